Source: an optimization exercise on an open RTL-to-GDS flow (aim: small area). Production flows keep margins and buffers that such runs may drop. Where RTL was checked, it was by simulation tests only, not by an equivalence proof against the original. Runs are listed by start time; runs that overlapped did not see each other's results, and the first one shown may already differ from the original design. Not every run is shown, and edits may drop behaviour that the tests do not exercise. For runs 8, 16 and 23, only the layout was checked, not whether the RTL still works.

## flow/run.sh

```bash
#!/bin/bash
# synth_recipe.tcl (not shown) runs the flow's synth.tcl, then flattens the netlist and writes it again
# the make line also repeats each setting of config.mk as NAME=value (left out here)
make -C /OpenROAD-flow-scripts/flow DESIGN_CONFIG=/design/flow/config.mk WORK_HOME=/design/flow/orfs CLKGATE_MAP_FILE= SYNTH_SCRIPT=/design/flow/synth_recipe.tcl finish
```

## flow/config.mk

```make
export PLATFORM = sky130hd
export DESIGN_NAME = gauge_command_stepper_display
export DESIGN_NICKNAME = gauge_command_stepper_display
export VERILOG_FILES = /design/flow/design.v
export SDC_FILE = /design/flow/constraint.sdc
export NUM_CORES = 4
export LEC_CHECK = 0
export CAP_MARGIN = 20
export CORE_MARGIN = 2
export CORE_UTILIZATION = 40
export SLEW_MARGIN = 20
```

## flow/constraint.sdc

```tcl
create_clock -name core_clock -period 5.0 [get_ports {clk}]
set_input_delay 1.0000 -clock core_clock [delete_from_list [all_inputs] [get_ports {clk}]]
set_output_delay 1.0000 -clock core_clock [all_outputs]
set_load 0.01 [all_outputs]
```

## flow/design.v

```verilog
`timescale 1ns / 1ps
package gcsd_pkg;
  localparam int DISPLAY_COLUMNS = 13;
  localparam int CHAR_DEPTH      = 2 * DISPLAY_COLUMNS;
  localparam int CHAR_AW         = $clog2(CHAR_DEPTH);
  localparam int COL_W           = $clog2(DISPLAY_COLUMNS + 1);
  localparam int PHASES  = 6;
  localparam int PHASE_W = $clog2(PHASES);
  localparam int TABLE_W = 8 * PHASES;
  localparam int CFG_INDEX_W = 1;
  localparam int CFG_DATA_W  = TABLE_W;
  localparam logic [CFG_INDEX_W-1:0] REG_PHASE_TABLE_A = 1'd0;
  localparam logic [CFG_INDEX_W-1:0] REG_PHASE_TABLE_B = 1'd1;
  localparam logic [1:0] FUNC_SERIAL  = 2'd0;
  localparam logic [1:0] FUNC_TICK    = 2'd1;
  localparam logic [1:0] FUNC_DISPLAY = 2'd2;
  localparam logic OUT_KIND_STEP = 1'b0;
  localparam logic OUT_KIND_LCD  = 1'b1;
  localparam logic [7:0] SYNC_BYTE    = 8'hFF;
  localparam logic [7:0] CMD_TARGET_A = 8'h01;
  localparam logic [7:0] CMD_TARGET_B = 8'h02;
  localparam logic [7:0] CMD_CHAR     = 8'h03;
  localparam logic [1:0] FRAME_LAST   = 2'd3;
  localparam logic [7:0] ROW0_ADDR = 8'h80;
  localparam logic [7:0] ROW1_ADDR = 8'hC0;
  typedef struct packed {
    logic               tgt_a_we;
    logic               tgt_b_we;
    logic [15:0]        tgt_word;
    logic               char_we;
    logic [CHAR_AW-1:0] char_addr;
    logic [7:0]         char_data;
  } frame_cmd_t;
  function automatic logic [7:0] phase_byte(input logic [TABLE_W-1:0] tbl,
                                            input logic [PHASE_W-1:0] k);
    logic [TABLE_W-1:0] sh;
    sh = tbl >> {k, 3'b000};
    phase_byte = sh[7:0];
  endfunction
endpackage
`timescale 1ns / 1ps
module gcsd_ram #(
  parameter int WIDTH = 8,
  parameter int DEPTH = 32,
  localparam int AW   = (DEPTH > 1) ? $clog2(DEPTH) : 1
) (
  input  logic             clk,
  input  logic             we,
  input  logic [AW-1:0]    waddr,
  input  logic [WIDTH-1:0] wdata,
  input  logic             re,
  input  logic [AW-1:0]    raddr,
  output logic [WIDTH-1:0] rdata
);
  logic [WIDTH-1:0] mem [DEPTH];
  always_ff @(posedge clk) begin
    if (we) begin
      mem[waddr] <= wdata;
    end
    if (re) begin
      rdata <= mem[raddr];
    end
  end
endmodule
`timescale 1ns / 1ps
module gcsd_frame (
  input  logic                clk,
  input  logic                rst,
  input  logic                byte_en,
  input  logic [7:0]          rx_byte,
  output gcsd_pkg::frame_cmd_t cmd
);
  logic [1:0] frame_pos;
  logic [1:0] frame_pos_next;
  logic [1:0] pos_eff;
  logic [7:0] cmd_byte;      
  logic [7:0] operand_hi;    
  logic       apply;
  assign pos_eff = (rx_byte == gcsd_pkg::SYNC_BYTE) ? 2'd0 : frame_pos;
  assign apply   = byte_en && (pos_eff == gcsd_pkg::FRAME_LAST);
  always_comb begin
    frame_pos_next = frame_pos;
    if (byte_en) begin
      frame_pos_next = apply ? 2'd0 : pos_eff + 2'd1;
    end
  end
  always_ff @(posedge clk) begin
    if (rst) begin
      frame_pos <= 2'd0;
    end else begin
      frame_pos <= frame_pos_next;
    end
  end
  always_ff @(posedge clk) begin
    if (byte_en && pos_eff == 2'd1) begin
      cmd_byte <= rx_byte;
    end
    if (byte_en && pos_eff == 2'd2) begin
      operand_hi <= rx_byte;
    end
  end
  always_comb begin
    cmd.tgt_a_we  = apply && (cmd_byte == gcsd_pkg::CMD_TARGET_A);
    cmd.tgt_b_we  = apply && (cmd_byte == gcsd_pkg::CMD_TARGET_B);
    cmd.tgt_word  = {operand_hi, rx_byte};
    cmd.char_we   = apply && (cmd_byte == gcsd_pkg::CMD_CHAR) &&
                    (operand_hi < 8'(gcsd_pkg::CHAR_DEPTH));
    cmd.char_addr = gcsd_pkg::CHAR_AW'(operand_hi);
    cmd.char_data = rx_byte;
  end
endmodule
`timescale 1ns / 1ps
module gcsd_stepper (
  input  logic                                 clk,
  input  logic                                 rst,
  input  logic                                 cfg_wen,
  input  logic [gcsd_pkg::CFG_INDEX_W-1:0]     cfg_index,
  input  logic [gcsd_pkg::CFG_DATA_W-1:0]      cfg_data,
  input  gcsd_pkg::frame_cmd_t                 cmd,
  input  logic                                 tick,
  output logic [7:0]                           drive
);
  logic [gcsd_pkg::TABLE_W-1:0] phase_table_a;
  logic [gcsd_pkg::TABLE_W-1:0] phase_table_b;
  logic [15:0]                  position_a, position_b;
  logic [15:0]                  position_a_next, position_b_next;
  logic [15:0]                  target_a, target_b;
  logic [gcsd_pkg::PHASE_W-1:0] phase_a, phase_b;
  logic [gcsd_pkg::PHASE_W-1:0] phase_a_next, phase_b_next;
  localparam logic [gcsd_pkg::PHASE_W-1:0] PHASE_MAX = gcsd_pkg::PHASE_W'(gcsd_pkg::PHASES - 1);
  always_comb begin
    position_a_next = position_a;
    phase_a_next    = phase_a;
    if (position_a < target_a) begin
      position_a_next = position_a + 16'd1;
      phase_a_next    = (phase_a == PHASE_MAX) ? '0 : phase_a + 1'b1;
    end else if (position_a > target_a) begin
      position_a_next = position_a - 16'd1;
      phase_a_next    = (phase_a == '0) ? PHASE_MAX : phase_a - 1'b1;
    end
  end
  always_comb begin
    position_b_next = position_b;
    phase_b_next    = phase_b;
    if (position_b < target_b) begin
      position_b_next = position_b + 16'd1;
      phase_b_next    = (phase_b == PHASE_MAX) ? '0 : phase_b + 1'b1;
    end else if (position_b > target_b) begin
      position_b_next = position_b - 16'd1;
      phase_b_next    = (phase_b == '0) ? PHASE_MAX : phase_b - 1'b1;
    end
  end
  assign drive = gcsd_pkg::phase_byte(phase_table_a, phase_a_next) |
                 gcsd_pkg::phase_byte(phase_table_b, phase_b_next);
  always_ff @(posedge clk) begin
    if (rst) begin
      phase_table_a <= '0;
      phase_table_b <= '0;
      position_a    <= '0;
      position_b    <= '0;
      target_a      <= '0;
      target_b      <= '0;
      phase_a       <= '0;
      phase_b       <= '0;
    end else begin
      if (cfg_wen && cfg_index == gcsd_pkg::REG_PHASE_TABLE_A) begin
        phase_table_a <= cfg_data;
      end
      if (cfg_wen && cfg_index == gcsd_pkg::REG_PHASE_TABLE_B) begin
        phase_table_b <= cfg_data;
      end
      if (cmd.tgt_a_we) begin
        target_a <= cmd.tgt_word;
      end
      if (cmd.tgt_b_we) begin
        target_b <= cmd.tgt_word;
      end
      if (tick) begin
        position_a <= position_a_next;
        position_b <= position_b_next;
        phase_a    <= phase_a_next;
        phase_b    <= phase_b_next;
      end
    end
  end
endmodule
`timescale 1ns / 1ps
module gcsd_display (
  input  logic                 clk,
  input  logic                 rst,
  input  gcsd_pkg::frame_cmd_t cmd,
  input  logic                 poll,
  output logic                 is_data,
  output logic [7:0]           ctrl_byte,
  output logic [7:0]           char_byte
);
  localparam logic [gcsd_pkg::COL_W-1:0] LAST_COL = gcsd_pkg::COL_W'(gcsd_pkg::DISPLAY_COLUMNS);
  logic [gcsd_pkg::COL_W-1:0]    scan_column;
  logic                          scan_row;
  logic [gcsd_pkg::CHAR_AW-1:0]  row_base;
  logic [gcsd_pkg::CHAR_AW-1:0]  rd_addr;
  logic                          rd_en;
  logic [gcsd_pkg::CHAR_DEPTH-1:0] written;
  logic                          rd_written;
  logic [7:0]                    ram_q;
  assign is_data   = (scan_column != '0);
  assign ctrl_byte = scan_row ? gcsd_pkg::ROW1_ADDR : gcsd_pkg::ROW0_ADDR;
  assign row_base  = scan_row ? gcsd_pkg::CHAR_AW'(gcsd_pkg::DISPLAY_COLUMNS) : '0;
  assign rd_addr   = row_base + gcsd_pkg::CHAR_AW'(scan_column - 1'b1);
  assign rd_en     = poll && is_data;
  gcsd_ram #(
    .WIDTH (8),
    .DEPTH (gcsd_pkg::CHAR_DEPTH)
  ) u_char_ram (
    .clk   (clk),
    .we    (cmd.char_we),
    .waddr (cmd.char_addr),
    .wdata (cmd.char_data),
    .re    (rd_en),
    .raddr (rd_addr),
    .rdata (ram_q)
  );
  assign char_byte = rd_written ? ram_q : 8'h00;
  always_ff @(posedge clk) begin
    if (rst) begin
      scan_column <= '0;
      scan_row    <= 1'b0;
      written     <= '0;
      rd_written  <= 1'b0;
    end else begin
      if (cmd.char_we) begin
        written[cmd.char_addr] <= 1'b1;
      end
      if (rd_en) begin
        rd_written <= written[rd_addr];
      end
      if (poll) begin
        if (scan_column == LAST_COL) begin
          scan_column <= '0;
          scan_row    <= ~scan_row;
        end else begin
          scan_column <= scan_column + 1'b1;
        end
      end
    end
  end
endmodule
`timescale 1ns / 1ps
module gauge_command_stepper_display (
  input  logic                             clk,
  input  logic                             rst,
  input  logic                             in_valid,
  output logic                             in_ready,
  input  logic [1:0]                       in_func,
  input  logic [7:0]                       in_rx_byte,
  output logic                             out_valid,
  input  logic                             out_ready,
  output logic                             out_kind,
  output logic [7:0]                       out_value,
  output logic                             out_lcd_is_data,
  input  logic                             cfg_wen,
  input  logic [gcsd_pkg::CFG_INDEX_W-1:0] cfg_index,
  input  logic [gcsd_pkg::CFG_DATA_W-1:0]  cfg_data
);
  logic                 in_acc;
  logic                 tick, poll, byte_en;
  gcsd_pkg::frame_cmd_t cmd;
  logic [7:0]           drive;
  logic                 disp_is_data;
  logic [7:0]           disp_ctrl;
  logic [7:0]           disp_char;
  logic       s1_valid;
  logic       s1_kind;
  logic       s1_is_data;
  logic [7:0] s1_value;
  logic       s1_advance;
  logic       o_valid;
  logic       o_kind;
  logic       o_is_data;
  logic [7:0] o_value;
  assign s1_advance  = s1_valid && (!o_valid || out_ready);
  assign in_ready = !s1_valid || s1_advance;
  assign in_acc      = in_valid && in_ready;
  assign byte_en     = in_acc && (in_func == gcsd_pkg::FUNC_SERIAL);
  assign tick        = in_acc && (in_func == gcsd_pkg::FUNC_TICK);
  assign poll        = in_acc && (in_func == gcsd_pkg::FUNC_DISPLAY);
  gcsd_frame u_frame (
    .clk     (clk),
    .rst     (rst),
    .byte_en (byte_en),
    .rx_byte (in_rx_byte),
    .cmd     (cmd)
  );
  gcsd_stepper u_stepper (
    .clk       (clk),
    .rst       (rst),
    .cfg_wen   (cfg_wen),
    .cfg_index (cfg_index),
    .cfg_data  (cfg_data),
    .cmd       (cmd),
    .tick      (tick),
    .drive     (drive)
  );
  gcsd_display u_display (
    .clk       (clk),
    .rst       (rst),
    .cmd       (cmd),
    .poll      (poll),
    .is_data   (disp_is_data),
    .ctrl_byte (disp_ctrl),
    .char_byte (disp_char)
  );
  always_ff @(posedge clk) begin
    if (rst) begin
      s1_valid <= 1'b0;
      o_valid  <= 1'b0;
    end else begin
      if (in_acc) begin
        s1_valid <= tick || poll;
      end else if (s1_advance) begin
        s1_valid <= 1'b0;
      end
      if (s1_advance) begin
        o_valid <= 1'b1;
      end else if (out_ready) begin
        o_valid <= 1'b0;
      end
    end
  end
  always_ff @(posedge clk) begin
    if (in_acc) begin
      s1_kind    <= poll ? gcsd_pkg::OUT_KIND_LCD : gcsd_pkg::OUT_KIND_STEP;
      s1_is_data <= poll && disp_is_data;
      s1_value   <= poll ? disp_ctrl : drive;
    end
    if (s1_advance) begin
      o_kind    <= s1_kind;
      o_is_data <= s1_is_data;
      o_value   <= s1_is_data ? disp_char : s1_value;
    end
  end
  assign out_valid       = o_valid;
  assign out_kind        = o_kind;
  assign out_value       = o_value;
  assign out_lcd_is_data = o_is_data;
endmodule
```

==> impl_results.md, run 1 <==
- Status: finished clean
- EDFF count, synth: 252
- Skew-Pair Late Insertion Delay: 600 ps
- CTS tree: built
- CP startpoint: u_stepper.target_a[7]$_SDFFE_PP0P_
- RSZ-0062 raised after global routing: false
- Syn_nets: 1940
- DR vias: 13.8k
- Worst slew pin tran: 1070 ps
- Die X: around 230 um
- Area grow syn2layout: 15.8%
- Cell Rows: slightly above 80
- Die area: 0.0530 sq mm
- CP endpoint: u_stepper.position_a[14]$_SDFFE_PP0P_
- Worst Skew: 47.0 ps
- Share of the yosys chip area belonging to registers: between 50% and 60%
- Drt wl/cell: roughly 19 um
- Clk slew on worst S/H paths: roughly 60 ps
- Final period util: 89.8%
- Distinct cells, synth: 71
- Asr flop ratio synth: 0%
- Min Clock Period, post-route: 4490 ps
- CP endpoint kind: flop
- Initial antenna violation count: 2
- Worst hold path type: reg -> reg
- Hold_sp: u_stepper.phase_table_b[17]$_SDFFE_PP0P_
- Share of layout cells above drive strength 1: 12.0%
- Reg2reg setup slack: around 500 ps
- Synth cell count leaders: 312 x nand2_1, 252 x edfxtp_1, 202 x dfxtp_1, 190 x a21oi_1, 142 x nor2_1
- Met3 Wirelength: 2.55 mm
- Global-route wire length before repair: 77.7 mm
- Synth Instances: 1798
- 1st-iter DRT viols: 1030
- Syn Std Cell Area: around 0.020 sq mm
- Num ports: 76
- Final Hold Viols: 0
- DRC viols: 0
- Vias per cell: about 5.3
- CTS H-tree lvls: 2
- Max layer used: met4
- CP Max Fanout: 9
- Layout Nets: 2028
- Worst R2R Start: u_stepper.target_a[7]$_SDFFE_PP0P_
- ANT cells: 0
- Fmax achieved: 0.223 GHz
- Max_cap viols: 0
- Cell taking the most area after synthesis: edfxtp_1
- Post-synthesis register bit count: 454
- Slew HR: 28.4%
- Resize count post-CTS: 0
- Top cells by area, synth: edfxtp_1 37%, dfxtp_1 20%, mux4_2 6.9%
- Root buf cell: clkbuf_16
- Vias in the first global route: roughly 13k
- GR Overflow Total: 0
- Core Area: 0.0503 sq mm
- Remaining antenna violation count after routing: 0
- Setup tns final: 0 ps
- Total Wirelength: 50.2 mm
- Post-CTS setup buffers: 0
- Largest net degree at the start of global routing: ~140
- Routability cong.: 0.817
- Main synth FF type: edfxtp_1
- Final setup viols: 0
- Die Ht: roughly 230 um
- WS Path Type: reg -> reg
- Top cell type's share of synthesized area: a little under two fifths
- Cts hold-fix bufs: 0
- FILL cells: between 4k and 5k
- M1 wire length: 23.2 mm
- Startpoint Class: flop
- Most frequent cell after synthesis: nand2_1
- Inserted Clock Buffers: 47
- WP data arrival: 5020 ps
- Detailed placement HPWL: 32.9 mm
- IO buf count: between 70 and 80
- Reg2Reg Depth: 16
- Slew Limit Fails: 0
- Critical Path RT: 5530 ps
- Worst r2r dst: u_stepper.position_a[14]$_SDFFE_PP0P_
- Syn. warnings: 5
- CTS Sinks: around 450
- DRT Pass-1 Iters: 5
- GR Util All Layers: 18.8%
- Syn_area_per_cell: about 11 sq um
- Initial Util: 40.7%
- Met2 routed WL: 23.4 mm
- Clock Path Buffers: 3
==> cell usage in the layout (no fill, tap or decap), types with 7 or more instances in the layout <==
master           count
nor2_1             141
a21o_1               8
dfxtp_1            202
nor3_1              18
nor2b_1              8
mux2i_1             84
o211ai_1            18
buf_4               54
ha_1                73
nand3_1             14
clkinv_1             9
mux2_2              21
a31oi_1             17
clkdlybuf4s50_1     74
and3_1               8
nand4_1             14
inv_1               75
or3_1                7
mux4_2              63
clkinv_2             7
a211oi_1            10
xnor2_1             26
edfxtp_1           252
clkbuf_16           48
clkbuf_1            10
nand2_1            312
a21oi_1            190
o21ai_0             41
==> how the worst min path moves through the flow <==
stage | slack (ps) | cells past startpoint | endpoint
after global placement | 440 | 2 | u_stepper.phase_table_b[17]$_SDFFE_PP0P_
after floorplan | 400 | 0 | o_kind$_DFFE_PP_
after detailed placement | 450 | 2 | u_stepper.phase_table_b[17]$_SDFFE_PP0P_
final | 450 | 2 | u_stepper.phase_table_b[17]$_SDFFE_PP0P_
after global routing | 470 | 2 | u_stepper.phase_table_b[1]$_SDFFE_PP0P_
after CTS | 450 | 2 | u_stepper.phase_table_a[15]$_SDFFE_PP0P_
==> critical path, stage by stage (launching register included) <==
cell and delay [ps]:
dfxtp_1 330, inv_1 40, ha_1 310, nand4_1 200, a2111oi_1 630, or3_1 460, inv_1 230, fa_1 470
nor2b_1 160, o21ai_0 110, a21boi_0 290, o211ai_1 160, a21oi_1 190, o31a_1 210, a311oi_1 130, or4_1 420
nand3_1 90
==> kinds of logic after synthesis <==
kind of cell    share of synthesized area, %
compound gates                          9.65
simple gates                            11.7
xor+xnor                                1.37
fa+ha+maj                               4.88
buf+inv                                 3.37
flops                                   56.8
mux                                     12.3
==> layout make-up <==
cell class,count,area (sq um),share of cell area (%)
Clock buffer,60,1270,5.35
Tap cell,672,841,3.55
Timing Repair Buffer,131,1200,5.09
Inverter,75,282,1.19
Sequential cell,454,11600,49.0
Multi-Input combinational cell,1177,8200,34.6
Clock inverter,27,274,1.16
==> metal layers <==
| layer | vias to the layer above | global-route usage [%] |
|---|---|---|
| li1 | 6669 | - |
| met1 | 6724 | 26.2 |
| met2 | 375 | 30.6 |
| met3 | 66 | 2.64 |
| met4 | 0 | 5.30 |
| met5 | - | 0 |
==> through the flow <==
stage | area [sq um] | setup WS, ps | cells | utilization, % | hold WS [ps]
after global placement | 22100 | 706 | 2507 | 43.9 | 439
after floorplan | 20500 | 1200 | 1798 | - | 400
after detailed placement | 22100 | 585 | 2508 | 44.0 | 445
final | 23700 | 511 | 2596 | 47.1 | 452
after global routing | 23700 | 156 | 2596 | 47.1 | 467
after CTS | 23700 | 575 | 2595 | 47.1 | 454
==> state kept, by name, indices dropped and copies added (netlist names), 2 cells and up <==
name                        flops
u_display.u_char_ram.mem      208
u_stepper.phase_table_a        48
u_stepper.phase_table_b        48
u_display.written              26
u_stepper.position_a           16
u_stepper.position_b           16
u_stepper.target_a             16
u_stepper.target_b             16
o_value                         8
s1_value                        8
u_display.u_char_ram.rdata      8
u_frame.cmd_byte                8
u_frame.operand_hi              8
u_display.scan_column           4
u_stepper.phase_a               3
u_stepper.phase_b               3
u_frame.frame_pos               2
Power of run 1 is not shown: the default activity estimate is doubtful for this run.
==> inputs of run 2 (changes only) <==
==> flow/design.v (replaced) <==
`timescale 1ns / 1ps
package gcsd_pkg;
  localparam int DISPLAY_COLUMNS = 13;
  localparam int CHAR_DEPTH      = 2 * DISPLAY_COLUMNS;
  localparam int CFG_INDEX_W     = 1;
  localparam int CFG_DATA_W      = 48;
endpackage
`timescale 1ns / 1ps
module gcsd_ram (
  input  logic       clk,
  input  logic [6:0] ins,     
  input  logic [7:0] wdata,
  output logic [7:0] head     
);
  logic [7:0] slot [26];
  always_ff @(posedge clk) begin
    for (int i = 0; i < 26; i++) begin
      if (i % 4 == 0 && ins[i / 4]) begin
        slot[i] <= wdata;
      end else begin
        slot[i] <= slot[(i + 1) % 26];
      end
    end
  end
  assign head = slot[0];
endmodule
`timescale 1ns / 1ps
module gcsd_frame (
  input  logic       clk,
  input  logic       rst,
  input  logic       byte_en,
  input  logic [7:0] rx_byte,
  output logic       tgt_a_we,
  output logic       tgt_b_we,
  output logic       char_we,
  output logic [7:0] operand_hi
);
  logic [1:0] frame_pos;
  logic [1:0] pos_eff;
  logic [1:0] cmd_cls;       
  logic       apply;
  assign pos_eff = (rx_byte == 8'hFF) ? 2'd0 : frame_pos;
  assign apply   = byte_en && (pos_eff == 2'd3);
  always_ff @(posedge clk) begin
    if (rst) begin
      frame_pos <= 2'd0;
    end else if (byte_en) begin
      frame_pos <= pos_eff + 2'd1;
    end
  end
  always_ff @(posedge clk) begin
    if (byte_en && pos_eff == 2'd1) begin
      cmd_cls <= (rx_byte[7:2] == 6'd0) ? rx_byte[1:0] : 2'd0;
    end
    if (byte_en && pos_eff == 2'd2) begin
      operand_hi <= rx_byte;
    end
  end
  assign tgt_a_we = apply && (cmd_cls == 2'd1);
  assign tgt_b_we = apply && (cmd_cls == 2'd2);
  assign char_we  = apply && (cmd_cls == 2'd3) && (operand_hi < 8'd26);
endmodule
`timescale 1ns / 1ps
module gcsd_stepper (
  input  logic        clk,
  input  logic        rst,
  input  logic        cfg_wen,
  input  logic        cfg_index,
  input  logic [47:0] cfg_data,
  input  logic        tgt_a_we,
  input  logic        tgt_b_we,
  input  logic [15:0] tgt_word,
  input  logic        tick,
  output logic [7:0]  drive
);
  logic [47:0] table_a, table_b;
  logic        loaded_a, loaded_b;
  logic [15:0] position_a, position_b;
  logic [15:0] target_a, target_b;
  logic [2:0]  phase_a, phase_b;    
  logic [15:0] position_a_next, position_b_next;
  logic [2:0]  phase_a_next, phase_b_next;
  logic [7:0]  byte_a, byte_b;
  function automatic logic [2:0] phase_step(input logic [2:0] ph, input logic up,
                                            input logic dn);
    if (up)      phase_step = (ph == 3'd5) ? 3'd0 : ph + 3'd1;
    else if (dn) phase_step = (ph == 3'd0) ? 3'd5 : ph - 3'd1;
    else         phase_step = ph;
  endfunction
  logic up_a, dn_a, up_b, dn_b;
  assign up_a = position_a < target_a;
  assign dn_a = position_a > target_a;
  assign up_b = position_b < target_b;
  assign dn_b = position_b > target_b;
  assign position_a_next = position_a + {{15{dn_a}}, up_a | dn_a};
  assign position_b_next = position_b + {{15{dn_b}}, up_b | dn_b};
  assign phase_a_next    = phase_step(phase_a, up_a, dn_a);
  assign phase_b_next    = phase_step(phase_b, up_b, dn_b);
  assign byte_a = loaded_a ? table_a[8*phase_a_next +: 8] : 8'h00;
  assign byte_b = loaded_b ? table_b[8*phase_b_next +: 8] : 8'h00;
  assign drive  = byte_a | byte_b;
  always_ff @(posedge clk) begin
    if (cfg_wen && !cfg_index) table_a <= cfg_data;
    if (cfg_wen &&  cfg_index) table_b <= cfg_data;
  end
  always_ff @(posedge clk) begin
    if (rst) begin
      loaded_a   <= 1'b0;
      loaded_b   <= 1'b0;
      position_a <= '0;
      position_b <= '0;
      target_a   <= '0;
      target_b   <= '0;
      phase_a    <= '0;
      phase_b    <= '0;
    end else begin
      if (cfg_wen && !cfg_index) loaded_a <= 1'b1;
      if (cfg_wen &&  cfg_index) loaded_b <= 1'b1;
      if (tgt_a_we) target_a <= tgt_word;
      if (tgt_b_we) target_b <= tgt_word;
      if (tick) begin
        position_a <= position_a_next;
        position_b <= position_b_next;
        phase_a    <= phase_a_next;
        phase_b    <= phase_b_next;
      end
    end
  end
endmodule
`timescale 1ns / 1ps
module gcsd_display (
  input  logic       clk,
  input  logic       rst,
  input  logic       char_we,
  input  logic [4:0] char_addr,
  input  logic [7:0] char_data,
  input  logic       poll,        
  output logic       at_col0,     
  output logic       row,         
  output logic       busy,        
  output logic       rd_done,     
  output logic [7:0] rd_data
);
  logic [4:0] rot;         
  logic [4:0] entry;       
  logic       clearing;    
  logic       wpend;       
  logic [7:0] wbuf;
  logic [5:0] diff;
  logic [4:0] slot_idx;    
  logic       wr_req, wr_hit;
  logic [6:0] ins;
  logic [7:0] wdata;
  assign diff     = {1'b0, char_addr} - {1'b0, rot} - 6'd1;
  assign slot_idx = diff[5] ? diff[4:0] + 5'd26 : diff[4:0];
  assign wr_req   = char_we || wpend;
  assign wr_hit   = wr_req && (slot_idx[1:0] == 2'd0);
  always_comb begin
    for (int k = 0; k < 7; k++) begin
      ins[k] = rst || clearing || (wr_hit && slot_idx[4:2] == 3'(k));
    end
  end
  assign wdata = (rst || clearing) ? 8'h00 : (wpend ? wbuf : char_data);
  gcsd_ram u_ring (
    .clk   (clk),
    .ins   (ins),
    .wdata (wdata),
    .head  (rd_data)
  );
  assign row     = entry[0];    
  assign rd_done = busy && (rot == entry) && !wpend;
  always_ff @(posedge clk) begin
    if (char_we) wbuf <= char_data;
  end
  always_ff @(posedge clk) begin
    if (rst) begin
      rot      <= '0;
      entry    <= '0;
      at_col0  <= 1'b1;
      busy     <= 1'b0;
      clearing <= 1'b1;
      wpend    <= 1'b0;
    end else begin
      rot <= (rot == 5'd25) ? 5'd0 : rot + 5'd1;
      if (rot == 5'd2) clearing <= 1'b0;
      wpend <= wr_req && !wr_hit;
      if (poll) begin
        if (at_col0) at_col0 <= 1'b0;
        else         busy    <= 1'b1;
      end
      if (rd_done) begin
        busy    <= 1'b0;
        entry   <= (entry == 5'd25) ? 5'd0 : entry + 5'd1;
        at_col0 <= (entry == 5'd12) || (entry == 5'd25);
      end
    end
  end
endmodule
`timescale 1ns / 1ps
module gauge_command_stepper_display (
  input  logic                             clk,
  input  logic                             rst,
  input  logic                             in_valid,
  output logic                             in_ready,
  input  logic [1:0]                       in_func,
  input  logic [7:0]                       in_rx_byte,
  output logic                             out_valid,
  input  logic                             out_ready,
  output logic                             out_kind,
  output logic [7:0]                       out_value,
  output logic                             out_lcd_is_data,
  input  logic                             cfg_wen,
  input  logic [gcsd_pkg::CFG_INDEX_W-1:0] cfg_index,
  input  logic [gcsd_pkg::CFG_DATA_W-1:0]  cfg_data
);
  logic       in_acc, byte_en, tick, poll;
  logic       tgt_a_we, tgt_b_we, char_we;
  logic [7:0] operand_hi;
  logic [7:0] drive;
  logic       at_col0, row, busy, rd_done;
  logic [7:0] rd_data;
  logic       o_valid;
  logic       o_kind;
  logic       o_is_data;
  logic [7:0] o_value;
  assign in_ready = !o_valid && !busy;
  assign in_acc   = in_valid && in_ready;
  assign byte_en  = in_acc && (in_func == 2'd0);
  assign tick     = in_acc && (in_func == 2'd1);
  assign poll     = in_acc && (in_func == 2'd2);
  gcsd_frame u_frame (
    .clk        (clk),
    .rst        (rst),
    .byte_en    (byte_en),
    .rx_byte    (in_rx_byte),
    .tgt_a_we   (tgt_a_we),
    .tgt_b_we   (tgt_b_we),
    .char_we    (char_we),
    .operand_hi (operand_hi)
  );
  gcsd_stepper u_stepper (
    .clk       (clk),
    .rst       (rst),
    .cfg_wen   (cfg_wen),
    .cfg_index (cfg_index),
    .cfg_data  (cfg_data),
    .tgt_a_we  (tgt_a_we),
    .tgt_b_we  (tgt_b_we),
    .tgt_word  ({operand_hi, in_rx_byte}),
    .tick      (tick),
    .drive     (drive)
  );
  gcsd_display u_display (
    .clk       (clk),
    .rst       (rst),
    .char_we   (char_we),
    .char_addr (operand_hi[4:0]),
    .char_data (in_rx_byte),
    .poll      (poll),
    .at_col0   (at_col0),
    .row       (row),
    .busy      (busy),
    .rd_done   (rd_done),
    .rd_data   (rd_data)
  );
  always_ff @(posedge clk) begin
    if (rst) begin
      o_valid <= 1'b0;
    end else if (tick || (poll && at_col0) || rd_done) begin
      o_valid <= 1'b1;
    end else if (out_ready) begin
      o_valid <= 1'b0;
    end
  end
  always_ff @(posedge clk) begin
    if (tick || poll) begin
      o_kind    <= poll;
      o_is_data <= poll && !at_col0;
    end
    if (tick) begin
      o_value <= drive;
    end else if (poll && at_col0) begin
      o_value <= {1'b1, row, 6'd0};
    end else if (rd_done) begin
      o_value <= rd_data;
    end
  end
  assign out_valid       = o_valid;
  assign out_kind        = o_kind;
  assign out_value       = o_value;
  assign out_lcd_is_data = o_is_data;
endmodule
==> run 2 against run 1 <==
Net effect: area after synthesis shrank 23%; sequential share of layout area increased by 2.6 points; die area fell by 22%; cell area is 21% lower; critical endpoint is now u_stepper.position_a[15]$_SDFFE_PP0P_; largest cell class unchanged; sequential cell count down 33; fmax decreased by 0.82%; clock-buffer cell count decreased by 5; global-route usage down 2.2 points; setup slack worse by 37 ps.
==> impl_results.md, run 2 <==
- EDFF count, synth: 124 (-51%)
- Clock Path Buffers: 3 (unchanged)
- Main synth FF type: dfxtp_1
- Inserted Clock Buffers: 43 (-8.5%)
- Critical Path RT: 5500 ps (-30 ps)
- Max FFs per register: 208 (unchanged)
- Worst R2R Start: u_stepper.target_a[11]$_SDFFE_PP0P_
- WS Path Type: reg -> reg
- Layout Nets: 1580 (-22%)
- Syn_area_per_cell: 11.9 sq um (+4.7%)
- Cell taking the most area after synthesis: dfxtp_1
- Slew HR: 32.7% (+4.4 points)
- Min Clock Period, post-route: 4530 ps (+37.1 ps)
- Detailed placement HPWL: 23.1 mm (-30%)
- Share of layout cells above drive strength 1: 13.8% (+1.8 points)
- Remaining antenna violation count after routing: 0 (unchanged)
- Core Area: 0.0388 sq mm (-23%)
- Area grow syn2layout: 18.8%
- Top reg by flops: u_display.u_ring.slot
- Final period util: 90.5% (+0.74 points)
- Reg2reg setup slack: 470 ps (-40 ps)
- Die area: 0.0411 sq mm (-22%)
- WP data arrival: 5020 ps (about the same)
- GR Util All Layers: 16.6% (-2.2 points)
- CP endpoint: u_stepper.position_a[15]$_SDFFE_PP0P_
- 1st-iter DRT viols: 555 (-46%)
- GR Overflow Total: 0 (unchanged)
- Root buf cell: clkbuf_16
- Die Ht: 203 um (-12%)
- Syn_nets: 1471 (-24%)
- ANT cells: 0 (unchanged)
- Final Hold Viols: 0 (unchanged)
- Worst slew pin tran: 1010 ps (-63.8 ps)
- DRT Pass-1 Iters: 5 (unchanged)
- RSZ-0062 raised after global routing: false
- Post-synthesis register bit count: 421 (-7.3%)
- DR vias: 10.1k (-27%)
- Drt wl/cell: 16.9 um (-12%)
- IO buf count: 75 (unchanged)
- Fmax achieved: 0.221 GHz (-0.82%)
- Status: finished clean
- Total Wirelength: 33.6 mm (-33%)
- Initial Util: 40.6% (-0.044 points)
- Vias in the first global route: 10.1k (-25%)
- Biggest regs: u_display.u_ring.slot x208, u_stepper.table_a x48, u_stepper.table_b x48
- Vias per cell: 5.06 (-5.0%)
- CTS Sinks: 421 (-7.3%)
- Syn. warnings: 6 (+1)
- Hold_sp: u_display.u_ring.slot[7][4]$_DFF_P_
- Setup tns final: 0 ps (unchanged)
- Max_cap viols: 0 (unchanged)
- Clk slew on worst S/H paths: 60 ps (about the same)
- CP endpoint kind: flop
- Reg2Reg Depth: 18 (+2)
- Cts hold-fix bufs: 0 (unchanged)
- Startpoint Class: flop
- Most frequent cell after synthesis: dfxtp_1
- Initial antenna violation count: 0 (-2)
- Top cells by area, synth: dfxtp_1 38%, edfxtp_1 24%, ha_1 6.3%
- Die X: 203 um (-12%)
- Most frequent cells in the layout: 297 x dfxtp_1, 138 x nand2_1, 124 x edfxtp_1
- Largest net degree at the start of global routing: 55 (-59%)
- DRC viols: 0 (unchanged)
- Asr flop ratio synth: 0% (unchanged)
- CTS tree: built
- CP startpoint: u_stepper.target_a[11]$_SDFFE_PP0P_
- Final setup viols: 0 (unchanged)
- Synth cell count leaders: 297 x dfxtp_1, 138 x nand2_1, 124 x edfxtp_1, 102 x a21oi_1, 81 x inv_1
- Global-route wire length before repair: 54.0 mm (-31%)
- CTS H-tree lvls: 2 (unchanged)
- Hold Slack: 323 ps (-129 ps)
- Distinct cells, synth: 69 (-2.8%)
- Slew Limit Fails: 0 (unchanged)
- Routability cong.: 0.818 (about the same)
- Cell Rows: 72 (-12%)
- Worst Skew: 21.0 ps (-26.0 ps)
- Worst hold path type: reg -> reg
- Skew-Pair Late Insertion Delay: 580 ps (-20 ps)
- Num ports: 76 (unchanged)
- Syn Std Cell Area: 0.0158 sq mm (-23%)
- Worst r2r dst: u_stepper.position_a[15]$_SDFFE_PP0P_
- Top cell type's share of synthesized area: 37.7% (+0.68 points)
- Most common cell after layout, fill and taps aside: dfxtp_1
- CP Max Fanout: 15 (+6)
- Synth Instances: 1325 (-26%)
- Share of the yosys chip area belonging to registers: 61.3% (+4.5 points)
[run 2: changes by cell type in the layout (fill, tap and decap cells not counted), sizes merged, moves of 62 or more]
cell,previous run,this run
a21oi,190,104
mux2i,84,22
nand2,312,138
nor2,142,58
edfxtp,252,124
dfxtp,202,297
[run 2: critical path: stages (launching register included)]
cell,delay (ps)
dfxtp_1,320
inv_1,50
ha_1,320
a41o_1,240
a21oi_1,130
o22ai_1,180
o31ai_1,540
inv_1,80
buf_4,210
ha_1,300
a21o_1,110
a21oi_1,90
o21ba_2,220
o31ai_1,400
a211oi_1,210
o41ai_1,470
xnor2_1,140
or3_1,310
a21oi_1,130
[run 2: cell type report]
class | count | area, sq um
fillers | 3471 | 20100
flip-flops and latches | 421 | 9670
multi-input cells | 783 | 5660
clock buffers | 55 | 1220
repair buffers | 104 | 963
well taps | 518 | 648
inverters | 81 | 304
clock inverters | 25 | 277
[run 2: what timing repair did]
| item | in CTS | in global routing |
|---|---|---|
| setup buffers | 0 | 0 |
| resized for setup | 0 | 1 |
| endpoints found under the setup margin | 0 | 1 |
[run 2: cell families (layout without fill, tap and decap cells)]
group	after synthesis	in the layout	share of synthesized area, %
AOI/OAI and AO/OA	239	239	9.92
xor gates and xnor gates	33	33	1.83
adders and majority gates	82	82	6.64
buffers and inverters	121	265	3.00
DFF	421	421	61.3
muxes	100	100	7.53
and+or+nand+nor	329	329	9.80
[run 2: how the worst min path moves through the flow]
| stage | endpoint | slack [ps] | depth (start not counted) |
|---|---|---|---|
| 2_1_floorplan | u_display.u_ring.slot[10][0]$_DFF_P_ | 310 | 0 |
| 3_3_place_gp | u_display.u_ring.slot[17][3]$_DFF_P_ | 310 | 0 |
| 3_5_place_dp | u_display.u_ring.slot[10][2]$_DFF_P_ | 310 | 0 |
| 4_1_cts | u_display.u_ring.slot[19][3]$_DFF_P_ | 320 | 0 |
| 5_1_grt | u_display.u_ring.slot[19][3]$_DFF_P_ | 330 | 0 |
| 6_report | u_display.u_ring.slot[6][4]$_DFF_P_ | 320 | 0 |
[run 2: routing by layer]
layer | vias up | GRT usage [%] | share of wire [%]
met3 | 62 | 2.94 | 4.2
met1 | 4846 | 21.8 | 46
met2 | 179 | 27.5 | 47
li1 | 4968 | - | -
met5 | - | 0 | 0
met4 | 0 | 6.20 | 2.8
[run 2: stage by stage]
stage                     utilization [%]  setup WS, ps  area, sq um  instances
after floorplan                         -           859        15800       1325
after global placement               44.4           536        17200       1907
after detailed placement             44.4           472        17200       1907
after CTS                            48.3           434        18700       1987
after global routing                 48.3          60.7        18700       1987
final                                48.3           474        18700       1987
Power of run 2 is not shown: the default activity estimate is doubtful for this run.
==> inputs of run 3 (changes only) <==
--- a/flow/design.v
+++ b/flow/design.v
@@ -52,7 +52,7 @@
     if (byte_en && pos_eff == 2'd1) begin
       cmd_cls <= (rx_byte[7:2] == 6'd0) ? rx_byte[1:0] : 2'd0;
     end
-    if (byte_en && pos_eff == 2'd2) begin
+    if (byte_en && pos_eff[1]) begin
       operand_hi <= rx_byte;
     end
   end
@@ -88,12 +88,28 @@
     else         phase_step = ph;
   endfunction
   logic up_a, dn_a, up_b, dn_b;
-  assign up_a = position_a < target_a;
-  assign dn_a = position_a > target_a;
-  assign up_b = position_b < target_b;
-  assign dn_b = position_b > target_b;
-  assign position_a_next = position_a + {{15{dn_a}}, up_a | dn_a};
-  assign position_b_next = position_b + {{15{dn_b}}, up_b | dn_b};
+  function automatic logic [1:0] compare(input logic [15:0] p, input logic [15:0] t);
+    logic lt, gt;
+    lt = 1'b0;
+    gt = 1'b0;
+    for (int i = 15; i >= 0; i--) begin
+      lt = lt | (!gt && !p[i] && t[i]);
+      gt = gt | (!lt && p[i] && !t[i]);
+    end
+    compare = {lt, gt};
+  endfunction
+  function automatic logic [15:0] step(input logic [15:0] p, input logic up, input logic dn);
+    logic c;
+    c = up | dn;
+    for (int i = 0; i < 16; i++) begin
+      step[i] = p[i] ^ c;
+      c = c & (p[i] ^ dn);
+    end
+  endfunction
+  assign {up_a, dn_a} = compare(position_a, target_a);
+  assign {up_b, dn_b} = compare(position_b, target_b);
+  assign position_a_next = step(position_a, up_a, dn_a);
+  assign position_b_next = step(position_b, up_b, dn_b);
   assign phase_a_next    = phase_step(phase_a, up_a, dn_a);
   assign phase_b_next    = phase_step(phase_b, up_b, dn_b);
   assign byte_a = loaded_a ? table_a[8*phase_a_next +: 8] : 8'h00;
@@ -103,21 +119,23 @@
     if (cfg_wen && !cfg_index) table_a <= cfg_data;
     if (cfg_wen &&  cfg_index) table_b <= cfg_data;
   end
+  logic [15:0] tgt_word_r;
+  assign tgt_word_r   = rst ? 16'd0 : tgt_word;
+  always_ff @(posedge clk) begin
+    if (tgt_a_we || rst) target_a <= tgt_word_r;
+    if (tgt_b_we || rst) target_b <= tgt_word_r;
+  end
   always_ff @(posedge clk) begin
     if (rst) begin
       loaded_a   <= 1'b0;
       loaded_b   <= 1'b0;
       position_a <= '0;
       position_b <= '0;
-      target_a   <= '0;
-      target_b   <= '0;
       phase_a    <= '0;
       phase_b    <= '0;
     end else begin
       if (cfg_wen && !cfg_index) loaded_a <= 1'b1;
       if (cfg_wen &&  cfg_index) loaded_b <= 1'b1;
-      if (tgt_a_we) target_a <= tgt_word;
-      if (tgt_b_we) target_b <= tgt_word;
       if (tick) begin
         position_a <= position_a_next;
         position_b <= position_b_next;
@@ -131,9 +149,10 @@
 module gcsd_display (
   input  logic       clk,
   input  logic       rst,
-  input  logic       char_we,
+  input  logic       char_we,     
   input  logic [4:0] char_addr,
   input  logic [7:0] char_data,
+  input  logic [7:0] held_data,   
   input  logic       poll,        
   output logic       at_col0,     
   output logic       row,         
@@ -144,23 +163,24 @@
   logic [4:0] rot;         
   logic [4:0] entry;       
   logic       clearing;    
-  logic       wpend;       
-  logic [7:0] wbuf;
+  logic [1:0] wwait;       
+  logic [2:0] wslot;       
   logic [5:0] diff;
   logic [4:0] slot_idx;    
-  logic       wr_req, wr_hit;
   logic [6:0] ins;
   logic [7:0] wdata;
+  logic       now;
   assign diff     = {1'b0, char_addr} - {1'b0, rot} - 6'd1;
   assign slot_idx = diff[5] ? diff[4:0] + 5'd26 : diff[4:0];
-  assign wr_req   = char_we || wpend;
-  assign wr_hit   = wr_req && (slot_idx[1:0] == 2'd0);
+  assign now      = char_we && (slot_idx[1:0] == 2'd0);
   always_comb begin
     for (int k = 0; k < 7; k++) begin
-      ins[k] = rst || clearing || (wr_hit && slot_idx[4:2] == 3'(k));
+      ins[k] = rst || clearing ||
+               (now && slot_idx[4:2] == 3'(k)) ||
+               (wwait == 2'd1 && wslot == 3'(k));
     end
   end
-  assign wdata = (rst || clearing) ? 8'h00 : (wpend ? wbuf : char_data);
+  assign wdata = (rst || clearing) ? 8'h00 : (char_we ? char_data : held_data);
   gcsd_ram u_ring (
     .clk   (clk),
     .ins   (ins),
@@ -168,9 +188,9 @@
     .head  (rd_data)
   );
   assign row     = entry[0];    
-  assign rd_done = busy && (rot == entry) && !wpend;
+  assign rd_done = busy && (rot == entry) && (wwait == 2'd0);
   always_ff @(posedge clk) begin
-    if (char_we) wbuf <= char_data;
+    if (char_we) wslot <= slot_idx[4:2];
   end
   always_ff @(posedge clk) begin
     if (rst) begin
@@ -179,11 +199,12 @@
       at_col0  <= 1'b1;
       busy     <= 1'b0;
       clearing <= 1'b1;
-      wpend    <= 1'b0;
+      wwait    <= '0;
     end else begin
       rot <= (rot == 5'd25) ? 5'd0 : rot + 5'd1;
       if (rot == 5'd2) clearing <= 1'b0;
-      wpend <= wr_req && !wr_hit;
+      if (char_we)              wwait <= slot_idx[1:0];
+      else if (wwait != 2'd0)   wwait <= wwait - 2'd1;
       if (poll) begin
         if (at_col0) at_col0 <= 1'b0;
         else         busy    <= 1'b1;
@@ -256,6 +277,7 @@
     .char_we   (char_we),
     .char_addr (operand_hi[4:0]),
     .char_data (in_rx_byte),
+    .held_data (operand_hi),
     .poll      (poll),
     .at_col0   (at_col0),
     .row       (row),
--- a/flow/config.mk
+++ b/flow/config.mk
@@ -7,5 +7,9 @@
 export LEC_CHECK = 0
 export CAP_MARGIN = 20
 export CORE_MARGIN = 2
-export CORE_UTILIZATION = 40
+export CORE_UTILIZATION = 65
+export CTS_BUF_LIST = sky130_fd_sc_hd__clkbuf_4
+export CTS_CLUSTER_DIAMETER = 50
+export CTS_CLUSTER_SIZE = 10
+export PLACE_DENSITY = 0.75
 export SLEW_MARGIN = 20
==> run 3 against run 2 <==
Net effect: clock-buffer cell count increased by 11; routed wire length fell by 9.1%; still clean on timing, DRC and antenna; setup slack better by 380 ps; final cell count is 16% lower; largest cell class unchanged.
==> impl_results.md, run 3 <==
- Status: finished clean
- Vias in the first global route: 9243 (-8.4%)
- Hold_sp: u_display.u_ring.slot[19][4]$_DFF_P_
- Syn. warnings: 6 (unchanged)
- RSZ-0062 raised after global routing: false
- Initial antenna violation count: 1 (+1)
- Resize count post-CTS: 0 (unchanged)
- CTS H-tree lvls: 2 (unchanged)
- Global-route wire length before repair: 48.0 mm (-11%)
- Slew HR: 25.9% (-6.8 points)
- Worst hold path type: reg -> reg
- Syn_nets: 1301 (-12%)
- IO buf count: 75 (unchanged)
- Slew Limit Fails: 0 (unchanged)
- WS Path Type: reg -> reg
- Cts hold-fix bufs: 0 (unchanged)
- Core Area: 0.0233 sq mm (-40%)
- Die X: 157 um (-22%)
- EDFF count, synth: 151 (+22%)
- Routability cong.: 0.878 (+7.3%)
- Synth Instances: 1218 (-8.1%)
- 1st-iter DRT viols: 662 (+19%)
- Hold Path End: u_display.u_ring.slot[18][4]$_DFF_P_
- Setup tns final: 0 ps (unchanged)
- Final period util: 82.9% (-7.7 points)
- Final setup viols: 0 (unchanged)
- Inserted Clock Buffers: 49 (+14%)
- GR Overflow Total: 0 (unchanged)
- Asr flop ratio synth: 0% (unchanged)
- Cell taking the most area after synthesis: dfxtp_1
- Biggest regs: u_display.u_ring.slot x208, u_stepper.table_a x48, u_stepper.table_b x48
- Max_cap viols: 0 (unchanged)
- Fmax achieved: 0.241 GHz (+9.2%)
- Reg2Reg Depth: 11 (-7)
- Post-CTS setup buffers: 0 (unchanged)
- Total Wirelength: 30.6 mm (-9.1%)
- Hold path cells: 0 (unchanged)
- Die area: 0.0247 sq mm (-40%)
- Die Ht: 157 um (-22%)
- Critical Path RT: 5500 ps (about the same)
- CP max stage delay: 540 ps (about the same)
- Area grow syn2layout: 11.2%
- Clk slew on worst S/H paths: 120 ps (+60 ps)
- Root buf cell: clkbuf_4
- Share of the yosys chip area belonging to registers: 64.8% (+3.5 points)
- Most frequent cell after synthesis: dfxtp_1
- Vias per cell: 5.68 (+12%)
- Startpoint Class: flop
- Cell Rows: 56 (-22%)
- Layout Nets: 1406 (-11%)
- Remaining antenna violation count after routing: 0 (unchanged)
- Reg2reg setup slack: 860 ps (+380 ps)
- Most frequent cells in the layout: 266 x dfxtp_1, 151 x edfxtp_1, 89 x nor2_1
- WP data arrival: 4650 ps (-370 ps)
- GR Util All Layers: 25.1% (+8.4 points)
- Max FFs per register: 208 (unchanged)
- CP startpoint: u_stepper.position_a[4]$_SDFFE_PP0P_
- Clock Path Buffers: 3 (unchanged)
- Detailed placement HPWL: 20.8 mm (-10%)
- DRC viols: 0 (unchanged)
- Syn_area_per_cell: 12.5 sq um (+4.9%)
- Min Clock Period, post-route: 4140 ps (-383 ps)
- Num ports: 76 (unchanged)
- Post-synthesis register bit count: 417 (-0.95%)
- Skew-Pair Late Insertion Delay: 750 ps (+170 ps)
- Critical Path, Cell by Cell: nor2b_1 -> o21ai_0 -> o221a_2 -> a211oi_1 -> o21a_1 -> nor4b_1 -> o32a_1 -> buf_4 -> mux2i_1 -> nor4_1 -> or4_1
- CP endpoint kind: flop
- Hold Slack: 319 ps (-3.54 ps)
- Drt wl/cell: 18.3 um (+8.1%)
- CP Max Fanout: 20 (+5)
- Top reg by flops: u_display.u_ring.slot
- Final Hold Viols: 0 (unchanged)
- Worst R2R Start: u_stepper.position_a[4]$_SDFFE_PP0P_
- Distinct cells, synth: 75 (+8.7%)
- Syn Std Cell Area: 0.0152 sq mm (-3.5%)
- Slowest-stage cell, CP: or4_1
- Worst r2r dst: o_value[2]$_DFFE_PP_
- Main synth FF type: dfxtp_1
- Top cell type's share of synthesized area: 35.0% (-2.7 points)
- Top cells by area, synth: dfxtp_1 35%, edfxtp_1 30%, mux2_2 4.8%
- Synth cell count leaders: 266 x dfxtp_1, 151 x edfxtp_1, 89 x nor2_1, 65 x mux2_2, 51 x nand2_1
- DRT Pass-1 Iters: 5 (unchanged)
- CTS Sinks: 417 (-0.95%)
- Worst slew pin tran: 1110 ps (+106 ps)
- Largest net degree at the start of global routing: 61 (+11%)
- CTS tree: built
- DR vias: 9486 (-5.7%)
- Share of layout cells above drive strength 1: 12.9% (-0.92 points)
- Initial Util: 65.4% (+25 points)
- Worst Skew: 59.5 ps (+38.4 ps)
- Most common cell after layout, fill and taps aside: dfxtp_1
[run 3: changes by cell type after synthesis, sizes merged, moves of 24 or more]
cell    previous run  this run
nor2              58        89
mux2i             22        47
nor2b             17        41
nand2            138        51
ha                79        18
inv               81        44
edfxtp           124       151
dfxtp            297       266
nand2b             2        34
a21oi            104        37
[run 3: routing by layer]
metal	track usage, %	share of wire [%]
met5	0	0
met4	7.10	1.9
met3	4.43	4.9
met2	41.1	47
met1	34.6	46
[run 3: worst max path at each step]
stage / to / cells past startpoint / slack, ps
5_1_grt: o_value[4]$_DFFE_PP_ / 10 / 550
3_5_place_dp: o_value[4]$_DFFE_PP_ / 12 / 900
6_report: o_value[2]$_DFFE_PP_ / 11 / 860
3_3_place_gp: o_value[0]$_DFFE_PP_ / 12 / 990
4_1_cts: o_value[4]$_DFFE_PP_ / 12 / 890
2_1_floorplan: u_stepper.table_a[0]$_DFFE_PP_ / 1 / 1350
[run 3: cell families (layout without fill, tap and decap cells)]
kind of cell | count (synthesis) | in the layout | share of synthesized area (%)
multiplexers | 115 | 115 | 8.14
XOR/XNOR | 52 | 52 | 2.99
adder cells (fa/ha/maj) | 21 | 21 | 1.75
AND/OR/NAND/NOR | 339 | 339 | 11.6
AO/OA/AOI/OAI | 190 | 190 | 8.51
buffers and inverters | 84 | 215 | 2.28
other | 0 | 3 | 0
flip-flops | 417 | 417 | 64.8
[run 3: layout make-up]
type	instances	area (sq um)
antenna	3	7.51
inverter	44	165
clock buffer	66	495
tap	319	399
sequential	417	9860
timing repair buffer	94	888
fill	1646	6330
clock inverter	11	85.1
multi-input combinational	717	5030
[run 3: per-stage QoR]
step	setup WS (ps)	cell area (sq um)	std cells	utilization, %
3_3_place_gp	990	16300	1591	70.2
3_5_place_dp	897	16300	1591	70.2
5_1_grt	546	16900	1671	72.8
2_1_floorplan	1350	15200	1218	-
4_1_cts	889	16900	1668	72.7
6_report	857	16900	1671	72.8
[run 3: worst max-delay path, delay by kind of cell, from the launching register on]
kind | cells | cell delay [ps]
AO/OA/AOI/OAI | 5 | 1460
buffers and inverters | 1 | 330
flip-flops | 1 | 470
multiplexers | 1 | 250
AND/OR/NAND/NOR | 4 | 1380
Power of run 3 is not shown: the default activity estimate is doubtful for this run.
==> inputs of run 4 (changes only) <==
==> flow/flow/run.sh (new file) <==
#!/bin/bash
# The standard layout, with the port buffers made from the smallest buffer cell.
set -euo pipefail
bash standard.sh "BUFFER_PORTS_ARGS=-buffer_cell sky130_fd_sc_hd__buf_1" finish > standard.log 2>&1
==> flow/standard.sh (new file) <==
#!/bin/bash
# synth_recipe.tcl (not shown) runs the flow's synth.tcl, then flattens the netlist and writes it again
# the make line also repeats each setting of config.mk as NAME=value (left out here)
make -C /OpenROAD-flow-scripts/flow DESIGN_CONFIG=/design/flow/config.mk WORK_HOME=/design/flow/orfs CLKGATE_MAP_FILE= SYNTH_SCRIPT=/design/flow/synth_recipe.tcl "${@:-finish}"
--- a/flow/config.mk
+++ b/flow/config.mk
@@ -8,8 +8,8 @@
 export CAP_MARGIN = 20
 export CORE_MARGIN = 2
 export CORE_UTILIZATION = 65
-export CTS_BUF_LIST = sky130_fd_sc_hd__clkbuf_4
-export CTS_CLUSTER_DIAMETER = 50
-export CTS_CLUSTER_SIZE = 10
+export CTS_BUF_LIST = sky130_fd_sc_hd__clkbuf_8
+export CTS_CLUSTER_DIAMETER = 60
+export CTS_CLUSTER_SIZE = 16
 export PLACE_DENSITY = 0.75
 export SLEW_MARGIN = 20
removed: flow/run.sh
==> run 4 against run 3 <==
Net effect: still clean on timing, DRC and antenna; synthesized cell count did not move; utilization fell by 1.9 points; non-clock buffer count fell by 2; clock-buffer cell count fell by 29; final cell count fell by 1.7%; via count fell by 2.7%; critical path depth rose by 1; die area did not move; critical path type unchanged; critical endpoint unchanged; largest cell class unchanged.
==> impl_results.md, run 4 <==
- CP Max Fanout: 25 (+25%)
- Core Area: 0.0233 sq mm (unchanged)
- Top cells by area, synth: dfxtp_1 35%, edfxtp_1 30%, mux2_2 4.8%
- DRC viols: 0 (unchanged)
- CTS H-tree lvls: 2 (unchanged)
- CTS tree: built
- Worst R2R Start: u_stepper.position_a[12]$_SDFFE_PP0P_
- Worst Skew: 21.2 ps (-38.3 ps)
- EDFF count, synth: 151 (unchanged)
- Most common cell after layout, fill and taps aside: dfxtp_1
- FF/Latch Area: 0.00986 sq mm (unchanged)
- ANT cells: 0 (-3)
- Syn_area_per_cell: 12.5 sq um (unchanged)
- Inserted Clock Buffers: 34 (-31%)
- Vias in the first global route: 8923 (-3.5%)
- Worst slew pin tran: 999 ps (-112 ps)
- Remaining antenna violation count after routing: 0 (unchanged)
- Distinct cells, synth: 75 (unchanged)
- CP max stage delay: 690 ps (+150 ps)
- Routability cong.: 0.912 (+3.9%)
- Syn. warnings: 6 (unchanged)
- Clock Path Buffers: 3 (unchanged)
- Die area: 0.0247 sq mm (unchanged)
- Slowest-stage cell, CP: o31a_1
- Top delay family on crit path: compound AO/OA/AOI/OAI gates
- Max FFs per register: 208 (unchanged)
- Status: finished clean
- Startpoint Class: flop
- Cell taking the most area after synthesis: dfxtp_1
- Initial Util: 65.4% (unchanged)
- Area grow syn2layout: 8.23%
- Global-route wire length before repair: 46.2 mm (-3.6%)
- Cts hold-fix bufs: 0 (unchanged)
- Layout Nets: 1389 (-1.2%)
- Detailed placement HPWL: 20.3 mm (-2.7%)
- Hold path cells: 0 (unchanged)
- Resize count post-CTS: 0 (unchanged)
- Slew Limit Fails: 0 (unchanged)
- Final Hold Viols: 0 (unchanged)
- Worst hold path type: reg -> reg
- Post-CTS setup buffers: 0 (unchanged)
- Critical Path RT: 5300 ps (-200 ps)
- Reg2Reg Depth: 12 (+1)
- Slew HR: 33.4% (+7.5 points)
- Stages on worst setup path: 12 (+1)
- Fmax achieved: 0.238 GHz (-1.3%)
- Asr flop ratio synth: 0% (unchanged)
- Die Ht: 157 um (unchanged)
- Reg2reg setup slack: 800 ps (-50 ps)
- Num ports: 76 (unchanged)
- Synth Instances: 1218 (unchanged)
- Post-synthesis register bit count: 417 (unchanged)
- Main synth FF type: dfxtp_1
- RSZ-0062 raised after global routing: false
- Top cell type's share of synthesized area: 35.0% (unchanged)
- Top reg by flops: u_display.u_ring.slot
- Share of layout cells above drive strength 1: 10.9% (-2.0 points)
- Largest net degree at the start of global routing: 51 (-16%)
- Drt wl/cell: 18.0 um (-1.4%)
- Skew-Pair Late Insertion Delay: 550 ps (-200 ps)
- Die X: 157 um (unchanged)
- Total Wirelength: 29.7 mm (-3.0%)
- Initial antenna violation count: 0 (-1)
- Synth cell count leaders: 266 x dfxtp_1, 151 x edfxtp_1, 89 x nor2_1, 65 x mux2_2, 51 x nand2_1
- Cell Rows: 56 (unchanged)
- Critical Path, Cell by Cell: nor2b_1 -> o31ai_1 -> o21a_1 -> o21a_1 -> o31a_1 -> mux2_1 -> a221o_1 -> buf_4 -> mux2_2 -> nor2_1 -> a211oi_1 -> or4_1
- Biggest regs: u_display.u_ring.slot x208, u_stepper.table_a x48, u_stepper.table_b x48
- GR Util All Layers: 24.2% (-0.82 points)
- Syn Std Cell Area: 0.0152 sq mm (unchanged)
- WP data arrival: 4490 ps (-160 ps)
- WS Path Type: reg -> reg
- Hold_sp: u_display.u_ring.slot[4][2]$_DFF_P_
- Share of the yosys chip area belonging to registers: 64.8% (unchanged)
- Syn_nets: 1301 (unchanged)
- IO buf count: 75 (unchanged)
- FILL cells: 1716 (+4.3%)
- Hold Path End: u_display.u_ring.slot[3][2]$_DFF_P_
- CP endpoint kind: flop
- Final setup viols: 0 (unchanged)
- Root buf cell: clkbuf_8
- Vias per cell: 5.62 (-1.0%)
- CP bufs+invs: 1 (unchanged)
- DRT Pass-1 Iters: 6 (+1)
- Min Clock Period, post-route: 4200 ps (+53.5 ps)
- Crit path top cell by count: o21a_1
- CTS Sinks: 417 (unchanged)
- Setup tns final: 0 ps (unchanged)
- Clk slew on worst S/H paths: 100 ps (-20 ps)
- Max_cap viols: 0 (unchanged)
- Final period util: 83.9% (+1.1 points)
- Worst r2r dst: o_value[2]$_DFFE_PP_
- DR vias: 9234 (-2.7%)
- Most frequent cells in the layout: 266 x dfxtp_1, 151 x edfxtp_1, 89 x nor2_1
- Most frequent cell after synthesis: dfxtp_1
- Final core utilization: 70.8% (-1.9 points)
- GR Overflow Total: 0 (unchanged)
- 1st-iter DRT viols: 597 (-9.8%)
- Footprint of the multi-input gates: 0.00503 sq mm (unchanged)
- Hold Slack: 314 ps (-5.67 ps)
==> run 4: cell types whose count changed in the layout (fill, tap and decap cells not counted), moves of 2 or more <==
| cell | change |
|---|---|
| buf_1 | +74 |
| diode_2 | -3 |
| clkdlybuf4s50_1 | -74 |
| clkinv_1 | -4 |
| buf_4 | -3 |
| clkbuf_4 | -66 |
| inv_1 | +9 |
| clkbuf_8 | +37 |
| clkbuf_2 | +2 |
| inv_8 | +2 |
| clkinv_2 | -2 |
==> run 4: area by class of cell <==
cell class                      instances  share of cell area (%)
Clock buffer                           37                    3.09
Clock inverter                         17                   0.668
Tap cell                              319                    2.42
Timing Repair Buffer                   92                    2.48
Inverter                               44                    1.00
Multi-Input combinational cell        717                    30.5
Sequential cell                       417                    59.8
==> run 4: logic make-up (layout without fill, tap and decap cells) <==
logic type,after synthesis,after routing,synth area share (%)
XOR/XNOR,52,52,2.99
flip-flops,417,417,64.8
adder cells (fa/ha/maj),21,21,1.75
AO/OA/AOI/OAI,190,190,8.51
AND/OR/NAND/NOR,339,339,11.6
buffers and inverters,84,190,2.28
multiplexers,115,115,8.14
==> run 4: layer usage <==
metal	GRT usage, %	routed length (um)	vias up
li1	-	-	4553
met1	33.1	13400	4401
met2	39.0	13800	226
met3	4.96	1590	54
met4	8.31	825	0
met5	0	0	-
==> run 4: how the worst max path moves through the flow <==
| stage | slack (ps) | to | from |
|---|---|---|---|
| 2_1_floorplan | 1350 | u_stepper.table_a[0]$_DFFE_PP_ | cfg_index[0] |
| 3_3_place_gp | 1020 | o_value[6]$_DFFE_PP_ | u_stepper.target_a[8]$_DFFE_PP_ |
| 3_5_place_dp | 850 | o_value[2]$_DFFE_PP_ | u_stepper.position_a[12]$_SDFFE_PP0P_ |
| 4_1_cts | 840 | o_value[2]$_DFFE_PP_ | u_stepper.position_a[12]$_SDFFE_PP0P_ |
| 5_1_grt | 590 | o_value[4]$_DFFE_PP_ | u_stepper.position_a[12]$_SDFFE_PP0P_ |
| 6_report | 800 | o_value[2]$_DFFE_PP_ | u_stepper.position_a[12]$_SDFFE_PP0P_ |
==> run 4: metrics by stage <==
step / cell area, sq um / instances / setup slack (ps)
after global placement: 15900 / 1588 / 1020
final: 16500 / 1643 / 803
after CTS: 16500 / 1642 / 845
after floorplan: 15200 / 1218 / 1350
after detailed placement: 15900 / 1588 / 851
after global routing: 16500 / 1643 / 587
==> run 4: worst register-to-register path: stages, from the launching register on <==
cell	delay, ps
dfxtp_1	360
nor2b_1	150
o31ai_1	340
o21a_1	200
o21a_1	210
o31a_1	690
mux2_1	390
a221o_1	290
buf_4	240
mux2_2	320
nor2_1	130
a211oi_1	70
or4_1	550
Power of run 4 is not shown: the default activity estimate is doubtful for this run.
==> inputs of run 5 (changes only) <==
==> flow/run.sh (new file) <==
#!/bin/bash
# synth_recipe.tcl (not shown) runs the flow's synth.tcl, then flattens the netlist and writes it again
# the make line also repeats each setting of config.mk as NAME=value (left out here)
make -C /OpenROAD-flow-scripts/flow DESIGN_CONFIG=/design/flow/config.mk WORK_HOME=/design/flow/orfs CLKGATE_MAP_FILE= SYNTH_SCRIPT=/design/flow/synth_recipe.tcl finish
removed: flow/flow/run.sh
removed: flow/standard.sh
==> run 5 against run 4 <==
Net effect: cell area grew 3.1%; highest routed layer unchanged; area after synthesis is the same; clock skew grew 24 ps; utilization grew 2.2 points; global-route usage grew 0.43 points; routed wire length grew 2.5%; largest cell class unchanged.
==> impl_results.md, run 5 <==
- Vias per cell: 5.71 (+1.6%)
- Die Ht: 157 um (unchanged)
- Synth Instances: 1218 (unchanged)
- Detailed placement HPWL: 20.8 mm (+2.8%)
- Slew HR: 25.7% (-7.7 points)
- CTS tree: built
- Main synth FF type: dfxtp_1
- Worst Skew: 45.1 ps (+23.9 ps)
- Worst r2r dst: o_value[4]$_DFFE_PP_
- Hold path cells: 0 (unchanged)
- Syn_area_per_cell: 12.5 sq um (unchanged)
- Min Clock Period, post-route: 4150 ps (-42.9 ps)
- Largest net degree at the start of global routing: 61 (+20%)
- Total Wirelength: 30.4 mm (+2.5%)
- Max FFs per register: 208 (unchanged)
- Core Area: 0.0233 sq mm (unchanged)
- Reg2reg setup slack: 850 ps (+40 ps)
- GR Util All Layers: 24.7% (+0.43 points)
- Startpoint Class: flop
- Resize count post-CTS: 0 (unchanged)
- Hold_sp: u_display.u_ring.slot[3][4]$_DFF_P_
- Hold Path End: u_display.u_ring.slot[2][4]$_DFF_P_
- Critical Path RT: 5320 ps (+20 ps)
- Inserted Clock Buffers: 34 (unchanged)
- DRC viols: 0 (unchanged)
- EDFF count, synth: 151 (unchanged)
- ANT cells: 0 (unchanged)
- Vias in the first global route: 9060 (+1.5%)
- Top reg by flops: u_display.u_ring.slot
- Cell Rows: 56 (unchanged)
- Global-route wire length before repair: 47.2 mm (+2.1%)
- FILL cells: 1639 (-4.5%)
- Post-synthesis register bit count: 417 (unchanged)
- Status: finished clean
- CTS Sinks: 417 (unchanged)
- Worst hold path type: reg -> reg
- Layout Nets: 1391 (+0.14%)
- DRT Pass-1 Iters: 5 (-1)
- Share of the yosys chip area belonging to registers: 64.8% (unchanged)
- Top cells by area, synth: dfxtp_1 35%, edfxtp_1 30%, mux2_2 4.8%
- Top cell type's share of synthesized area: 35.0% (unchanged)
- Post-CTS setup buffers: 0 (unchanged)
- WS Path Type: reg -> reg
- Most frequent cell after synthesis: dfxtp_1
- Reg2Reg Depth: 12 (unchanged)
- DR vias: 9398 (+1.8%)
- Biggest regs: u_display.u_ring.slot x208, u_stepper.table_a x48, u_stepper.table_b x48
- Max_cap viols: 0 (unchanged)
- Routability cong.: 0.878 (-3.8%)
- Worst slew pin tran: 1110 ps (+115 ps)
- Drt wl/cell: 18.5 um (+2.3%)
- Final setup viols: 0 (unchanged)
- Area grow syn2layout: 11.6%
- Cts hold-fix bufs: 0 (unchanged)
- Final Hold Viols: 0 (unchanged)
- Remaining antenna violation count after routing: 0 (unchanged)
- Distinct cells, synth: 75 (unchanged)
- IO buf count: 75 (unchanged)
- Syn. warnings: 6 (unchanged)
- Final period util: 83.1% (-0.86 points)
- Syn Std Cell Area: 0.0152 sq mm (unchanged)
- Share of layout cells above drive strength 1: 10.9% (+0.051 points)
- Most frequent cells in the layout: 266 x dfxtp_1, 151 x edfxtp_1, 89 x nor2_1
- CP Max Fanout: 25 (unchanged)
- CP endpoint kind: flop
- Clock Path Buffers: 3 (unchanged)
- Die area: 0.0247 sq mm (unchanged)
- Most common cell after layout, fill and taps aside: dfxtp_1
- Worst R2R Start: u_stepper.position_a[12]$_SDFFE_PP0P_
- GR Overflow Total: 0 (unchanged)
- Initial antenna violation count: 0 (unchanged)
- 1st-iter DRT viols: 684 (+15%)
- Setup tns final: 0 ps (unchanged)
- Cell taking the most area after synthesis: dfxtp_1
- RSZ-0062 raised after global routing: false
- Skew-Pair Late Insertion Delay: 590 ps (+40 ps)
- Synth cell count leaders: 266 x dfxtp_1, 151 x edfxtp_1, 89 x nor2_1, 65 x mux2_2, 51 x nand2_1
- Initial Util: 65.4% (unchanged)
- CTS H-tree lvls: 2 (unchanged)
- WP data arrival: 4480 ps (about the same)
- Die X: 157 um (unchanged)
- Root buf cell: clkbuf_8
- Clk slew on worst S/H paths: 90 ps (about the same)
- Asr flop ratio synth: 0% (unchanged)
- Syn_nets: 1301 (unchanged)
- Fmax achieved: 0.241 GHz (+1.0%)
- Slew Limit Fails: 0 (unchanged)
- Num ports: 76 (unchanged)
-- run 5: cell counts after synthesis --
Identical to the previous run, type by type.
-- run 5: worst max-delay path, cell delays in order, from the launching register on --
cell and delay [ps]:
dfxtp_1 360, nor2b_1 150, o31ai_1 320, o21a_1 200, o21a_1 230, o31a_1 700
mux2_1 390, a221o_1 300, buf_4 250, mux2_2 310, nor2_1 100, a211oi_1 60
or4_1 540
-- run 5: cell families (layout without fill, tap and decap cells) --
| kind of cell | after synthesis | count (layout) | synth area share [%] |
|---|---|---|---|
| flip-flops | 417 | 417 | 64.8 |
| AO/OA/AOI/OAI | 190 | 190 | 8.51 |
| multiplexers | 115 | 115 | 8.14 |
| AND/OR/NAND/NOR | 339 | 339 | 11.6 |
| adder cells (fa/ha/maj) | 21 | 21 | 1.75 |
| buffers and inverters | 84 | 193 | 2.28 |
| XOR/XNOR | 52 | 52 | 2.99 |
-- run 5: how the worst max path moves through the flow --
stage | end | from | slack, ps | depth (start not counted)
floorplan | u_stepper.table_a[0]$_DFFE_PP_ | cfg_index[0] | 1350 | 1
global placement | o_value[0]$_DFFE_PP_ | u_stepper.target_a[8]$_DFFE_PP_ | 990 | 12
detailed placement | o_value[4]$_DFFE_PP_ | u_stepper.target_a[8]$_DFFE_PP_ | 900 | 12
CTS | o_value[4]$_DFFE_PP_ | u_stepper.position_a[12]$_SDFFE_PP0P_ | 890 | 12
global route | o_value[4]$_DFFE_PP_ | u_stepper.position_a[12]$_SDFFE_PP0P_ | 550 | 10
finish | o_value[4]$_DFFE_PP_ | u_stepper.position_a[12]$_SDFFE_PP0P_ | 850 | 12
-- run 5: routing by layer --
layer	GRT usage, %	up-vias	share of wire, %
li1	-	4562	-
met1	34.0	4553	45
met2	41.1	240	48
met3	3.85	43	4.7
met4	6.71	0	2.1
met5	0	-	0
-- run 5: layout make-up --
cell class	count	area [sq um]	share of cell area, %
clock inverter	21	183	1.08
tap	319	399	2.35
clock buffer	34	468	2.75
sequential	417	9860	58.0
multi-input combinational	717	5030	29.6
timing repair buffer	94	888	5.23
inverter	44	165	0.972
-- run 5: metrics by stage --
step / hold WS [ps] / setup slack [ps] / cell area [sq um] / util [%] / instances
floorplan: 310 / 1350 / 15200 / - / 1218
global placement: 310 / 990 / 16300 / 70.2 / 1591
detailed placement: 312 / 897 / 16300 / 70.2 / 1591
CTS: 328 / 894 / 17000 / 73.0 / 1646
global route: 335 / 550 / 17000 / 73.0 / 1646
finish: 324 / 846 / 17000 / 73.0 / 1646
Power of run 5 is not shown: the default activity estimate is doubtful for this run.
==> inputs of run 6 (changes only) <==
==> flow/flow/run.sh (new file) <==
#!/bin/bash
# The standard layout, with the port buffers made from the smallest buffer cell.
set -euo pipefail
bash standard.sh "BUFFER_PORTS_ARGS=-buffer_cell sky130_fd_sc_hd__buf_1" finish > standard.log 2>&1
==> flow/standard.sh (new file) <==
#!/bin/bash
# synth_recipe.tcl (not shown) runs the flow's synth.tcl, then flattens the netlist and writes it again
# the make line also repeats each setting of config.mk as NAME=value (left out here)
make -C /OpenROAD-flow-scripts/flow DESIGN_CONFIG=/design/flow/config.mk WORK_HOME=/design/flow/orfs CLKGATE_MAP_FILE= SYNTH_SCRIPT=/design/flow/synth_recipe.tcl "${@:-finish}"
--- a/flow/config.mk
+++ b/flow/config.mk
@@ -8,8 +8,8 @@
 export CAP_MARGIN = 20
 export CORE_MARGIN = 2
 export CORE_UTILIZATION = 65
-export CTS_BUF_LIST = sky130_fd_sc_hd__clkbuf_8
-export CTS_CLUSTER_DIAMETER = 60
-export CTS_CLUSTER_SIZE = 16
+export CTS_BUF_LIST = sky130_fd_sc_hd__clkbuf_16
+export CTS_CLUSTER_DIAMETER = 80
+export CTS_CLUSTER_SIZE = 30
 export PLACE_DENSITY = 0.75
 export SLEW_MARGIN = 20
removed: flow/run.sh
==> run 6 against run 5 <==
Net effect: clock-buffer cell count down 15; non-clock buffer count is 3 lower; first-iteration DRC count is 2.3% lower; fmax down 0.76%; critical endpoint is now o_value[2]$_DFFE_PP_.
==> impl_results.md, run 6 <==
- Status: finished clean
- Initial antenna violation count: 0 (unchanged)
- Detailed placement HPWL: 20.3 mm (-2.7%)
- Inst Count DP: 1588 (-0.19%)
- Most common cell after layout, fill and taps aside: dfxtp_1
- Cell Rows: 56 (unchanged)
- Slew Limit Fails: 0 (unchanged)
- Num ports: 76 (unchanged)
- Most frequent cells in the layout: 266 x dfxtp_1, 151 x edfxtp_1, 89 x nor2_1
- Critical Path, Cell by Cell: nor2b_1 -> o31ai_1 -> o21a_1 -> o21a_1 -> o31a_1 -> mux2_1 -> a221o_1 -> buf_4 -> mux2_2 -> nor2_1 -> a211oi_1 -> or4_1
- DRT Pass-1 Iters: 5 (unchanged)
- Routability cong.: 0.912 (+3.9%)
- Worst Skew: 21.4 ps (-23.7 ps)
- Top cells by area, synth: dfxtp_1 35%, edfxtp_1 30%, mux2_2 4.8%
- DR vias: 9154 (-2.6%)
- Share of layout cells above drive strength 1: 9.53% (-1.4 points)
- Final setup viols: 0 (unchanged)
- Syn_area_per_cell: 12.5 sq um (unchanged)
- Total Wirelength: 29.4 mm (-3.3%)
- ANT cells: 0 (unchanged)
- Distinct cells, synth: 75 (unchanged)
- Reg2Reg Depth: 12 (unchanged)
- Critical Path RT: 5280 ps (-40 ps)
- Share of the yosys chip area belonging to registers: 64.8% (unchanged)
- CTS tree: built
- Hold path cells: 0 (unchanged)
- Max_cap viols: 0 (unchanged)
- IO buf count: 75 (unchanged)
- Top reg by flops: u_display.u_ring.slot
- Worst slew pin tran: 1050 ps (-65.1 ps)
- Synth Instances: 1218 (unchanged)
- Top cell type's share of synthesized area: 35.0% (unchanged)
- Final period util: 83.7% (+0.64 points)
- Synth cell count leaders: 266 x dfxtp_1, 151 x edfxtp_1, 89 x nor2_1, 65 x mux2_2, 51 x nand2_1
- Global-route wire length before repair: 45.7 mm (-3.3%)
- Slew HR: 29.8% (+4.1 points)
- Resize count post-CTS: 0 (unchanged)
- Inserted Clock Buffers: 19 (-44%)
- Root buf cell: clkbuf_16
- Final Hold Viols: 0 (unchanged)
- Startpoint Class: flop
- 1st-iter DRT viols: 668 (-2.3%)
- Drt wl/cell: 18.1 um (-1.8%)
- Layout Nets: 1373 (-1.3%)
- CP Max Fanout: 25 (unchanged)
- Syn. warnings: 6 (unchanged)
- Die area: 0.0247 sq mm (unchanged)
- Cts hold-fix bufs: 0 (unchanged)
- GR Util All Layers: 23.8% (-0.88 points)
- Max FFs per register: 208 (unchanged)
- CP endpoint kind: flop
- Core Area: 0.0233 sq mm (unchanged)
- GR Overflow Total: 0 (unchanged)
- Vias per cell: 5.65 (-1.0%)
- Min Clock Period, post-route: 4190 ps (+31.9 ps)
- Die X: 157 um (unchanged)
- DRC viols: 0 (unchanged)
- Final core utilization: 70.7% (-2.4 points)
- Syn_nets: 1301 (unchanged)
- Asr flop ratio synth: 0% (unchanged)
- Crit path top cell by count: o21a_1
- WP data arrival: 4470 ps (about the same)
- Post-synthesis register bit count: 417 (unchanged)
- EDFF count, synth: 151 (unchanged)
- Remaining antenna violation count after routing: 0 (unchanged)
- Clock Path Buffers: 3 (unchanged)
- Syn Std Cell Area: 0.0152 sq mm (unchanged)
- Main synth FF type: dfxtp_1
- Clk slew on worst S/H paths: 110 ps (+20 ps)
- RSZ-0062 raised after global routing: false
- Biggest regs: u_display.u_ring.slot x208, u_stepper.table_a x48, u_stepper.table_b x48
- Skew-Pair Late Insertion Delay: 530 ps (-60 ps)
- WS Path Type: reg -> reg
- Non-Filler Instances: 1620 (-1.6%)
- Fmax achieved: 0.239 GHz (-0.76%)
- Vias in the first global route: 8682 (-4.2%)
- Initial Util: 65.4% (unchanged)
- Largest net degree at the start of global routing: 51 (-16%)
- Cell taking the most area after synthesis: dfxtp_1
- Die Ht: 157 um (unchanged)
- Most frequent cell after synthesis: dfxtp_1
- Slowest-stage cell, CP: o31a_1
- Setup tns final: 0 ps (unchanged)
- CTS Sinks: 417 (unchanged)
- Worst hold path type: reg -> reg
- CP max stage delay: 690 ps (about the same)
- Area grow syn2layout: 8.00%
- CTS H-tree lvls: 1 (-1)
- Post-CTS setup buffers: 0 (unchanged)
run 6: cells by family (layout without fill, tap and decap cells):
| group | after synthesis | count (layout) | synth area share (%) |
|---|---|---|---|
| AO/OA/AOI/OAI | 190 | 190 | 8.51 |
| multiplexers | 115 | 115 | 8.14 |
| XOR/XNOR | 52 | 52 | 2.99 |
| flip-flops | 417 | 417 | 64.8 |
| AND/OR/NAND/NOR | 339 | 339 | 11.6 |
| buffers and inverters | 84 | 167 | 2.28 |
| adder cells (fa/ha/maj) | 21 | 21 | 1.75 |
run 6: worst paths after layout:
check / slack (ps) / end / startpoint
max: 810 / o_value[2]$_DFFE_PP_ / u_stepper.position_a[12]$_SDFFE_PP0P_
min: 330 / u_display.u_ring.slot[1][7]$_DFF_P_ / u_display.u_ring.slot[2][7]$_DFF_P_
max reg2reg: 810 / o_value[2]$_DFFE_PP_ / u_stepper.position_a[12]$_SDFFE_PP0P_
min reg2reg: 330 / u_display.u_ring.slot[1][7]$_DFF_P_ / u_display.u_ring.slot[2][7]$_DFF_P_
run 6: stage by stage:
step / cell area [sq um] / hold slack, ps / worst slack (ps)
floorplan: 15200 / 310 / 1350
global placement: 15900 / 311 / 1020
detailed placement: 15900 / 312 / 851
CTS: 16400 / 334 / 844
global route: 16400 / 339 / 574
finish: 16400 / 328 / 814
run 6: metal layers:
metal | wire length, um | vias to the layer above | share of wire [%] | global-route usage, %
met2 | 13600 | 184 | 46 | 38.8
met1 | 13600 | 4408 | 46 | 33.5
met4 | 726 | 0 | 2.5 | 6.06
met5 | 0 | - | 0 | 0
met3 | 1480 | 40 | 5.0 | 4.02
li1 | - | 4522 | - | -
run 6: critical path, delay by kind of cell, from the launching register on:
| family | cells | cell delay [ps] |
|---|---|---|
| muxes | 2 | 690 |
| buffers and inverters | 1 | 240 |
| AOI/OAI and AO/OA | 6 | 1800 |
| DFF | 1 | 360 |
| and+or+nand+nor | 3 | 820 |
run 6: cell type report:
| class | count | area, sq um |
|---|---|---|
| flip-flops and latches | 417 | 9860 |
| inverters | 44 | 165 |
| fillers | 1698 | 6820 |
| clock inverters | 13 | 108 |
| repair buffers | 91 | 403 |
| multi-input cells | 717 | 5030 |
| well taps | 319 | 399 |
| clock buffers | 19 | 475 |
Power of run 6 is not shown: the default activity estimate is doubtful for this run.
==> inputs of run 7 (changes only) <==
==> flow/flow/run.sh (replaced) <==
#!/bin/bash
# The standard layout with two changes:
#  - synthesis maps the logic with an area-oriented ABC script (flow/abc_area.script)
#    in place of ORFS's speed script; everything else in synthesis is unchanged;
#  - the port buffers are made from the smallest buffer cell.
set -euo pipefail
here=$PWD
rm -rf scripts_area
cp -r "$FLOW_HOME/scripts" scripts_area
cp flow/abc_area.script scripts_area/abc_speed.script
bash standard.sh "SCRIPTS_DIR=$here/scripts_area" synth > synth.log 2>&1
bash standard.sh "BUFFER_PORTS_ARGS=-buffer_cell sky130_fd_sc_hd__buf_1" finish > layout.log 2>&1
==> flow/flow/abc_area.script (new file) <==
strash
balance; rewrite; refactor; balance; rewrite; rewrite -z; balance; refactor -z; rewrite -z; balance
dch -f
amap
topo
dnsize -c
--- a/flow/config.mk
+++ b/flow/config.mk
@@ -8,8 +8,8 @@
 export CAP_MARGIN = 20
 export CORE_MARGIN = 2
 export CORE_UTILIZATION = 65
-export CTS_BUF_LIST = sky130_fd_sc_hd__clkbuf_16
-export CTS_CLUSTER_DIAMETER = 80
-export CTS_CLUSTER_SIZE = 30
+export CTS_BUF_LIST = sky130_fd_sc_hd__clkbuf_8
+export CTS_CLUSTER_DIAMETER = 60
+export CTS_CLUSTER_SIZE = 16
 export PLACE_DENSITY = 0.75
 export SLEW_MARGIN = 20
==> run 7 against run 6 <==
Net effect: the flow now stops in global routing; synthesized cell count fell by 5.5%; area after synthesis fell by 7.7%.
==> impl_results.md, run 7 <==
- Largest net degree at the start of global routing: 60
- GR Util All Layers: 78.0%
- Synth cell count leaders: 266 x dfxtp_1, 157 x clkinv_1, 151 x edfxtp_1, 147 x nor2_1, 78 x a21oi_1
- GR Overflow Total: 9
- Syn. warnings: 6 (unchanged)
- Share of the yosys chip area belonging to registers: 70.2% (+5.4 points)
- Main synth FF type: dfxtp_1
- Syn Std Cell Area: 0.0141 sq mm (-7.7%)
- Root buf cell: clkbuf_8
- Clock Path Buffers: 3 (unchanged)
- Syn_area_per_cell: 12.2 sq um (-2.3%)
- Die Ht: 151 um (-3.8%)
- CTS Sinks: 417 (unchanged)
- Inst Count DP: 1648 (+3.8%)
- Post-synthesis register bit count: 417 (unchanged)
- Cell Rows: 53 (-5.4%)
- Synth Instances: 1151 (-5.5%)
- Top cell type's share of synthesized area: 37.9% (+2.9 points)
- Top cells by area, synth: dfxtp_1 38%, edfxtp_1 32%, clkinv_1 4.2%
- Asr flop ratio synth: 0% (unchanged)
- Initial Util: 66.4% (+0.99 points)
- First error: [ERROR GRT-0232] Routing congestion too high. Check the congestion heatmap in the GUI.
- IO buf count: 75 (unchanged)
- DP Worst Slack: -4200 ps (-5050 ps)
- Status: stopped before the end
- Cts hold-fix bufs: 0 (unchanged)
- Die X: 151 um (-3.8%)
- Syn_nets: 1234 (-5.1%)
- Stop stage: global routing
- Most frequent cell after synthesis: dfxtp_1
- Detailed placement HPWL: 21.5 mm (+6.2%)
- Routability cong.: 0.908 (-0.50%)
- Num ports: 76 (unchanged)
- Cell taking the most area after synthesis: dfxtp_1
- CTS H-tree lvls: 1 (unchanged)
- Distinct cells, synth: 44 (-41%)
- Inserted Clock Buffers: 30 (+11)
- EDFF count, synth: 151 (unchanged)
[run 7: changes by cell type after synthesis, sizes merged, moves of 39 or more]
cell,before,now
inv,44,0
mux2i,47,0
mux2,68,0
nor2,89,147
a221oi,1,40
clkinv,0,157
a21oi,37,78
[run 7: what timing repair did]
item | 4_1_cts
pin swaps | 75
setup buffers | 259
endpoints found under the setup margin | 46
endpoints found under the hold margin | 0
resized for setup | 193
[run 7: worst max path at each step]
stage / startpoint / cells after the start / end / slack, ps
3_5_place_dp: u_stepper.position_a[15]$_SDFFE_PP0P_ / 64 / u_stepper.position_a[15]$_SDFFE_PP0P_ / -4200
4_1_cts: u_stepper.target_a[15]$_DFFE_PP_ / 63 / u_stepper.position_a[15]$_SDFFE_PP0P_ / -3480
2_1_floorplan: u_stepper.position_a[15]$_SDFFE_PP0P_ / 64 / u_stepper.position_a[15]$_SDFFE_PP0P_ / -3690
3_3_place_gp: u_stepper.position_a[15]$_SDFFE_PP0P_ / 64 / u_stepper.position_a[15]$_SDFFE_PP0P_ / -3540
[run 7: through the flow]
stage	area [sq um]	hold WS, ps	utilization [%]	TNS [ps]
after detailed placement	16100	312	76.1	-108030
after floorplan	14300	310	-	-111400
after global placement	16100	310	76.1	-92210
after CTS	19400	325	91.7	-109030
[run 7: logic make-up after synthesis]
group                    count (synthesis)  share of synthesized area, %
adder cells (fa/ha/maj)                 19                          1.74
AND/OR/NAND/NOR                        233                          7.23
AO/OA/AOI/OAI                          324                          16.6
XOR/XNOR                                 1                        0.0623
flip-flops                             417                          70.2
buffers and inverters                  157                          4.19
[run 7: metal layers]
layer	global-route usage, %	overflow
met1	78.2	0
met2	89.4	2
met3	68.6	2
met4	71.0	3
met5	67.0	2
==> inputs of run 8 (changes only) <==
--- a/flow/design.v
+++ b/flow/design.v
@@ -77,15 +77,16 @@
   logic        loaded_a, loaded_b;
   logic [15:0] position_a, position_b;
   logic [15:0] target_a, target_b;
-  logic [2:0]  phase_a, phase_b;    
+  logic [2:0]  phase_a, phase_b;
   logic [15:0] position_a_next, position_b_next;
   logic [2:0]  phase_a_next, phase_b_next;
-  logic [7:0]  byte_a, byte_b;
   function automatic logic [2:0] phase_step(input logic [2:0] ph, input logic up,
                                             input logic dn);
-    if (up)      phase_step = (ph == 3'd5) ? 3'd0 : ph + 3'd1;
-    else if (dn) phase_step = (ph == 3'd0) ? 3'd5 : ph - 3'd1;
-    else         phase_step = ph;
+    logic [1:0] m3;
+    m3 = ph[2:1];
+    if (up)      m3 = (m3 == 2'd2) ? 2'd0 : m3 + 2'd1;
+    else if (dn) m3 = (m3 == 2'd0) ? 2'd2 : m3 - 2'd1;
+    phase_step = {m3, ph[0] ^ (up | dn)};
   endfunction
   logic up_a, dn_a, up_b, dn_b;
   function automatic logic [1:0] compare(input logic [15:0] p, input logic [15:0] t);
@@ -112,9 +113,17 @@
   assign position_b_next = step(position_b, up_b, dn_b);
   assign phase_a_next    = phase_step(phase_a, up_a, dn_a);
   assign phase_b_next    = phase_step(phase_b, up_b, dn_b);
-  assign byte_a = loaded_a ? table_a[8*phase_a_next +: 8] : 8'h00;
-  assign byte_b = loaded_b ? table_b[8*phase_b_next +: 8] : 8'h00;
-  assign drive  = byte_a | byte_b;
+  logic [5:0] sel_a, sel_b;
+  always_comb begin
+    for (int k = 0; k < 6; k++) begin
+      sel_a[k] = loaded_a && (phase_a_next == {2'(k % 3), 1'(k % 2)});
+      sel_b[k] = loaded_b && (phase_b_next == {2'(k % 3), 1'(k % 2)});
+    end
+    drive = 8'h00;
+    for (int k = 0; k < 6; k++) begin
+      drive = drive | ({8{sel_a[k]}} & table_a[8*k +: 8]) | ({8{sel_b[k]}} & table_b[8*k +: 8]);
+    end
+  end
   always_ff @(posedge clk) begin
     if (cfg_wen && !cfg_index) table_a <= cfg_data;
     if (cfg_wen &&  cfg_index) table_b <= cfg_data;
--- a/flow/config.mk
+++ b/flow/config.mk
@@ -7,9 +7,8 @@
 export LEC_CHECK = 0
 export CAP_MARGIN = 20
 export CORE_MARGIN = 2
-export CORE_UTILIZATION = 65
+export CORE_UTILIZATION = 40
 export CTS_BUF_LIST = sky130_fd_sc_hd__clkbuf_8
 export CTS_CLUSTER_DIAMETER = 60
 export CTS_CLUSTER_SIZE = 16
-export PLACE_DENSITY = 0.75
 export SLEW_MARGIN = 20
==> run 8 against run 7 <==
Net effect: the layout now fails its checks (setup timing); area after synthesis down 1.8%; synthesized cell count down 3.6%.
==> impl_results.md, run 8 <==
- Simple-gate area share of the yosys netlist: 7.01% (-0.22 points)
- Footprint of the multi-input gates: 0.00491 sq mm
- Biggest regs: u_display.u_ring.slot x208, u_stepper.table_a x48, u_stepper.table_b x48
- Area grow syn2layout: 44.3%
- Global-route wire length before repair: 58.3 mm
- DR vias: 10.7k
- DRC viols: 0
- Worst slew pin tran: 956 ps
- Status: failed layout checks
- Share of the yosys chip area belonging to registers: 71.4% (+1.3 points)
- Final core utilization: 58.1%
- Inserted Clock Buffers: 37 (+23%)
- Cts hold-fix bufs: 0 (unchanged)
- Distinct cells, synth: 42 (-4.5%)
- Main synth FF type: dfxtp_1
- Syn_nets: 1196 (-3.1%)
- Final Hold Viols: 0
- EDFF count, synth: 151 (unchanged)
- Vias in the first global route: 10.8k
- Syn_area_per_cell: 12.4 sq um (+1.9%)
- Routability cong.: 0.793 (-13%)
- Die area: 0.0360 sq mm
- Layout Nets: 1658
- Synth cell count leaders: 266 x dfxtp_1, 151 x clkinv_1, 151 x edfxtp_1, 128 x nor2_1, 86 x a21oi_1
- 1st-iter DRT viols: 721
- Largest net degree at the start of global routing: 31
- Slew HR: 36.3%
- Worst hold path type: reg -> reg
- Clk slew on worst S/H paths: 90 ps
- Combinational family with the most area after synthesis: compound AO/OA/AOI/OAI gates
- FF/Latch Area: roughly 0.0099 sq mm
- Post-synthesis register bit count: 417 (unchanged)
- Asr flop ratio synth: 0% (unchanged)
- Failing Checks: setup timing
- Cell taking the most area after synthesis: dfxtp_1
- Cell Rows: 68 (+28%)
- CP max stage delay: 420 ps
- Detailed placement HPWL: 21.8 mm (+1.2%)
- ANT cells: 0
- Compound-Gate Fraction of Synth Area: 15.3% (-1.3 points)
- Clock Path Buffers: 3 (unchanged)
- Final worst slack: -3810 ps
- WP data arrival: between 9000 and 10000 ps
- Top reg by flops: u_display.u_ring.slot
- Top cell type's share of synthesized area: 38.6% (+0.69 points)
- GR Overflow Total: 0
- Share of layout cells above drive strength 1: 37.5%
- Top cells by area, synth: dfxtp_1 39%, edfxtp_1 33%, clkinv_1 4.1%
- IO buf count: 75 (unchanged)
- Total Wirelength: about 37 mm
- Die Ht: 190 um (+26%)
- CTS tree: built
- CTS H-tree lvls: 2 (+1)
- Final period util: 176%
- Worst Skew: 33.0 ps
- Drt wl/cell: between 15 and 20 um
- Dpl cell area: 0.0164 sq mm (+2.0%)
- Min Clock Period, post-route: slightly below 9000 ps
- Crit path top cell by count: clkinv_2
- CTS Sinks: 417 (unchanged)
- Multiplexer area fraction after synthesis: 0% (unchanged)
- Max FFs per register: approximately 210
- Vias per cell: 5.21
- Most frequent cell after synthesis: dfxtp_1
- Post-synthesis adder-cell area fraction: 2.14% (+0.39 points)
- Die X: 190 um (+26%)
- Slowest-stage cell, CP: edfxtp_1
- RSZ-0062 raised after global routing: true
- Num ports: 76 (unchanged)
- Startpoint Class: flop
- FILL cells: between 2k and 3k
- Remaining antenna violation count after routing: 0
- Final setup viols: 46
- Most frequent cells in the layout: 280 x buf_4, 266 x dfxtp_1, 151 x edfxtp_1
- Fmax achieved: between 0.1 and 0.15 GHz
- Root buf cell: clkbuf_8
- Post-synthesis xor/xnor area fraction: 0% (-0.062 points)
- GR Util All Layers: 20.8%
- Initial antenna violation count: 0
- Critical Path RT: approximately 5400 ps
- Syn. warnings: 6 (unchanged)
- Most common cell after layout, fill and taps aside: buf_4
- Final Cell Area: 0.0199 sq mm
- Initial Util: 40.3% (-26 points)
- Slew Limit Fails: 0
- CP endpoint kind: flop
- Syn Std Cell Area: 0.0138 sq mm (-1.8%)
- DRT Pass-1 Iters: 6
- Max_cap viols: 0
- Skew-Pair Late Insertion Delay: 580 ps
- Hold Slack: 313 ps
- CP Max Fanout: 5
- WS Path Type: reg -> reg
- Synth Instances: 1109 (-3.6%)
- Core Area: 0.0343 sq mm
## run 8: logic make-up (layout without fill, tap and decap cells)
| group | count (synthesis) | in the layout |
|---|---|---|
| flip-flops | 417 | 417 |
| AND/OR/NAND/NOR | 221 | 221 |
| buffers and inverters | 151 | 634 |
| AO/OA/AOI/OAI | 297 | 297 |
| adder cells (fa/ha/maj) | 23 | 23 |
## run 8: routing by layer
layer | global-route usage, % | routed length [um] | share of wire (%)
met4 | 11.4 | 1990 | 5.3
met3 | 3.69 | 2000 | 5.4
met2 | 34.9 | 18200 | 49
met1 | 25.7 | 15200 | 41
met5 | 0 | 0 | 0
## run 8: path summary, 6_finish.rpt
path / startpoint / end / slack, ps / cells past startpoint
max: u_stepper.target_a[15]$_DFFE_PP_ / u_stepper.position_a[15]$_SDFFE_PP0P_ / -3810 / 63
min: u_display.u_ring.slot[15][4]$_DFF_P_ / u_display.u_ring.slot[14][4]$_DFF_P_ / 310 / 0
max reg2reg: u_stepper.target_a[15]$_DFFE_PP_ / u_stepper.position_a[15]$_SDFFE_PP0P_ / -3810 / 63
min reg2reg: u_display.u_ring.slot[15][4]$_DFF_P_ / u_display.u_ring.slot[14][4]$_DFF_P_ / 310 / 0
## run 8: through the flow
step                      setup WS, ps  TNS, ps  instances
final                            -3810  -110210       2047
after detailed placement         -4090  -106390       1827
after global placement           -3590   -91980       1827
after floorplan                  -3550   -95900       1109
after CTS                        -3210   -96990       2027
after global routing             -4310  -130190       2047
## run 8: layout make-up
cell class                 instances  share of cell area (%)
sequential                       417                    49.5
multi-input combinational        541                    24.7
timing repair buffer             423                    16.0
inverter                         151                    3.24
tap                              455                    2.86
clock buffer                      38                    2.63
clock inverter                    22                    1.07
## run 8: worst max-delay path, delay by kind of cell, from the launching register on
family / cells / cell delay, ps
DFF: 1 / 420
and+or+nand+nor: 5 / 570
buffers and inverters: 27 / 2970
AOI/OAI and AO/OA: 31 / 4650
## run 8: repair_timing
item / CTS / global route
pin swaps: 89 / 75
gates resized for setup: 221 / 80
setup buffers: 184 / 56
endpoints found under the setup margin: 46 / 46
Power of run 8 is not shown: the default activity estimate is doubtful for this run.
==> inputs of run 9 (changes only) <==
--- a/flow/design.v
+++ b/flow/design.v
@@ -78,8 +78,9 @@
   logic [15:0] position_a, position_b;
   logic [15:0] target_a, target_b;
   logic [2:0]  phase_a, phase_b;
-  logic [15:0] position_a_next, position_b_next;
   logic [2:0]  phase_a_next, phase_b_next;
+  logic        up_a, dn_a, up_b, dn_b;
+  logic        inc_a, dec_a, inc_b, dec_b;    
   function automatic logic [2:0] phase_step(input logic [2:0] ph, input logic up,
                                             input logic dn);
     logic [1:0] m3;
@@ -88,16 +89,19 @@
     else if (dn) m3 = (m3 == 2'd0) ? 2'd2 : m3 - 2'd1;
     phase_step = {m3, ph[0] ^ (up | dn)};
   endfunction
-  logic up_a, dn_a, up_b, dn_b;
   function automatic logic [1:0] compare(input logic [15:0] p, input logic [15:0] t);
-    logic lt, gt;
-    lt = 1'b0;
-    gt = 1'b0;
-    for (int i = 15; i >= 0; i--) begin
-      lt = lt | (!gt && !p[i] && t[i]);
-      gt = gt | (!lt && p[i] && !t[i]);
+    logic [15:0] lt, gt;
+    for (int i = 0; i < 16; i++) begin
+      lt[i] = !p[i] && t[i];
+      gt[i] = p[i] && !t[i];
+    end
+    for (int w = 1; w < 16; w = w * 2) begin
+      for (int i = 0; i < 16; i = i + 2 * w) begin
+        lt[i] = lt[i + w] || (!gt[i + w] && lt[i]);
+        gt[i] = gt[i + w] || (!lt[i + w] && gt[i]);
+      end
     end
-    compare = {lt, gt};
+    compare = {lt[0], gt[0]};
   endfunction
   function automatic logic [15:0] step(input logic [15:0] p, input logic up, input logic dn);
     logic c;
@@ -109,10 +113,8 @@
   endfunction
   assign {up_a, dn_a} = compare(position_a, target_a);
   assign {up_b, dn_b} = compare(position_b, target_b);
-  assign position_a_next = step(position_a, up_a, dn_a);
-  assign position_b_next = step(position_b, up_b, dn_b);
-  assign phase_a_next    = phase_step(phase_a, up_a, dn_a);
-  assign phase_b_next    = phase_step(phase_b, up_b, dn_b);
+  assign phase_a_next = phase_step(phase_a, up_a, dn_a);
+  assign phase_b_next = phase_step(phase_b, up_b, dn_b);
   logic [5:0] sel_a, sel_b;
   always_comb begin
     for (int k = 0; k < 6; k++) begin
@@ -129,7 +131,7 @@
     if (cfg_wen &&  cfg_index) table_b <= cfg_data;
   end
   logic [15:0] tgt_word_r;
-  assign tgt_word_r   = rst ? 16'd0 : tgt_word;
+  assign tgt_word_r = rst ? 16'd0 : tgt_word;
   always_ff @(posedge clk) begin
     if (tgt_a_we || rst) target_a <= tgt_word_r;
     if (tgt_b_we || rst) target_b <= tgt_word_r;
@@ -142,12 +144,20 @@
       position_b <= '0;
       phase_a    <= '0;
       phase_b    <= '0;
+      inc_a      <= 1'b0;
+      dec_a      <= 1'b0;
+      inc_b      <= 1'b0;
+      dec_b      <= 1'b0;
     end else begin
       if (cfg_wen && !cfg_index) loaded_a <= 1'b1;
       if (cfg_wen &&  cfg_index) loaded_b <= 1'b1;
+      position_a <= step(position_a, inc_a, dec_a);
+      position_b <= step(position_b, inc_b, dec_b);
+      inc_a      <= tick && up_a;
+      dec_a      <= tick && dn_a;
+      inc_b      <= tick && up_b;
+      dec_b      <= tick && dn_b;
       if (tick) begin
-        position_a <= position_a_next;
-        position_b <= position_b_next;
         phase_a    <= phase_a_next;
         phase_b    <= phase_b_next;
       end
==> run 9 against run 8 <==
Net effect: the run now finishes clean; utilization is 12 points lower; largest cell class unchanged; via count shrank 15%; clock skew shrank 4.3 ps; critical path type unchanged.
==> impl_results.md, run 9 <==
- Final Hold Viols: 0 (unchanged)
- 1st-iter DRT viols: 614 (-15%)
- IO buf count: 75 (unchanged)
- Cell Rows: 68 (unchanged)
- Area grow syn2layout: 12.2%
- Max FFs per register: 208 (unchanged)
- Initial Util: 40.7% (+0.46 points)
- Asr flop ratio synth: 0% (unchanged)
- Routability cong.: 0.833 (+5.1%)
- Final worst slack: 871 ps (+4680 ps)
- RSZ-0062 raised after global routing: false
- Max_cap viols: 0 (unchanged)
- Slowest-stage cell, CP: o21ai_0
- CTS Sinks: 421 (+0.96%)
- Worst Skew: 28.7 ps (-4.33 ps)
- GR Util All Layers: 16.5% (-4.3 points)
- Detailed placement HPWL: 20.5 mm (-5.7%)
- WS Path Type: reg -> reg
- Layout Nets: 1414 (-15%)
- Vias in the first global route: 8624 (-20%)
- CTS H-tree lvls: 2 (unchanged)
- Cts hold-fix bufs: 0 (unchanged)
- DP Worst Slack: 820 ps (+4910 ps)
- CP endpoint kind: flop
- DRT Pass-1 Iters: 5 (-1)
- Synth cell count leaders: 270 x dfxtp_1, 179 x nor2_1, 151 x edfxtp_1, 135 x clkinv_1, 86 x a21oi_1
- Critical Path RT: 5290 ps (-110 ps)
- Die area: 0.0367 sq mm (+1.8%)
- Worst hold path type: reg -> reg
- Final core utilization: 45.7% (-12 points)
- Root buf cell: clkbuf_8
- Post-CTS setup buffers: 0 (-100%)
- Footprint of the multi-input gates: 0.00366 sq mm (-26%)
- Num ports: 76 (unchanged)
- Slew Limit Fails: 0 (unchanged)
- Global-route wire length before repair: 46.9 mm (-20%)
- Largest net degree at the start of global routing: 34 (+9.7%)
- Most frequent cell after synthesis: dfxtp_1
- Cell taking the most area after synthesis: dfxtp_1
- Vias per cell: 5.05 (-3.2%)
- Fmax achieved: 0.242 GHz (+110%)
- Setup tns final: 0 ps (+110210 ps)
- Final setup viols: 0 (-100%)
- Final Cell Area: 0.0158 sq mm (-21%)
- Final period util: 82.6% (-94 points)
- Clock Path Buffers: 3 (unchanged)
- Top reg by flops: u_display.u_ring.slot
- Most common cell after layout, fill and taps aside: dfxtp_1
- CP Max Fanout: 8 (+3)
- WP data arrival: 4410 ps (-4800 ps)
- Main synth FF type: dfxtp_1
- Min Clock Period, post-route: 4130 ps (-4680 ps)
- Post-synthesis register bit count: 421 (+0.96%)
- Status: finished clean
- Reg2reg setup slack: 870 ps (+4680 ps)
- Startpoint Class: flop
- Die X: 192 um (+0.92%)
- EDFF count, synth: 151 (unchanged)
- Remaining antenna violation count after routing: 0 (unchanged)
- Initial antenna violation count: 3 (+3)
- FILL cells: 3235 (+21%)
- Slew HR: 23.9% (-12 points)
- Syn_nets: 1274 (+6.5%)
- Total Wirelength: 29.7 mm (-20%)
- Synth Instances: 1187 (+7.0%)
- Top cell type's share of synthesized area: 38.4% (-0.14 points)
- Inserted Clock Buffers: 35 (-5.4%)
- Biggest regs: u_display.u_ring.slot x208, u_stepper.table_a x48, u_stepper.table_b x48
- Crit path top cell by count: o21ai_0
- Drt wl/cell: 16.5 um (-9.3%)
- Share of layout cells above drive strength 1: 6.04% (-31 points)
- CP max stage delay: 560 ps (+140 ps)
- Distinct cells, synth: 42 (unchanged)
- Core Area: 0.0345 sq mm (+0.74%)
- Syn. warnings: 6 (unchanged)
- Clk slew on worst S/H paths: 100 ps (about the same)
- Most frequent cells in the layout: 270 x dfxtp_1, 178 x nor2_1, 151 x edfxtp_1
- Resize count post-CTS: 0 (-100%)
- FF/Latch Area: 0.00994 sq mm (+0.81%)
- Top cells by area, synth: dfxtp_1 38%, edfxtp_1 32%, nor2_1 4.8%
- Worst slew pin tran: 1140 ps (+185 ps)
- CTS tree: built
- Share of the yosys chip area belonging to registers: 70.7% (-0.75 points)
- Skew-Pair Late Insertion Delay: 560 ps (-20 ps)
- DRC viols: 0 (unchanged)
- GR Overflow Total: 0 (unchanged)
- Dpl cell area: 0.0152 sq mm (-7.6%)
- DR vias: 9081 (-15%)
- Critical Path, Cell by Cell: clkinv_1 -> o31a_1 -> a31oi_1 -> o21ai_0 -> o21ai_0 -> clkinv_1 -> o32ai_1 -> clkinv_1 -> nand2_1 -> nor3_1 -> buf_4 -> a22o_1 -> or4_1 -> o21ai_0 -> o21ai_0
- Syn_area_per_cell: 11.8 sq um (-4.8%)
- Die Ht: 192 um (+0.92%)
- Syn Std Cell Area: 0.0141 sq mm (+1.9%)
run 9: changes by cell type after synthesis, moves of 7 or more:
cell	delta
a31oi_1	+9
o21ai_0	+38
clkinv_1	-16
a221oi_1	-13
a22o_1	+20
o221ai_1	-14
o22ai_1	-8
a222oi_1	-9
o311ai_0	-10
nor2_1	+51
o31ai_1	-12
nand2_1	+36
a211oi_1	+7
nand3_1	-9
run 9: layout make-up:
type	instances	share of cell area, %
Multi-Input combinational cell	631	23.2
Clock buffer	37	3.23
Tap cell	455	3.61
Inverter	135	3.21
Sequential cell	421	63.0
Clock inverter	14	0.595
Antenna cell	2	0.0317
Timing Repair Buffer	103	3.12
run 9: cells by family (layout without fill, tap and decap cells):
kind of cell | after synthesis | in the layout | synth area share, %
other cells | 0 | 2 | 0
flops | 421 | 421 | 70.7
fa+ha+maj | 23 | 23 | 2.10
buf+inv | 135 | 289 | 3.60
simple gates | 295 | 295 | 8.73
compound gates | 313 | 313 | 14.9
run 9: stage by stage:
step                      instances  hold slack, ps
after floorplan                1187             310
after global routing           1796             315
final                          1798             316
after CTS                      1796             316
after global placement         1745             310
after detailed placement       1745             312
run 9: worst paths after layout:
kind                                                            from                                   end  depth (start not counted)
worst max register to register      u_stepper.target_b[14]$_DFFE_PP_                  o_value[2]$_DFFE_PP_                         15
worst min register to register  u_display.u_ring.slot[23][1]$_DFF_P_  u_display.u_ring.slot[22][1]$_DFF_P_                          0
worst max-delay path                u_stepper.target_b[14]$_DFFE_PP_                  o_value[2]$_DFFE_PP_                         15
worst min-delay path            u_display.u_ring.slot[23][1]$_DFF_P_  u_display.u_ring.slot[22][1]$_DFF_P_                          0
run 9: routing by layer:
metal  global-route usage [%]  vias to the layer above  routed length (um)
met5                        0                        -                  18
met4                     4.17                        2                 529
met3                     3.40                       46                1720
met2                     24.5                      197               12400
met1                     24.6                     4285               15000
li1                         -                     4551                   -
run 9: worst max-delay path, delay by kind of cell (launching register included):
family	cells	cell delay, ps
buffers and inverters	4	710
AOI/OAI and AO/OA	8	2120
and+or+nand+nor	3	690
DFF	1	340
Power of run 9 is not shown: the default activity estimate is doubtful for this run.
==> inputs of run 10 (changes only) <==
--- a/flow/config.mk
+++ b/flow/config.mk
@@ -8,7 +8,8 @@
 export CAP_MARGIN = 20
 export CORE_MARGIN = 2
 export CORE_UTILIZATION = 40
-export CTS_BUF_LIST = sky130_fd_sc_hd__clkbuf_8
-export CTS_CLUSTER_DIAMETER = 60
-export CTS_CLUSTER_SIZE = 16
+export CTS_BUF_LIST = sky130_fd_sc_hd__clkbuf_16
+export CTS_CLUSTER_DIAMETER = 80
+export CTS_CLUSTER_SIZE = 30
+export GPL_TIMING_DRIVEN = 0
 export SLEW_MARGIN = 20
==> run 10 against run 9 <==
Net effect: still clean on timing, DRC and antenna; routed wire length shrank 2.7%; highest routed layer unchanged; area after synthesis did not move; non-clock buffer count is 15 lower; critical endpoint is now u_display.u_ring.slot[0][0]$_DFF_P_; final cell count decreased by 1.8%; critical path depth stayed put; clock skew is 1.5 ps higher.
==> impl_results.md, run 10 <==
- Compound-Gate Fraction of Synth Area: 14.9% (unchanged)
- Syn Std Cell Area: 0.0141 sq mm (unchanged)
- Combinational family with the most area after synthesis: compound AO/OA/AOI/OAI gates
- Die X: 192 um (unchanged)
- GR Overflow Total: 0 (unchanged)
- Met2 routed WL: 12.6 mm (+1.6%)
- Status: finished clean
- Area grow syn2layout: 12.5%
- Root buf cell: clkbuf_16
- Post-synthesis adder-cell area fraction: 2.10% (unchanged)
- Detailed placement HPWL: 20.5 mm (about the same)
- Clk slew on worst S/H paths: 110 ps (about the same)
- Post-synthesis register bit count: 421 (unchanged)
- Share of layout cells above drive strength 1: 4.81% (-1.2 points)
- Most frequent cell after synthesis: dfxtp_1
- Drt wl/cell: 16.4 um (-0.95%)
- Main synth FF type: dfxtp_1
- Worst hold path type: reg -> reg
- Reg2reg setup slack: 700 ps (-170 ps)
- Synth cell count leaders: 270 x dfxtp_1, 179 x nor2_1, 151 x edfxtp_1, 135 x clkinv_1, 86 x a21oi_1
- Synth Instances: 1187 (unchanged)
- Top cells by area, synth: dfxtp_1 38%, edfxtp_1 32%, nor2_1 4.8%
- Worst slew pin tran: 1050 ps (-93.1 ps)
- Fmax achieved: 0.227 GHz (-6.2%)
- Top delay family on crit path: simple AND/OR/NAND/NOR gates
- Total Wirelength: 28.9 mm (-2.7%)
- Most common cell after layout, fill and taps aside: dfxtp_1
- CTS tree: built
- Critical Path RT: 5440 ps (+150 ps)
- Vias per cell: 5.07 (+0.47%)
- Worst Skew: 30.2 ps (+1.47 ps)
- EDFF count, synth: 151 (unchanged)
- Skew-Pair Late Insertion Delay: 550 ps (about the same)
- WS Path Type: in -> reg
- Hold path cells: 0 (unchanged)
- Non-Filler Instances: 1766 (-1.8%)
- Met3 Wirelength: 1.53 mm (-11%)
- CTS H-tree lvls: 1 (-1)
- Slowest-stage cell, CP: o211ai_1
- Syn_nets: 1274 (unchanged)
- Top cell type's share of synthesized area: 38.4% (unchanged)
- Remaining antenna violation count after routing: 0 (unchanged)
- Global-route wire length before repair: 45.4 mm (-3.1%)
- 1st-iter DRT viols: 648 (+5.5%)
- FILL cells: 3219 (-0.49%)
- Simple-gate area share of the yosys netlist: 8.73% (unchanged)
- Core Area: 0.0345 sq mm (unchanged)
- CP endpoint kind: flop
- Initial Util: 40.7% (unchanged)
- DR vias: 8961 (-1.3%)
- CP max stage delay: 630 ps (+70 ps)
- Clock Path Buffers: 3 (unchanged)
- Hold_sp: u_display.u_ring.slot[23][6]$_DFF_P_
- Num ports: 76 (unchanged)
- Die Ht: 192 um (unchanged)
- Cts hold-fix bufs: 0 (unchanged)
- Slew Limit Fails: 0 (unchanged)
- Post-CTS setup buffers: 0 (unchanged)
- RSZ-0062 raised after global routing: false
- Cell taking the most area after synthesis: dfxtp_1
- CP bufs+invs: 3 (-1)
- Max_cap viols: 0 (unchanged)
- Syn. warnings: 6 (unchanged)
- Multiplexer area fraction after synthesis: 0% (unchanged)
- Min Clock Period, post-route: 4400 ps (+273 ps)
- CTS Sinks: 421 (unchanged)
- Syn_area_per_cell: 11.8 sq um (unchanged)
- CP Max Fanout: 11 (+3)
- Worst r2r dst: u_display.u_ring.slot[0][0]$_DFF_P_
- Reg2Reg Depth: 12 (-3)
- Cell Rows: 68 (unchanged)
- Crit path top cell by count: or3_1
- Post-synthesis xor/xnor area fraction: 0% (unchanged)
- Final Hold Viols: 0 (unchanged)
- Top reg by flops: u_display.u_ring.slot
- Inserted Clock Buffers: 20 (-43%)
- Max FFs per register: 208 (unchanged)
- Slew HR: 30.1% (+6.2 points)
- Share of the yosys chip area belonging to registers: 70.7% (unchanged)
- Worst R2R Start: u_display.busy$_SDFFE_PP0P_
- Biggest regs: u_display.u_ring.slot x208, u_stepper.table_a x48, u_stepper.table_b x48
- Critical Path, Cell by Cell: buf_1 -> nand4_1 -> or3_1 -> nor3_1 -> nor2b_1 -> ha_1 -> nand2_1 -> nor4_2 -> clkinv_1 -> or3_1 -> or3_1 -> o211ai_1 -> buf_4 -> nor2_1 -> a21oi_1
- Final setup viols: 0 (unchanged)
- Vias in the first global route: 8595 (-0.34%)
- Routability cong.: 0.784 (-6.0%)
- DRT Pass-1 Iters: 4 (-1)
- Final period util: 88.0% (+5.5 points)
- Most frequent cells in the layout: 270 x dfxtp_1, 177 x nor2_1, 151 x edfxtp_1
- Distinct cells, synth: 42 (unchanged)
- Startpoint Class: input port
- Die area: 0.0367 sq mm (unchanged)
- Hold Path End: u_display.u_ring.slot[22][6]$_DFF_P_
- Asr flop ratio synth: 0% (unchanged)
- Largest net degree at the start of global routing: 32 (-5.9%)
- Inst Count DP: 1730 (-0.86%)
- Layout Nets: 1384 (-2.1%)
- GR Util All Layers: 15.9% (-0.61 points)
- WP data arrival: 4840 ps (+430 ps)
- IO buf count: 75 (unchanged)
- M1 wire length: 13.9 mm (-7.3%)
- Initial antenna violation count: 2 (-1)
- Max layer used: met5
- DRC viols: 0 (unchanged)
- Resize count post-CTS: 0 (unchanged)
## run 10: cell type report
type,instances,area (sq um),area share (%)
Clock buffer,20,500,3.16
Tap cell,455,569,3.60
Timing Repair Buffer,88,414,2.62
Sequential cell,421,9940,62.8
Inverter,135,507,3.20
Multi-Input combinational cell,631,3720,23.5
Clock inverter,15,165,1.04
Antenna cell,1,2.50,0.0158
## run 10: logic make-up (layout without fill, tap and decap cells)
family	after synthesis	after routing
flip-flops	421	421
AO/OA/AOI/OAI	313	313
buffers and inverters	135	258
other	0	1
adder cells (fa/ha/maj)	23	23
AND/OR/NAND/NOR	295	295
## run 10: worst max-delay path by stage
stage	from	end	slack (ps)	cells past startpoint
detailed placement	in_rx_byte[4]	u_display.u_ring.slot[20][1]$_DFF_P_	110	14
global placement	in_rx_byte[4]	u_display.u_ring.slot[8][5]$_DFF_P_	-1980	14
finish	in_rx_byte[4]	u_display.u_ring.slot[0][0]$_DFF_P_	600	15
global route	in_rx_byte[4]	u_display.u_ring.slot[20][2]$_DFF_P_	300	15
CTS	u_stepper.position_b[15]$_SDFF_PP0_	o_value[6]$_DFFE_PP_	420	14
floorplan	in_rx_byte[4]	u_display.u_ring.slot[24][0]$_DFF_P_	90	13
## run 10: per-layer routing
metal  GRT usage, %  up-vias
met5              0        -
met4           4.50        2
met3           3.19       47
met2           25.0      164
met1           22.3     4245
li1               -     4503
## run 10: worst register-to-register path: stages (launching register included)
cell and delay (ps):
dfxtp_1 340, nor2_1 200, nand3b_1 140, nor2_1 370, nand2_1 250, nor4_2 410, clkinv_1 410, or3_1 510
or3_1 390, o211ai_1 630, buf_4 290, nor2_1 50, a21oi_1 200
## run 10: per-stage QoR
stage | area, sq um | util, % | worst slack (ps) | setup TNS [ps] | hold slack, ps
after global routing | 15800 | 45.8 | 299 | 0 | 320
after CTS | 15800 | 45.8 | 418 | 0 | 312
final | 15800 | 45.8 | 598 | 0 | 319
after detailed placement | 15100 | 43.8 | 106 | 0 | 312
after global placement | 14900 | 43.2 | -1980 | -127210 | 310
after floorplan | 14100 | - | 93.7 | 0 | 310
Power of run 10 is not shown: the default activity estimate is doubtful for this run.
==> inputs of run 11 (changes only) <==
--- a/flow/config.mk
+++ b/flow/config.mk
@@ -8,8 +8,7 @@
 export CAP_MARGIN = 20
 export CORE_MARGIN = 2
 export CORE_UTILIZATION = 40
-export CTS_BUF_LIST = sky130_fd_sc_hd__clkbuf_16
-export CTS_CLUSTER_DIAMETER = 80
-export CTS_CLUSTER_SIZE = 30
-export GPL_TIMING_DRIVEN = 0
+export CTS_BUF_LIST = sky130_fd_sc_hd__clkbuf_8
+export CTS_CLUSTER_DIAMETER = 60
+export CTS_CLUSTER_SIZE = 20
 export SLEW_MARGIN = 20
==> run 11 against run 10 <==
Net effect: die area stayed put; sequential share of layout area is 0.10 points higher; synthesized cell count stayed put; non-clock buffer count is 15 higher; global-route usage is 0.61 points higher; highest routed layer unchanged; sequential cell count stayed put; still clean; fmax is 7.3% higher; register-to-register slack better by 200 ps; utilization is 0.076 points lower; final cell count is 1.9% higher; routed wire length is 2.8% higher.
==> impl_results.md, run 11 <==
- Status: finished clean
- Total Wirelength: 29.7 mm (+2.8%)
- Most frequent cell after synthesis: dfxtp_1
- Synth cell count leaders: 270 x dfxtp_1, 179 x nor2_1, 151 x edfxtp_1, 135 x clkinv_1, 86 x a21oi_1
- Worst Skew: 19.9 ps (-10.3 ps)
- Biggest regs: u_display.u_ring.slot x208, u_stepper.table_a x48, u_stepper.table_b x48
- GR Overflow Total: 0 (unchanged)
- DRC viols: 0 (unchanged)
- Main synth FF type: dfxtp_1
- Resize count post-CTS: 0 (unchanged)
- Syn. warnings: 6 (unchanged)
- RSZ-0062 raised after global routing: false
- Skew-Pair Late Insertion Delay: 630 ps (+80 ps)
- Max_cap viols: 0 (unchanged)
- Post-CTS setup buffers: 0 (unchanged)
- Die Ht: 192 um (unchanged)
- Max FFs per register: 208 (unchanged)
- Clk slew on worst S/H paths: 120 ps (about the same)
- WP data arrival: 4470 ps (-370 ps)
- DRT Pass-1 Iters: 4 (unchanged)
- Syn_area_per_cell: 11.8 sq um (unchanged)
- Most frequent cells in the layout: 270 x dfxtp_1, 178 x nor2_1, 151 x edfxtp_1
- Die area: 0.0367 sq mm (unchanged)
- Initial antenna violation count: 3 (+1)
- Initial Util: 40.7% (unchanged)
- Startpoint Class: flop
- Setup tns final: 0 ps (unchanged)
- DR vias: 9120 (+1.8%)
- CTS tree: built
- Final Hold Viols: 0 (unchanged)
- Root buf cell: clkbuf_8
- Synth Instances: 1187 (unchanged)
- Slew Limit Fails: 0 (unchanged)
- Final period util: 82.1% (-6.0 points)
- Cts hold-fix bufs: 0 (unchanged)
- 1st-iter DRT viols: 651 (+0.46%)
- Top cell type's share of synthesized area: 38.4% (unchanged)
- Asr flop ratio synth: 0% (unchanged)
- Remaining antenna violation count after routing: 0 (unchanged)
- Clock Path Buffers: 3 (unchanged)
- GR Util All Layers: 16.5% (+0.61 points)
- Global-route wire length before repair: 46.9 mm (+3.3%)
- Distinct cells, synth: 42 (unchanged)
- Slew HR: 21.3% (-8.8 points)
- CTS Sinks: 421 (unchanged)
- Share of layout cells above drive strength 1: 5.96% (+1.2 points)
- Share of the yosys chip area belonging to registers: 70.7% (unchanged)
- EDFF count, synth: 151 (unchanged)
- Top reg by flops: u_display.u_ring.slot
- CP Max Fanout: 8 (-3)
- Final core utilization: 45.7% (-0.076 points)
- Inserted Clock Buffers: 31 (+55%)
- Syn_nets: 1274 (unchanged)
- Post-synthesis register bit count: 421 (unchanged)
- Area grow syn2layout: 12.3%
- Layout Nets: 1410 (+1.9%)
- Met2 track demand over resource: 24.5% (-0.54 points)
- Routability cong.: 0.833 (+6.3%)
- Syn Std Cell Area: 0.0141 sq mm (unchanged)
- CTS H-tree lvls: 1 (unchanged)
- Drt wl/cell: 16.5 um (+0.91%)
- Largest net degree at the start of global routing: 34 (+6.3%)
- Num ports: 76 (unchanged)
- Worst hold path type: reg -> reg
- IO buf count: 75 (unchanged)
- M1 GR Usage: 24.7% (+2.4 points)
- CP endpoint kind: flop
- Inst Count DP: 1745 (+0.87%)
- Global routing's busiest layer: met1
- Die X: 192 um (unchanged)
- Core Area: 0.0345 sq mm (unchanged)
- Vias per cell: 5.07 (about the same)
- WS Path Type: reg -> reg
- Vias in the first global route: 8600 (+0.058%)
- Worst slew pin tran: 1180 ps (+132 ps)
- Min Clock Period, post-route: 4100 ps (-299 ps)
- Top cells by area, synth: dfxtp_1 38%, edfxtp_1 32%, nor2_1 4.8%
- Detailed placement HPWL: 20.5 mm (about the same)
- Most common cell after layout, fill and taps aside: dfxtp_1
- Fmax achieved: 0.244 GHz (+7.3%)
- Cell Rows: 68 (unchanged)
- Critical Path RT: 5370 ps (-70 ps)
- Final setup viols: 0 (unchanged)
- Non-Filler Instances: 1799 (+1.9%)
- Cell taking the most area after synthesis: dfxtp_1
- M3 GR Usage: 3.60% (+0.40 points)
==> run 11: cell count changes in the layout (fill, tap and decap cells not counted), sizes merged <==
cell,change
buf,+14
inv,+6
bufinv,-1
diode,+1
clkinv,+1
clkbuf,+12
==> run 11: final cells by class <==
class	instances	area [sq um]
repair buffers	103	493
diodes	2	5.00
inverters	135	507
clock buffers	31	427
clock inverters	21	195
well taps	455	569
flip-flops and latches	421	9940
multi-input cells	631	3660
fillers	3237	18700
==> run 11: worst paths after layout <==
| path | startpoint | endpoint | slack [ps] | depth (start not counted) |
|---|---|---|---|---|
| max | u_stepper.target_b[14]$_DFFE_PP_ | o_value[2]$_DFFE_PP_ | 900 | 15 |
| max reg2reg | u_stepper.target_b[14]$_DFFE_PP_ | o_value[2]$_DFFE_PP_ | 900 | 15 |
| min | u_display.u_ring.slot[23][1]$_DFF_P_ | u_display.u_ring.slot[22][1]$_DFF_P_ | 320 | 0 |
| min reg2reg | u_display.u_ring.slot[23][1]$_DFF_P_ | u_display.u_ring.slot[22][1]$_DFF_P_ | 320 | 0 |
==> run 11: logic make-up (layout without fill, tap and decap cells) <==
logic type	after synthesis	after routing	share of synthesized area, %
AOI/OAI and AO/OA	313	313	14.9
adders and majority gates	23	23	2.10
buffers and inverters	135	290	3.60
DFF	421	421	70.7
other	0	2	0
and+or+nand+nor	295	295	8.73
==> run 11: stage by stage <==
| step | setup WS, ps | hold WS [ps] | cell area (sq um) |
|---|---|---|---|
| after CTS | 840 | 322 | 15800 |
| after detailed placement | 820 | 312 | 15200 |
| after global placement | 923 | 310 | 15200 |
| after global routing | 550 | 317 | 15800 |
| final | 896 | 318 | 15800 |
| after floorplan | 93.7 | 310 | 14100 |
==> run 11: metal layers <==
metal / wire length (um) / vias to the layer above
met2: 12500 / 219
met5: 13 / -
met3: 1730 / 40
li1: - / 4546
met4: 535 / 2
met1: 14900 / 4313
==> run 11: critical path: stages, from the launching register on <==
cell and delay, ps:
edfxtp_1 340, clkinv_1 80, o31a_1 310, a31oi_1 220, o21ai_0 170, o21ai_0 550, clkinv_1 320, o32ai_1 280
clkinv_1 120, nand2_1 100, nor3_1 50, buf_4 200, a22o_1 190, or4_1 540, o21ai_0 240, o21ai_0 120
Power of run 11 is not shown: the default activity estimate is doubtful for this run.
==> inputs of run 12 (changes only) <==
--- a/flow/config.mk
+++ b/flow/config.mk
@@ -8,7 +8,7 @@
 export CAP_MARGIN = 20
 export CORE_MARGIN = 2
 export CORE_UTILIZATION = 40
-export CTS_BUF_LIST = sky130_fd_sc_hd__clkbuf_8
+export CTS_BUF_LIST = sky130_fd_sc_hd__clkbuf_16
 export CTS_CLUSTER_DIAMETER = 60
-export CTS_CLUSTER_SIZE = 20
+export CTS_CLUSTER_SIZE = 24
 export SLEW_MARGIN = 20
==> run 12 against run 11 <==
Net effect: register-to-register slack about the same; global-route usage down 0.072 points; critical path depth unchanged; area after synthesis unchanged; first-iteration DRC count down 5.2%; cell area up 2.4%; final cell count down 0.11%; clock skew up 3.8 ps; utilization up 1.1 points; die area unchanged; fmax about the same; largest cell class unchanged.
==> impl_results.md, run 12 <==
- Share of the yosys chip area belonging to registers: 70.7% (unchanged)
- Clk slew on worst S/H paths: 90 ps (-30 ps)
- Biggest regs: u_display.u_ring.slot x208, u_stepper.table_a x48, u_stepper.table_b x48
- Critical Path RT: 5300 ps (-70 ps)
- Inst Count DP: 1745 (unchanged)
- CP startpoint: u_stepper.target_b[14]$_DFFE_PP_
- Cell Rows: 68 (unchanged)
- CP Max Fanout: 8 (unchanged)
- Critical Path, Cell by Cell: clkinv_1 -> o31a_1 -> a31oi_1 -> o21ai_0 -> o21ai_0 -> clkinv_1 -> o32ai_1 -> clkinv_1 -> nand2_1 -> nor3_1 -> buf_4 -> a22o_1 -> or4_1 -> o21ai_0 -> o21ai_0
- Syn Std Cell Area: 0.0141 sq mm (unchanged)
- Non-Filler Instances: 1797 (-0.11%)
- Status: finished clean
- Max FFs per register: 208 (unchanged)
- CP max stage delay: 560 ps (about the same)
- WP data arrival: 4410 ps (-60 ps)
- Vias per cell: 5.06 (-0.24%)
- Share of layout cells above drive strength 1: 6.12% (+0.16 points)
- Slew Limit Fails: 0 (unchanged)
- Routability cong.: 0.833 (unchanged)
- Asr flop ratio synth: 0% (unchanged)
- Post-CTS setup buffers: 0 (unchanged)
- EDFF count, synth: 151 (unchanged)
- Fmax achieved: 0.244 GHz (about the same)
- Syn. warnings: 6 (unchanged)
- Post-synthesis register bit count: 421 (unchanged)
- Reg2Reg Depth: 15 (unchanged)
- Root buf cell: clkbuf_16
- DRC viols: 0 (unchanged)
- Min Clock Period, post-route: 4100 ps (-0.259 ps)
- RSZ-0062 raised after global routing: false
- Crit path top cell by count: o21ai_0
- Dpl cell area: 0.0152 sq mm (unchanged)
- Worst R2R Start: u_stepper.target_b[14]$_DFFE_PP_
- Layout Nets: 1408 (-0.14%)
- Cts hold-fix bufs: 0 (unchanged)
- DR vias: 9088 (-0.35%)
- Top delay family on crit path: compound AO/OA/AOI/OAI gates
- Vias in the first global route: 8532 (-0.79%)
- Final Hold Viols: 0 (unchanged)
- Slew HR: 21.4% (+0.11 points)
- Main synth FF type: dfxtp_1
- Worst Skew: 23.7 ps (+3.82 ps)
- Num ports: 76 (unchanged)
- Stages on worst setup path: 15 (unchanged)
- Detailed placement HPWL: 20.5 mm (unchanged)
- Top cells by area, synth: dfxtp_1 38%, edfxtp_1 32%, nor2_1 4.8%
- Area grow syn2layout: 15.1%
- Remaining antenna violation count after routing: 0 (unchanged)
- GR Util All Layers: 16.5% (-0.072 points)
- Final Cell Area: 0.0162 sq mm (+2.4%)
- Top cell type's share of synthesized area: 38.4% (unchanged)
- CP endpoint: o_value[2]$_DFFE_PP_
- Drt wl/cell: 16.6 um (+0.17%)
- Cell taking the most area after synthesis: dfxtp_1
- Initial Util: 40.7% (unchanged)
- Footprint of the multi-input gates: 0.00366 sq mm (unchanged)
- Top reg by flops: u_display.u_ring.slot
- CTS Sinks: 421 (unchanged)
- Clock Path Buffers: 3 (unchanged)
- Final core utilization: 46.8% (+1.1 points)
- Distinct cells, synth: 42 (unchanged)
- GR Overflow Total: 0 (unchanged)
- Resize count post-CTS: 0 (unchanged)
- Startpoint Class: flop
- FF/Latch Area: 0.00994 sq mm (unchanged)
- CP bufs+invs: 4 (unchanged)
- FILL cells: 3188 (-1.5%)
- Most frequent cells in the layout: 270 x dfxtp_1, 178 x nor2_1, 151 x edfxtp_1
- Die Ht: 192 um (unchanged)
- Initial antenna violation count: 3 (unchanged)
- CTS tree: built
- Most frequent cell after synthesis: dfxtp_1
- Die area: 0.0367 sq mm (unchanged)
- DRT Pass-1 Iters: 6 (+2)
- Total Wirelength: 29.7 mm (about the same)
- Final period util: 82.1% (about the same)
- Die X: 192 um (unchanged)
- Slowest-stage cell, CP: o21ai_0
- Worst hold path type: reg -> reg
- Worst r2r dst: o_value[2]$_DFFE_PP_
- Core Area: 0.0345 sq mm (unchanged)
- Final setup viols: 0 (unchanged)
- Synth Instances: 1187 (unchanged)
- Synth cell count leaders: 270 x dfxtp_1, 179 x nor2_1, 151 x edfxtp_1, 135 x clkinv_1, 86 x a21oi_1
- Worst slew pin tran: 1180 ps (-1.68 ps)
- CTS H-tree lvls: 1 (unchanged)
- Max_cap viols: 0 (unchanged)
- Inserted Clock Buffers: 29 (-6.5%)
- Global-route wire length before repair: 46.8 mm (-0.19%)
- Skew-Pair Late Insertion Delay: 570 ps (-60 ps)
- Syn_nets: 1274 (unchanged)
- Largest net degree at the start of global routing: 34 (unchanged)
- Most common cell after layout, fill and taps aside: dfxtp_1
- Setup tns final: 0 ps (unchanged)
- CP endpoint kind: flop
- Reg2reg setup slack: 900 ps (about the same)
- Syn_area_per_cell: 11.8 sq um (unchanged)
- 1st-iter DRT viols: 617 (-5.2%)
- WS Path Type: reg -> reg
- IO buf count: 75 (unchanged)
[run 12: cell types whose count changed in the layout (fill, tap and decap cells not counted)]
| cell | before | now |
|---|---|---|
| inv_1 | 6 | 2 |
| clkinv_4 | 0 | 1 |
| clkinv_8 | 3 | 6 |
| inv_6 | 5 | 2 |
| clkinv_2 | 0 | 1 |
| inv_2 | 1 | 0 |
| inv_8 | 3 | 1 |
| clkbuf_8 | 31 | 0 |
| clkinvlp_4 | 0 | 1 |
| inv_4 | 1 | 0 |
| inv_12 | 1 | 5 |
| clkbuf_16 | 0 | 30 |
[run 12: metrics by stage]
stage	hold WS [ps]	setup slack (ps)
6_report	321	896
5_1_grt	324	570
4_1_cts	323	845
3_5_place_dp	312	820
3_3_place_gp	310	923
2_1_floorplan	310	93.7
[run 12: worst min path at each step]
stage / cells after the start / from / slack, ps / end
3_3_place_gp: 0 / u_display.u_ring.slot[14][5]$_DFF_P_ / 310 / u_display.u_ring.slot[13][5]$_DFF_P_
2_1_floorplan: 0 / u_display.u_ring.slot[11][0]$_DFF_P_ / 310 / u_display.u_ring.slot[10][0]$_DFF_P_
3_5_place_dp: 0 / u_display.u_ring.slot[11][1]$_DFF_P_ / 310 / u_display.u_ring.slot[10][1]$_DFF_P_
6_report: 0 / u_display.u_ring.slot[15][1]$_DFF_P_ / 320 / u_display.u_ring.slot[14][1]$_DFF_P_
5_1_grt: 0 / u_display.u_ring.slot[22][5]$_DFF_P_ / 320 / u_display.u_ring.slot[21][5]$_DFF_P_
4_1_cts: 0 / u_display.u_ring.slot[22][5]$_DFF_P_ / 320 / u_display.u_ring.slot[21][5]$_DFF_P_
[run 12: logic make-up (layout without fill, tap and decap cells)]
kind of cell,count (synthesis),count (layout),share of synthesized area (%)
flip-flops,421,421,70.7
other,0,2,0
buffers and inverters,135,288,3.60
AO/OA/AOI/OAI,313,313,14.9
AND/OR/NAND/NOR,295,295,8.73
adder cells (fa/ha/maj),23,23,2.10
[run 12: routing by layer]
metal	GRT usage (%)	wire length, um
met1	24.7	14800
met2	24.5	12600
met3	3.12	1760
met4	3.85	593
met5	0	13
[run 12: final cells by class]
cell class                      count  share of cell area, %
Multi-Input combinational cell    631                   22.6
Timing Repair Buffer              103                   3.05
Clock buffer                       30                   4.64
Antenna cell                        2                 0.0309
Inverter                          135                   3.13
Tap cell                          455                   3.52
Clock inverter                     20                   1.59
Sequential cell                   421                   61.4
Power of run 12 is not shown: the default activity estimate is doubtful for this run.
==> inputs of run 13 (changes only) <==
--- a/flow/flow/run.sh
+++ b/flow/flow/run.sh
@@ -8,5 +8,5 @@
 rm -rf scripts_area
 cp -r "$FLOW_HOME/scripts" scripts_area
 cp flow/abc_area.script scripts_area/abc_speed.script
-bash standard.sh "SCRIPTS_DIR=$here/scripts_area" synth > synth.log 2>&1
+bash standard.sh "SCRIPTS_DIR=$here/scripts_area" "ADDER_MAP_FILE=" synth > synth.log 2>&1
 bash standard.sh "BUFFER_PORTS_ARGS=-buffer_cell sky130_fd_sc_hd__buf_1" finish > layout.log 2>&1
--- a/flow/config.mk
+++ b/flow/config.mk
@@ -8,7 +8,7 @@
 export CAP_MARGIN = 20
 export CORE_MARGIN = 2
 export CORE_UTILIZATION = 40
-export CTS_BUF_LIST = sky130_fd_sc_hd__clkbuf_16
+export CTS_BUF_LIST = sky130_fd_sc_hd__clkbuf_8
 export CTS_CLUSTER_DIAMETER = 60
-export CTS_CLUSTER_SIZE = 24
+export CTS_CLUSTER_SIZE = 16
 export SLEW_MARGIN = 20
==> run 13 against run 12 <==
Net effect: first-iteration DRC count is 13% higher; via count grew 0.73%; final cell count shrank 0.33%; highest routed layer is now met4; still clean on timing, DRC and antenna; fmax is 4.3% lower; cell area is 4.0% lower; clock skew is 10 ps higher.
==> impl_results.md, run 13 <==
- Status: finished clean
- Global-route wire length before repair: 47.3 mm (+0.96%)
- Vias per cell: 5.11 (+1.1%)
- Footprint of the multi-input gates: 0.00342 sq mm (-6.5%)
- Root buf cell: clkbuf_8
- Min Clock Period, post-route: 4290 ps (+185 ps)
- Synth Instances: 1175 (-1.0%)
- 1st-iter DRT viols: 695 (+13%)
- WP data arrival: 4670 ps (+260 ps)
- Drt wl/cell: 16.8 um (+1.4%)
- Syn_nets: 1239 (-2.7%)
- DR vias: 9154 (+0.73%)
- Share of the yosys chip area belonging to registers: 72.0% (+1.3 points)
- Top cell type's share of synthesized area: 39.2% (+0.72 points)
- Clock Path Buffers: 3 (unchanged)
- Top reg by flops: u_display.u_ring.slot
- CTS Sinks: 421 (unchanged)
- Total Wirelength: 30.1 mm (+1.1%)
- Post-synthesis register bit count: 421 (unchanged)
- Worst hold path type: reg -> reg
- Syn_area_per_cell: 11.7 sq um (-0.84%)
- CP Max Fanout: 7 (-1)
- Post-CTS setup buffers: 0 (unchanged)
- Final setup viols: 0 (unchanged)
- DRT Pass-1 Iters: 5 (-1)
- Critical Path RT: 5380 ps (+80 ps)
- Resize count post-CTS: 0 (unchanged)
- Syn Std Cell Area: 0.0138 sq mm (-1.8%)
- Num ports: 76 (unchanged)
- CP endpoint kind: flop
- Clk slew on worst S/H paths: 100 ps (about the same)
- Vias in the first global route: 8785 (+3.0%)
- Asr flop ratio synth: 0% (unchanged)
- Core Area: 0.0343 sq mm (-0.74%)
- Fmax achieved: 0.233 GHz (-4.3%)
- Synth cell count leaders: 270 x dfxtp_1, 152 x nor2_1, 151 x edfxtp_1, 125 x clkinv_1, 89 x o21ai_0
- Setup tns final: 0 ps (unchanged)
- Cell Rows: 68 (unchanged)
- Cell taking the most area after synthesis: dfxtp_1
- Inserted Clock Buffers: 31 (+6.9%)
- Final worst slack: 712 ps (-185 ps)
- CTS tree: built
- Max FFs per register: 208 (unchanged)
- Detailed placement HPWL: 20.6 mm (+0.59%)
- IO buf count: 75 (unchanged)
- Final Hold Viols: 0 (unchanged)
- Most frequent cells in the layout: 270 x dfxtp_1, 151 x nor2_1, 151 x edfxtp_1
- DRC viols: 0 (unchanged)
- CTS H-tree lvls: 1 (unchanged)
- FF/Latch Area: 0.00994 sq mm (unchanged)
- Top cells by area, synth: dfxtp_1 39%, edfxtp_1 33%, nor2_1 4.1%
- Skew-Pair Late Insertion Delay: 630 ps (+60 ps)
- Worst Skew: 33.8 ps (+10.1 ps)
- Share of layout cells above drive strength 1: 5.84% (-0.28 points)
- Worst slew pin tran: 1040 ps (-138 ps)
- Non-Filler Instances: 1791 (-0.33%)
- Max_cap viols: 0 (unchanged)
- Most common cell after layout, fill and taps aside: dfxtp_1
- Final period util: 85.8% (+3.7 points)
- Remaining antenna violation count after routing: 0 (unchanged)
- Initial Util: 40.3% (-0.45 points)
- Initial antenna violation count: 0 (-3)
- FILL cells: 3162 (-0.82%)
- Biggest regs: u_display.u_ring.slot x208, u_stepper.table_a x48, u_stepper.table_b x48
- Largest net degree at the start of global routing: 50 (+47%)
- Hold Slack: 328 ps (+7.75 ps)
- Slew Limit Fails: 0 (unchanged)
- Cts hold-fix bufs: 0 (unchanged)
- Layout Nets: 1379 (-2.1%)
- GR Overflow Total: 0 (unchanged)
- EDFF count, synth: 151 (unchanged)
- GR Util All Layers: 16.7% (+0.29 points)
- Die area: 0.0360 sq mm (-1.8%)
- Startpoint Class: flop
- Routability cong.: 0.772 (-7.4%)
- RSZ-0062 raised after global routing: false
- Die X: 190 um (-0.91%)
- Syn. warnings: 6 (unchanged)
- Inst Count DP: 1737 (-0.46%)
- Die Ht: 190 um (-0.91%)
- ANT cells: 0 (-2)
- Main synth FF type: dfxtp_1
- Area grow syn2layout: 12.5%
- WS Path Type: reg -> reg
- Distinct cells, synth: 35 (-17%)
- DP Worst Slack: 739 ps (-81.2 ps)
- Most frequent cell after synthesis: dfxtp_1
- Slew HR: 29.9% (+8.5 points)
[run 13: worst paths after layout]
check,from,endpoint,slack [ps],cells after the start
setup reg to reg,u_stepper.position_b[15]$_SDFF_PP0_,o_value[4]$_DFFE_PP_,710,18
setup / recovery,u_stepper.position_b[15]$_SDFF_PP0_,o_value[4]$_DFFE_PP_,710,18
hold / removal,u_display.u_ring.slot[19][4]$_DFF_P_,u_display.u_ring.slot[18][4]$_DFF_P_,330,0
hold reg to reg,u_display.u_ring.slot[19][4]$_DFF_P_,u_display.u_ring.slot[18][4]$_DFF_P_,330,0
[run 13: logic make-up after synthesis]
logic type | count (synthesis) | synth area share (%)
flip-flops | 421 | 72.0
AO/OA/AOI/OAI | 320 | 14.7
AND/OR/NAND/NOR | 308 | 9.85
buffers and inverters | 125 | 3.40
XOR/XNOR | 1 | 0.0635
[run 13: per-stage QoR]
stage / utilization (%) / cell area (sq um)
floorplan: - / 13800
CTS: 45.3 / 15500
global placement: 43.5 / 14900
detailed placement: 43.5 / 14900
finish: 45.3 / 15500
global route: 45.3 / 15500
[run 13: area by class of cell]
type                            count  area share [%]
Sequential cell                   421            64.0
Inverter                          125            3.02
Timing Repair Buffer              107            3.37
Tap cell                          455            3.67
Clock inverter                     18           0.701
Clock buffer                       36            3.19
Multi-Input combinational cell    629            22.0
[run 13: worst max-delay path: stages, from the launching register on]
cell	delay, ps
dfxtp_1	330
clkinv_1	60
or2_0	130
o31ai_1	90
o21ai_0	230
o21ai_0	150
o21ai_0	500
clkinv_1	250
nand2_1	140
o21ai_0	110
o21ai_0	390
clkinv_1	230
nand4_1	170
clkinv_1	360
a22o_1	350
nor4_1	220
nand3_1	120
nand2_1	120
o21ai_0	90
[run 13: metal layers]
layer	wire (um)	GRT usage [%]	vias up
met2	13400	26.6	241
li1	-	-	4515
met5	0	0	-
met4	649	4.05	0
met3	1490	2.58	47
met1	14500	24.1	4351
Power of run 13 is not shown: the default activity estimate is doubtful for this run.
==> inputs of run 14 (changes only) <==
==> flow/flow/abc_area.script (replaced) <==
strash
dc2
dch -f
amap
topo
dnsize -c
==> run 14 against run 13 <==
Net effect: fmax up 0.28%; final cell count down 0.95%; die area down 0.12%; highest routed layer unchanged; critical path type unchanged.
==> impl_results.md, run 14 <==
- Final period util: 85.5% (-0.24 points)
- Min Clock Period, post-route: 4280 ps (-12.0 ps)
- DRT Pass-1 Iters: 6 (+1)
- Synth cell count leaders: 270 x dfxtp_1, 184 x nor2_1, 151 x edfxtp_1, 115 x clkinv_1, 77 x a21oi_1
- Initial Util: 40.9% (+0.65 points)
- DR vias: 9200 (+0.50%)
- Worst slew pin tran: 976 ps (-65.1 ps)
- 1st-iter DRT viols: 833 (+20%)
- Fmax achieved: 0.234 GHz (+0.28%)
- Total Wirelength: 30.2 mm (+0.44%)
- WS Path Type: reg -> reg
- CP endpoint kind: flop
- Die Ht: 190 um (about the same)
- Drt wl/cell: 17.0 um (+1.4%)
- Clk slew on worst S/H paths: 100 ps (about the same)
- Crit path top cell by count: o21ai_0
- Synth Instances: 1165 (-0.85%)
- Worst hold path type: reg -> reg
- Final Hold Viols: 0 (unchanged)
- Critical Path RT: 5310 ps (-70 ps)
- Num ports: 76 (unchanged)
- CP Max Fanout: 8 (+1)
- WP data arrival: 4590 ps (-80 ps)
- Area grow syn2layout: 13.0%
- CP max stage delay: 590 ps (+90 ps)
- Most frequent cell after synthesis: dfxtp_1
- Clock Path Buffers: 3 (unchanged)
- Top cells by area, synth: dfxtp_1 39%, edfxtp_1 33%, nor2_1 5.0%
- Most frequent cells in the layout: 270 x dfxtp_1, 183 x nor2_1, 151 x edfxtp_1
- GR Util All Layers: 16.8% (+0.094 points)
- Critical Path, Cell by Cell: clkinv_1 -> or2_0 -> a31oi_1 -> a31oi_1 -> o21ai_0 -> o21ai_0 -> clkinv_1 -> nand2_1 -> o21ai_0 -> o21ai_0 -> nor4b_2 -> buf_4 -> a222oi_1 -> nand4_1 -> a221o_1 -> a32o_1
- IO buf count: 75 (unchanged)
- Layout Nets: 1374 (-0.36%)
- Slew HR: 34.7% (+4.8 points)
- Die X: 190 um (about the same)
- Share of the yosys chip area belonging to registers: 72.1% (+0.091 points)
- DRC viols: 0 (unchanged)
- Vias per cell: 5.19 (+1.5%)
- Detailed placement HPWL: 20.5 mm (-0.76%)
- Resize count post-CTS: 0 (unchanged)
- CTS H-tree lvls: 2 (+1)
- GR Overflow Total: 0 (unchanged)
- Remaining antenna violation count after routing: 0 (unchanged)
- Post-CTS setup buffers: 0 (unchanged)
- Max FFs per register: 208 (unchanged)
- Initial antenna violation count: 0 (unchanged)
- Largest net degree at the start of global routing: 61 (+22%)
- Setup tns final: 0 ps (unchanged)
- Syn. warnings: 6 (unchanged)
- Cell Rows: 67 (-1.5%)
- EDFF count, synth: 151 (unchanged)
- Max_cap viols: 0 (unchanged)
- Skew-Pair Late Insertion Delay: 560 ps (-70 ps)
- Core Area: 0.0337 sq mm (-1.7%)
- Routability cong.: 0.823 (+6.6%)
- Root buf cell: clkbuf_8
- Status: finished clean
- Biggest regs: u_display.u_ring.slot x208, u_stepper.table_a x48, u_stepper.table_b x48
- Global-route wire length before repair: 47.1 mm (-0.32%)
- Syn_nets: 1229 (-0.81%)
- Syn_area_per_cell: 11.8 sq um (+0.73%)
- CTS tree: built
- Syn Std Cell Area: 0.0138 sq mm (-0.13%)
- Cell taking the most area after synthesis: dfxtp_1
- Vias in the first global route: 8765 (-0.23%)
- CTS Sinks: 421 (unchanged)
- Slew Limit Fails: 0 (unchanged)
- Die area: 0.0360 sq mm (-0.12%)
- Main synth FF type: dfxtp_1
- Top reg by flops: u_display.u_ring.slot
- Distinct cells, synth: 39 (+11%)
- Cts hold-fix bufs: 0 (unchanged)
- RSZ-0062 raised after global routing: false
- Top cell type's share of synthesized area: 39.2% (+0.050 points)
- Post-synthesis register bit count: 421 (unchanged)
- Final worst slack: 724 ps (+12.0 ps)
- Share of layout cells above drive strength 1: 6.49% (+0.65 points)
- Asr flop ratio synth: 0% (unchanged)
- Startpoint Class: flop
- Slowest-stage cell, CP: o21ai_0
- DP Worst Slack: 785 ps (+46.3 ps)
- Final setup viols: 0 (unchanged)
- Most common cell after layout, fill and taps aside: dfxtp_1
- Worst Skew: 28.3 ps (-5.48 ps)
- Inserted Clock Buffers: 35 (+13%)
- ANT cells: 0 (unchanged)
[run 14: cell types whose count changed in the layout (fill, tap and decap cells not counted), moves of 7 or more]
cell      before  now
nor2_1       151  183
clkinv_1     125  115
a22o_1        18    2
o221ai_1      24    8
a21oi_1       88   77
o21ai_1        8    1
a222oi_1       3   19
nand3_1       12    5
a211oi_1      14   21
o21ai_0       81   70
[run 14: worst paths after layout]
| path | depth (start not counted) | to | slack [ps] | from |
|---|---|---|---|---|
| max reg2reg | 16 | o_value[3]$_DFFE_PP_ | 720 | u_stepper.position_a[11]$_SDFF_PP0_ |
| max | 16 | o_value[3]$_DFFE_PP_ | 720 | u_stepper.position_a[11]$_SDFF_PP0_ |
| min | 0 | u_display.u_ring.slot[3][1]$_DFF_P_ | 330 | u_display.u_ring.slot[4][1]$_DFF_P_ |
| min reg2reg | 0 | u_display.u_ring.slot[3][1]$_DFF_P_ | 330 | u_display.u_ring.slot[4][1]$_DFF_P_ |
[run 14: logic make-up after synthesis]
family / after synthesis / synth area share, %
AO/OA/AOI/OAI: 305 / 14.6
buffers and inverters: 115 / 3.13
flip-flops: 421 / 72.1
AND/OR/NAND/NOR: 324 / 10.2
[run 14: per-layer routing]
layer,up-vias,track usage [%],part of all wire [%]
li1,4514,-,-
met1,4355,24.2,47
met2,283,26.1,44
met3,48,2.95,6.4
met4,0,5.13,2.2
met5,-,0,0
[run 14: per-stage QoR]
| stage | area (sq um) | std cells | hold WS, ps | utilization (%) |
|---|---|---|---|---|
| floorplan | 13800 | 1165 | 310 | - |
| global route | 15600 | 1774 | 337 | 46.2 |
| detailed placement | 14900 | 1721 | 312 | 44.3 |
| global placement | 14900 | 1721 | 309 | 44.3 |
| finish | 15600 | 1774 | 329 | 46.2 |
| CTS | 15600 | 1774 | 332 | 46.2 |
[run 14: final cells by class]
type | instances | area (sq um)
clock buffer | 35 | 482
clock inverter | 18 | 183
fill | 3106 | 18100
inverter | 115 | 432
multi-input combinational | 629 | 3450
sequential | 421 | 9940
tap | 448 | 561
timing repair buffer | 108 | 531
[run 14: critical path: cells and delay by family (launching register included)]
family	cells	cell delay [ps]
compound gates	9	2620
simple gates	4	580
buf+inv	3	480
flops	1	340
Power of run 14 is not shown: the default activity estimate is doubtful for this run.
==> inputs of run 15 (changes only) <==
--- a/flow/flow/run.sh
+++ b/flow/flow/run.sh
@@ -1,8 +1,10 @@
 #!/bin/bash
-# The standard layout with two changes:
+# The standard layout with these changes:
 #  - synthesis maps the logic with an area-oriented ABC script (flow/abc_area.script)
-#    in place of ORFS's speed script; everything else in synthesis is unchanged;
+#    in place of ORFS's speed script, and leaves adders to ABC as plain logic
+#    (ADDER_MAP_FILE empty); everything else in synthesis is unchanged;
 #  - the port buffers are made from the smallest buffer cell.
+# Each step's full output goes to its own log here: synth.log, layout.log.
 set -euo pipefail
 here=$PWD
 rm -rf scripts_area
==> flow/flow/abc_area.script (replaced) <==
strash
balance; rewrite; refactor; balance; rewrite; rewrite -z; balance; refactor -z; rewrite -z; balance
dch -f
amap
topo
dnsize -c
==> run 15 against run 14 <==
Net effect: still clean on timing, DRC and antenna; synthesized cell count grew 0.86%; critical path depth increased by 2; sequential share of layout area rose by 0.21 points.
==> impl_results.md, run 15 <==
- Biggest regs: u_display.u_ring.slot x208, u_stepper.table_a x48, u_stepper.table_b x48
- Max_cap viols: 0 (unchanged)
- Critical Path, Cell by Cell: clkinv_1 -> or2_0 -> o31ai_1 -> o21ai_0 -> o21ai_0 -> o21ai_0 -> clkinv_1 -> nand2_1 -> o21ai_0 -> o21ai_0 -> clkinv_1 -> nand4_1 -> clkinv_1 -> a22o_1 -> nor4_1 -> nand3_1 -> nand2_1 -> o21ai_0
- Top reg by flops: u_display.u_ring.slot
- Worst r2r dst: o_value[4]$_DFFE_PP_
- Resize count post-CTS: 0 (unchanged)
- Setup tns final: 0 ps (unchanged)
- Num ports: 76 (unchanged)
- Largest net degree at the start of global routing: 50 (-18%)
- Simple-gate area share of the yosys netlist: 9.85% (-0.32 points)
- Global-route wire length before repair: 47.3 mm (+0.32%)
- Vias in the first global route: 8785 (+0.23%)
- FILL cells: 3162 (+1.8%)
- Vias per cell: 5.11 (-1.4%)
- Share of layout cells above drive strength 1: 5.84% (-0.65 points)
- RSZ-0062 raised after global routing: false
- Synth Instances: 1175 (+0.86%)
- CTS H-tree lvls: 1 (-1)
- WP data arrival: 4670 ps (+80 ps)
- Distinct cells, synth: 35 (-10%)
- Slew HR: 29.9% (-4.8 points)
- EDFF count, synth: 151 (unchanged)
- Cts hold-fix bufs: 0 (unchanged)
- Cell taking the most area after synthesis: dfxtp_1
- Cell Rows: 68 (+1.5%)
- Layout Nets: 1379 (+0.36%)
- Hold path cells: 0 (unchanged)
- Die area: 0.0360 sq mm (+0.12%)
- Syn_nets: 1239 (+0.81%)
- Max FFs per register: 208 (unchanged)
- Skew-Pair Late Insertion Delay: 630 ps (+70 ps)
- Footprint of the multi-input gates: 0.00342 sq mm (-0.83%)
- Post-CTS setup buffers: 0 (unchanged)
- Share of the yosys chip area belonging to registers: 72.0% (-0.091 points)
- Total Wirelength: 30.1 mm (-0.44%)
- CP bufs+invs: 4 (+1)
- Inserted Clock Buffers: 31 (-11%)
- GR Overflow Total: 0 (unchanged)
- Multiplexer area fraction after synthesis: 0% (unchanged)
- Hold Path End: u_display.u_ring.slot[18][4]$_DFF_P_
- Drt wl/cell: 16.8 um (-1.4%)
- CP max stage delay: 500 ps (-90 ps)
- Die Ht: 190 um (about the same)
- Main synth FF type: dfxtp_1
- Initial Util: 40.3% (-0.65 points)
- GR Util All Layers: 16.7% (-0.094 points)
- Area grow syn2layout: 12.5%
- Synth cell count leaders: 270 x dfxtp_1, 152 x nor2_1, 151 x edfxtp_1, 125 x clkinv_1, 89 x o21ai_0
- CTS tree: built
- Worst R2R Start: u_stepper.position_b[15]$_SDFF_PP0_
- Post-synthesis adder-cell area fraction: 0% (unchanged)
- Reg2reg setup slack: 710 ps (about the same)
- DRC viols: 0 (unchanged)
- ANT cells: 0 (unchanged)
- CP endpoint kind: flop
- Hold_sp: u_display.u_ring.slot[19][4]$_DFF_P_
- Routability cong.: 0.772 (-6.2%)
- Remaining antenna violation count after routing: 0 (unchanged)
- Worst Skew: 33.8 ps (+5.48 ps)
- Critical Path RT: 5380 ps (+70 ps)
- FF/Latch Area: 0.00994 sq mm (unchanged)
- Die X: 190 um (about the same)
- DRT Pass-1 Iters: 5 (-1)
- Combinational family with the most area after synthesis: compound AO/OA/AOI/OAI gates
- Syn Std Cell Area: 0.0138 sq mm (+0.13%)
- Fmax achieved: 0.233 GHz (-0.28%)
- Top cell type's share of synthesized area: 39.2% (-0.050 points)
- Most frequent cell after synthesis: dfxtp_1
- Final Hold Viols: 0 (unchanged)
- WS Path Type: reg -> reg
- Top cells by area, synth: dfxtp_1 39%, edfxtp_1 33%, nor2_1 4.1%
- Final worst slack: 712 ps (-12.0 ps)
- Most frequent cells in the layout: 270 x dfxtp_1, 151 x nor2_1, 151 x edfxtp_1
- Clk slew on worst S/H paths: 100 ps (about the same)
- Slew Limit Fails: 0 (unchanged)
- DR vias: 9154 (-0.50%)
- Syn. warnings: 6 (unchanged)
- Root buf cell: clkbuf_8
- CP Max Fanout: 7 (-1)
- Asr flop ratio synth: 0% (unchanged)
- Final setup viols: 0 (unchanged)
- IO buf count: 75 (unchanged)
- Post-synthesis register bit count: 421 (unchanged)
- Syn_area_per_cell: 11.7 sq um (-0.73%)
- Detailed placement HPWL: 20.6 mm (+0.76%)
- Compound-Gate Fraction of Synth Area: 14.7% (+0.081 points)
- CTS Sinks: 421 (unchanged)
- DP Worst Slack: 739 ps (-46.3 ps)
- Worst slew pin tran: 1040 ps (+65.1 ps)
- 1st-iter DRT viols: 695 (-17%)
- Final period util: 85.8% (+0.24 points)
- Core Area: 0.0343 sq mm (+1.7%)
- Most common cell after layout, fill and taps aside: dfxtp_1
- Crit path top cell by count: o21ai_0
- Clock Path Buffers: 3 (unchanged)
- Post-synthesis xor/xnor area fraction: 0.0634% (+0.063 points)
- Status: finished clean
- Min Clock Period, post-route: 4290 ps (+12.0 ps)
- Startpoint Class: flop
- Reg2Reg Depth: 18 (+2)
- Slowest-stage cell, CP: o21ai_0
- Worst hold path type: reg -> reg
- Top delay family on crit path: compound AO/OA/AOI/OAI gates
- Initial antenna violation count: 0 (unchanged)
==> run 15: cell types whose count changed after synthesis, sizes merged, moves of 10 or more <==
cell | previous run | this run
a22o | 2 | 18
clkinv | 115 | 125
a21oi | 77 | 88
nor2 | 184 | 152
o221ai | 8 | 24
a222oi | 19 | 3
o21ai | 71 | 89
==> run 15: cell families after synthesis <==
kind of cell / after synthesis
buf+inv: 125
flops: 421
simple gates: 308
compound gates: 320
xor+xnor: 1
==> run 15: worst reg2reg max path, delay by kind of cell (launching register included) <==
| family | cells | cell delay, ps |
|---|---|---|
| buffers and inverters | 4 | 900 |
| AND/OR/NAND/NOR | 6 | 900 |
| flip-flops | 1 | 330 |
| AO/OA/AOI/OAI | 8 | 1920 |
==> run 15: through the flow <==
| stage | hold slack [ps] | area (sq um) | cells | util [%] |
|---|---|---|---|---|
| floorplan | 310 | 13800 | 1175 | - |
| global placement | 310 | 14900 | 1737 | 43.5 |
| detailed placement | 312 | 14900 | 1737 | 43.5 |
| CTS | 327 | 15500 | 1791 | 45.3 |
| global route | 324 | 15500 | 1791 | 45.3 |
| finish | 328 | 15500 | 1791 | 45.3 |
==> run 15: worst max-delay path by stage <==
stage                     depth (start not counted)                           startpoint                                   to  slack [ps]
after floorplan                                  10                           in_func[1]  u_display.u_ring.slot[0][0]$_DFF_P_         630
after global placement                           18  u_stepper.position_b[13]$_SDFF_PP0_                 o_value[5]$_DFFE_PP_         950
after detailed placement                         17     u_stepper.target_b[15]$_DFFE_PP_                 o_value[4]$_DFFE_PP_         740
after CTS                                        17     u_stepper.target_b[15]$_DFFE_PP_                 o_value[4]$_DFFE_PP_         730
after global routing                             17     u_stepper.target_b[15]$_DFFE_PP_                 o_value[4]$_DFFE_PP_          70
final                                            18  u_stepper.position_b[15]$_SDFF_PP0_                 o_value[4]$_DFFE_PP_         710
==> run 15: area by class of cell <==
cell class              instances  area share (%)
multi-input cells             629            22.0
flip-flops and latches        421            64.0
clock inverters                18           0.701
well taps                     455            3.67
repair buffers                107            3.37
clock buffers                  36            3.19
inverters                     125            3.02
==> run 15: per-layer routing <==
metal	track usage [%]	share of wire, %	up-vias
met3	2.58	5.0	47
met4	4.05	2.2	0
met2	26.6	45	241
met1	24.1	48	4351
met5	0	0	-
li1	-	-	4515
Power of run 15 is not shown: the default activity estimate is doubtful for this run.
==> inputs of run 16 (changes only) <==
--- a/flow/design.v
+++ b/flow/design.v
@@ -75,12 +75,16 @@
 );
   logic [47:0] table_a, table_b;
   logic        loaded_a, loaded_b;
-  logic [15:0] position_a, position_b;
-  logic [15:0] target_a, target_b;
-  logic [2:0]  phase_a, phase_b;
-  logic [2:0]  phase_a_next, phase_b_next;
-  logic        up_a, dn_a, up_b, dn_b;
-  logic        inc_a, dec_a, inc_b, dec_b;    
+  logic        x_is_b;              
+  logic [15:0] position_x, position_y;
+  logic [15:0] target_x, target_y;
+  logic [2:0]  phase_x, phase_y;
+  logic [2:0]  phase_x_next, phase_y_next, phase_a_next, phase_b_next;
+  logic        up_x, dn_x, up_y, dn_y;
+  logic        inc_x, dec_x, inc_y, dec_y;    
+  logic        we_x, we_y;
+  logic [15:0] target_to_y;                   
+  logic        up_kept, dn_kept;              
   function automatic logic [2:0] phase_step(input logic [2:0] ph, input logic up,
                                             input logic dn);
     logic [1:0] m3;
@@ -111,10 +115,13 @@
       c = c & (p[i] ^ dn);
     end
   endfunction
-  assign {up_a, dn_a} = compare(position_a, target_a);
-  assign {up_b, dn_b} = compare(position_b, target_b);
-  assign phase_a_next = phase_step(phase_a, up_a, dn_a);
-  assign phase_b_next = phase_step(phase_b, up_b, dn_b);
+  assign {up_x, dn_x} = compare(position_x, target_to_y);
+  assign up_y = up_kept;
+  assign dn_y = dn_kept;
+  assign phase_x_next = phase_step(phase_x, up_x, dn_x);
+  assign phase_y_next = phase_step(phase_y, up_y, dn_y);
+  assign phase_a_next = x_is_b ? phase_y_next : phase_x_next;
+  assign phase_b_next = x_is_b ? phase_x_next : phase_y_next;
   logic [5:0] sel_a, sel_b;
   always_comb begin
     for (int k = 0; k < 6; k++) begin
@@ -130,36 +137,50 @@
     if (cfg_wen && !cfg_index) table_a <= cfg_data;
     if (cfg_wen &&  cfg_index) table_b <= cfg_data;
   end
-  logic [15:0] tgt_word_r;
-  assign tgt_word_r = rst ? 16'd0 : tgt_word;
-  always_ff @(posedge clk) begin
-    if (tgt_a_we || rst) target_a <= tgt_word_r;
-    if (tgt_b_we || rst) target_b <= tgt_word_r;
-  end
+  assign we_x = x_is_b ? tgt_b_we : tgt_a_we;
+  assign we_y = x_is_b ? tgt_a_we : tgt_b_we;
+  assign target_to_y = we_x ? tgt_word : target_x;
   always_ff @(posedge clk) begin
     if (rst) begin
       loaded_a   <= 1'b0;
       loaded_b   <= 1'b0;
-      position_a <= '0;
-      position_b <= '0;
-      phase_a    <= '0;
-      phase_b    <= '0;
-      inc_a      <= 1'b0;
-      dec_a      <= 1'b0;
-      inc_b      <= 1'b0;
-      dec_b      <= 1'b0;
+      x_is_b     <= 1'b0;
+      position_x <= '0;
+      position_y <= '0;
+      target_x   <= '0;
+      target_y   <= '0;
+      phase_x    <= '0;
+      phase_y    <= '0;
+      inc_x      <= 1'b0;
+      dec_x      <= 1'b0;
+      inc_y      <= 1'b0;
+      dec_y      <= 1'b0;
+      up_kept    <= 1'b0;
+      dn_kept    <= 1'b0;
     end else begin
       if (cfg_wen && !cfg_index) loaded_a <= 1'b1;
       if (cfg_wen &&  cfg_index) loaded_b <= 1'b1;
-      position_a <= step(position_a, inc_a, dec_a);
-      position_b <= step(position_b, inc_b, dec_b);
-      inc_a      <= tick && up_a;
-      dec_a      <= tick && dn_a;
-      inc_b      <= tick && up_b;
-      dec_b      <= tick && dn_b;
+      x_is_b     <= !x_is_b;
+      position_x <= position_y;
+      position_y <= step(position_x, inc_x, dec_x);
+      target_x   <= we_y ? tgt_word : target_y;
+      target_y   <= target_to_y;
+      up_kept    <= up_x;
+      dn_kept    <= dn_x;
       if (tick) begin
-        phase_a    <= phase_a_next;
-        phase_b    <= phase_b_next;
+        phase_x <= phase_y_next;
+        phase_y <= phase_x_next;
+        inc_x   <= up_y;
+        dec_x   <= dn_y;
+        inc_y   <= up_x;
+        dec_y   <= dn_x;
+      end else begin
+        phase_x <= phase_y;
+        phase_y <= phase_x;
+        inc_x   <= inc_y;
+        dec_x   <= dec_y;
+        inc_y   <= 1'b0;
+        dec_y   <= 1'b0;
       end
     end
   end
@@ -263,7 +284,8 @@
   logic       o_kind;
   logic       o_is_data;
   logic [7:0] o_value;
-  assign in_ready = !o_valid && !busy;
+  logic [1:0] tick_wait;    
+  assign in_ready = !o_valid && !busy && (tick_wait == 2'b00);
   assign in_acc   = in_valid && in_ready;
   assign byte_en  = in_acc && (in_func == 2'd0);
   assign tick     = in_acc && (in_func == 2'd1);
@@ -306,11 +328,15 @@
   );
   always_ff @(posedge clk) begin
     if (rst) begin
-      o_valid <= 1'b0;
-    end else if (tick || (poll && at_col0) || rd_done) begin
-      o_valid <= 1'b1;
-    end else if (out_ready) begin
-      o_valid <= 1'b0;
+      o_valid   <= 1'b0;
+      tick_wait <= 2'b00;
+    end else begin
+      tick_wait <= {tick_wait[0], tick};
+      if (tick_wait[1] || (poll && at_col0) || rd_done) begin
+        o_valid <= 1'b1;
+      end else if (out_ready) begin
+        o_valid <= 1'b0;
+      end
     end
   end
   always_ff @(posedge clk) begin
==> run 16 against run 15 <==
Net effect: now fails the layout checks on setup timing; setup slack worse by 1100 ps; synthesized cell count down 3.7%; highest routed layer unchanged; first-iteration DRC count down 26%; fmax down 20%; final cell count up 1.2%; routed wire length down 1.1%; global-route usage up 0.34 points; register-to-register slack worse by 1100 ps.
==> impl_results.md, run 16 <==
- Status: failed layout checks
- Failing Checks: setup timing
- Clock Path Buffers: 3 (unchanged)
- Hold path cells: 0 (unchanged)
- Remaining antenna violation count after routing: 0 (unchanged)
- Share of the yosys chip area belonging to registers: 72.8% (+0.77 points)
- Cell Rows: 66 (-2.9%)
- Slowest-stage cell, CP: dfxtp_2
- Footprint of the multi-input gates: 0.00395 sq mm (+15%)
- Syn_nets: 1196 (-3.5%)
- Die Ht: 187 um (-1.6%)
- Final period util: 107% (+21 points)
- Core Area: 0.0327 sq mm (-4.6%)
- Synth cell count leaders: 307 x dfxtp_1, 166 x nor2_1, 119 x edfxtp_1, 106 x a21oi_1, 105 x clkinv_1
- EDFF count, synth: 119 (-21%)
- Reg2reg setup slack: -340 ps (-1050 ps)
- GR Util All Layers: 17.1% (+0.34 points)
- DP Worst Slack: -1030 ps (-1770 ps)
- CTS H-tree lvls: 2 (+1)
- Worst R2R Start: u_display.busy$_SDFFE_PP0P_
- CP Max Fanout: 8 (+1)
- Most common cell after layout, fill and taps aside: dfxtp_1
- Worst r2r dst: o_value[7]$_DFFE_PP_
- 1st-iter DRT viols: 517 (-26%)
- DRC viols: 0 (unchanged)
- Startpoint Class: flop
- Clk slew on worst S/H paths: 100 ps (about the same)
- Final Hold Viols: 0 (unchanged)
- Global-route wire length before repair: 47.7 mm (+0.79%)
- DRT Pass-1 Iters: 5 (unchanged)
- Root buf cell: clkbuf_8
- Final setup viols: 8 (+8)
- Vias in the first global route: 8844 (+0.67%)
- Syn Std Cell Area: 0.0134 sq mm (-3.2%)
- Most frequent cell after synthesis: dfxtp_1
- Max_cap viols: 0 (unchanged)
- CTS tree: built
- Synth Instances: 1132 (-3.7%)
- Max FFs per register: 208 (unchanged)
- Post-synthesis register bit count: 426 (+1.2%)
- Fmax achieved: 0.187 GHz (-20%)
- Top delay family on crit path: compound AO/OA/AOI/OAI gates
- Layout Nets: 1417 (+2.8%)
- WS Path Type: reg -> reg
- Critical Path RT: 5310 ps (-70 ps)
- Routability cong.: 0.821 (+6.3%)
- Main synth FF type: dfxtp_1
- Initial Util: 40.8% (+0.58 points)
- Hold Path End: u_display.u_ring.slot[19][7]$_DFF_P_
- Vias per cell: 5.02 (-1.9%)
- Total Wirelength: 29.7 mm (-1.1%)
- Die area: 0.0349 sq mm (-3.2%)
- ANT cells: 0 (unchanged)
- Top cell type's share of synthesized area: 46.0% (+6.9 points)
- Crit path top cell by count: clkinv_2
- Largest net degree at the start of global routing: 74 (+48%)
- Top cells by area, synth: dfxtp_1 46%, edfxtp_1 27%, nor2_1 4.7%
- Slew HR: 27.0% (-2.9 points)
- Num ports: 76 (unchanged)
- WP data arrival: 5650 ps (+980 ps)
- Detailed placement HPWL: 19.6 mm (-5.1%)
- Cell taking the most area after synthesis: dfxtp_1
- Most frequent cells in the layout: 306 x dfxtp_1, 161 x nor2_1, 119 x edfxtp_1
- Worst slew pin tran: 1080 ps (+42.7 ps)
- Non-Filler Instances: 1812 (+1.2%)
- Inst Count DP: 1723 (-0.81%)
- Final worst slack: -342 ps (-1050 ps)
- Worst Skew: 34.0 ps (+0.232 ps)
- FILL cells: 2922 (-7.6%)
- Worst hold path type: reg -> reg
- RSZ-0062 raised after global routing: true
- Syn. warnings: 6 (unchanged)
- Biggest regs: u_display.u_ring.slot x208, u_stepper.table_a x48, u_stepper.table_b x48
- Skew-Pair Late Insertion Delay: 570 ps (-60 ps)
- DR vias: 9088 (-0.72%)
- Hold_sp: u_display.u_ring.slot[20][7]$_DFF_P_
- IO buf count: 75 (unchanged)
- Die X: 187 um (-1.6%)
- Min Clock Period, post-route: 5340 ps (+1050 ps)
- CTS Sinks: 426 (+1.2%)
- Syn_area_per_cell: 11.8 sq um (+0.43%)
- Area grow syn2layout: 24.2%
- Inserted Clock Buffers: 35 (+13%)
- GR Overflow Total: 0 (unchanged)
- Share of layout cells above drive strength 1: 18.9% (+13 points)
- CP bufs+invs: 9 (+5)
- Top reg by flops: u_display.u_ring.slot
- Distinct cells, synth: 38 (+8.6%)
- Drt wl/cell: 16.4 um (-2.3%)
- Reg2Reg Depth: 30 (+12)
- Initial antenna violation count: 0 (unchanged)
- Slew Limit Fails: 0 (unchanged)
- CP max stage delay: 350 ps (-150 ps)
- FF/Latch Area: 0.00972 sq mm (-2.2%)
- Asr flop ratio synth: 0% (unchanged)
- CP endpoint kind: flop
[run 16: changes by cell type after synthesis, sizes merged, moves of 19 or more]
| cell | change |
|---|---|
| clkinv | -20 |
| dfxtp | +37 |
| edfxtp | -32 |
| nand2 | -19 |
| o21ai | -43 |
| o22ai | +28 |
[run 16: final cells by class]
class,count,area share (%)
timing repair inverter,1,0.0528
inverter,105,2.58
multi-input combinational,601,23.8
timing repair buffer,183,7.24
clock buffer,36,2.99
tap,442,3.33
clock inverter,18,1.40
sequential,426,58.6
[run 16: worst max-delay path by stage]
stage                                      startpoint              endpoint  slack [ps]  cells past startpoint
final                     u_display.busy$_SDFFE_PP0P_  o_value[7]$_DFFE_PP_        -340                     30
after global routing      u_display.busy$_SDFFE_PP0P_  o_value[1]$_DFFE_PP_        -650                     29
after CTS                 u_display.busy$_SDFFE_PP0P_  o_value[1]$_DFFE_PP_        -190                     31
after detailed placement                     in_valid  o_value[1]$_DFFE_PP_       -1030                     29
after global placement                       in_valid  o_value[0]$_DFFE_PP_       -1080                     25
after floorplan                              in_valid  o_value[7]$_DFFE_PP_        -630                     26
[run 16: kinds of logic (layout without fill, tap and decap cells)]
family | count (synthesis) | in the layout | share of synthesized area, %
AO/OA/AOI/OAI | 304 | 304 | 14.4
AND/OR/NAND/NOR | 297 | 297 | 9.84
buffers and inverters | 105 | 343 | 2.95
flip-flops | 426 | 426 | 72.8
[run 16: metrics by stage]
step           hold slack, ps  util, %  setup TNS [ps]  area, sq um
6_report                  319     50.7           -2080        16600
4_1_cts                   325     50.3            -967        16400
3_5_place_dp              312     46.1           -7180        15100
3_3_place_gp              310     46.1           -8200        15100
2_1_floorplan             310        -          -18400        13600
5_1_grt                   333     50.7           -4670        16600
[run 16: metal layers]
| metal | track usage [%] | share of wire (%) | up-vias |
|---|---|---|---|
| met5 | 0 | 0 | - |
| met4 | 5.56 | 2.6 | 0 |
| met3 | 2.58 | 4.8 | 60 |
| met2 | 27.6 | 46 | 207 |
| met1 | 23.7 | 47 | 4324 |
| li1 | - | - | 4497 |
[run 16: what timing repair did]
action,4_1_cts,5_1_grt
gates cloned,1,0
gates resized for setup,89,20
hold buffers,0,0
endpoints found under the setup margin,8,8
hold endpoints to repair,0,0
setup buffers,31,3
pin swaps,32,6
Power of run 16 is not shown: the default activity estimate is doubtful for this run.
==> inputs of run 17 (changes only) <==
--- a/flow/design.v
+++ b/flow/design.v
@@ -83,8 +83,6 @@
   logic        up_x, dn_x, up_y, dn_y;
   logic        inc_x, dec_x, inc_y, dec_y;    
   logic        we_x, we_y;
-  logic [15:0] target_to_y;                   
-  logic        up_kept, dn_kept;              
   function automatic logic [2:0] phase_step(input logic [2:0] ph, input logic up,
                                             input logic dn);
     logic [1:0] m3;
@@ -115,9 +113,8 @@
       c = c & (p[i] ^ dn);
     end
   endfunction
-  assign {up_x, dn_x} = compare(position_x, target_to_y);
-  assign up_y = up_kept;
-  assign dn_y = dn_kept;
+  assign {up_x, dn_x} = compare(position_x, target_x);
+  assign {up_y, dn_y} = compare(position_y, target_y);
   assign phase_x_next = phase_step(phase_x, up_x, dn_x);
   assign phase_y_next = phase_step(phase_y, up_y, dn_y);
   assign phase_a_next = x_is_b ? phase_y_next : phase_x_next;
@@ -139,7 +136,6 @@
   end
   assign we_x = x_is_b ? tgt_b_we : tgt_a_we;
   assign we_y = x_is_b ? tgt_a_we : tgt_b_we;
-  assign target_to_y = we_x ? tgt_word : target_x;
   always_ff @(posedge clk) begin
     if (rst) begin
       loaded_a   <= 1'b0;
@@ -155,8 +151,6 @@
       dec_x      <= 1'b0;
       inc_y      <= 1'b0;
       dec_y      <= 1'b0;
-      up_kept    <= 1'b0;
-      dn_kept    <= 1'b0;
     end else begin
       if (cfg_wen && !cfg_index) loaded_a <= 1'b1;
       if (cfg_wen &&  cfg_index) loaded_b <= 1'b1;
@@ -164,9 +158,7 @@
       position_x <= position_y;
       position_y <= step(position_x, inc_x, dec_x);
       target_x   <= we_y ? tgt_word : target_y;
-      target_y   <= target_to_y;
-      up_kept    <= up_x;
-      dn_kept    <= dn_x;
+      target_y   <= we_x ? tgt_word : target_x;
       if (tick) begin
         phase_x <= phase_y_next;
         phase_y <= phase_x_next;
@@ -284,8 +276,8 @@
   logic       o_kind;
   logic       o_is_data;
   logic [7:0] o_value;
-  logic [1:0] tick_wait;    
-  assign in_ready = !o_valid && !busy && (tick_wait == 2'b00);
+  logic       tick_wait;    
+  assign in_ready = !o_valid && !busy && !tick_wait;
   assign in_acc   = in_valid && in_ready;
   assign byte_en  = in_acc && (in_func == 2'd0);
   assign tick     = in_acc && (in_func == 2'd1);
@@ -329,10 +321,10 @@
   always_ff @(posedge clk) begin
     if (rst) begin
       o_valid   <= 1'b0;
-      tick_wait <= 2'b00;
+      tick_wait <= 1'b0;
     end else begin
-      tick_wait <= {tick_wait[0], tick};
-      if (tick_wait[1] || (poll && at_col0) || rd_done) begin
+      tick_wait <= tick;
+      if (tick_wait || (poll && at_col0) || rd_done) begin
         o_valid <= 1'b1;
       end else if (out_ready) begin
         o_valid <= 1'b0;
==> run 17 against run 16 <==
Net effect: the run now finishes clean; sequential share of layout area grew 4.8 points; routed wire length grew 2.5%; register-to-register slack gained 1100 ps; final cell count shrank 3.8%; critical path depth shrank 11; clock-buffer cell count shrank 2; clock skew shrank 3.4 ps; global-route usage is essentially flat; sequential cell count shrank 3; critical path type unchanged.
==> impl_results.md, run 17 <==
- Status: finished clean
- Hold_sp: u_display.u_ring.slot[8][5]$_DFF_P_
- Final setup viols: 0 (-8)
- Critical Path, Cell by Cell: clkinv_1 -> o21ai_0 -> nand2_1 -> o21ai_0 -> o21ai_0 -> o21ai_0 -> or2_0 -> o21ai_0 -> nor2_1 -> a21oi_1 -> o22ai_1 -> clkinv_1 -> nand2_1 -> nor2_1 -> a22o_1 -> a221oi_1 -> nand3_1 -> nand3b_1 -> a32o_1
- GR Util All Layers: 17.1% (+0.037 points)
- Critical Path RT: 5320 ps (about the same)
- Min Clock Period, post-route: 4210 ps (-1130 ps)
- Area grow syn2layout: 12.7%
- Num ports: 76 (unchanged)
- IO buf count: 75 (unchanged)
- Setup tns final: 0 ps (+2080 ps)
- Cell Rows: 67 (+1.5%)
- Slew HR: 33.4% (+6.4 points)
- Slew Limit Fails: 0 (unchanged)
- Biggest regs: u_display.u_ring.slot x208, u_stepper.table_a x48, u_stepper.table_b x48
- CP endpoint kind: flop
- CP Max Fanout: 8 (unchanged)
- Syn_area_per_cell: 11.8 sq um (+0.32%)
- Clock Path Buffers: 3 (unchanged)
- Asr flop ratio synth: 0% (unchanged)
- Inserted Clock Buffers: 34 (-2.9%)
- Post-synthesis register bit count: 423 (-0.70%)
- Hold path cells: 0 (unchanged)
- Drt wl/cell: 17.5 um (+6.5%)
- RSZ-0062 raised after global routing: false
- Cell taking the most area after synthesis: dfxtp_1
- Hold Path End: u_display.u_ring.slot[7][5]$_DFF_P_
- 1st-iter DRT viols: 620 (+20%)
- Worst hold path type: reg -> reg
- Skew-Pair Late Insertion Delay: 570 ps (about the same)
- Initial antenna violation count: 0 (unchanged)
- Die Ht: 188 um (+0.63%)
- CP max stage delay: 490 ps (+140 ps)
- Die area: 0.0353 sq mm (+1.3%)
- Synth cell count leaders: 304 x dfxtp_1, 156 x nor2_1, 119 x edfxtp_1, 99 x clkinv_1, 88 x a21oi_1
- Largest net degree at the start of global routing: 58 (-22%)
- Vias in the first global route: 8769 (-0.85%)
- Layout Nets: 1347 (-4.9%)
- Top cell type's share of synthesized area: 45.0% (-1.0 points)
- Most frequent cell after synthesis: dfxtp_1
- Stages on worst setup path: 19 (-37%)
- Fmax achieved: 0.237 GHz (+27%)
- Detailed placement HPWL: 20.8 mm (+6.1%)
- Share of the yosys chip area belonging to registers: 71.4% (-1.4 points)
- Worst r2r dst: o_value[5]$_DFFE_PP_
- Root buf cell: clkbuf_8
- Resize count post-CTS: 0 (-100%)
- Share of layout cells above drive strength 1: 6.10% (-13 points)
- Routability cong.: 0.832 (+1.4%)
- WS Path Type: reg -> reg
- Distinct cells, synth: 39 (+2.6%)
- EDFF count, synth: 119 (unchanged)
- Final Hold Viols: 0 (unchanged)
- Syn. warnings: 6 (unchanged)
- Die X: 188 um (+0.63%)
- Syn Std Cell Area: 0.0135 sq mm (+1.3%)
- Crit path top cell by count: o21ai_0
- Synth Instances: 1143 (+0.97%)
- Worst Skew: 30.7 ps (-3.38 ps)
- Reg2reg setup slack: 790 ps (+1130 ps)
- Initial Util: 40.4% (-0.40 points)
- Slowest-stage cell, CP: o21ai_0
- Vias per cell: 5.26 (+5.0%)
- ANT cells: 0 (unchanged)
- Remaining antenna violation count after routing: 0 (unchanged)
- CTS tree: built
- Syn_nets: 1207 (+0.92%)
- CP bufs+invs: 2 (-7)
- Global-route wire length before repair: 47.4 mm (-0.48%)
- Post-CTS setup buffers: 0 (-100%)
- Top delay family on crit path: compound AO/OA/AOI/OAI gates
- Top cells by area, synth: dfxtp_1 45%, edfxtp_1 26%, nor2_1 4.3%
- Main synth FF type: dfxtp_1
- GR Overflow Total: 0 (unchanged)
- Max FFs per register: 208 (unchanged)
- Worst R2R Start: u_stepper.target_y[12]$_SDFF_PP0_
- CTS H-tree lvls: 2 (unchanged)
- Reg2Reg Depth: 19 (-37%)
- Most frequent cells in the layout: 304 x dfxtp_1, 155 x nor2_1, 119 x edfxtp_1
- Worst slew pin tran: 999 ps (-84.2 ps)
- Startpoint Class: flop
- DR vias: 9181 (+1.0%)
- Total Wirelength: 30.4 mm (+2.5%)
- Core Area: 0.0334 sq mm (+2.3%)
- Max_cap viols: 0 (unchanged)
- Top reg by flops: u_display.u_ring.slot
- Most common cell after layout, fill and taps aside: dfxtp_1
- DRC viols: 0 (unchanged)
- Final period util: 84.2% (-23 points)
- CTS Sinks: 423 (-0.70%)
- WP data arrival: 4530 ps (-1120 ps)
- Clk slew on worst S/H paths: 100 ps (about the same)
- Cts hold-fix bufs: 0 (unchanged)
- DRT Pass-1 Iters: 5 (unchanged)
[run 17: cell types whose count changed in the layout (fill, tap and decap cells not counted), sizes merged, moves of 5 or more]
cell,before,now
a21oi,106,88
a221oi,22,27
or3,13,5
a22oi,22,29
or2,8,15
nor2b,22,13
buf,182,103
nand2,39,50
o21ai,46,63
nor2,166,156
o22ai,35,14
nor3,19,28
o221a,1,20
[run 17: area by class of cell]
cell class / instances / area, sq um
Multi-Input combinational cell: 621 / 3530
Sequential cell: 423 / 9660
Tap cell: 448 / 561
Clock buffer: 34 / 468
Inverter: 99 / 372
Timing Repair Buffer: 104 / 500
Clock inverter: 15 / 155
Fill cell: 3100 / 18200
[run 17: per-layer routing]
layer | routed length (um) | global-route usage (%)
met1 | 14000 | 23.4
met2 | 13400 | 26.9
met3 | 2040 | 3.52
met4 | 1010 | 6.39
met5 | 0 | 0
[run 17: cell families (layout without fill, tap and decap cells)]
family,Yosys count,after routing,synth area share [%]
AND/OR/NAND/NOR,296,296,9.57
XOR/XNOR,1,1,0.0647
AO/OA/AOI/OAI,324,324,16.2
flip-flops,423,423,71.4
buffers and inverters,99,252,2.75
[run 17: metrics by stage]
step / cell area (sq um) / instances / hold WS, ps / setup slack [ps] / utilization (%)
after global placement: 14600 / 1695 / 310 / 873 / 43.7
after floorplan: 13500 / 1143 / 310 / 525 / -
final: 15200 / 1744 / 311 / 788 / 45.6
after detailed placement: 14600 / 1695 / 312 / 654 / 43.7
after global routing: 15200 / 1744 / 323 / 403 / 45.6
after CTS: 15200 / 1744 / 317 / 603 / 45.6
[run 17: worst max path at each step]
| stage | from | end | slack [ps] |
|---|---|---|---|
| 2_1_floorplan | in_func[1] | u_display.u_ring.slot[0][0]$_DFF_P_ | 520 |
| 3_3_place_gp | u_stepper.position_y[7]$_SDFF_PP0_ | o_value[4]$_DFFE_PP_ | 870 |
| 3_5_place_dp | u_stepper.target_y[12]$_SDFF_PP0_ | o_value[5]$_DFFE_PP_ | 650 |
| 4_1_cts | u_stepper.target_y[12]$_SDFF_PP0_ | o_value[5]$_DFFE_PP_ | 600 |
| 5_1_grt | u_stepper.target_x[7]$_SDFF_PP0_ | o_value[4]$_DFFE_PP_ | 400 |
| 6_report | u_stepper.target_y[12]$_SDFF_PP0_ | o_value[5]$_DFFE_PP_ | 790 |
Power of run 17 is not shown: the default activity estimate is doubtful for this run.
==> inputs of run 18 (changes only) <==
--- a/flow/config.mk
+++ b/flow/config.mk
@@ -5,10 +5,10 @@
 export SDC_FILE = /design/flow/constraint.sdc
 export NUM_CORES = 4
 export LEC_CHECK = 0
-export CAP_MARGIN = 20
+export CAP_MARGIN = 5
 export CORE_MARGIN = 2
 export CORE_UTILIZATION = 40
 export CTS_BUF_LIST = sky130_fd_sc_hd__clkbuf_8
 export CTS_CLUSTER_DIAMETER = 60
 export CTS_CLUSTER_SIZE = 16
-export SLEW_MARGIN = 20
+export SLEW_MARGIN = 5
==> run 18 against run 17 <==
Net effect: critical endpoint unchanged; cell area is essentially flat; largest cell class unchanged; utilization is essentially flat; critical path depth shrank 1; worst hold slack gained 5.2 ps.
==> impl_results.md, run 18 <==
- Status: finished clean
- IO buf count: 75 (unchanged)
- WS Path Type: reg -> reg
- Slew HR: 11.5% (-22 points)
- Global routing's busiest layer: met2
- RSZ-0062 raised after global routing: false
- Layout Nets: 1347 (unchanged)
- Largest net degree at the start of global routing: 58 (unchanged)
- Initial antenna violation count: 0 (unchanged)
- DRT Pass-1 Iters: 5 (unchanged)
- Most frequent cell after synthesis: dfxtp_1
- Detailed placement HPWL: 20.8 mm (unchanged)
- CTS H-tree lvls: 2 (unchanged)
- Hold Path End: u_display.u_ring.slot[7][5]$_DFF_P_
- Final Hold Viols: 0 (unchanged)
- Vias in the first global route: 8769 (unchanged)
- Setup tns final: 0 ps (unchanged)
- Multiplexer area fraction after synthesis: 0% (unchanged)
- Worst Skew: 33.5 ps (+2.81 ps)
- Resize count post-CTS: 0 (unchanged)
- Top cells by area, synth: dfxtp_1 45%, edfxtp_1 26%, nor2_1 4.3%
- Num ports: 76 (unchanged)
- Final worst slack: 539 ps (-249 ps)
- M1 GR Usage: 23.4% (unchanged)
- Synth Instances: 1143 (unchanged)
- Final Cell Area: 0.0152 sq mm (about the same)
- Asr flop ratio synth: 0% (unchanged)
- WP data arrival: 4900 ps (+370 ps)
- Dpl cell area: 0.0146 sq mm (unchanged)
- Root buf cell: clkbuf_8
- Slew Limit Fails: 0 (unchanged)
- Startpoint Class: flop
- Met2 track demand over resource: 26.9% (unchanged)
- Hold path cells: 0 (unchanged)
- DP Worst Slack: 654 ps (unchanged)
- CTS Sinks: 423 (unchanged)
- CTS tree: built
- Share of layout cells above drive strength 1: 5.94% (-0.15 points)
- Post-CTS setup buffers: 0 (unchanged)
- Worst hold path type: reg -> reg
- Top cell type's share of synthesized area: 45.0% (unchanged)
- Routability cong.: 0.832 (unchanged)
- Max FFs per register: 208 (unchanged)
- Worst slew pin tran: 1320 ps (+317 ps)
- Cell Rows: 67 (unchanged)
- Die area: 0.0353 sq mm (unchanged)
- Clock Path Buffers: 3 (unchanged)
- Max_cap viols: 0 (unchanged)
- Post-synthesis adder-cell area fraction: 0% (unchanged)
- GR Util All Layers: 17.1% (unchanged)
- ANT cells: 0 (unchanged)
- Syn_nets: 1207 (unchanged)
- Compound-Gate Fraction of Synth Area: 16.2% (unchanged)
- Clk slew on worst S/H paths: 100 ps (about the same)
- Critical Path RT: 5440 ps (+120 ps)
- Syn_area_per_cell: 11.8 sq um (unchanged)
- Final setup viols: 0 (unchanged)
- Die Ht: 188 um (unchanged)
- CP endpoint kind: flop
- Hold_sp: u_display.u_ring.slot[8][5]$_DFF_P_
- Post-synthesis register bit count: 423 (unchanged)
- Most common cell after layout, fill and taps aside: dfxtp_1
- Inserted Clock Buffers: 34 (unchanged)
- Syn Std Cell Area: 0.0135 sq mm (unchanged)
- Vias per cell: 5.26 (-0.16%)
- Worst r2r dst: o_value[5]$_DFFE_PP_
- Area grow syn2layout: 12.6% (about the same)
- GR Overflow Total: 0 (unchanged)
- Main synth FF type: dfxtp_1
- Simple-gate area share of the yosys netlist: 9.57% (unchanged)
- DR vias: 9166 (-0.16%)
- Worst R2R Start: u_stepper.target_y[12]$_SDFF_PP0_
- EDFF count, synth: 119 (unchanged)
- Remaining antenna violation count after routing: 0 (unchanged)
- Combinational family with the most area after synthesis: compound AO/OA/AOI/OAI gates
- Initial Util: 40.4% (unchanged)
- Top reg by flops: u_display.u_ring.slot
- Die X: 188 um (unchanged)
- 1st-iter DRT viols: 618 (-0.32%)
- Syn. warnings: 6 (unchanged)
- M3 GR Usage: 3.52% (unchanged)
- Drt wl/cell: 17.5 um (about the same)
- Min Clock Period, post-route: 4460 ps (+249 ps)
- Skew-Pair Late Insertion Delay: 560 ps (about the same)
- Global-route wire length before repair: 47.4 mm (unchanged)
- CP Max Fanout: 8 (unchanged)
- Synth cell count leaders: 304 x dfxtp_1, 156 x nor2_1, 119 x edfxtp_1, 99 x clkinv_1, 88 x a21oi_1
- Reg2Reg Depth: 18 (-1)
- Total Wirelength: 30.5 mm (about the same)
- Post-synthesis xor/xnor area fraction: 0.0647% (unchanged)
- Final period util: 89.2% (+5.0 points)
- Share of the yosys chip area belonging to registers: 71.4% (unchanged)
- Most frequent cells in the layout: 304 x dfxtp_1, 155 x nor2_1, 119 x edfxtp_1
- Fmax achieved: 0.224 GHz (-5.6%)
- Reg2reg setup slack: 540 ps (-250 ps)
- DRC viols: 0 (unchanged)
- Cell taking the most area after synthesis: dfxtp_1
- Core Area: 0.0334 sq mm (unchanged)
- Distinct cells, synth: 39 (unchanged)
- Cts hold-fix bufs: 0 (unchanged)
- Biggest regs: u_display.u_ring.slot x208, u_stepper.table_a x48, u_stepper.table_b x48
==> run 18: cell types whose count changed in the layout (fill, tap and decap cells not counted) <==
cell      change
nor3_1        +1
nor3_2        -1
o221ai_1      +1
o221ai_2      -1
==> run 18: through the flow <==
stage	utilization (%)	std cells	hold WS, ps
finish	45.6	1744	316
global route	45.6	1744	323
CTS	45.6	1744	317
detailed placement	43.7	1695	312
global placement	43.7	1695	310
floorplan	-	1143	310
==> run 18: final cells by class <==
cell class                      instances  area [sq um]
Fill cell                            3097         18200
Sequential cell                       423          9660
Multi-Input combinational cell        621          3520
Tap cell                              448           561
Timing Repair Buffer                  104           500
Clock buffer                           34           468
Inverter                               99           372
Clock inverter                         15           155
==> run 18: how the worst max path moves through the flow <==
| stage | endpoint | slack [ps] | from |
|---|---|---|---|
| 2_1_floorplan | u_display.u_ring.slot[0][0]$_DFF_P_ | 520 | in_func[1] |
| 3_3_place_gp | o_value[4]$_DFFE_PP_ | 870 | u_stepper.position_y[7]$_SDFF_PP0_ |
| 3_5_place_dp | o_value[5]$_DFFE_PP_ | 650 | u_stepper.target_y[12]$_SDFF_PP0_ |
| 4_1_cts | o_value[5]$_DFFE_PP_ | 600 | u_stepper.target_y[12]$_SDFF_PP0_ |
| 5_1_grt | o_value[5]$_DFFE_PP_ | 160 | u_stepper.target_y[12]$_SDFF_PP0_ |
| 6_report | o_value[5]$_DFFE_PP_ | 540 | u_stepper.target_y[12]$_SDFF_PP0_ |
==> run 18: kinds of logic after synthesis <==
kind of cell           Yosys count
AO/OA/AOI/OAI                  324
XOR/XNOR                         1
buffers and inverters           99
flip-flops                     423
AND/OR/NAND/NOR                296
==> run 18: worst max-delay path, cell delays in order (launching register included) <==
cell and delay (ps):
dfxtp_1 350, clkinv_1 90, o21ai_0 170, nand2_1 70, o21ai_0 290, o21ai_0 180
o21ai_0 480, or2_0 260, o21ai_0 150, nand2_1 100, o21ai_0 130, o22ai_1 200
nand2_1 140, nor3_1 1050, a22o_1 270, a221oi_1 60, nand3_1 110, nand3b_1 110
a32o_1 130
==> run 18: metal layers <==
metal	wire [um]	vias to the layer above
li1	-	4442
met5	0	-
met2	13400	285
met1	14100	4376
met4	1020	0
met3	1940	63
Power of run 18 is not shown: the default activity estimate is doubtful for this run.
==> inputs of run 19 (changes only) <==
--- a/flow/design.v
+++ b/flow/design.v
@@ -83,6 +83,8 @@
   logic        up_x, dn_x, up_y, dn_y;
   logic        inc_x, dec_x, inc_y, dec_y;    
   logic        we_x, we_y;
+  logic        load_x, load_y;
+  logic [15:0] tgt_word_r;
   function automatic logic [2:0] phase_step(input logic [2:0] ph, input logic up,
                                             input logic dn);
     logic [1:0] m3;
@@ -136,6 +138,13 @@
   end
   assign we_x = x_is_b ? tgt_b_we : tgt_a_we;
   assign we_y = x_is_b ? tgt_a_we : tgt_b_we;
+  assign tgt_word_r = rst ? 16'd0 : tgt_word;
+  assign load_x     = we_y || rst;
+  assign load_y     = we_x || rst;
+  always_ff @(posedge clk) begin
+    target_x <= load_x ? tgt_word_r : target_y;
+    target_y <= load_y ? tgt_word_r : target_x;
+  end
   always_ff @(posedge clk) begin
     if (rst) begin
       loaded_a   <= 1'b0;
@@ -143,8 +152,6 @@
       x_is_b     <= 1'b0;
       position_x <= '0;
       position_y <= '0;
-      target_x   <= '0;
-      target_y   <= '0;
       phase_x    <= '0;
       phase_y    <= '0;
       inc_x      <= 1'b0;
@@ -157,8 +164,6 @@
       x_is_b     <= !x_is_b;
       position_x <= position_y;
       position_y <= step(position_x, inc_x, dec_x);
-      target_x   <= we_y ? tgt_word : target_y;
-      target_y   <= we_x ? tgt_word : target_x;
       if (tick) begin
         phase_x <= phase_y_next;
         phase_y <= phase_x_next;
--- a/flow/config.mk
+++ b/flow/config.mk
@@ -5,10 +5,10 @@
 export SDC_FILE = /design/flow/constraint.sdc
 export NUM_CORES = 4
 export LEC_CHECK = 0
-export CAP_MARGIN = 5
+export CAP_MARGIN = 20
 export CORE_MARGIN = 2
 export CORE_UTILIZATION = 40
-export CTS_BUF_LIST = sky130_fd_sc_hd__clkbuf_8
+export CTS_BUF_LIST = sky130_fd_sc_hd__clkbuf_4 sky130_fd_sc_hd__clkbuf_8
 export CTS_CLUSTER_DIAMETER = 60
 export CTS_CLUSTER_SIZE = 16
-export SLEW_MARGIN = 5
+export SLEW_MARGIN = 20
==> run 19 against run 18 <==
Net effect: cell area is 0.30% lower; still clean; fmax is 3.5% higher; global-route usage is 0.17 points lower; worst hold slack better by 11 ps.
==> impl_results.md, run 19 <==
- Syn_nets: 1236 (+2.4%)
- DRC viols: 0 (unchanged)
- GR Overflow Total: 0 (unchanged)
- Synth cell count leaders: 304 x dfxtp_1, 156 x nor2_1, 119 x edfxtp_1, 115 x clkinv_1, 90 x a21oi_1
- Final Cell Area: 0.0152 sq mm (-0.30%)
- Startpoint Class: flop
- Die area: 0.0352 sq mm (-0.41%)
- Detailed placement HPWL: 20.7 mm (-0.43%)
- Share of the yosys chip area belonging to registers: 71.7% (+0.30 points)
- Initial antenna violation count: 1 (+1)
- Area grow syn2layout: 12.8%
- EDFF count, synth: 119 (unchanged)
- Reg2Reg Depth: 18 (unchanged)
- GR Util All Layers: 16.9% (-0.17 points)
- DR vias: 9150 (-0.17%)
- Cell taking the most area after synthesis: dfxtp_1
- Status: finished clean
- Max_cap viols: 0 (unchanged)
- Compound-Gate Fraction of Synth Area: 15.3% (-0.89 points)
- Clk slew on worst S/H paths: 100 ps (about the same)
- Post-synthesis register bit count: 423 (unchanged)
- Syn. warnings: 6 (unchanged)
- Worst hold path type: reg -> reg
- Vias per cell: 5.15 (-2.0%)
- Total Wirelength: 30.2 mm (-1.1%)
- Layout Nets: 1377 (+2.2%)
- CP startpoint: u_stepper.position_x[14]$_SDFF_PP0_
- Largest net degree at the start of global routing: 39 (-33%)
- Main synth FF type: dfxtp_1
- Reg2reg setup slack: 690 ps (+150 ps)
- Synth Instances: 1172 (+2.5%)
- Die Ht: 188 um (-0.20%)
- Worst R2R Start: u_stepper.position_x[14]$_SDFF_PP0_
- CP endpoint kind: flop
- Resize count post-CTS: 0 (unchanged)
- Min Clock Period, post-route: 4310 ps (-153 ps)
- Simple-gate area share of the yosys netlist: 9.70% (+0.13 points)
- Fmax achieved: 0.232 GHz (+3.5%)
- Most common cell after layout, fill and taps aside: dfxtp_1
- Dpl cell area: 0.0146 sq mm (-0.39%)
- Share of layout cells above drive strength 1: 6.33% (+0.39 points)
- Top cell type's share of synthesized area: 45.2% (+0.19 points)
- CP endpoint: o_value[0]$_DFFE_PP_
- Asr flop ratio synth: 0% (unchanged)
- Critical Path RT: 5330 ps (-110 ps)
- WP data arrival: 4640 ps (-260 ps)
- Syn Std Cell Area: 0.0135 sq mm (-0.42%)
- Final Hold Viols: 0 (unchanged)
- Num ports: 76 (unchanged)
- Inserted Clock Buffers: 34 (unchanged)
- DRT Pass-1 Iters: 5 (unchanged)
- DP Worst Slack: 713 ps (+59.1 ps)
- CTS Sinks: 423 (unchanged)
- Combinational family with the most area after synthesis: compound AO/OA/AOI/OAI gates
- Most frequent cells in the layout: 304 x dfxtp_1, 155 x nor2_1, 119 x edfxtp_1
- Initial Util: 40.4% (-0.067 points)
- Final worst slack: 692 ps (+153 ps)
- Skew-Pair Late Insertion Delay: 570 ps (about the same)
- Post-synthesis adder-cell area fraction: 0% (unchanged)
- Biggest regs: u_display.u_ring.slot x208, u_stepper.table_a x48, u_stepper.table_b x48
- Worst slew pin tran: 1120 ps (-201 ps)
- CTS tree: built
- Top cells by area, synth: dfxtp_1 45%, edfxtp_1 27%, nor2_1 4.3%
- Final period util: 86.2% (-3.1 points)
- Top reg by flops: u_display.u_ring.slot
- 1st-iter DRT viols: 605 (-2.1%)
- WS Path Type: reg -> reg
- Global-route wire length before repair: 46.6 mm (-1.8%)
- Worst Skew: 24.0 ps (-9.47 ps)
- Root buf cell: clkbuf_8
- Worst r2r dst: o_value[0]$_DFFE_PP_
- Distinct cells, synth: 40 (+2.6%)
- RSZ-0062 raised after global routing: false
- Routability cong.: 0.827 (-0.64%)
- Core Area: 0.0334 sq mm (-0.25%)
- Post-synthesis xor/xnor area fraction: 0.0650% (+0.00027 points)
- CP Max Fanout: 7 (-1)
- Most frequent cell after synthesis: dfxtp_1
- Post-CTS setup buffers: 0 (unchanged)
- Cell Rows: 67 (unchanged)
- Remaining antenna violation count after routing: 0 (unchanged)
- Drt wl/cell: 17.0 um (-2.8%)
- Final setup viols: 0 (unchanged)
- IO buf count: 75 (unchanged)
- Final core utilization: 45.5% (about the same)
- Footprint of the multi-input gates: 0.00340 sq mm (-3.3%)
- Slew HR: 25.6% (+14 points)
- Die X: 188 um (-0.20%)
- Setup tns final: 0 ps (unchanged)
- Max FFs per register: 208 (unchanged)
- Multiplexer area fraction after synthesis: 0% (unchanged)
- Cts hold-fix bufs: 0 (unchanged)
- Syn_area_per_cell: 11.5 sq um (-2.9%)
- Clock Path Buffers: 3 (unchanged)
- Slew Limit Fails: 0 (unchanged)
- FF/Latch Area: 0.00966 sq mm (unchanged)
- FILL cells: 3171 (+2.4%)
- Vias in the first global route: 8525 (-2.8%)
- CTS H-tree lvls: 2 (unchanged)
-- run 19: kinds of logic after synthesis --
logic type | count (synthesis)
buffers and inverters | 115
AO/OA/AOI/OAI | 324
AND/OR/NAND/NOR | 309
XOR/XNOR | 1
flip-flops | 423
-- run 19: final cells by class --
class                           count  share of cell area, %
Antenna cell                        1                 0.0165
Clock buffer                       41                   3.51
Clock inverter                      9                  0.469
Inverter                          115                   2.84
Multi-Input combinational cell    634                   22.4
Sequential cell                   423                   63.6
Tap cell                          448                   3.69
Timing Repair Buffer              105                   3.48
-- run 19: worst min-delay path by stage --
stage                                                     from                              endpoint  cells past startpoint
after floorplan           u_display.u_ring.slot[11][0]$_DFF_P_  u_display.u_ring.slot[10][0]$_DFF_P_                      0
after global placement    u_display.u_ring.slot[11][4]$_DFF_P_  u_display.u_ring.slot[10][4]$_DFF_P_                      0
after detailed placement   u_display.u_ring.slot[6][3]$_DFF_P_   u_display.u_ring.slot[5][3]$_DFF_P_                      0
after CTS                 u_display.u_ring.slot[14][5]$_DFF_P_  u_display.u_ring.slot[13][5]$_DFF_P_                      0
after global routing      u_display.u_ring.slot[15][6]$_DFF_P_  u_display.u_ring.slot[14][6]$_DFF_P_                      0
final                     u_display.u_ring.slot[15][6]$_DFF_P_  u_display.u_ring.slot[14][6]$_DFF_P_                      0
-- run 19: per-layer routing --
layer | track usage, % | up-vias | part of all wire, %
li1 | - | 4504 | -
met1 | 23.6 | 4334 | 47
met5 | 0 | - | 0
met3 | 3.01 | 43 | 6.0
met4 | 4.57 | 0 | 1.7
met2 | 27.4 | 269 | 45
-- run 19: worst max-delay path: stages, from the launching register on --
cell and delay, ps:
dfxtp_1 380, clkinv_1 130, o31ai_1 310, o21ai_0 160, o21ai_0 350, o21ai_0 270
clkinv_1 140, nand2_1 90, o21ai_0 120, nor2_1 60, a21oi_1 270, o22ai_1 190
clkinv_1 120, or3_1 140, clkinv_1 300, a22o_1 310, a221oi_1 210, nand4_1 220
a32o_1 270
-- run 19: stage by stage --
step           hold WS [ps]  std cells
6_report                328       1776
5_1_grt                 332       1775
4_1_cts                 327       1774
3_5_place_dp            312       1724
3_3_place_gp            310       1724
2_1_floorplan           310       1172
Power of run 19 is not shown: the default activity estimate is doubtful for this run.
==> inputs of run 20 (changes only) <==
--- a/flow/config.mk
+++ b/flow/config.mk
@@ -8,7 +8,7 @@
 export CAP_MARGIN = 20
 export CORE_MARGIN = 2
 export CORE_UTILIZATION = 40
-export CTS_BUF_LIST = sky130_fd_sc_hd__clkbuf_4 sky130_fd_sc_hd__clkbuf_8
+export CTS_BUF_LIST = sky130_fd_sc_hd__clkbuf_8
 export CTS_CLUSTER_DIAMETER = 60
 export CTS_CLUSTER_SIZE = 16
 export SLEW_MARGIN = 20
==> run 20 against run 19 <==
Net effect: clock-buffer cell count is 5 lower; synthesized cell count stayed put; critical path depth stayed put; clock skew hardly changed; still clean; die area stayed put; worst hold slack hardly changed; sequential share of layout area is 0.078 points higher; via count is 0.30% lower; largest cell class unchanged; global-route usage hardly changed; register-to-register slack worse by 20 ps; non-clock buffer count stayed put; utilization is 0.056 points lower.
==> impl_results.md, run 20 <==
- Core Area: 0.0334 sq mm (unchanged)
- RSZ-0062 raised after global routing: false
- DRT Pass-1 Iters: 5 (unchanged)
- Syn_nets: 1236 (unchanged)
- Inserted Clock Buffers: 34 (unchanged)
- Final Hold Viols: 0 (unchanged)
- CP max stage delay: 390 ps (about the same)
- Largest net degree at the start of global routing: 39 (unchanged)
- Vias in the first global route: 8516 (-0.11%)
- Startpoint Class: flop
- WP data arrival: 4650 ps (about the same)
- Worst slew pin tran: 1080 ps (-38.0 ps)
- GR Util All Layers: 16.9% (about the same)
- Distinct cells, synth: 40 (unchanged)
- Cell taking the most area after synthesis: dfxtp_1
- Total Wirelength: 30.1 mm (about the same)
- Slew HR: 28.1% (+2.5 points)
- Min Clock Period, post-route: 4330 ps (+16.9 ps)
- Layout Nets: 1377 (unchanged)
- Slowest-stage cell, CP: dfxtp_1
- CTS tree: built
- CP endpoint kind: flop
- 1st-iter DRT viols: 626 (+3.5%)
- Routability cong.: 0.827 (unchanged)
- Max FFs per register: 208 (unchanged)
- Syn Std Cell Area: 0.0135 sq mm (unchanged)
- Root buf cell: clkbuf_8
- Vias per cell: 5.14 (-0.30%)
- Fmax achieved: 0.231 GHz (-0.39%)
- GR Overflow Total: 0 (unchanged)
- Most frequent cell after synthesis: dfxtp_1
- Detailed placement HPWL: 20.7 mm (unchanged)
- Status: finished clean
- Drt wl/cell: 17.0 um (about the same)
- Cell Rows: 67 (unchanged)
- Post-CTS setup buffers: 0 (unchanged)
- M3 GR Usage: 3.01% (unchanged)
- IO buf count: 75 (unchanged)
- Die area: 0.0352 sq mm (unchanged)
- Worst Skew: 23.8 ps (-0.238 ps)
- CTS Sinks: 423 (unchanged)
- Synth cell count leaders: 304 x dfxtp_1, 156 x nor2_1, 119 x edfxtp_1, 115 x clkinv_1, 90 x a21oi_1
- Top cells by area, synth: dfxtp_1 45%, edfxtp_1 27%, nor2_1 4.3%
- Slew Limit Fails: 0 (unchanged)
- EDFF count, synth: 119 (unchanged)
- Global-route wire length before repair: 46.6 mm (about the same)
- Post-synthesis register bit count: 423 (unchanged)
- Final setup viols: 0 (unchanged)
- Cts hold-fix bufs: 0 (unchanged)
- Asr flop ratio synth: 0% (unchanged)
- CP Max Fanout: 7 (unchanged)
- Top cell type's share of synthesized area: 45.2% (unchanged)
- Share of layout cells above drive strength 1: 5.95% (-0.38 points)
- Biggest regs: u_display.u_ring.slot x208, u_stepper.table_a x48, u_stepper.table_b x48
- Remaining antenna violation count after routing: 0 (unchanged)
- Initial Util: 40.4% (unchanged)
- Share of the yosys chip area belonging to registers: 71.7% (unchanged)
- Clock Path Buffers: 3 (unchanged)
- FILL cells: 3171 (unchanged)
- Synth Instances: 1172 (unchanged)
- Critical Path RT: 5330 ps (about the same)
- Global routing's busiest layer: met2
- Most frequent cells in the layout: 304 x dfxtp_1, 155 x nor2_1, 119 x edfxtp_1
- M1 GR Usage: 23.5% (-0.024 points)
- Max_cap viols: 0 (unchanged)
- Syn. warnings: 6 (unchanged)
- CTS H-tree lvls: 2 (unchanged)
- DRC viols: 0 (unchanged)
- Resize count post-CTS: 0 (unchanged)
- Skew-Pair Late Insertion Delay: 570 ps (about the same)
- WS Path Type: reg -> reg
- Die X: 188 um (unchanged)
- DR vias: 9123 (-0.30%)
- Main synth FF type: dfxtp_1
- Final period util: 86.5% (+0.34 points)
- Top reg by flops: u_display.u_ring.slot
- Worst hold path type: reg -> reg
- Die Ht: 188 um (unchanged)
- Initial antenna violation count: 1 (unchanged)
- Num ports: 76 (unchanged)
- Area grow syn2layout: 12.6%
- Met2 track demand over resource: 27.4% (unchanged)
- Critical Path, Cell by Cell: clkinv_1 -> o31ai_1 -> o21ai_0 -> o21ai_0 -> o21ai_0 -> clkinv_1 -> nand2_1 -> o21ai_0 -> nor2_1 -> a21oi_1 -> o22ai_1 -> clkinv_1 -> or3_1 -> clkinv_1 -> a22o_1 -> a221oi_1 -> nand4_1 -> a32o_1
- Clk slew on worst S/H paths: 100 ps (about the same)
- Syn_area_per_cell: 11.5 sq um (unchanged)
- Most common cell after layout, fill and taps aside: dfxtp_1
- Setup tns final: 0 ps (unchanged)
-- run 20: critical path, delay by kind of cell (launching register included) --
kind                   cells  cell delay (ps)
buffers and inverters      4              710
AND/OR/NAND/NOR            4              510
flip-flops                 1              390
AO/OA/AOI/OAI             10             2470
-- run 20: routing by layer --
layer	wire length, um	vias to the layer above
li1	-	4500
met5	0	-
met3	1770	42
met4	524	0
met1	14100	4325
met2	13700	256
-- run 20: stage by stage --
step           cell area [sq um]  hold slack [ps]  util (%)  worst slack (ps)  cells
2_1_floorplan              13500              310         -               278   1172
3_3_place_gp               14600              310      43.6               680   1724
3_5_place_dp               14600              312      43.6               713   1724
4_1_cts                    15100              327      45.4               674   1774
5_1_grt                    15200              332      45.5               344   1775
6_report                   15200              328      45.5               675   1776
-- run 20: cell families after synthesis --
group / Yosys count / synth area share (%)
buf+inv: 115 / 3.20
simple gates: 309 / 9.70
xor+xnor: 1 / 0.0650
compound gates: 324 / 15.3
flops: 423 / 71.7
-- run 20: area by class of cell --
type	instances	area [sq um]	share of cell area [%]
flip-flops and latches	423	9660	63.7
multi-input cells	634	3400	22.4
well taps	448	561	3.69
repair buffers	105	528	3.48
clock buffers	36	495	3.27
inverters	115	432	2.85
clock inverters	14	90.1	0.594
diodes	1	2.50	0.0165
-- run 20: worst paths after layout --
| check | start | end | cells after the start | slack (ps) |
|---|---|---|---|---|
| min reg2reg | u_display.u_ring.slot[15][6]$_DFF_P_ | u_display.u_ring.slot[14][6]$_DFF_P_ | 0 | 330 |
| max reg2reg | u_stepper.position_x[14]$_SDFF_PP0_ | o_value[0]$_DFFE_PP_ | 18 | 670 |
| min | u_display.u_ring.slot[15][6]$_DFF_P_ | u_display.u_ring.slot[14][6]$_DFF_P_ | 0 | 330 |
| max | u_stepper.position_x[14]$_SDFF_PP0_ | o_value[0]$_DFFE_PP_ | 18 | 670 |
Power of run 20 is not shown: the default activity estimate is doubtful for this run.
==> inputs of run 21 (changes only) <==
==> flow/flow/abc_area.script (replaced) <==
strash
&get -n
&deepsyn -J 50 -T 200
&put
dch -f
amap
topo
dnsize -c
==> run 21 against run 20 <==
Net effect: still clean; clock-buffer cell count shrank 4; setup slack worse by 52 ps; area after synthesis decreased by 1.1%; final cell count down 3.7%; sequential share of layout area increased by 0.73 points; via count shrank 4.0%; die area decreased by 1.1%; fmax is 1.2% lower; critical path depth is 1 higher; global-route usage hardly changed; register-to-register slack lost 50 ps; first-iteration DRC count is 16% higher; largest cell class unchanged.
==> impl_results.md, run 21 <==
- Cell taking the most area after synthesis: dfxtp_1
- CP max stage delay: 780 ps (+390 ps)
- Synth Instances: 1112 (-5.1%)
- GR Overflow Total: 0 (unchanged)
- Critical Path RT: 5460 ps (+130 ps)
- Most frequent cell after synthesis: dfxtp_1
- CP Max Fanout: 7 (unchanged)
- DR vias: 8757 (-4.0%)
- CTS Sinks: 423 (unchanged)
- Die area: 0.0348 sq mm (-1.1%)
- Inserted Clock Buffers: 31 (-8.8%)
- Distinct cells, synth: 42 (+5.0%)
- Most common cell after layout, fill and taps aside: dfxtp_1
- Main synth FF type: dfxtp_1
- Worst slew pin tran: 1000 ps (-74.6 ps)
- Crit path top cell by count: clkinv_1
- Drt wl/cell: 17.1 um (+0.59%)
- Final Hold Viols: 0 (unchanged)
- Initial antenna violation count: 0 (-1)
- WP data arrival: 4840 ps (+190 ps)
- Detailed placement HPWL: 21.0 mm (+1.4%)
- Die X: 187 um (-0.54%)
- Critical Path, Cell by Cell: clkinv_1 -> o221ai_1 -> a31oi_1 -> nor3_1 -> buf_4 -> clkinv_1 -> o21ai_0 -> clkinv_1 -> nor2_1 -> a21oi_1 -> a222oi_1 -> clkinv_1 -> o22ai_1 -> nand2_1 -> nor3_1 -> a222oi_1 -> nand3_1 -> a211oi_1 -> o22ai_1
- Post-CTS setup buffers: 0 (unchanged)
- Synth cell count leaders: 304 x dfxtp_1, 127 x clkinv_1, 119 x edfxtp_1, 112 x nor2_1, 81 x nand2_1
- Fmax achieved: 0.228 GHz (-1.2%)
- Top reg by flops: u_display.u_ring.slot
- Die Ht: 187 um (-0.54%)
- CTS H-tree lvls: 1 (-1)
- Slew HR: 32.6% (+4.5 points)
- DRC viols: 0 (unchanged)
- Min Clock Period, post-route: 4380 ps (+52.3 ps)
- Setup tns final: 0 ps (unchanged)
- Slew Limit Fails: 0 (unchanged)
- Clk slew on worst S/H paths: 100 ps (about the same)
- Vias per cell: 5.12 (-0.31%)
- Worst hold path type: reg -> reg
- Resize count post-CTS: 0 (unchanged)
- Top delay family on crit path: compound AO/OA/AOI/OAI gates
- Syn_nets: 1176 (-4.9%)
- Routability cong.: 0.854 (+3.3%)
- Total Wirelength: 29.2 mm (-3.2%)
- CP bufs+invs: 5 (+1)
- Status: finished clean
- Final period util: 87.5% (+1.0 points)
- Initial Util: 40.7% (+0.37 points)
- Global-route wire length before repair: 47.1 mm (+1.1%)
- Slowest-stage cell, CP: nor3_1
- Biggest regs: u_display.u_ring.slot x208, u_stepper.table_a x48, u_stepper.table_b x48
- Final worst slack: 623 ps (-52.3 ps)
- Core Area: 0.0327 sq mm (-2.0%)
- Skew-Pair Late Insertion Delay: 620 ps (+50 ps)
- Vias in the first global route: 8530 (+0.16%)
- RSZ-0062 raised after global routing: false
- Asr flop ratio synth: 0% (unchanged)
- Most frequent cells in the layout: 304 x dfxtp_1, 124 x clkinv_1, 119 x edfxtp_1
- Syn. warnings: 6 (unchanged)
- Area grow syn2layout: 12.6% (about the same)
- DP Worst Slack: 499 ps (-213 ps)
- Num ports: 76 (unchanged)
- ANT cells: 0 (-1)
- GR Util All Layers: 16.9% (-0.029 points)
- WS Path Type: reg -> reg
- DRT Pass-1 Iters: 7 (+2)
- Share of layout cells above drive strength 1: 6.07% (+0.12 points)
- Cell Rows: 66 (-1.5%)
- Max FFs per register: 208 (unchanged)
- EDFF count, synth: 119 (unchanged)
- Cts hold-fix bufs: 0 (unchanged)
- IO buf count: 75 (unchanged)
- Top cell type's share of synthesized area: 45.7% (+0.50 points)
- Startpoint Class: flop
- Share of the yosys chip area belonging to registers: 72.5% (+0.79 points)
- Syn Std Cell Area: 0.0133 sq mm (-1.1%)
- Clock Path Buffers: 3 (unchanged)
- Largest net degree at the start of global routing: 38 (-2.6%)
- Remaining antenna violation count after routing: 0 (unchanged)
- Post-synthesis register bit count: 423 (unchanged)
- Layout Nets: 1318 (-4.3%)
- CTS tree: built
- Worst Skew: 24.2 ps (+0.442 ps)
- Max_cap viols: 0 (unchanged)
- Top cells by area, synth: dfxtp_1 46%, edfxtp_1 27%, clkinv_1 3.6%
- Syn_area_per_cell: 12.0 sq um (+4.2%)
- Final setup viols: 0 (unchanged)
- Root buf cell: clkbuf_8
- CP endpoint kind: flop
- 1st-iter DRT viols: 724 (+16%)
[run 21: metal layers]
layer / wire length, um / global-route usage, % / share of wire, % / up-vias
met5: 0 / 0 / 0 / -
met4: 686 / 4.85 / 2.4 / 0
met3: 2010 / 3.31 / 6.9 / 47
met2: 12400 / 25.3 / 42 / 259
met1: 14100 / 25.0 / 48 / 4109
li1: - / - / - / 4342
[run 21: kinds of logic after synthesis]
family,count (synthesis),share of synthesized area (%)
flip-flops,423,72.5
AO/OA/AOI/OAI,282,14.8
buffers and inverters,127,3.58
AND/OR/NAND/NOR,280,9.11
[run 21: final timing paths]
kind                                         from                              endpoint  slack (ps)  cells past startpoint
max            u_stepper.position_y[7]$_SDFF_PP0_                  o_value[4]$_DFFE_PP_         620                     19
min          u_display.u_ring.slot[19][3]$_DFF_P_  u_display.u_ring.slot[18][3]$_DFF_P_         330                      0
max reg2reg    u_stepper.position_y[7]$_SDFF_PP0_                  o_value[4]$_DFFE_PP_         620                     19
min reg2reg  u_display.u_ring.slot[19][3]$_DFF_P_  u_display.u_ring.slot[18][3]$_DFF_P_         330                      0
[run 21: area by class of cell]
type                    instances  area (sq um)
flip-flops and latches        423          9660
inverters                     127           477
well taps                     442           553
fillers                      3127         17700
clock inverters                15           116
clock buffers                  32           440
multi-input cells             562          3200
repair buffers                109           551
[run 21: metrics by stage]
stage | instances | util [%] | hold slack, ps | instance area (sq um)
finish | 1710 | 45.9 | 330 | 15000
global route | 1710 | 45.9 | 335 | 15000
CTS | 1709 | 45.8 | 330 | 15000
detailed placement | 1662 | 44.1 | 312 | 14400
global placement | 1662 | 44.1 | 310 | 14400
floorplan | 1112 | - | 310 | 13300
Power of run 21 is not shown: the default activity estimate is doubtful for this run.
==> inputs of run 22 (changes only) <==
==> flow/flow/abc_area.script (replaced) <==
strash
balance; rewrite; refactor; balance; rewrite; rewrite -z; balance; refactor -z; rewrite -z; balance
&get -n
&deepsyn -J 50 -T 200
&put
dch -f
amap
topo
dnsize -c
==> run 22 against run 21 <==
Net effect: critical path depth stayed put; setup slack worse by 150 ps; area after synthesis decreased by 0.38%; non-clock buffer count fell by 13; still clean on timing, DRC and antenna; fmax shrank 3.4%.
==> impl_results.md, run 22 <==
- Status: finished clean
- Final period util: 90.6% (+3.1 points)
- Most common cell after layout, fill and taps aside: dfxtp_1
- Worst hold path type: reg -> reg
- FILL cells: 3009 (-3.8%)
- Inserted Clock Buffers: 34 (+9.7%)
- Syn_nets: 1162 (-1.2%)
- Global-route wire length before repair: 45.7 mm (-2.9%)
- Top cells by area, synth: dfxtp_1 46%, edfxtp_1 27%, clkinv_1 3.9%
- Max FFs per register: 208 (unchanged)
- GR Util All Layers: 17.2% (+0.31 points)
- IO buf count: 75 (unchanged)
- Share of layout cells above drive strength 1: 5.85% (-0.22 points)
- Slew HR: 34.7% (+2.1 points)
- Distinct cells, synth: 37 (-12%)
- CP Max Fanout: 7 (unchanged)
- Cell Rows: 66 (unchanged)
- Clock Path Buffers: 3 (unchanged)
- WP data arrival: 4810 ps (-30 ps)
- Top cell type's share of synthesized area: 45.8% (+0.18 points)
- 1st-iter DRT viols: 854 (+18%)
- Post-CTS setup buffers: 0 (unchanged)
- Resize count post-CTS: 0 (unchanged)
- Vias per cell: 5.14 (+0.33%)
- EDFF count, synth: 119 (unchanged)
- Critical Path RT: 5280 ps (-180 ps)
- Layout Nets: 1294 (-1.8%)
- Drt wl/cell: 17.4 um (+1.8%)
- Syn_area_per_cell: 12.1 sq um (+0.89%)
- Most frequent cell after synthesis: dfxtp_1
- Critical Path, Cell by Cell: clkinv_1 -> a221oi_1 -> clkinv_1 -> o211ai_1 -> a31oi_1 -> nor4_2 -> nor2_1 -> clkinv_1 -> a221oi_1 -> a21oi_1 -> clkinv_1 -> o22ai_2 -> clkinv_1 -> nand4_1 -> clkinv_1 -> a222oi_1 -> nand4_1 -> a21oi_1 -> o22ai_1
- Crit path top cell by count: clkinv_1
- Total Wirelength: 29.4 mm (+0.59%)
- Die X: 186 um (-0.19%)
- Cts hold-fix bufs: 0 (unchanged)
- RSZ-0062 raised after global routing: false
- CTS Sinks: 423 (unchanged)
- Worst Skew: 31.8 ps (+7.54 ps)
- Startpoint Class: flop
- Detailed placement HPWL: 20.4 mm (-2.6%)
- Clk slew on worst S/H paths: 100 ps (about the same)
- Min Clock Period, post-route: 4530 ps (+153 ps)
- Remaining antenna violation count after routing: 0 (unchanged)
- GR Overflow Total: 0 (unchanged)
- Syn. warnings: 6 (unchanged)
- Die area: 0.0347 sq mm (-0.38%)
- DRC viols: 0 (unchanged)
- DR vias: 8678 (-0.90%)
- Post-synthesis register bit count: 423 (unchanged)
- Main synth FF type: dfxtp_1
- Share of the yosys chip area belonging to registers: 72.8% (+0.28 points)
- CTS H-tree lvls: 2 (+1)
- Largest net degree at the start of global routing: 47 (+24%)
- Die Ht: 186 um (-0.19%)
- Most frequent cells in the layout: 304 x dfxtp_1, 137 x clkinv_1, 119 x edfxtp_1
- Slew Limit Fails: 0 (unchanged)
- Final setup viols: 0 (unchanged)
- WS Path Type: reg -> reg
- Initial Util: 40.7% (-0.054 points)
- ANT cells: 0 (unchanged)
- Biggest regs: u_display.u_ring.slot x208, u_stepper.table_a x48, u_stepper.table_b x48
- Asr flop ratio synth: 0% (unchanged)
- CTS tree: built
- Root buf cell: clkbuf_8
- Setup tns final: 0 ps (unchanged)
- DRT Pass-1 Iters: 5 (-2)
- Cell taking the most area after synthesis: dfxtp_1
- Final Hold Viols: 0 (unchanged)
- Num ports: 76 (unchanged)
- Fmax achieved: 0.221 GHz (-3.4%)
- Synth cell count leaders: 304 x dfxtp_1, 138 x clkinv_1, 119 x edfxtp_1, 94 x nor2_1
- Vias in the first global route: 8458 (-0.84%)
- Initial antenna violation count: 0 (unchanged)
- CP endpoint kind: flop
- CP max stage delay: 490 ps (-290 ps)
- Core Area: 0.0326 sq mm (-0.25%)
- Area grow syn2layout: 12.3%
- Routability cong.: 0.859 (+0.60%)
- Syn Std Cell Area: 0.0133 sq mm (-0.38%)
- Max_cap viols: 0 (unchanged)
- Skew-Pair Late Insertion Delay: 550 ps (-70 ps)
- Synth Instances: 1098 (-1.3%)
- Worst slew pin tran: 970 ps (-33.7 ps)
- Slowest-stage cell, CP: a222oi_1
- Top reg by flops: u_display.u_ring.slot
## run 22: metal layers
| layer | global-route usage, % | share of wire [%] | vias to the layer above |
|---|---|---|---|
| met3 | 2.67 | 4.8 | 40 |
| met4 | 5.23 | 2.0 | 0 |
| met1 | 23.5 | 47 | 4150 |
| met2 | 28.4 | 47 | 220 |
| met5 | 0 | 0 | - |
| li1 | - | - | 4268 |
## run 22: critical path: cells and delay by family (launching register included)
family	cells	cell delay (ps)
compound gates	9	2160
flops	1	350
buf+inv	6	900
simple gates	4	830
## run 22: area by class of cell
cell class              count  area, sq um  area share (%)
clock buffers              35          482            3.23
clock inverters            18          120           0.806
inverters                 138          518            3.47
multi-input cells         537         3130            21.0
flip-flops and latches    423         9660            64.8
well taps                 442          553            3.71
repair buffers             96          440            2.95
## run 22: metrics by stage
| stage | setup slack (ps) | hold WS (ps) | cell area, sq um | utilization, % | cells |
|---|---|---|---|---|---|
| after floorplan | 903 | 310 | 13300 | - | 1098 |
| after global placement | 169 | 310 | 14300 | 43.8 | 1636 |
| after detailed placement | 268 | 312 | 14300 | 43.8 | 1636 |
| after CTS | 263 | 326 | 14900 | 45.6 | 1689 |
| after global routing | 8.08 | 313 | 14900 | 45.7 | 1689 |
| final | 470 | 320 | 14900 | 45.7 | 1689 |
## run 22: path summary, 6_finish.rpt
| check | start | to | slack (ps) | cells past startpoint |
|---|---|---|---|---|
| setup reg to reg | u_stepper.position_y[5]$_SDFF_PP0_ | o_value[4]$_DFFE_PP_ | 470 | 19 |
| setup / recovery | u_stepper.position_y[5]$_SDFF_PP0_ | o_value[4]$_DFFE_PP_ | 470 | 19 |
| hold reg to reg | u_display.u_ring.slot[2][4]$_DFF_P_ | u_display.u_ring.slot[1][4]$_DFF_P_ | 320 | 0 |
| hold / removal | u_display.u_ring.slot[2][4]$_DFF_P_ | u_display.u_ring.slot[1][4]$_DFF_P_ | 320 | 0 |
## run 22: cells by family after synthesis
group / count (synthesis) / synth area share [%]
flops: 423 / 72.8
compound gates: 287 / 15.1
simple gates: 250 / 8.27
buf+inv: 138 / 3.90
Power of run 22 is not shown: the default activity estimate is doubtful for this run.
==> inputs of run 23 (changes only) <==
--- a/flow/design.v
+++ b/flow/design.v
@@ -71,6 +71,7 @@
   input  logic        tgt_b_we,
   input  logic [15:0] tgt_word,
   input  logic        tick,
+  input  logic        stepping,   
   output logic [7:0]  drive
 );
   logic [47:0] table_a, table_b;
@@ -81,7 +82,6 @@
   logic [2:0]  phase_x, phase_y;
   logic [2:0]  phase_x_next, phase_y_next, phase_a_next, phase_b_next;
   logic        up_x, dn_x, up_y, dn_y;
-  logic        inc_x, dec_x, inc_y, dec_y;    
   logic        we_x, we_y;
   logic        load_x, load_y;
   logic [15:0] tgt_word_r;
@@ -154,30 +154,18 @@
       position_y <= '0;
       phase_x    <= '0;
       phase_y    <= '0;
-      inc_x      <= 1'b0;
-      dec_x      <= 1'b0;
-      inc_y      <= 1'b0;
-      dec_y      <= 1'b0;
     end else begin
       if (cfg_wen && !cfg_index) loaded_a <= 1'b1;
       if (cfg_wen &&  cfg_index) loaded_b <= 1'b1;
       x_is_b     <= !x_is_b;
       position_x <= position_y;
-      position_y <= step(position_x, inc_x, dec_x);
+      position_y <= step(position_x, stepping && up_x, stepping && dn_x);
       if (tick) begin
         phase_x <= phase_y_next;
         phase_y <= phase_x_next;
-        inc_x   <= up_y;
-        dec_x   <= dn_y;
-        inc_y   <= up_x;
-        dec_y   <= dn_x;
       end else begin
         phase_x <= phase_y;
         phase_y <= phase_x;
-        inc_x   <= inc_y;
-        dec_x   <= dec_y;
-        inc_y   <= 1'b0;
-        dec_y   <= 1'b0;
       end
     end
   end
@@ -281,8 +269,8 @@
   logic       o_kind;
   logic       o_is_data;
   logic [7:0] o_value;
-  logic       tick_wait;    
-  assign in_ready = !o_valid && !busy && !tick_wait;
+  logic [1:0] tick_wait;    
+  assign in_ready = !o_valid && !busy && !tick_wait[0];
   assign in_acc   = in_valid && in_ready;
   assign byte_en  = in_acc && (in_func == 2'd0);
   assign tick     = in_acc && (in_func == 2'd1);
@@ -307,6 +295,7 @@
     .tgt_b_we  (tgt_b_we),
     .tgt_word  ({operand_hi, in_rx_byte}),
     .tick      (tick),
+    .stepping  (tick_wait != 2'b00),
     .drive     (drive)
   );
   gcsd_display u_display (
@@ -326,10 +315,10 @@
   always_ff @(posedge clk) begin
     if (rst) begin
       o_valid   <= 1'b0;
-      tick_wait <= 1'b0;
+      tick_wait <= 2'b00;
     end else begin
-      tick_wait <= tick;
-      if (tick_wait || (poll && at_col0) || rd_done) begin
+      tick_wait <= {tick_wait[0], tick};
+      if (tick_wait[0] || (poll && at_col0) || rd_done) begin
         o_valid <= 1'b1;
       end else if (out_ready) begin
         o_valid <= 1'b0;
==> run 23 against run 22 <==
Net effect: clock-buffer cell count rose by 1; critical path type unchanged; non-clock buffer count rose by 8; first-iteration DRC count fell by 12%.
==> impl_results.md, run 23 <==
- CTS Sinks: 420 (-0.71%)
- 1st-iter DRT viols: 754 (-12%)
- Reg2Reg Depth: 20 (+1)
- Critical Path RT: 5410 ps (+130 ps)
- Cts hold-fix bufs: 0 (unchanged)
- Reg2reg setup slack: 390 ps (-80 ps)
- Inst Count DP: 1614 (-1.3%)
- Startpoint Class: flop
- Resize count post-CTS: 0 (unchanged)
- Die X: 186 um (-0.32%)
- DR vias: 8580 (-1.1%)
- Skew-Pair Late Insertion Delay: 560 ps (about the same)
- Share of the yosys chip area belonging to registers: 72.8% (about the same)
- Worst slew pin tran: 965 ps (-4.34 ps)
- Layout Nets: 1273 (-1.6%)
- Top delay family on crit path: compound AO/OA/AOI/OAI gates
- Max FFs per register: 208 (unchanged)
- Clock Path Buffers: 3 (unchanged)
- Most common cell after layout, fill and taps aside: dfxtp_1
- Most frequent cell after synthesis: dfxtp_1
- CP startpoint: u_stepper.position_y[5]$_SDFF_PP0_
- Top cell type's share of synthesized area: 45.7% (-0.15 points)
- Final Hold Viols: 0 (unchanged)
- Worst Skew: 26.1 ps (-5.63 ps)
- Top reg by flops: u_display.u_ring.slot
- Stages on worst setup path: 20 (+1)
- Remaining antenna violation count after routing: 0 (unchanged)
- Num ports: 76 (unchanged)
- Final worst slack: 394 ps (-76.1 ps)
- Critical Path, Cell by Cell: clkinv_1 -> nor2_1 -> nor3_1 -> a221oi_1 -> nor2_1 -> a2111oi_0 -> o221ai_2 -> nor4_2 -> buf_4 -> nor2_1 -> o21ai_0 -> clkinv_1 -> a22oi_1 -> o22ai_1 -> nor3_1 -> a22o_1 -> a221o_1 -> a21oi_1 -> and4_1 -> o21ai_0
- CP endpoint: o_value[3]$_DFFE_PP_
- Largest net degree at the start of global routing: 31 (-34%)
- CP bufs+invs: 3 (-3)
- CTS H-tree lvls: 2 (unchanged)
- Detailed placement HPWL: 19.8 mm (-3.3%)
- IO buf count: 75 (unchanged)
- WP data arrival: 5020 ps (+210 ps)
- Final period util: 92.1% (+1.5 points)
- ANT cells: 0 (unchanged)
- Cell taking the most area after synthesis: dfxtp_1
- Initial antenna violation count: 1 (+1)
- GR Overflow Total: 0 (unchanged)
- Drt wl/cell: 17.3 um (-0.61%)
- Asr flop ratio synth: 0% (unchanged)
- Slew HR: 35.2% (+0.48 points)
- GR Util All Layers: 16.9% (-0.36 points)
- Core Area: 0.0325 sq mm (-0.25%)
- Vias in the first global route: 8110 (-4.1%)
- Root buf cell: clkbuf_8
- Crit path top cell by count: nor2_1
- Syn_area_per_cell: 12.3 sq um (+2.0%)
- Top cells by area, synth: dfxtp_1 46%, edfxtp_1 27%, clkinv_1 3.6%
- Initial Util: 40.5% (-0.17 points)
- Non-Filler Instances: 1664 (-1.5%)
- FF/Latch Area: 0.00960 sq mm (-0.62%)
- Main synth FF type: dfxtp_1
- Slew Limit Fails: 0 (unchanged)
- Worst hold path type: reg -> reg
- Syn_nets: 1133 (-2.5%)
- DP Worst Slack: 193 ps (-74.1 ps)
- Vias per cell: 5.16 (+0.36%)
- Max_cap viols: 0 (unchanged)
- DRT Pass-1 Iters: 5 (unchanged)
- Setup tns final: 0 ps (unchanged)
- Biggest regs: u_display.u_ring.slot x208, u_stepper.table_a x48, u_stepper.table_b x48
- Area grow syn2layout: 13.4%
- Min Clock Period, post-route: 4610 ps (+76.1 ps)
- Syn Std Cell Area: 0.0132 sq mm (-0.66%)
- Total Wirelength: 28.7 mm (-2.1%)
- Cell Rows: 66 (unchanged)
- DRC viols: 0 (unchanged)
- Global-route wire length before repair: 44.3 mm (-3.1%)
- Status: finished clean
- RSZ-0062 raised after global routing: false
- Inserted Clock Buffers: 34 (unchanged)
- Final setup viols: 0 (unchanged)
- Slowest-stage cell, CP: nor3_1
- CP Max Fanout: 6 (-1)
- CTS tree: built
- Post-synthesis register bit count: 420 (-0.71%)
- WS Path Type: reg -> reg
- Die area: 0.0344 sq mm (-0.64%)
- Routability cong.: 0.868 (+0.98%)
- Clk slew on worst S/H paths: 100 ps (about the same)
- Most frequent cells in the layout: 301 x dfxtp_1, 127 x clkinv_1, 119 x edfxtp_1
- Distinct cells, synth: 46 (+24%)
- Worst r2r dst: o_value[3]$_DFFE_PP_
- Post-CTS setup buffers: 0 (unchanged)
- FILL cells: 3017 (+0.27%)
- CP max stage delay: 820 ps (+330 ps)
- CP endpoint kind: flop
- Die Ht: 186 um (-0.32%)
- Synth Instances: 1069 (-2.6%)
- Final Cell Area: 0.0150 sq mm (+0.33%)
- Synth cell count leaders: 301 x dfxtp_1, 128 x clkinv_1, 119 x edfxtp_1, 81 x nor2_1, 71 x nand2_1
- Syn. warnings: 6 (unchanged)
- Fmax achieved: 0.217 GHz (-1.7%)
- Share of layout cells above drive strength 1: 7.12% (+1.3 points)
- EDFF count, synth: 119 (unchanged)
- Worst R2R Start: u_stepper.position_y[5]$_SDFF_PP0_
- Footprint of the multi-input gates: 0.00320 sq mm (+2.0%)
- Dpl cell area: 0.0142 sq mm (-0.28%)
run 23: logic make-up after synthesis:
kind of cell / after synthesis / share of synthesized area [%]
AO/OA/AOI/OAI: 280 / 15.2
buffers and inverters: 128 / 3.64
flip-flops: 420 / 72.8
AND/OR/NAND/NOR: 241 / 8.36
run 23: how the worst min path moves through the flow:
stage                                          from  cells past startpoint                              endpoint
2_1_floorplan  u_display.u_ring.slot[11][0]$_DFF_P_                      0  u_display.u_ring.slot[10][0]$_DFF_P_
5_1_grt        u_display.u_ring.slot[10][6]$_DFF_P_                      0   u_display.u_ring.slot[9][6]$_DFF_P_
3_3_place_gp   u_display.u_ring.slot[14][3]$_DFF_P_                      0  u_display.u_ring.slot[13][3]$_DFF_P_
6_report       u_display.u_ring.slot[24][2]$_DFF_P_                      0  u_display.u_ring.slot[23][2]$_DFF_P_
4_1_cts         u_display.u_ring.slot[7][4]$_DFF_P_                      0   u_display.u_ring.slot[6][4]$_DFF_P_
3_5_place_dp   u_display.u_ring.slot[15][0]$_DFF_P_                      0  u_display.u_ring.slot[14][0]$_DFF_P_
run 23: final cells by class:
| cell class | instances | share of cell area (%) |
|---|---|---|
| clock buffer | 36 | 3.31 |
| clock inverter | 13 | 0.887 |
| inverter | 128 | 3.21 |
| multi-input combinational | 521 | 21.4 |
| sequential | 420 | 64.2 |
| tap | 442 | 3.70 |
| timing repair buffer | 104 | 3.33 |
run 23: through the flow:
step / utilization [%] / hold slack [ps]
2_1_floorplan: - / 310
3_3_place_gp: 43.8 / 310
3_5_place_dp: 43.8 / 312
4_1_cts: 45.7 / 325
5_1_grt: 46.0 / 331
6_report: 46.0 / 324
run 23: metal layers:
metal / part of all wire, % / wire [um] / vias up / GRT usage [%]
li1: - / - / 4199 / -
met1: 47 / 13500 / 4054 / 23.5
met2: 44 / 12600 / 276 / 26.2
met3: 6.6 / 1910 / 51 / 3.66
met4: 2.5 / 716 / 0 / 5.51
met5: 0 / 0 / - / 0
Power of run 23 is not shown: the default activity estimate is doubtful for this run.
==> inputs of run 24 (changes only) <==
==> flow/design.v: back to that of run 19 <==
--- a/flow/config.mk
+++ b/flow/config.mk
@@ -9,6 +9,6 @@
 export CORE_MARGIN = 2
 export CORE_UTILIZATION = 40
 export CTS_BUF_LIST = sky130_fd_sc_hd__clkbuf_8
-export CTS_CLUSTER_DIAMETER = 60
-export CTS_CLUSTER_SIZE = 16
+export CTS_CLUSTER_DIAMETER = 50
+export CTS_CLUSTER_SIZE = 18
 export SLEW_MARGIN = 20
==> run 24 against run 23 <==
Net effect: still clean; cell area up 0.58%; clock-buffer cell count is 1 higher; register-to-register slack better by 70 ps; critical path type unchanged; critical endpoint is now o_value[4]$_DFFE_PP_.
==> impl_results.md, run 24 <==
- Status: finished clean
- Final worst slack: 466 ps (+72.5 ps)
- CP endpoint kind: flop
- Clk slew on worst S/H paths: 100 ps (about the same)
- Final setup viols: 0 (unchanged)
- Most frequent cells in the layout: 304 x dfxtp_1, 137 x clkinv_1, 119 x edfxtp_1
- Asr flop ratio synth: 0% (unchanged)
- CTS Sinks: 423 (+0.71%)
- Global-route wire length before repair: 45.8 mm (+3.3%)
- Syn Std Cell Area: 0.0133 sq mm (+0.66%)
- Syn_nets: 1162 (+2.6%)
- Vias in the first global route: 8463 (+4.4%)
- Routability cong.: 0.859 (-0.97%)
- Num ports: 76 (unchanged)
- Max_cap viols: 0 (unchanged)
- Syn. warnings: 6 (unchanged)
- Largest net degree at the start of global routing: 47 (+52%)
- Slew Limit Fails: 0 (unchanged)
- Skew-Pair Late Insertion Delay: 570 ps (about the same)
- Inserted Clock Buffers: 36 (+5.9%)
- WP data arrival: 4840 ps (-180 ps)
- DRC viols: 0 (unchanged)
- Startpoint Class: flop
- Reg2Reg Depth: 19 (-5.0%)
- Top cells by area, synth: dfxtp_1 46%, edfxtp_1 27%, clkinv_1 3.9%
- GR Util All Layers: 17.3% (+0.41 points)
- CTS H-tree lvls: 2 (unchanged)
- DRT Pass-1 Iters: 5 (unchanged)
- Worst R2R Start: u_stepper.position_y[5]$_SDFF_PP0_
- WS Path Type: reg -> reg
- CTS tree: built
- GR Overflow Total: 0 (unchanged)
- Die Ht: 186 um (+0.32%)
- Hold path cells: 0 (unchanged)
- Non-Filler Instances: 1699 (+2.1%)
- Initial Util: 40.7% (+0.17 points)
- IO buf count: 75 (unchanged)
- Final Hold Viols: 0 (unchanged)
- Remaining antenna violation count after routing: 0 (unchanged)
- Worst Skew: 32.5 ps (+6.35 ps)
- Most common cell after layout, fill and taps aside: dfxtp_1
- Layout Nets: 1296 (+1.8%)
- Critical Path RT: 5300 ps (-110 ps)
- Min Clock Period, post-route: 4530 ps (-72.5 ps)
- Top cell type's share of synthesized area: 45.8% (+0.15 points)
- Cell taking the most area after synthesis: dfxtp_1
- Max FFs per register: 208 (unchanged)
- Inst Count DP: 1636 (+1.4%)
- Core Area: 0.0326 sq mm (+0.25%)
- Area grow syn2layout: 13.3% (about the same)
- Reg2reg setup slack: 470 ps (+70 ps)
- Share of layout cells above drive strength 1: 6.76% (-0.36 points)
- 1st-iter DRT viols: 733 (-2.8%)
- Drt wl/cell: 17.3 um (+0.10%)
- Worst slew pin tran: 964 ps (-1.71 ps)
- Hold Path End: u_display.u_ring.slot[23][0]$_DFF_P_
- Syn_area_per_cell: 12.1 sq um (-2.0%)
- Most frequent cell after synthesis: dfxtp_1
- Post-synthesis register bit count: 423 (+0.71%)
- Biggest regs: u_display.u_ring.slot x208, u_stepper.table_a x48, u_stepper.table_b x48
- Top reg by flops: u_display.u_ring.slot
- Die area: 0.0347 sq mm (+0.65%)
- Distinct cells, synth: 37 (-20%)
- Setup tns final: 0 ps (unchanged)
- Worst hold path type: reg -> reg
- Clock Path Buffers: 3 (unchanged)
- DP Worst Slack: 268 ps (+74.1 ps)
- Root buf cell: clkbuf_8
- Final period util: 90.7% (-1.4 points)
- Cell Rows: 66 (unchanged)
- Total Wirelength: 29.4 mm (+2.2%)
- Synth Instances: 1098 (+2.7%)
- Slew HR: 35.1% (-0.070 points)
- CP Max Fanout: 7 (+1)
- Die X: 186 um (+0.32%)
- Main synth FF type: dfxtp_1
- RSZ-0062 raised after global routing: false
- Hold_sp: u_display.u_ring.slot[24][0]$_DFF_P_
- Worst r2r dst: o_value[4]$_DFFE_PP_
- Share of the yosys chip area belonging to registers: 72.8% (about the same)
- Final core utilization: 46.1% (+0.15 points)
- Detailed placement HPWL: 20.4 mm (+3.4%)
- Vias per cell: 5.14 (-0.37%)
- Initial antenna violation count: 0 (-1)
- Synth cell count leaders: 304 x dfxtp_1, 138 x clkinv_1, 119 x edfxtp_1, 94 x nor2_1
- ANT cells: 0 (unchanged)
- Fmax achieved: 0.221 GHz (+1.6%)
- EDFF count, synth: 119 (unchanged)
- DR vias: 8728 (+1.7%)
## run 24: kinds of logic (layout without fill, tap and decap cells)
kind of cell	count (synthesis)	in the layout	share of synthesized area [%]
flops	423	423	72.8
compound gates	287	287	15.1
simple gates	250	250	8.27
buf+inv	138	297	3.90
## run 24: timing repair
item                       4_1_cts  5_1_grt
setup endpoints to repair        0       15
hold buffers                     0        0
setup buffers                    0        0
resized for setup                0        5
## run 24: layout make-up
| type | count | area, sq um |
|---|---|---|
| Inverter | 138 | 518 |
| Tap cell | 442 | 553 |
| Multi-Input combinational cell | 537 | 3130 |
| Sequential cell | 423 | 9660 |
| Timing Repair Buffer | 96 | 440 |
| Clock inverter | 26 | 228 |
| Fill cell | 3003 | 17600 |
| Clock buffer | 37 | 509 |
## run 24: through the flow
step	hold WS, ps	cell area [sq um]
after floorplan	310	13300
after global placement	310	14300
after detailed placement	312	14300
after CTS	322	15000
after global routing	326	15000
final	320	15000
## run 24: how the worst max path moves through the flow
stage | startpoint | to | slack, ps | depth (start not counted)
after floorplan | in_func[1] | u_display.u_ring.slot[24][0]$_DFF_P_ | 900 | 13
after global placement | u_stepper.position_y[5]$_SDFF_PP0_ | o_value[6]$_DFFE_PP_ | 170 | 19
after detailed placement | u_stepper.position_y[5]$_SDFF_PP0_ | o_value[4]$_DFFE_PP_ | 270 | 19
after CTS | u_stepper.position_y[5]$_SDFF_PP0_ | o_value[4]$_DFFE_PP_ | 270 | 19
after global routing | u_frame.operand_hi[0]$_DFFE_PP_ | u_display.u_ring.slot[20][4]$_DFF_P_ | 70 | 20
final | u_stepper.position_y[5]$_SDFF_PP0_ | o_value[4]$_DFFE_PP_ | 470 | 19
## run 24: per-layer routing
metal	GRT usage, %	wire length (um)
met5	0	0
met4	5.39	696
met3	2.84	1400
met2	28.3	13600
met1	23.5	13600
## run 24: worst max-delay path: stages, from the launching register on
cell and delay (ps):
dfxtp_1 350, clkinv_1 80, a221oi_1 450, clkinv_1 120
o211ai_1 340, a31oi_1 130, nor4_2 320, nor2_1 160
clkinv_1 110, a221oi_1 100, a21oi_1 210, clkinv_1 140
o22ai_2 200, clkinv_1 170, nand4_1 160, clkinv_1 280
a222oi_1 500, nand4_1 200, a21oi_1 170, o22ai_1 80
Power of run 24 is not shown: the default activity estimate is doubtful for this run.
==> inputs of run 25 (changes only) <==
--- a/flow/config.mk
+++ b/flow/config.mk
@@ -9,6 +9,7 @@
 export CORE_MARGIN = 2
 export CORE_UTILIZATION = 40
 export CTS_BUF_LIST = sky130_fd_sc_hd__clkbuf_8
-export CTS_CLUSTER_DIAMETER = 50
-export CTS_CLUSTER_SIZE = 18
+export CTS_CLUSTER_DIAMETER = 60
+export CTS_CLUSTER_SIZE = 16
+export GPL_TIMING_DRIVEN = 0
 export SLEW_MARGIN = 20
==> run 25 against run 24 <==
Net effect: non-clock buffer count is 14 lower; cell area is 0.86% lower; still clean on timing, DRC and antenna; critical endpoint is now o_value[1]$_DFFE_PP_; clock skew is 4.5 ps lower; highest routed layer unchanged.
==> impl_results.md, run 25 <==
- Status: finished clean
- Final setup viols: 0 (unchanged)
- Max FFs per register: 208 (unchanged)
- Final period util: 91.0% (+0.33 points)
- Post-synthesis register bit count: 423 (unchanged)
- DRC viols: 0 (unchanged)
- Layout Nets: 1277 (-1.5%)
- Fmax achieved: 0.220 GHz (-0.36%)
- Die X: 186 um (unchanged)
- Remaining antenna violation count after routing: 0 (unchanged)
- Syn. warnings: 6 (unchanged)
- GR Overflow Total: 0 (unchanged)
- EDFF count, synth: 119 (unchanged)
- Cell taking the most area after synthesis: dfxtp_1
- Synth Instances: 1098 (unchanged)
- Total Wirelength: 28.4 mm (-3.4%)
- Biggest regs: u_display.u_ring.slot x208, u_stepper.table_a x48, u_stepper.table_b x48
- Global-route wire length before repair: 44.3 mm (-3.3%)
- Initial antenna violation count: 0 (unchanged)
- Initial Util: 40.7% (unchanged)
- Syn_nets: 1162 (unchanged)
- Distinct cells, synth: 37 (unchanged)
- CTS H-tree lvls: 1 (-1)
- Cell Rows: 66 (unchanged)
- Worst Skew: 28.0 ps (-4.48 ps)
- Hold_sp: u_display.u_ring.slot[16][0]$_DFF_P_
- DR vias: 8612 (-1.3%)
- CTS Sinks: 423 (unchanged)
- Multiplexer area fraction after synthesis: 0% (unchanged)
- Root buf cell: clkbuf_8
- Asr flop ratio synth: 0% (unchanged)
- Drt wl/cell: 17.0 um (-1.7%)
- Inserted Clock Buffers: 31 (-14%)
- Compound-Gate Fraction of Synth Area: 15.1% (unchanged)
- GR Util All Layers: 16.5% (-0.79 points)
- Worst r2r dst: o_value[1]$_DFFE_PP_
- Max_cap viols: 0 (unchanged)
- Synth cell count leaders: 304 x dfxtp_1, 138 x clkinv_1, 119 x edfxtp_1, 94 x nor2_1
- Largest net degree at the start of global routing: 33 (-30%)
- Vias per cell: 5.16 (+0.44%)
- Most frequent cells in the layout: 304 x dfxtp_1, 132 x clkinv_1, 119 x edfxtp_1
- CP startpoint: u_stepper.position_y[5]$_SDFF_PP0_
- Most common cell after layout, fill and taps aside: dfxtp_1
- 1st-iter DRT viols: 672 (-8.3%)
- Post-synthesis adder-cell area fraction: 0% (unchanged)
- Hold Path End: u_display.u_ring.slot[15][0]$_DFF_P_
- Min Clock Period, post-route: 4550 ps (+16.6 ps)
- Routability cong.: 0.874 (+1.7%)
- Area grow syn2layout: 12.3%
- Share of the yosys chip area belonging to registers: 72.8% (unchanged)
- Post-synthesis xor/xnor area fraction: 0% (unchanged)
- Reg2Reg Depth: 19 (unchanged)
- Syn Std Cell Area: 0.0133 sq mm (unchanged)
- IO buf count: 75 (unchanged)
- Reg2reg setup slack: 450 ps (-20 ps)
- CP bufs+invs: 4 (-2)
- Syn_area_per_cell: 12.1 sq um (unchanged)
- Startpoint Class: flop
- Top delay family on crit path: compound AO/OA/AOI/OAI gates
- Slew Limit Fails: 0 (unchanged)
- Post-CTS setup buffers: 0 (unchanged)
- Cts hold-fix bufs: 0 (unchanged)
- RSZ-0062 raised after global routing: false
- Top cells by area, synth: dfxtp_1 46%, edfxtp_1 27%, clkinv_1 3.9%
- Core Area: 0.0326 sq mm (unchanged)
- Clock Path Buffers: 3 (unchanged)
- Final Hold Viols: 0 (unchanged)
- Top cell type's share of synthesized area: 45.8% (unchanged)
- WP data arrival: 5000 ps (+160 ps)
- FILL cells: 3017 (+0.47%)
- Slowest-stage cell, CP: nor3_2
- Share of layout cells above drive strength 1: 5.46% (-1.3 points)
- Num ports: 76 (unchanged)
- CTS tree: built
- Slew HR: 28.0% (-7.0 points)
- Critical Path RT: 5450 ps (+150 ps)
- Final worst slack: 449 ps (-16.6 ps)
- Skew-Pair Late Insertion Delay: 630 ps (+60 ps)
- Simple-gate area share of the yosys netlist: 8.27% (unchanged)
- DRT Pass-1 Iters: 5 (unchanged)
- Worst hold path type: reg -> reg
- Detailed placement HPWL: 19.9 mm (-2.5%)
- Die Ht: 186 um (unchanged)
- Hold path cells: 0 (unchanged)
- ANT cells: 0 (unchanged)
- CP Max Fanout: 8 (+1)
- WS Path Type: reg -> reg
- Crit path top cell by count: clkinv_1
- Critical Path, Cell by Cell: clkinv_1 -> a221oi_1 -> clkinv_1 -> o211ai_1 -> a31oi_1 -> nor4_2 -> nand2_1 -> nand2_1 -> a221oi_1 -> a21oi_1 -> clkinv_1 -> o22ai_1 -> clkinv_1 -> nor3_2 -> a22o_1 -> a221oi_1 -> nand4_1 -> nand2_1 -> o21ai_0
- Clk slew on worst S/H paths: 110 ps (about the same)
- Worst slew pin tran: 1080 ps (+116 ps)
- Combinational family with the most area after synthesis: compound AO/OA/AOI/OAI gates
- Most frequent cell after synthesis: dfxtp_1
- Resize count post-CTS: 0 (unchanged)
- Vias in the first global route: 8323 (-1.7%)
- DP Worst Slack: -144 ps (-412 ps)
- Worst R2R Start: u_stepper.position_y[5]$_SDFF_PP0_
- Top reg by flops: u_display.u_ring.slot
- Die area: 0.0347 sq mm (unchanged)
- Main synth FF type: dfxtp_1
- CP max stage delay: 720 ps (+220 ps)
- CP endpoint kind: flop
run 25: cell families after synthesis:
kind of cell,count (synthesis)
buffers and inverters,138
AO/OA/AOI/OAI,287
flip-flops,423
AND/OR/NAND/NOR,250
run 25: per-layer routing:
metal,vias to the layer above,GRT usage (%),part of all wire [%]
met5,-,0,0
li1,4226,-,-
met2,212,26.4,45
met3,51,2.43,5.1
met4,0,4.88,2.7
met1,4123,23.2,47
run 25: layout make-up:
| cell class | instances | area, sq um | share of cell area [%] |
|---|---|---|---|
| clock buffers | 33 | 454 | 3.05 |
| clock inverters | 14 | 116 | 0.780 |
| inverters | 138 | 518 | 3.47 |
| multi-input cells | 537 | 3180 | 21.4 |
| flip-flops and latches | 423 | 9660 | 64.8 |
| well taps | 442 | 553 | 3.71 |
| repair buffers | 82 | 428 | 2.87 |
run 25: how the worst max path moves through the flow:
stage | endpoint | slack, ps | cells after the start
6_report | o_value[1]$_DFFE_PP_ | 450 | 19
5_1_grt | o_value[1]$_DFFE_PP_ | 50 | 19
3_3_place_gp | u_display.u_ring.slot[24][4]$_DFF_P_ | -700 | 14
2_1_floorplan | u_display.u_ring.slot[24][0]$_DFF_P_ | 900 | 13
4_1_cts | u_display.u_ring.slot[16][4]$_DFF_P_ | 210 | 14
3_5_place_dp | u_display.u_ring.slot[16][4]$_DFF_P_ | -140 | 14
run 25: per-stage QoR:
step / util [%] / hold WS (ps) / area (sq um) / setup TNS [ps] / instances
finish: 45.7 / 323 / 14900 / 0 / 1669
global route: 45.7 / 330 / 14900 / 0 / 1669
CTS: 45.6 / 328 / 14900 / 0 / 1669
detailed placement: 43.9 / 312 / 14300 / -1330 / 1622
global placement: 43.3 / 310 / 14100 / -29310 / 1615
floorplan: - / 310 / 13300 / 0 / 1098
Power of run 25 is not shown: the default activity estimate is doubtful for this run.
==> inputs of run 26 (changes only) <==
==> flow/flow/abc_area.script (replaced) <==
strash
balance; rewrite; refactor; balance; rewrite; rewrite -z; balance; refactor -z; rewrite -z; balance
&get -n
&deepsyn -J 200 -T 400
&put
dch -f
amap
topo
dnsize -c
--- a/flow/config.mk
+++ b/flow/config.mk
@@ -11,5 +11,4 @@
 export CTS_BUF_LIST = sky130_fd_sc_hd__clkbuf_8
 export CTS_CLUSTER_DIAMETER = 60
 export CTS_CLUSTER_SIZE = 16
-export GPL_TIMING_DRIVEN = 0
 export SLEW_MARGIN = 20
==> run 26 against run 25 <==
Net effect: area after synthesis is the same; routed wire length grew 3.5%; still clean; highest routed layer unchanged; first-iteration DRC count grew 27%.
==> impl_results.md, run 26 <==
- Fmax achieved: 0.221 GHz (+0.45%)
- Core Area: 0.0326 sq mm (unchanged)
- Top cell type's share of synthesized area: 45.8% (unchanged)
- Reg2reg setup slack: 470 ps (+20 ps)
- Largest net degree at the start of global routing: 47 (+42%)
- Final Hold Viols: 0 (unchanged)
- Share of the yosys chip area belonging to registers: 72.8% (unchanged)
- Worst r2r dst: o_value[4]$_DFFE_PP_
- Hold Slack: 320 ps (-3.85 ps)
- Most frequent cell after synthesis: dfxtp_1
- Max FFs per register: 208 (unchanged)
- Critical Path RT: 5280 ps (-170 ps)
- Compound-Gate Fraction of Synth Area: 15.1% (unchanged)
- Status: finished clean
- Hold_sp: u_display.u_ring.slot[2][4]$_DFF_P_
- Cell taking the most area after synthesis: dfxtp_1
- ANT cells: 0 (unchanged)
- Distinct cells, synth: 37 (unchanged)
- Critical Path, Cell by Cell: clkinv_1 -> a221oi_1 -> clkinv_1 -> o211ai_1 -> a31oi_1 -> nor4_2 -> nor2_1 -> clkinv_1 -> a221oi_1 -> a21oi_1 -> clkinv_1 -> o22ai_2 -> clkinv_1 -> nand4_1 -> clkinv_1 -> a222oi_1 -> nand4_1 -> a21oi_1 -> o22ai_1
- Post-synthesis register bit count: 423 (unchanged)
- Setup tns final: 0 ps (unchanged)
- Num ports: 76 (unchanged)
- Top cells by area, synth: dfxtp_1 46%, edfxtp_1 27%, clkinv_1 3.9%
- Syn_area_per_cell: 12.1 sq um (unchanged)
- Syn. warnings: 6 (unchanged)
- RSZ-0062 raised after global routing: false
- Detailed placement HPWL: 20.4 mm (+2.6%)
- EDFF count, synth: 119 (unchanged)
- Synth Instances: 1098 (unchanged)
- IO buf count: 75 (unchanged)
- 1st-iter DRT viols: 854 (+27%)
- M3 GR Usage: 2.67% (+0.23 points)
- WP data arrival: 4810 ps (-190 ps)
- Inserted Clock Buffers: 34 (+9.7%)
- CP max stage delay: 490 ps (-230 ps)
- Die Ht: 186 um (unchanged)
- Area grow syn2layout: 12.3% (about the same)
- Hold Path End: u_display.u_ring.slot[1][4]$_DFF_P_
- GR Util All Layers: 17.2% (+0.74 points)
- Cell Rows: 66 (unchanged)
- Footprint of the multi-input gates: 0.00313 sq mm (-1.6%)
- GR Overflow Total: 0 (unchanged)
- Top reg by flops: u_display.u_ring.slot
- M1 GR Usage: 23.5% (+0.25 points)
- Initial antenna violation count: 0 (unchanged)
- Multiplexer area fraction after synthesis: 0% (unchanged)
- Final period util: 90.6% (-0.40 points)
- WS Path Type: reg -> reg
- Skew-Pair Late Insertion Delay: 550 ps (-80 ps)
- Global routing's busiest layer: met2
- Simple-gate area share of the yosys netlist: 8.27% (unchanged)
- CTS H-tree lvls: 2 (+1)
- FILL cells: 3009 (-0.27%)
- Min Clock Period, post-route: 4530 ps (-20.2 ps)
- Asr flop ratio synth: 0% (unchanged)
- Syn Std Cell Area: 0.0133 sq mm (unchanged)
- CTS tree: built
- DRT Pass-1 Iters: 5 (unchanged)
- Startpoint Class: flop
- Combinational family with the most area after synthesis: compound AO/OA/AOI/OAI gates
- Layout Nets: 1294 (+1.3%)
- Slew HR: 34.7% (+6.6 points)
- Clk slew on worst S/H paths: 100 ps (about the same)
- CP endpoint kind: flop
- Clock Path Buffers: 3 (unchanged)
- Worst Skew: 31.8 ps (+3.76 ps)
- DRC viols: 0 (unchanged)
- CTS Sinks: 423 (unchanged)
- Most frequent cells in the layout: 304 x dfxtp_1, 137 x clkinv_1, 119 x edfxtp_1
- Vias per cell: 5.14 (-0.43%)
- Biggest regs: u_display.u_ring.slot x208, u_stepper.table_a x48, u_stepper.table_b x48
- Global-route wire length before repair: 45.7 mm (+3.3%)
- Slowest-stage cell, CP: a222oi_1
- Drt wl/cell: 17.4 um (+2.3%)
- Crit path top cell by count: clkinv_1
- Worst R2R Start: u_stepper.position_y[5]$_SDFF_PP0_
- Remaining antenna violation count after routing: 0 (unchanged)
- Synth cell count leaders: 304 x dfxtp_1, 138 x clkinv_1, 119 x edfxtp_1, 94 x nor2_1
- Root buf cell: clkbuf_8
- Non-Filler Instances: 1689 (+1.2%)
- Initial Util: 40.7% (unchanged)
- CP startpoint: u_stepper.position_y[5]$_SDFF_PP0_
- Worst slew pin tran: 970 ps (-110 ps)
- Share of layout cells above drive strength 1: 5.85% (+0.39 points)
- Slew Limit Fails: 0 (unchanged)
- Worst hold path type: reg -> reg
- Total Wirelength: 29.4 mm (+3.5%)
- Hold path cells: 0 (unchanged)
- DR vias: 8678 (+0.77%)
- CP Max Fanout: 7 (-1)
- Reg2Reg Depth: 19 (unchanged)
- Routability cong.: 0.859 (-1.7%)
- Inst Count DP: 1636 (+0.86%)
- Met2 track demand over resource: 28.4% (+2.0 points)
- Most common cell after layout, fill and taps aside: dfxtp_1
- Vias in the first global route: 8458 (+1.6%)
- Max_cap viols: 0 (unchanged)
- Syn_nets: 1162 (unchanged)
- Post-synthesis xor/xnor area fraction: 0% (unchanged)
- Die X: 186 um (unchanged)
- FF/Latch Area: 0.00966 sq mm (unchanged)
- Post-synthesis adder-cell area fraction: 0% (unchanged)
- Main synth FF type: dfxtp_1
- Die area: 0.0347 sq mm (unchanged)
- Final setup viols: 0 (unchanged)
==> run 26: cells by family (layout without fill, tap and decap cells) <==
group,count (synthesis),in the layout
DFF,423,423
and+or+nand+nor,250,250
buffers and inverters,138,287
AOI/OAI and AO/OA,287,287
==> run 26: worst max-delay path by stage <==
stage	to	slack (ps)
final	o_value[4]$_DFFE_PP_	470
after CTS	o_value[4]$_DFFE_PP_	260
after global placement	o_value[6]$_DFFE_PP_	170
after detailed placement	o_value[4]$_DFFE_PP_	270
after floorplan	u_display.u_ring.slot[24][0]$_DFF_P_	900
after global routing	u_display.u_ring.slot[8][1]$_DFF_P_	8
==> run 26: worst max-delay path, delay by kind of cell, from the launching register on <==
| family | cells | cell delay [ps] |
|---|---|---|
| buffers and inverters | 6 | 900 |
| and+or+nand+nor | 4 | 830 |
| AOI/OAI and AO/OA | 9 | 2160 |
| DFF | 1 | 350 |
==> run 26: per-layer routing <==
layer | wire length [um] | share of wire [%]
met1 | 13700 | 47
met2 | 13700 | 47
met3 | 1420 | 4.8
met4 | 592 | 2.0
met5 | 0 | 0
==> run 26: layout make-up <==
class                      count  area share (%)
timing repair buffer          96            2.95
multi-input combinational    537            21.0
inverter                     138            3.47
tap                          442            3.71
clock buffer                  35            3.23
sequential                   423            64.8
clock inverter                18           0.806
==> run 26: stage by stage <==
| stage | setup slack (ps) | area [sq um] | util (%) |
|---|---|---|---|
| after floorplan | 903 | 13300 | - |
| after global placement | 169 | 14300 | 43.8 |
| after detailed placement | 268 | 14300 | 43.8 |
| after CTS | 263 | 14900 | 45.6 |
| after global routing | 8.08 | 14900 | 45.7 |
| final | 470 | 14900 | 45.7 |
==> run 26: repair_timing <==
action / in CTS / in global routing
hold buffers: 0 / 0
setup buffers: 0 / 0
resized for setup: 0 / 4
endpoints found under the setup margin: 0 / 12
Power of run 26 is not shown: the default activity estimate is doubtful for this run.

-- separate check: timing with driven ports --
The results above use ideal ports. As a check the final layouts listed here were re-extracted and re-timed, cells and wires unchanged.
Step 1 (the two cells are an assumption about what drives the block):
set clk [get_ports {clk}]
set_driving_cell -lib_cell sky130_fd_sc_hd__clkbuf_16 $clk
set_driving_cell -lib_cell sky130_fd_sc_hd__buf_2 [delete_from_list [all_inputs] $clk]
Step 2 times the ports against the registers' clock, not the clock port: input delays grow and output delays shrink by t, the midpoint of the rising clock arrivals with the driver on.
Slacks: ideal ports / drivers / drivers and shift; pairs: ideal ports / drivers.
| run | t (ns) | setup slack, ns | slew at the worst register clock pin (ns) |
|---|---|---|---|
| run 1 | 0.637 | 0.511 / 0.511 / 0.511 | 0.06 / 0.06 |
| run 2 | 0.625 | 0.474 / 0.474 / 0.474 | 0.06 / 0.06 |
| run 3 | 0.760 | 0.857 / 0.857 / 0.857 | 0.12 / 0.12 |
| run 4 | 0.581 | 0.803 / 0.803 / 0.803 | 0.10 / 0.10 |
| run 5 | 0.607 | 0.846 / 0.846 / 0.846 | 0.10 / 0.10 |
| run 6 | 0.571 | 0.814 / 0.814 / 0.814 | 0.12 / 0.12 |
| run 8 | 0.611 | -3.808 / -3.808 / -3.808 | 0.10 / 0.10 |
| run 9 | 0.588 | 0.871 / 0.871 / 0.694 | 0.10 / 0.10 |
| run 10 | 0.585 | 0.598 / 0.610 / 0.026 | 0.11 / 0.11 |
| run 11 | 0.675 | 0.896 / 0.896 / 0.721 | 0.12 / 0.12 |
| run 12 | 0.613 | 0.896 / 0.896 / 0.743 | 0.09 / 0.09 |
| run 13 | 0.662 | 0.712 / 0.712 / 0.712 | 0.11 / 0.11 |
| run 14 | 0.589 | 0.724 / 0.724 / 0.724 | 0.11 / 0.11 |
| run 15 | 0.662 | 0.712 / 0.712 / 0.712 | 0.11 / 0.11 |
| run 16 | 0.601 | -0.342 / -0.342 / -0.795 | 0.10 / 0.10 |
| run 17 | 0.593 | 0.788 / 0.788 / 0.788 | 0.11 / 0.11 |
| run 18 | 0.593 | 0.539 / 0.539 / 0.539 | 0.11 / 0.11 |
| run 19 | 0.601 | 0.692 / 0.692 / 0.692 | 0.10 / 0.10 |
| run 20 | 0.601 | 0.675 / 0.675 / 0.675 | 0.10 / 0.10 |
| run 21 | 0.652 | 0.623 / 0.623 / 0.623 | 0.11 / 0.11 |
| run 22 | 0.585 | 0.470 / 0.470 / 0.470 | 0.10 / 0.10 |
| run 23 | 0.583 | 0.394 / 0.394 / 0.394 | 0.11 / 0.11 |
| run 24 | 0.603 | 0.466 / 0.466 / 0.466 | 0.11 / 0.11 |
| run 25 | 0.659 | 0.449 / 0.449 / 0.261 | 0.11 / 0.11 |
| run 26 | 0.585 | 0.470 / 0.470 / 0.470 | 0.10 / 0.10 |
For run 10, which loses most, drivers alone change the setup slack by +0.012 ns; drivers and shift together by -0.572 ns.
